This design comes from an exercise in tuning for small area, a short achievable clock period and few clock cycles on the open sky130 flow, not from production work.
The RTL was checked by simulation tests, not by an equivalence proof against the original design.
The runs stand in the order in which they began. Some may have run side by side, so a run need not build on the results above it, and the first need not be the original design.
Not every run is shown, and edits may drop behaviour that the tests do not exercise.

--- flow/design.v ---
package fpdiv_fmt_pkg;
	typedef enum logic [1:0] {
		FMT_FP16 = 2'd0,
		FMT_FP32 = 2'd1,
		FMT_FP64 = 2'd2
	} fp_format_e;
	localparam int FRAC_W = 53;
	localparam int QUO_OUT_W = 55;
	localparam int FP16_FRAC_W = 11;
	localparam int FP32_FRAC_W = 24;
	localparam int FP64_FRAC_W = 53;
	localparam int ITER_CNT_W = 4;
	localparam logic [ITER_CNT_W-1:0] ITER_CNT_FP16 = 4'd1;
	localparam logic [ITER_CNT_W-1:0] ITER_CNT_FP32 = 4'd3;
	localparam logic [ITER_CNT_W-1:0] ITER_CNT_FP64 = 4'd8;
	typedef logic [FRAC_W-1:0] frac_t;
endpackage
package srt_pkg;
	localparam int REM_W = 60;
	localparam int SCALED_W = 58;
	localparam int QUO_W = 56;
	localparam int QDS_REM_W = 6;
	localparam int STAGES_PER_CYCLE = 3;
	typedef logic [4:0] quo_dig_t;
	localparam int DIG_NEG2 = 4;
	localparam int DIG_NEG1 = 3;
	localparam int DIG_ZERO = 2;
	localparam int DIG_POS1 = 1;
	localparam int DIG_POS2 = 0;
	typedef struct packed {
		logic [REM_W-1:0] sum;
		logic [REM_W-1:0] carry;
	} rem_cs_t;
	typedef struct packed {
		logic [QUO_W-1:0] pos;
		logic [QUO_W-1:0] neg;
	} quo_pair_t;
	typedef struct packed {
		logic [REM_W-1:0] pos_2;
		logic [REM_W-1:0] pos_1;
		logic [REM_W-1:0] neg_1;
		logic [REM_W-1:0] neg_2;
	} divisor_mults_t;
	typedef enum logic [4:0] {
		ST_IDLE  = 5'b00001,
		ST_SETUP = 5'b00010,
		ST_ITER  = 5'b00100,
		ST_POST  = 5'b01000,
		ST_DONE  = 5'b10000
	} ctrl_state_e;
endpackage
`timescale 1ns/1ps
module srt_ctrl
(
	input  logic        clk,
	input  logic        rst_n,
	input  logic        start_valid_i,
	input  logic        finish_ready_i,
	input  logic        flush_i,
	input  fpdiv_fmt_pkg::fp_format_e  fp_format_i,
	output srt_pkg::ctrl_state_e state_o,
	output logic        start_ready_o,
	output logic        finish_valid_o
);
	srt_pkg::ctrl_state_e           state_d;
	srt_pkg::ctrl_state_e           state_q;
	logic [fpdiv_fmt_pkg::ITER_CNT_W-1:0] iter_cnt_init;
	logic [fpdiv_fmt_pkg::ITER_CNT_W-1:0] iter_cnt_q;
	logic                  last_iter;
	always_comb begin
		case (fp_format_i)
			fpdiv_fmt_pkg::FMT_FP16: iter_cnt_init = fpdiv_fmt_pkg::ITER_CNT_FP16;
			fpdiv_fmt_pkg::FMT_FP32: iter_cnt_init = fpdiv_fmt_pkg::ITER_CNT_FP32;
			default:  iter_cnt_init = fpdiv_fmt_pkg::ITER_CNT_FP64;
		endcase
	end
	always_ff @(posedge clk) begin
		if (state_q == srt_pkg::ST_IDLE) begin
			iter_cnt_q <= iter_cnt_init;
		end else if (state_q == srt_pkg::ST_ITER) begin
			iter_cnt_q <= iter_cnt_q - 1'b1;
		end
	end
	assign last_iter = (iter_cnt_q == '0);
	always_comb begin
		unique case (state_q)
			srt_pkg::ST_IDLE:  state_d = start_valid_i ? srt_pkg::ST_SETUP : srt_pkg::ST_IDLE;
			srt_pkg::ST_SETUP: state_d = srt_pkg::ST_ITER;
			srt_pkg::ST_ITER:  state_d = last_iter ? srt_pkg::ST_POST : srt_pkg::ST_ITER;
			srt_pkg::ST_POST:  state_d = srt_pkg::ST_DONE;
			srt_pkg::ST_DONE:  state_d = finish_ready_i ? srt_pkg::ST_IDLE : srt_pkg::ST_DONE;
			default:  state_d = srt_pkg::ST_IDLE;
		endcase
		if (flush_i) begin
			state_d = srt_pkg::ST_IDLE;
		end
	end
	always_ff @(posedge clk or negedge rst_n) begin
		if (!rst_n) begin
			state_q <= srt_pkg::ST_IDLE;
		end else begin
			state_q <= state_d;
		end
	end
	assign start_ready_o  = (state_q == srt_pkg::ST_IDLE);
	assign finish_valid_o = (state_q == srt_pkg::ST_DONE);
	assign state_o        = state_q;
endmodule
`timescale 1ns/1ps
module srt_prescale
(
	input  fpdiv_fmt_pkg::fp_format_e          fp_format_i,
	input  fpdiv_fmt_pkg::frac_t               a_frac_i,
	input  fpdiv_fmt_pkg::frac_t               b_frac_i,
	output srt_pkg::rem_cs_t             init_rem_o,
	output srt_pkg::quo_pair_t           init_quo_o,
	output logic [srt_pkg::SCALED_W-1:0] scaled_div_o
);
	localparam logic [4:0] FIRST_POS2_MIN = 5'd12;
	fpdiv_fmt_pkg::frac_t               a_align;
	fpdiv_fmt_pkg::frac_t               b_align;
	logic [2:0]          factor_sel;
	logic [4:0]          factor;
	logic [srt_pkg::SCALED_W-1:0] scaled_a;
	logic [srt_pkg::SCALED_W-1:0] scaled_b;
	logic                a_lt_b;
	logic [srt_pkg::SCALED_W:0]   dividend;
	logic [srt_pkg::REM_W-1:0]    div_ext;
	logic                first_pos_2;
	always_comb begin
		case (fp_format_i)
			fpdiv_fmt_pkg::FMT_FP16: begin
				a_align = {a_frac_i[fpdiv_fmt_pkg::FP16_FRAC_W-1:0], {(fpdiv_fmt_pkg::FRAC_W-fpdiv_fmt_pkg::FP16_FRAC_W){1'b0}}};
				b_align = {b_frac_i[fpdiv_fmt_pkg::FP16_FRAC_W-1:0], {(fpdiv_fmt_pkg::FRAC_W-fpdiv_fmt_pkg::FP16_FRAC_W){1'b0}}};
			end
			fpdiv_fmt_pkg::FMT_FP32: begin
				a_align = {a_frac_i[fpdiv_fmt_pkg::FP32_FRAC_W-1:0], {(fpdiv_fmt_pkg::FRAC_W-fpdiv_fmt_pkg::FP32_FRAC_W){1'b0}}};
				b_align = {b_frac_i[fpdiv_fmt_pkg::FP32_FRAC_W-1:0], {(fpdiv_fmt_pkg::FRAC_W-fpdiv_fmt_pkg::FP32_FRAC_W){1'b0}}};
			end
			default: begin
				a_align = a_frac_i[fpdiv_fmt_pkg::FP64_FRAC_W-1:0];
				b_align = b_frac_i[fpdiv_fmt_pkg::FP64_FRAC_W-1:0];
			end
		endcase
	end
	assign factor_sel = b_align[fpdiv_fmt_pkg::FRAC_W-2 -: 3];
	always_comb begin
		case (factor_sel)
			3'd0:    factor = 5'd16;
			3'd1:    factor = 5'd14;
			3'd2:    factor = 5'd13;
			3'd3:    factor = 5'd12;
			3'd4:    factor = 5'd11;
			3'd5:    factor = 5'd10;
			default: factor = 5'd9;
		endcase
	end
	assign scaled_a = a_align * factor;
	assign scaled_b = b_align * factor;
	assign a_lt_b   = (scaled_a < scaled_b);
	assign dividend = a_lt_b ? {scaled_a, 1'b0} : {1'b0, scaled_a};
	assign init_rem_o.sum = {dividend, 1'b1};
	assign first_pos_2 = (init_rem_o.sum[srt_pkg::REM_W-2 -: 5] >= FIRST_POS2_MIN);
	assign div_ext          = {1'b0, scaled_b, 1'b0};
	assign init_rem_o.carry = first_pos_2 ? ~{div_ext[srt_pkg::REM_W-2:0], 1'b0} : ~div_ext;
	assign init_quo_o.pos = {{(srt_pkg::QUO_W-2){1'b0}}, first_pos_2, ~first_pos_2};
	assign init_quo_o.neg = '0;
	assign scaled_div_o = scaled_b;
endmodule
`timescale 1ns/1ps
module srt_r4_qds
(
	input  logic [srt_pkg::QDS_REM_W-1:0] rem_top_i,
	output srt_pkg::quo_dig_t             quo_dig_o
);
	localparam logic signed [srt_pkg::QDS_REM_W-1:0] M_POS2 = 6'sd12;
	localparam logic signed [srt_pkg::QDS_REM_W-1:0] M_POS1 = 6'sd4;
	localparam logic signed [srt_pkg::QDS_REM_W-1:0] M_ZERO = -6'sd4;
	localparam logic signed [srt_pkg::QDS_REM_W-1:0] M_NEG1 = -6'sd13;
	logic signed [srt_pkg::QDS_REM_W-1:0] rem_est;
	assign rem_est = rem_top_i;
	always_comb begin
		quo_dig_o = '0;
		if (rem_est >= M_POS2) begin
			quo_dig_o[srt_pkg::DIG_POS2] = 1'b1;
		end else if (rem_est >= M_POS1) begin
			quo_dig_o[srt_pkg::DIG_POS1] = 1'b1;
		end else if (rem_est >= M_ZERO) begin
			quo_dig_o[srt_pkg::DIG_ZERO] = 1'b1;
		end else if (rem_est >= M_NEG1) begin
			quo_dig_o[srt_pkg::DIG_NEG1] = 1'b1;
		end else begin
			quo_dig_o[srt_pkg::DIG_NEG2] = 1'b1;
		end
	end
endmodule
`timescale 1ns/1ps
module srt_r4_stage
(
	input  srt_pkg::rem_cs_t        rem_i,
	input  srt_pkg::quo_pair_t      quo_i,
	input  srt_pkg::divisor_mults_t mults_i,
	output srt_pkg::rem_cs_t        rem_o,
	output srt_pkg::quo_pair_t      quo_o
);
	logic [srt_pkg::QDS_REM_W-1:0] rem_top;
	srt_pkg::quo_dig_t             quo_dig;
	logic [srt_pkg::REM_W-1:0]     sum_sh;
	logic [srt_pkg::REM_W-1:0]     carry_sh;
	logic [srt_pkg::REM_W-1:0]     mult_sel;
	logic                 mult_neg;
	logic [srt_pkg::REM_W-1:0]     maj;
	assign rem_top = rem_i.sum[srt_pkg::REM_W-3 -: srt_pkg::QDS_REM_W] + rem_i.carry[srt_pkg::REM_W-3 -: srt_pkg::QDS_REM_W];
	srt_r4_qds u_qds (
		.rem_top_i (rem_top),
		.quo_dig_o (quo_dig)
	);
	assign sum_sh   = {rem_i.sum[srt_pkg::REM_W-3:0], 2'b00};
	assign carry_sh = {rem_i.carry[srt_pkg::REM_W-3:0], 2'b00};
	assign mult_sel =
		  ({srt_pkg::REM_W{quo_dig[srt_pkg::DIG_NEG2]}} & mults_i.pos_2)
		| ({srt_pkg::REM_W{quo_dig[srt_pkg::DIG_NEG1]}} & mults_i.pos_1)
		| ({srt_pkg::REM_W{quo_dig[srt_pkg::DIG_POS1]}} & mults_i.neg_1)
		| ({srt_pkg::REM_W{quo_dig[srt_pkg::DIG_POS2]}} & mults_i.neg_2);
	assign mult_neg = quo_dig[srt_pkg::DIG_POS1] | quo_dig[srt_pkg::DIG_POS2];
	assign maj = (sum_sh & carry_sh) | (sum_sh & mult_sel) | (carry_sh & mult_sel);
	assign rem_o.sum   = sum_sh ^ carry_sh ^ mult_sel;
	assign rem_o.carry = {maj[srt_pkg::REM_W-2:0], mult_neg};
	assign quo_o.pos = {quo_i.pos[srt_pkg::QUO_W-3:0], quo_dig[srt_pkg::DIG_POS2], quo_dig[srt_pkg::DIG_POS1]};
	assign quo_o.neg = {quo_i.neg[srt_pkg::QUO_W-3:0], quo_dig[srt_pkg::DIG_NEG2], quo_dig[srt_pkg::DIG_NEG1]};
endmodule
`timescale 1ns/1ps
module srt_iter_core
(
	input  logic                clk,
	input  srt_pkg::ctrl_state_e         state_i,
	input  srt_pkg::rem_cs_t             init_rem_i,
	input  srt_pkg::quo_pair_t           init_quo_i,
	input  logic [srt_pkg::SCALED_W-1:0] scaled_div_i,
	output srt_pkg::rem_cs_t             rem_o,
	output srt_pkg::quo_pair_t           quo_o,
	output logic [srt_pkg::REM_W-1:0]    divisor_o
);
	srt_pkg::rem_cs_t             rem_q;
	srt_pkg::quo_pair_t           quo_q;
	logic [srt_pkg::SCALED_W-1:0] div_q;
	logic [srt_pkg::REM_W-1:0]    div_ext;
	srt_pkg::divisor_mults_t      mults;
	logic [srt_pkg::STAGES_PER_CYCLE:0][2*srt_pkg::REM_W-1:0] rem_chain;
	logic [srt_pkg::STAGES_PER_CYCLE:0][2*srt_pkg::QUO_W-1:0] quo_chain;
	always_ff @(posedge clk) begin
		if (state_i == srt_pkg::ST_IDLE) begin
			rem_q <= init_rem_i;
			quo_q <= init_quo_i;
			div_q <= scaled_div_i;
		end else if (state_i == srt_pkg::ST_ITER) begin
			rem_q <= rem_chain[srt_pkg::STAGES_PER_CYCLE];
			quo_q <= quo_chain[srt_pkg::STAGES_PER_CYCLE];
		end
	end
	assign div_ext = {1'b0, div_q, 1'b0};
	assign mults.pos_1 = div_ext;
	assign mults.pos_2 = {div_ext[srt_pkg::REM_W-2:0], 1'b0};
	assign mults.neg_1 = ~mults.pos_1;
	assign mults.neg_2 = ~mults.pos_2;
	assign rem_chain[0] = rem_q;
	assign quo_chain[0] = quo_q;
	for (genvar i = 0; i < srt_pkg::STAGES_PER_CYCLE; i++) begin : g_stage
		srt_r4_stage u_stage (
			.rem_i   (rem_chain[i]),
			.quo_i   (quo_chain[i]),
			.mults_i (mults),
			.rem_o   (rem_chain[i+1]),
			.quo_o   (quo_chain[i+1])
		);
	end
	assign rem_o     = rem_q;
	assign quo_o     = quo_q;
	assign divisor_o = div_ext;
endmodule
`timescale 1ns/1ps
module srt_post
(
	input  srt_pkg::rem_cs_t                rem_i,
	input  srt_pkg::quo_pair_t              quo_i,
	output logic [fpdiv_fmt_pkg::QUO_OUT_W-1:0]   quo_o
);
	logic [srt_pkg::REM_W-1:0] rem_nr;
	logic             rem_neg;
	logic [srt_pkg::QUO_W-1:0] quo_nr;
	assign rem_nr  = rem_i.sum + rem_i.carry;
	assign rem_neg = rem_nr[srt_pkg::REM_W-1];
	assign quo_nr = quo_i.pos - quo_i.neg - {{(srt_pkg::QUO_W-1){1'b0}}, rem_neg};
	assign quo_o = quo_nr[fpdiv_fmt_pkg::QUO_OUT_W-1:0];
endmodule
`timescale 1ns/1ps
module fpdiv_frac
(
	input  logic                 clk,
	input  logic                 rst_n,
	input  logic                 start_valid_i,
	output logic                 start_ready_o,
	input  logic                 flush_i,
	input  fpdiv_fmt_pkg::fp_format_e           fp_format_i,
	input  fpdiv_fmt_pkg::frac_t                a_frac_i,
	input  fpdiv_fmt_pkg::frac_t                b_frac_i,
	output logic                 finish_valid_o,
	input  logic                 finish_ready_i,
	output logic [fpdiv_fmt_pkg::QUO_OUT_W-1:0] fpdiv_frac_o
);
	srt_pkg::ctrl_state_e         state;
	srt_pkg::rem_cs_t             init_rem;
	srt_pkg::quo_pair_t           init_quo;
	logic [srt_pkg::SCALED_W-1:0] scaled_div;
	srt_pkg::rem_cs_t             rem;
	srt_pkg::quo_pair_t           quo;
	srt_ctrl u_ctrl (
		.clk            (clk),
		.rst_n          (rst_n),
		.start_valid_i  (start_valid_i),
		.finish_ready_i (finish_ready_i),
		.flush_i        (flush_i),
		.fp_format_i    (fp_format_i),
		.state_o        (state),
		.start_ready_o  (start_ready_o),
		.finish_valid_o (finish_valid_o)
	);
	srt_prescale u_prescale (
		.fp_format_i  (fp_format_i),
		.a_frac_i     (a_frac_i),
		.b_frac_i     (b_frac_i),
		.init_rem_o   (init_rem),
		.init_quo_o   (init_quo),
		.scaled_div_o (scaled_div)
	);
	srt_iter_core u_core (
		.clk          (clk),
		.state_i      (state),
		.init_rem_i   (init_rem),
		.init_quo_i   (init_quo),
		.scaled_div_i (scaled_div),
		.rem_o        (rem),
		.quo_o        (quo),
		.divisor_o    ()
	);
	srt_post u_post (
		.rem_i (rem),
		.quo_i (quo),
		.quo_o (fpdiv_frac_o)
	);
endmodule
--- flow/run.sh ---
#!/bin/bash
# synth_recipe.tcl (not shown) runs the flow's synth.tcl, then flattens the netlist and writes it again
# the make line also repeats each setting of config.mk as NAME=value (left out here)
make -C /OpenROAD-flow-scripts/flow DESIGN_CONFIG=/design/flow/config.mk WORK_HOME=/design/flow/orfs CLKGATE_MAP_FILE= SYNTH_SCRIPT=/design/flow/synth_recipe.tcl finish
--- flow/config.mk ---
export PLATFORM = sky130hd
export DESIGN_NAME = fpdiv_frac
export DESIGN_NICKNAME = fpdiv_frac
export VERILOG_FILES = /design/flow/design.v
export SDC_FILE = /design/flow/constraint.sdc
export NUM_CORES = 4
export LEC_CHECK = 0
export CAP_MARGIN = 20
export CORE_MARGIN = 2
export CORE_UTILIZATION = 40
export PLACE_DENSITY = 0.6
export SLEW_MARGIN = 20
--- flow/constraint.sdc ---
create_clock -name core_clock -period 11.0 [get_ports {clk}]
set_input_delay 2.2000 -clock core_clock [delete_from_list [all_inputs] [get_ports {clk}]]
set_output_delay 2.2000 -clock core_clock [all_outputs]
set_load 0.01 [all_outputs]
==> results.py, run 1 <==
metrics = {
    "status": {
        "status": "complete, no violations",
    },
    "sta": {
        "fin_crit_sh_pct": 97.0,
        "skew_ps": 20.8,
        "tightest_slew_ps": 1020,
        "max-slew-margin-rel_pct": 31.4,
        "period_needed_ps": 10670,
        "final-hold-violation-count": 0,
        "maxSlewViolCount": 0,
        "finalSetupViolations": 0,
        "fmax_ghz": 0.0937,
    },
    "floorplanning": {
        "rows": 122,
        "die_x_um": 338,
        "initial_core_util_pct": 40.3,
        "core_mm2": 0.111,
        "dieArea_mm2": 0.114,
        "ioPinCount": 170,
        "die_h_um": 338,
    },
    "setup_path": {
        "startpoint_type": "input pin",
        "critPathBufInv": 5,
        "cp.required_ps": 11340,
        "critPathSlowestCell": "a2111o_2",
        "worstPathMaxFanout": 38,
        "crit_start": "b_frac_i[7]",
        "reg2reg_depth": 43,
        "criticalPathCategory": "input pin to register",
        "slowest_delay_ps": 490,
        "crit_cells": 35,
        "cp.arrival_ps": 11010,
        "r2r_start": "u_core.rem_q[112]$_DFFE_PP_",
        "regToRegSetupSlack_ps": 690,
        "crit_path_end_kind": "register",
        "r2r_end": "u_core.rem_q[84]$_DFFE_PP_",
        "worst_path_dominant_cell_family": "compound AO/OA/AOI/OAI gates",
    },
    "clocking": {
        "cts.sinks": 297,
        "clkTransAtPathRegs_ps": 70,
        "cts_setup_buffers": 0,
        "cts.path.max_buffers": 3,
        "root_buffer": "clkbuf_16",
        "clkLatencyLatePin_ps": 610,
        "cts_buffers": 31,
        "cts_tree": "done",
        "htreeDepth": 1,
    },
    "logic_synthesis": {
        "synthFlopType": "edfxtp_1",
        "synth-seq-cells": 297,
        "synth_edf_count": 183,
        "avgSynthCellArea_um2": 8.47,
        "seq_area_frac_synth_pct": 17.5,
        "yosys_warnings": 4,
        "ys_types": 105,
        "syn-instance-count": 5256,
        "ys_async_sr_fraction_pct": 1.68,
        "synth_area_mm2": 0.0445,
    },
    "detailed_routing": {
        "post_drt_wl_per_cell_um": 20.2,
        "num_vias": 40491,
        "drt_iter0_drc": 3324,
        "drc": 0,
        "wl_um": 145000,
        "viasPerCell": 5.67,
        "antenna_left": 0,
        "drt-pass1-iter-count": 6,
    },
    "layout": {
        "diodes": 0,
        "mostFrequentLayoutCells": "618 x inv_1, 529 x nand2_1, 472 x fa_1, 472 x buf_4, 467 x nor2_1",
        "drive_gt1_share_pct": 13.2,
        "final_nets": 6583,
        "syn2layout_area_growth_pct": 17.2,
        "final_util_pct": 47.2,
        "n_fill_cell": 10803,
        "postLayoutCellArea_mm2": 0.0522,
        "layout_commonest_cell": "inv_1",
    },
    "grt": {
        "grt_usage_pct": 24.9,
        "grt_max_degree": 111,
        "grt_antenna_before_repair": 0,
        "overflow": 0,
        "grt_pass1_wl_um": 224000,
        "grt_pass1_vias": 39665,
    },
    "worst_hold_path": {
        "hold_path_startpoint": "u_core.quo_q[106]$_SDFFE_PP0P_",
        "whs_endpoint": "u_core.quo_q[106]$_SDFFE_PP0P_",
        "whs_path_depth": 2,
        "hold_path_class": "register to register",
    },
    "placed_design": {
        "place_hpwl_um": 118000,
        "placed_area_mm2": 0.0510,
        "gp_congestion": 0.942,
        "port_buffers": 169,
    },
    "job": {
        "drv_cap": 0,
    },
}
-- metal layers --
layer	part of all wire, %	vias up	track usage (%)	routed length, µm
li1	-	19046	-	-
met1	43	19771	33.5	62200
met2	47	1450	41.6	67500
met3	6.0	224	2.33	8710
met4	4.3	0	9.53	6160
met5	0	-	0	0
-- cells by family (layout without fill, tap and decap cells) --
logic type / count (synthesis) / count (layout) / synth area share, %
other cells: 2 / 5 / 0.0169
xor+xnor: 168 / 168 / 3.41
compound gates: 1288 / 1288 / 20.4
buf+inv: 957 / 1349 / 8.34
flops: 297 / 297 / 17.5
fa+ha+maj: 841 / 841 / 31.6
mux: 124 / 124 / 2.98
simple gates: 1579 / 1580 / 15.8
-- worst min-delay path, delay by kind of cell, from the launching register on --
| kind | cells | cell delay, ps |
|---|---|---|
| buffers and inverters | 1 | 60 |
| DFF | 1 | 300 |
| AOI/OAI and AO/OA | 1 | 60 |
-- sequential cells by signal (all words and copies together) (netlist names) --
name / count
u_ctrl.state_q: 5
u_core.quo_q: 110
u_core.div_q: 58
u_core.rem_q: 120
u_ctrl.iter_cnt_q: 4
-- synth_stat cells (79+ instances only) --
cell / count / share of area, %
clkbuf_1: 264 / 2.2
xnor2_1: 108 / 2.1
o211ai_1: 79 / 1.3
inv_1: 618 / 5.2
ha_1: 369 / 10
edfxtp_1: 183 / 12
nor2_1: 473 / 4.0
nand2_1: 531 / 4.5
o22ai_1: 102 / 1.4
fa_1: 472 / 21
dfxtp_1: 109 / 4.9
nand3_1: 226 / 2.5
a21oi_1: 251 / 2.8
a21o_1: 113 / 1.9
nor3_1: 118 / 1.3
o21ai_0: 214 / 2.4
-- layout make-up --
cell class / count / area (µm²) / area share [%]
Multi-Input combinational cell: 4006 / 33300 / 63.8
Sequential cell: 297 / 7800 / 15.0
Timing Repair Buffer: 671 / 5830 / 11.2
Inverter: 622 / 2340 / 4.49
Tap cell: 1488 / 1860 / 3.57
Clock buffer: 42 / 932 / 1.79
Clock inverter: 14 / 150 / 0.288
-- worst max path at each step --
stage / endpoint / slack, ps
2_1_floorplan: u_core.rem_q[45]$_DFFE_PP_ / 20
3_3_place_gp: u_core.rem_q[13]$_DFFE_PP_ / -90
3_5_place_dp: u_core.rem_q[21]$_DFFE_PP_ / -260
4_1_cts: fpdiv_frac_o[50] / 170
5_1_grt: u_core.rem_q[21]$_DFFE_PP_ / -30
6_report: u_core.rem_q[15]$_DFFE_PP_ / 330
-- what timing repair did --
item                                    CTS  global route
hold buffers                              0             0
endpoints found under the setup margin    0            94
resized for setup                         0            16
-- per-stage QoR --
stage	hold slack (ps)	setup WS, ps	setup TNS (ps)	std cells
detailed placement	458	-265	-15990	7083
global route	498	-30.0	-173	7140
floorplan	439	22.6	0	5259
finish	466	329	0	7140
global placement	453	-93.8	-4190	7083
CTS	468	170	0	7139
Testbench counts, summed over its fixed seeds: cycles 21,789.
Power of run 1 is left out: the tool's default activity adds up to more than one toggle a clock period on the data nets, which glitch-free logic cannot reach.
==> run 2, diff against run 1 <==
==> flow/design.v (replaced) <==
package fpdiv_fmt_pkg;
	typedef enum logic [1:0] {
		FMT_FP16 = 2'd0,
		FMT_FP32 = 2'd1,
		FMT_FP64 = 2'd2
	} fp_format_e;
	localparam int FRAC_W = 53;
	localparam int QUO_OUT_W = 55;
	localparam int FP16_FRAC_W = 11;
	localparam int FP32_FRAC_W = 24;
	localparam int FP64_FRAC_W = 53;
	localparam int ITER_CNT_W = 4;
	localparam logic [ITER_CNT_W-1:0] ITER_CNT_FP16 = 4'd1;
	localparam logic [ITER_CNT_W-1:0] ITER_CNT_FP32 = 4'd3;
	localparam logic [ITER_CNT_W-1:0] ITER_CNT_FP64 = 4'd8;
	typedef logic [FRAC_W-1:0] frac_t;
endpackage
package srt_pkg;
	localparam int REM_W = 55;
	localparam int DIV_W = 52;
	localparam int QUO_W = 55;
	localparam int QDS_REM_W = 7;
	localparam int STAGES_PER_CYCLE = 3;
	typedef logic [4:0] quo_dig_t;
	localparam int DIG_NEG2 = 4;
	localparam int DIG_NEG1 = 3;
	localparam int DIG_ZERO = 2;
	localparam int DIG_POS1 = 1;
	localparam int DIG_POS2 = 0;
	typedef struct packed {
		logic [REM_W-1:0] sum;
		logic [REM_W-1:0] carry;
	} rem_cs_t;
endpackage
`timescale 1ns/1ps
module srt_ctrl
(
	input  logic                      clk,
	input  logic                      rst_n,
	input  logic                      start_valid_i,
	input  logic                      finish_ready_i,
	input  logic                      flush_i,
	input  fpdiv_fmt_pkg::fp_format_e fp_format_i,
	output logic                      load_o,
	output logic                      iter_o,
	output logic                      hold_o,
	output logic                      start_ready_o,
	output logic                      finish_valid_o
);
	logic                                 busy_q;
	logic                                 valid_q;
	logic                                 hold_q;
	logic [fpdiv_fmt_pkg::ITER_CNT_W-1:0] iter_cnt_init;
	logic [fpdiv_fmt_pkg::ITER_CNT_W-1:0] iter_cnt_q;
	logic                                 last_iter;
	always_comb begin
		case (fp_format_i)
			fpdiv_fmt_pkg::FMT_FP16: iter_cnt_init = fpdiv_fmt_pkg::ITER_CNT_FP16;
			fpdiv_fmt_pkg::FMT_FP32: iter_cnt_init = fpdiv_fmt_pkg::ITER_CNT_FP32;
			default:                 iter_cnt_init = fpdiv_fmt_pkg::ITER_CNT_FP64;
		endcase
	end
	always_ff @(posedge clk) begin
		if (load_o) begin
			iter_cnt_q <= iter_cnt_init;
		end else begin
			iter_cnt_q <= iter_cnt_q - 1'b1;
		end
	end
	assign last_iter = (iter_cnt_q == '0);
	assign start_ready_o = !busy_q && (!valid_q || finish_ready_i);
	assign load_o        = start_valid_i && start_ready_o && !flush_i;
	always_ff @(posedge clk or negedge rst_n) begin
		if (!rst_n) begin
			busy_q  <= 1'b0;
			valid_q <= 1'b0;
		end else if (flush_i) begin
			busy_q  <= 1'b0;
			valid_q <= 1'b0;
		end else if (load_o) begin
			busy_q  <= 1'b1;
			valid_q <= 1'b0;
		end else if (busy_q) begin
			busy_q  <= !last_iter;
			valid_q <= last_iter;
		end else if (finish_ready_i) begin
			valid_q <= 1'b0;
		end
	end
	always_ff @(posedge clk) begin
		hold_q <= valid_q;
	end
	assign iter_o         = busy_q;
	assign hold_o         = hold_q;
	assign finish_valid_o = valid_q;
endmodule
`timescale 1ns/1ps
module srt_prescale
(
	input  fpdiv_fmt_pkg::fp_format_e     fp_format_i,
	input  fpdiv_fmt_pkg::frac_t          a_frac_i,
	input  fpdiv_fmt_pkg::frac_t          b_frac_i,
	output srt_pkg::rem_cs_t              init_rem_o,
	output logic [1:0]                    init_quo_o,
	output logic [srt_pkg::DIV_W-1:0]     div_o
);
	localparam int FW = fpdiv_fmt_pkg::FRAC_W - 1;
	logic [FW-1:0]             a_al;
	logic [FW-1:0]             b_al;
	logic                      lt16;
	logic                      lt32;
	logic                      lt64;
	logic                      a_lt_b;
	logic [srt_pkg::REM_W-1:0] a_vec;
	logic [srt_pkg::REM_W-1:0] a2_vec;
	logic [srt_pkg::REM_W-1:0] d_vec;
	srt_pkg::quo_dig_t         dig_a;
	srt_pkg::quo_dig_t         dig_a2;
	logic                      q0_two;
	always_comb begin
		case (fp_format_i)
			fpdiv_fmt_pkg::FMT_FP16: begin
				a_al = {a_frac_i[fpdiv_fmt_pkg::FP16_FRAC_W-2:0], {(FW-fpdiv_fmt_pkg::FP16_FRAC_W+1){1'b0}}};
				b_al = {b_frac_i[fpdiv_fmt_pkg::FP16_FRAC_W-2:0], {(FW-fpdiv_fmt_pkg::FP16_FRAC_W+1){1'b0}}};
			end
			fpdiv_fmt_pkg::FMT_FP32: begin
				a_al = {a_frac_i[fpdiv_fmt_pkg::FP32_FRAC_W-2:0], {(FW-fpdiv_fmt_pkg::FP32_FRAC_W+1){1'b0}}};
				b_al = {b_frac_i[fpdiv_fmt_pkg::FP32_FRAC_W-2:0], {(FW-fpdiv_fmt_pkg::FP32_FRAC_W+1){1'b0}}};
			end
			default: begin
				a_al = a_frac_i[FW-1:0];
				b_al = b_frac_i[FW-1:0];
			end
		endcase
	end
	assign lt16 = a_frac_i[fpdiv_fmt_pkg::FP16_FRAC_W-2:0] < b_frac_i[fpdiv_fmt_pkg::FP16_FRAC_W-2:0];
	assign lt32 = a_frac_i[fpdiv_fmt_pkg::FP32_FRAC_W-2:0] < b_frac_i[fpdiv_fmt_pkg::FP32_FRAC_W-2:0];
	assign lt64 = a_frac_i[FW-1:0] < b_frac_i[FW-1:0];
	always_comb begin
		case (fp_format_i)
			fpdiv_fmt_pkg::FMT_FP16: a_lt_b = lt16;
			fpdiv_fmt_pkg::FMT_FP32: a_lt_b = lt32;
			default:                 a_lt_b = lt64;
		endcase
	end
	assign a_vec  = {2'b01, a_al, 1'b0};
	assign a2_vec = {1'b1, a_al, 2'b00};
	assign d_vec  = {2'b01, b_al, 1'b0};
	srt_r4_qds u_qds_a (
		.rem_top_i ({4'b0001, a_al[FW-1 -: 3]}),
		.div_top_i (b_al[FW-1 -: 3]),
		.quo_dig_o (dig_a)
	);
	srt_r4_qds u_qds_a2 (
		.rem_top_i ({3'b001, a_al[FW-1 -: 4]}),
		.div_top_i (b_al[FW-1 -: 3]),
		.quo_dig_o (dig_a2)
	);
	assign q0_two = a_lt_b ? dig_a2[srt_pkg::DIG_POS2] : dig_a[srt_pkg::DIG_POS2];
	assign init_rem_o.sum   = (a_lt_b ? a2_vec : a_vec) | {{(srt_pkg::REM_W-1){1'b0}}, 1'b1};
	assign init_rem_o.carry = q0_two ? ~{d_vec[srt_pkg::REM_W-2:0], 1'b0} : ~d_vec;
	assign init_quo_o = {q0_two, ~q0_two};
	assign div_o      = b_al;
endmodule
`timescale 1ns/1ps
module srt_r4_qds
(
	input  logic [srt_pkg::QDS_REM_W-1:0] rem_top_i,
	input  logic [2:0]                    div_top_i,
	output srt_pkg::quo_dig_t             quo_dig_o
);
	logic signed [srt_pkg::QDS_REM_W-1:0] rem_est;
	logic signed [srt_pkg::QDS_REM_W-1:0] m_pos2;
	logic signed [srt_pkg::QDS_REM_W-1:0] m_pos1;
	logic signed [srt_pkg::QDS_REM_W-1:0] m_zero;
	logic signed [srt_pkg::QDS_REM_W-1:0] m_neg1;
	assign rem_est = rem_top_i;
	always_comb begin
		case (div_top_i)
			3'd0:    begin m_pos2 = 7'sd12; m_pos1 = 7'sd4; m_zero = -7'sd4; m_neg1 = -7'sd13; end
			3'd1:    begin m_pos2 = 7'sd14; m_pos1 = 7'sd4; m_zero = -7'sd5; m_neg1 = -7'sd15; end
			3'd2:    begin m_pos2 = 7'sd15; m_pos1 = 7'sd4; m_zero = -7'sd5; m_neg1 = -7'sd16; end
			3'd3:    begin m_pos2 = 7'sd16; m_pos1 = 7'sd4; m_zero = -7'sd5; m_neg1 = -7'sd17; end
			3'd4:    begin m_pos2 = 7'sd18; m_pos1 = 7'sd6; m_zero = -7'sd6; m_neg1 = -7'sd19; end
			3'd5:    begin m_pos2 = 7'sd20; m_pos1 = 7'sd6; m_zero = -7'sd6; m_neg1 = -7'sd20; end
			3'd6:    begin m_pos2 = 7'sd20; m_pos1 = 7'sd6; m_zero = -7'sd8; m_neg1 = -7'sd22; end
			default: begin m_pos2 = 7'sd24; m_pos1 = 7'sd8; m_zero = -7'sd8; m_neg1 = -7'sd24; end
		endcase
	end
	always_comb begin
		quo_dig_o = '0;
		if (rem_est >= m_pos2) begin
			quo_dig_o[srt_pkg::DIG_POS2] = 1'b1;
		end else if (rem_est >= m_pos1) begin
			quo_dig_o[srt_pkg::DIG_POS1] = 1'b1;
		end else if (rem_est >= m_zero) begin
			quo_dig_o[srt_pkg::DIG_ZERO] = 1'b1;
		end else if (rem_est >= m_neg1) begin
			quo_dig_o[srt_pkg::DIG_NEG1] = 1'b1;
		end else begin
			quo_dig_o[srt_pkg::DIG_NEG2] = 1'b1;
		end
	end
endmodule
`timescale 1ns/1ps
module srt_r4_stage
(
	input  srt_pkg::rem_cs_t              rem_i,
	input  logic [srt_pkg::REM_W-1:0]     div_i,
	output srt_pkg::rem_cs_t              rem_o,
	output srt_pkg::quo_dig_t             quo_dig_o
);
	logic [srt_pkg::QDS_REM_W-1:0] rem_top;
	srt_pkg::quo_dig_t             quo_dig;
	logic [srt_pkg::REM_W-1:0]     sum_sh;
	logic [srt_pkg::REM_W-1:0]     carry_sh;
	logic [srt_pkg::REM_W-1:0]     div_2;
	logic [srt_pkg::REM_W-1:0]     mult_sel;
	logic                          mult_neg;
	logic [srt_pkg::REM_W-1:0]     maj;
	assign rem_top = rem_i.sum[srt_pkg::REM_W-1 -: srt_pkg::QDS_REM_W]
	               + rem_i.carry[srt_pkg::REM_W-1 -: srt_pkg::QDS_REM_W];
	srt_r4_qds u_qds (
		.rem_top_i (rem_top),
		.div_top_i (div_i[srt_pkg::REM_W-3 -: 3]),
		.quo_dig_o (quo_dig)
	);
	assign sum_sh   = {rem_i.sum[srt_pkg::REM_W-3:0], 2'b00};
	assign carry_sh = {rem_i.carry[srt_pkg::REM_W-3:0], 2'b00};
	assign div_2    = {div_i[srt_pkg::REM_W-2:0], 1'b0};
	assign mult_sel =
		  ({srt_pkg::REM_W{quo_dig[srt_pkg::DIG_NEG2]}} &  div_2)
		| ({srt_pkg::REM_W{quo_dig[srt_pkg::DIG_NEG1]}} &  div_i)
		| ({srt_pkg::REM_W{quo_dig[srt_pkg::DIG_POS1]}} & ~div_i)
		| ({srt_pkg::REM_W{quo_dig[srt_pkg::DIG_POS2]}} & ~div_2);
	assign mult_neg = quo_dig[srt_pkg::DIG_POS1] | quo_dig[srt_pkg::DIG_POS2];
	assign maj = (sum_sh & carry_sh) | (sum_sh & mult_sel) | (carry_sh & mult_sel);
	assign rem_o.sum   = sum_sh ^ carry_sh ^ mult_sel;
	assign rem_o.carry = {maj[srt_pkg::REM_W-2:0], mult_neg};
	assign quo_dig_o = quo_dig;
endmodule
`timescale 1ns/1ps
module srt_iter_core
(
	input  logic                          clk,
	input  logic                          load_i,
	input  logic                          iter_i,
	input  srt_pkg::rem_cs_t              init_rem_i,
	input  logic [1:0]                    init_quo_i,
	input  logic [srt_pkg::DIV_W-1:0]     div_i,
	output srt_pkg::rem_cs_t              rem_o,
	output logic [srt_pkg::QUO_W-1:0]     quo_o,
	output logic [srt_pkg::QUO_W-1:0]     quo_m1_o
);
	localparam int S = srt_pkg::STAGES_PER_CYCLE;
	srt_pkg::rem_cs_t                  rem_q;
	logic [srt_pkg::DIV_W-1:0]         div_q;
	logic [srt_pkg::QUO_W-1:0]         quo_q;
	logic [srt_pkg::QUO_W-1:0]         quo_m1;
	logic [srt_pkg::REM_W-1:0]         div_ext;
	logic [S:0][2*srt_pkg::REM_W-1:0]  rem_chain;
	srt_pkg::quo_dig_t [S-1:0]         digs;
	logic signed [2*S:0]               grp;
	logic [srt_pkg::QUO_W-1:0]         quo_base;
	always_ff @(posedge clk) begin
		if (load_i) begin
			rem_q <= init_rem_i;
		end else begin
			rem_q <= rem_chain[S];
		end
	end
	always_ff @(posedge clk) begin
		if (load_i) begin
			div_q <= div_i;
			quo_q <= {{(srt_pkg::QUO_W-2){1'b0}}, init_quo_i};
		end else if (iter_i) begin
			quo_q <= {quo_base[srt_pkg::QUO_W-2*S-1:0], grp[2*S-1:0]};
		end
	end
	assign div_ext = {2'b01, div_q, 1'b0};
	assign rem_chain[0] = rem_q;
	for (genvar i = 0; i < S; i++) begin : g_stage
		srt_r4_stage u_stage (
			.rem_i     (rem_chain[i]),
			.div_i     (div_ext),
			.rem_o     (rem_chain[i+1]),
			.quo_dig_o (digs[i])
		);
	end
	always_comb begin
		grp = '0;
		for (int i = 0; i < S; i++) begin
			grp = grp * 4;
			if (digs[i][srt_pkg::DIG_POS2]) grp = grp + 2;
			if (digs[i][srt_pkg::DIG_POS1]) grp = grp + 1;
			if (digs[i][srt_pkg::DIG_NEG1]) grp = grp - 1;
			if (digs[i][srt_pkg::DIG_NEG2]) grp = grp - 2;
		end
	end
	assign quo_m1   = quo_q - 1'b1;
	assign quo_base = grp[2*S] ? quo_m1 : quo_q;
	assign rem_o    = rem_q;
	assign quo_o    = quo_q;
	assign quo_m1_o = quo_m1;
endmodule
`timescale 1ns/1ps
module srt_post
(
	input  srt_pkg::rem_cs_t                   rem_i,
	input  logic                               hold_i,
	input  logic                               neg_held_i,
	input  logic [srt_pkg::QUO_W-1:0]          quo_i,
	input  logic [srt_pkg::QUO_W-1:0]          quo_m1_i,
	output logic                               neg_o,
	output logic [fpdiv_fmt_pkg::QUO_OUT_W-1:0] quo_o
);
	logic [srt_pkg::REM_W-1:0] rem_nr;
	assign rem_nr = rem_i.sum + rem_i.carry;
	assign neg_o = hold_i ? neg_held_i : rem_nr[srt_pkg::REM_W-1];
	assign quo_o = neg_o ? quo_m1_i : quo_i;
endmodule
`timescale 1ns/1ps
module fpdiv_frac
(
	input  logic                 clk,
	input  logic                 rst_n,
	input  logic                 start_valid_i,
	output logic                 start_ready_o,
	input  logic                 flush_i,
	input  fpdiv_fmt_pkg::fp_format_e           fp_format_i,
	input  fpdiv_fmt_pkg::frac_t                a_frac_i,
	input  fpdiv_fmt_pkg::frac_t                b_frac_i,
	output logic                 finish_valid_o,
	input  logic                 finish_ready_i,
	output logic [fpdiv_fmt_pkg::QUO_OUT_W-1:0] fpdiv_frac_o
);
	logic                          load;
	logic                          iter;
	logic                          hold;
	srt_pkg::rem_cs_t              init_rem;
	logic [1:0]                    init_quo;
	logic [srt_pkg::DIV_W-1:0]     init_div;
	srt_pkg::rem_cs_t              rem;
	logic [srt_pkg::QUO_W-1:0]     quo;
	logic [srt_pkg::QUO_W-1:0]     quo_m1;
	logic                          neg;
	logic                          neg_q;
	srt_ctrl u_ctrl (
		.clk            (clk),
		.rst_n          (rst_n),
		.start_valid_i  (start_valid_i),
		.finish_ready_i (finish_ready_i),
		.flush_i        (flush_i),
		.fp_format_i    (fp_format_i),
		.load_o         (load),
		.iter_o         (iter),
		.hold_o         (hold),
		.start_ready_o  (start_ready_o),
		.finish_valid_o (finish_valid_o)
	);
	srt_prescale u_prescale (
		.fp_format_i (fp_format_i),
		.a_frac_i    (a_frac_i),
		.b_frac_i    (b_frac_i),
		.init_rem_o  (init_rem),
		.init_quo_o  (init_quo),
		.div_o       (init_div)
	);
	srt_iter_core u_core (
		.clk        (clk),
		.load_i     (load),
		.iter_i     (iter),
		.init_rem_i (init_rem),
		.init_quo_i (init_quo),
		.div_i      (init_div),
		.rem_o      (rem),
		.quo_o      (quo),
		.quo_m1_o   (quo_m1)
	);
	srt_post u_post (
		.rem_i      (rem),
		.hold_i     (hold),
		.neg_held_i (neg_q),
		.quo_i      (quo),
		.quo_m1_i   (quo_m1),
		.neg_o      (neg),
		.quo_o      (fpdiv_frac_o)
	);
	always_ff @(posedge clk) begin
		neg_q <= neg;
	end
endmodule
==> run 2 against run 1 <==
Effect of this change:
- global-route usage rose by 1.8 points
- wire length fell by 42%
- fmax rose by 0.81%
- clock skew rose by 1.8 ps
- flip-flop and latch count fell by 73
- clock-buffer cell count fell by 3
- largest cell class unchanged
==> results.py, run 2 <==
metrics = {
    "setup_path": {
        "r2r_end": "u_core.rem_q[28]$_DFF_P_",
        "startpoint_type": "register",
        "slowest_delay_ps": 600,
        "regToRegSetupSlack_ps": 410,
        "r2r_start": "u_core.rem_q[48]$_DFF_P_",
        "cp.required_ps": 11380,
        "crit_path_end_kind": "register",
        "worstPathMaxFanout": 19,
        "cp.arrival_ps": 10960,
        "criticalPathCategory": "register to register",
        "reg2reg_depth": 45,
        "critPathSlowestCell": "fa_2",
    },
    "detailed_routing": {
        "wl_met1_um": 35200,
        "num_vias": 22722,
        "antenna_left": 0,
        "wl_um": 83900,
        "wl_met3_um": 5950,
        "highest_layer": "met5",
        "post_drt_wl_per_cell_um": 21.6,
        "viasPerCell": 5.86,
        "drc": 0,
        "drt_iter0_drc": 1962,
        "wl_met2_um": 38200,
        "drt-pass1-iter-count": 6,
    },
    "layout": {
        "n_fill_cell": 5846,
        "layout_commonest_cell": "nand2_1",
        "syn2layout_area_growth_pct": 14.7,
        "mostFrequentLayoutCells": "580 x nand2_1, 318 x inv_1, 179 x ha_1, 175 x a21oi_1, 168 x dfxtp_1",
        "diodes": 0,
        "largest_reg_flops": 109,
        "largestRegisters": "u_core.rem_q x109, u_core.quo_q x55, u_core.div_q x52",
        "seq_area_mm2": 0.00504,
        "final_nets": 3528,
        "regMostFlops": "u_core.rem_q",
        "multi_input_area_mm2": 0.0169,
        "drive_gt1_share_pct": 7.72,
    },
    "grt": {
        "grt_antenna_before_repair": 1,
        "grt_max_degree": 189,
        "grt_pass1_vias": 22061,
        "grt_pass1_wl_um": 128000,
        "grt_usage_pct": 26.8,
        "overflow": 0,
    },
    "placed_design": {
        "port_buffers": 167,
        "place_hpwl_um": 62400,
        "gp_congestion": 0.951,
    },
    "logic_synthesis": {
        "ys_top_cells_by_count": "582 x nand2_1, 318 x inv_1, 180 x ha_1, 177 x a21oi_1, 172 x clkbuf_1",
        "synthFlopType": "dfxtp_1",
        "yosys_warnings": 5,
        "seq_area_frac_synth_pct": 21.1,
        "ys_types": 99,
        "syn-instance-count": 3040,
        "synth_top_area_share_pct": 14.1,
        "ys_top_cells_by_area": "dfxtp_1 14%, fa_1 13%, ha_1 9.4%",
        "synth_edf_count": 54,
        "avgSynthCellArea_um2": 7.86,
        "ys_async_sr_fraction_pct": 0.893,
        "synth-seq-cells": 224,
        "synth_top_cell_by_area": "dfxtp_1",
        "synth_area_mm2": 0.0239,
        "yosysMostFrequentCell": "nand2_1",
    },
    "worst_hold_path": {
        "whs_path_depth": 1,
        "whs_endpoint": "u_ctrl.iter_cnt_q[0]$_DFF_P_",
        "hold_path_startpoint": "u_ctrl.iter_cnt_q[0]$_DFF_P_",
        "hold_path_class": "register to register",
    },
    "clocking": {
        "clkLatencyLatePin_ps": 600,
        "cts.path.max_buffers": 3,
        "cts.sinks": 224,
        "root_buffer": "clkbuf_16",
        "clkTransAtPathRegs_ps": 70,
        "cts_tree": "done",
        "cts_buffers": 29,
        "htreeDepth": 1,
        "hold_buffers": 0,
    },
    "sta": {
        "fmax_ghz": 0.0945,
        "fin_crit_sh_pct": 96.2,
        "tightest_slew_ps": 1200,
        "final-hold-violation-count": 0,
        "skew_ps": 22.7,
        "period_needed_ps": 10590,
        "max-slew-margin-rel_pct": 18.9,
        "finalSetupViolations": 0,
        "maxSlewViolCount": 0,
        "whs_ps": 480,
    },
    "job": {
        "drv_cap": 0,
    },
    "floorplanning": {
        "core_mm2": 0.0590,
        "die_x_um": 248,
        "initial_core_util_pct": 40.5,
        "ioPinCount": 170,
        "rows": 89,
        "dieArea_mm2": 0.0617,
        "die_h_um": 248,
    },
    "status": {
        "status": "complete, no violations",
    },
}
==> run 2: changes by cell type after synthesis, moves of 92 or more <==
cell      before  now
nor2_1       473  119
fa_1         472  151
inv_1        618  318
ha_1         369  180
nand3_1      226   48
edfxtp_1     183   54
clkbuf_1     264  172
==> run 2: timing repair <==
action | CTS | global route
setup buffers | 0 | 11
setup endpoints to repair | 0 | 106
hold endpoints to repair | 0 | 0
gates resized for setup | 0 | 27
==> run 2: cells by family (layout without fill, tap and decap cells) <==
| logic type | after synthesis | in the layout | synth area share, % |
|---|---|---|---|
| and+or+nand+nor | 1012 | 1013 | 19.3 |
| AOI/OAI and AO/OA | 694 | 694 | 19.1 |
| buffers and inverters | 547 | 613 | 8.90 |
| adders and majority gates | 331 | 331 | 22.1 |
| DFF | 224 | 224 | 21.1 |
| muxes | 151 | 151 | 6.57 |
| xor gates and xnor gates | 81 | 81 | 2.97 |
==> run 2: per-layer routing <==
metal  global-route usage (%)  up-vias
met1                     34.7    10971
met3                     4.35      211
met4                     12.9        2
li1                         -    10588
met5                        0        -
met2                     43.4      950
==> run 2: area by class of cell <==
type                       count  area share (%)
clock inverter                15           0.521
multi-input combinational   2270            61.8
tap                          773            3.53
timing repair buffer         238            8.37
clock buffer                  39            3.00
inverter                     321            4.40
sequential                   224            18.4
==> run 2: worst max path at each step <==
stage,to,depth (start not counted),slack (ps),from
floorplan,u_core.rem_q[36]$_DFF_P_,43,130,u_core.rem_q[48]$_DFF_P_
finish,u_core.rem_q[28]$_DFF_P_,45,410,u_core.rem_q[48]$_DFF_P_
CTS,u_core.rem_q[28]$_DFF_P_,43,60,u_core.rem_q[48]$_DFF_P_
global route,u_core.rem_q[77]$_DFF_P_,44,-50,u_core.rem_q[48]$_DFF_P_
detailed placement,u_core.rem_q[28]$_DFF_P_,43,120,u_core.rem_q[48]$_DFF_P_
global placement,u_core.rem_q[86]$_DFF_P_,43,230,u_core.rem_q[48]$_DFF_P_
==> run 2: worst max-delay path, delay by kind of cell, from the launching register on <==
family	cells	cell delay, ps
simple gates	8	1150
flops	1	330
compound gates	17	3180
buf+inv	7	920
mux	1	190
fa+ha+maj	12	4550
==> run 2: stage by stage <==
| step | setup slack (ps) | instances | utilization [%] | setup TNS, ps | area (µm²) |
|---|---|---|---|---|---|
| 2_1_floorplan | 131 | 3040 | - | 0 | 23900 |
| 3_3_place_gp | 225 | 3813 | 44.4 | 0 | 26200 |
| 3_5_place_dp | 120 | 3813 | 44.4 | 0 | 26200 |
| 4_1_cts | 55.6 | 3867 | 46.0 | 0 | 27200 |
| 5_1_grt | -47.0 | 3880 | 46.4 | -579 | 27400 |
| 6_report | 414 | 3880 | 46.4 | 0 | 27400 |
Testbench counts for the RTL of run 2, summed over its fixed seeds: cycles 14,597.
Power of run 2 is left out for the same reason.
==> run 3, diff against run 2 <==
--- a/flow/design.v
+++ b/flow/design.v
@@ -14,12 +14,16 @@
 	localparam logic [ITER_CNT_W-1:0] ITER_CNT_FP32 = 4'd3;
 	localparam logic [ITER_CNT_W-1:0] ITER_CNT_FP64 = 4'd8;
+	localparam logic [ITER_CNT_W-1:0] ITER2_CNT_FP16 = 4'd2;
+	localparam logic [ITER_CNT_W-1:0] ITER2_CNT_FP32 = 4'd5;
+	localparam logic [ITER_CNT_W-1:0] ITER2_CNT_FP64 = 4'd13;
 	typedef logic [FRAC_W-1:0] frac_t;
 endpackage
 package srt_pkg;
-	localparam int REM_W = 55;
+	localparam int STAGES_PER_CYCLE = 2;
+	localparam int FP64_INT_ITER = (27 % STAGES_PER_CYCLE) != 0 ? 1 : 0;
+	localparam int REM_W = 55 + FP64_INT_ITER;
 	localparam int DIV_W = 52;
 	localparam int QUO_W = 55;
 	localparam int QDS_REM_W = 7;
-	localparam int STAGES_PER_CYCLE = 3;
 	typedef logic [4:0] quo_dig_t;
 	localparam int DIG_NEG2 = 4;
@@ -32,4 +36,57 @@
 		logic [REM_W-1:0] carry;
 	} rem_cs_t;
+	typedef struct packed {
+		logic [6:0] pos2;
+		logic [6:0] pos1;
+		logic [6:0] zero;
+		logic [6:0] neg1;
+	} qds_k_t;
+	function automatic logic [27:0] qds_m(input logic [2:0] d_top);
+		case (d_top)
+			3'd0:    qds_m = {7'd12, 7'd4, -7'd5, -7'd13};
+			3'd1:    qds_m = {7'd14, 7'd4, -7'd5, -7'd15};
+			3'd2:    qds_m = {7'd15, 7'd4, -7'd5, -7'd16};
+			3'd3:    qds_m = {7'd16, 7'd4, -7'd5, -7'd18};
+			3'd4:    qds_m = {7'd18, 7'd6, -7'd7, -7'd19};
+			3'd5:    qds_m = {7'd19, 7'd6, -7'd7, -7'd21};
+			3'd6:    qds_m = {7'd20, 7'd6, -7'd7, -7'd22};
+			default: qds_m = {7'd22, 7'd6, -7'd7, -7'd24};
+		endcase
+	endfunction
+	function automatic logic [27:0] qds_k(input logic [2:0] d_top);
+		logic [27:0] m;
+		m = qds_m(d_top);
+		qds_k = {7'd0 - m[27:21], 7'd0 - m[20:14], 7'd0 - m[13:7], 7'd0 - m[6:0]};
+	endfunction
+	localparam int K_VAR_W = 7;
+	function automatic logic [K_VAR_W-1:0] qds_k_var(input logic [2:0] d_top);
+		logic [27:0] k;
+		k = qds_k(d_top);
+		qds_k_var = {k[4:1], k[23:21]};
+	endfunction
+	function automatic logic [27:0] qds_k_build(input logic [K_VAR_W-1:0] kv, input logic [2:0] d_top);
+		qds_k_build = {2'b11, !d_top[2], d_top[2], kv[2:0],
+		               4'b1111, !d_top[2], d_top[2], 1'b0,
+		               4'b0000, 1'b1, d_top[2], 1'b1,
+		               2'b00, kv[6:3], !d_top[1]};
+	endfunction
+	function automatic logic int_dig_two(input logic [4:0] y, input logic [2:0] d_top);
+		logic [27:0] m;
+		m = qds_m(d_top);
+		int_dig_two = ({2'b00, y} >= m[27:21]);
+	endfunction
+	function automatic logic carry_tree(input logic [63:0] g_in, input logic [63:0] p_in);
+		logic [63:0] g;
+		logic [63:0] p;
+		g = g_in;
+		p = p_in;
+		for (int lvl = 1; lvl < 64; lvl = lvl * 2) begin
+			for (int i = 0; i + lvl < 64; i = i + 2 * lvl) begin
+				g[i] = g[i + lvl] | (p[i + lvl] & g[i]);
+				p[i] = p[i + lvl] & p[i];
+			end
+		end
+		carry_tree = g[0];
+	endfunction
 endpackage
 `timescale 1ns/1ps
@@ -55,9 +112,17 @@
 	logic                                 last_iter;
 	always_comb begin
-		case (fp_format_i)
-			fpdiv_fmt_pkg::FMT_FP16: iter_cnt_init = fpdiv_fmt_pkg::ITER_CNT_FP16;
-			fpdiv_fmt_pkg::FMT_FP32: iter_cnt_init = fpdiv_fmt_pkg::ITER_CNT_FP32;
-			default:                 iter_cnt_init = fpdiv_fmt_pkg::ITER_CNT_FP64;
-		endcase
+		if (srt_pkg::STAGES_PER_CYCLE == 2) begin
+			case (fp_format_i)
+				fpdiv_fmt_pkg::FMT_FP16: iter_cnt_init = fpdiv_fmt_pkg::ITER2_CNT_FP16;
+				fpdiv_fmt_pkg::FMT_FP32: iter_cnt_init = fpdiv_fmt_pkg::ITER2_CNT_FP32;
+				default:                 iter_cnt_init = fpdiv_fmt_pkg::ITER2_CNT_FP64;
+			endcase
+		end else begin
+			case (fp_format_i)
+				fpdiv_fmt_pkg::FMT_FP16: iter_cnt_init = fpdiv_fmt_pkg::ITER_CNT_FP16;
+				fpdiv_fmt_pkg::FMT_FP32: iter_cnt_init = fpdiv_fmt_pkg::ITER_CNT_FP32;
+				default:                 iter_cnt_init = fpdiv_fmt_pkg::ITER_CNT_FP64;
+			endcase
+		end
 	end
 	always_ff @(posedge clk) begin
@@ -103,18 +168,14 @@
 	output srt_pkg::rem_cs_t              init_rem_o,
 	output logic [1:0]                    init_quo_o,
-	output logic [srt_pkg::DIV_W-1:0]     div_o
+	output logic [srt_pkg::DIV_W-1:0]     div_o,
+	output logic [srt_pkg::K_VAR_W-1:0]   k_var_o
 );
 	localparam int FW = fpdiv_fmt_pkg::FRAC_W - 1;
 	logic [FW-1:0]             a_al;
 	logic [FW-1:0]             b_al;
-	logic                      lt16;
-	logic                      lt32;
-	logic                      lt64;
 	logic                      a_lt_b;
 	logic [srt_pkg::REM_W-1:0] a_vec;
 	logic [srt_pkg::REM_W-1:0] a2_vec;
 	logic [srt_pkg::REM_W-1:0] d_vec;
-	srt_pkg::quo_dig_t         dig_a;
-	srt_pkg::quo_dig_t         dig_a2;
 	logic                      q0_two;
 	always_comb begin
@@ -134,72 +195,69 @@
 		endcase
 	end
-	assign lt16 = a_frac_i[fpdiv_fmt_pkg::FP16_FRAC_W-2:0] < b_frac_i[fpdiv_fmt_pkg::FP16_FRAC_W-2:0];
-	assign lt32 = a_frac_i[fpdiv_fmt_pkg::FP32_FRAC_W-2:0] < b_frac_i[fpdiv_fmt_pkg::FP32_FRAC_W-2:0];
-	assign lt64 = a_frac_i[FW-1:0] < b_frac_i[FW-1:0];
-	always_comb begin
-		case (fp_format_i)
-			fpdiv_fmt_pkg::FMT_FP16: a_lt_b = lt16;
-			fpdiv_fmt_pkg::FMT_FP32: a_lt_b = lt32;
-			default:                 a_lt_b = lt64;
-		endcase
-	end
-	assign a_vec  = {2'b01, a_al, 1'b0};
-	assign a2_vec = {1'b1, a_al, 2'b00};
-	assign d_vec  = {2'b01, b_al, 1'b0};
-	srt_r4_qds u_qds_a (
-		.rem_top_i ({4'b0001, a_al[FW-1 -: 3]}),
-		.div_top_i (b_al[FW-1 -: 3]),
-		.quo_dig_o (dig_a)
-	);
-	srt_r4_qds u_qds_a2 (
-		.rem_top_i ({3'b001, a_al[FW-1 -: 4]}),
-		.div_top_i (b_al[FW-1 -: 3]),
-		.quo_dig_o (dig_a2)
-	);
-	assign q0_two = a_lt_b ? dig_a2[srt_pkg::DIG_POS2] : dig_a[srt_pkg::DIG_POS2];
-	assign init_rem_o.sum   = (a_lt_b ? a2_vec : a_vec) | {{(srt_pkg::REM_W-1){1'b0}}, 1'b1};
-	assign init_rem_o.carry = q0_two ? ~{d_vec[srt_pkg::REM_W-2:0], 1'b0} : ~d_vec;
-	assign init_quo_o = {q0_two, ~q0_two};
-	assign div_o      = b_al;
+	assign a_lt_b = srt_pkg::carry_tree({{(64-FW){1'b0}}, ~a_al & b_al}, {{(64-FW){1'b1}}, ~(a_al ^ b_al)});
+	localparam int X = srt_pkg::FP64_INT_ITER;
+	assign a_vec  = {2'b01, a_al, 1'b0, {X{1'b0}}};
+	assign a2_vec = {1'b1, a_al, 2'b00, {X{1'b0}}};
+	assign d_vec  = {2'b01, b_al, 1'b0, {X{1'b0}}};
+	assign q0_two = a_lt_b ? srt_pkg::int_dig_two({1'b1, a_al[FW-1 -: 4]}, b_al[FW-1 -: 3])
+	                       : srt_pkg::int_dig_two({2'b01, a_al[FW-1 -: 3]}, b_al[FW-1 -: 3]);
+	generate
+		if (X != 0) begin : g_int_iter
+			logic int_iter;
+			assign int_iter = (fp_format_i != fpdiv_fmt_pkg::FMT_FP16) && (fp_format_i != fpdiv_fmt_pkg::FMT_FP32);
+			assign init_rem_o.sum   = int_iter ? (a_lt_b ? {2'b00, 1'b1, a_al, 1'b0} : {3'b000, 1'b1, a_al})
+			                                   : (a_lt_b ? a2_vec : a_vec) | {{(srt_pkg::REM_W-1){1'b0}}, 1'b1};
+			assign init_rem_o.carry = int_iter ? '0
+			                                   : (q0_two ? ~{d_vec[srt_pkg::REM_W-2:0], 1'b0} : ~d_vec);
+			assign init_quo_o       = int_iter ? 2'b00 : {q0_two, ~q0_two};
+		end else begin : g_int_pre
+			assign init_rem_o.sum   = (a_lt_b ? a2_vec : a_vec) | {{(srt_pkg::REM_W-1){1'b0}}, 1'b1};
+			assign init_rem_o.carry = q0_two ? ~{d_vec[srt_pkg::REM_W-2:0], 1'b0} : ~d_vec;
+			assign init_quo_o       = {q0_two, ~q0_two};
+		end
+	endgenerate
+	assign div_o   = b_al;
+	assign k_var_o = srt_pkg::qds_k_var(b_al[FW-1 -: 3]);
 endmodule
 `timescale 1ns/1ps
 module srt_r4_qds
 (
-	input  logic [srt_pkg::QDS_REM_W-1:0] rem_top_i,
-	input  logic [2:0]                    div_top_i,
-	output srt_pkg::quo_dig_t             quo_dig_o
+	input  logic [srt_pkg::QDS_REM_W-1:0]      sum_top_i,
+	input  logic [srt_pkg::QDS_REM_W-1:0]      carry_top_i,
+	input  srt_pkg::qds_k_t                    k_i,
+	output srt_pkg::quo_dig_t                  quo_dig_o
 );
-	logic signed [srt_pkg::QDS_REM_W-1:0] rem_est;
-	logic signed [srt_pkg::QDS_REM_W-1:0] m_pos2;
-	logic signed [srt_pkg::QDS_REM_W-1:0] m_pos1;
-	logic signed [srt_pkg::QDS_REM_W-1:0] m_zero;
-	logic signed [srt_pkg::QDS_REM_W-1:0] m_neg1;
-	assign rem_est = rem_top_i;
-	always_comb begin
-		case (div_top_i)
-			3'd0:    begin m_pos2 = 7'sd12; m_pos1 = 7'sd4; m_zero = -7'sd4; m_neg1 = -7'sd13; end
-			3'd1:    begin m_pos2 = 7'sd14; m_pos1 = 7'sd4; m_zero = -7'sd5; m_neg1 = -7'sd15; end
-			3'd2:    begin m_pos2 = 7'sd15; m_pos1 = 7'sd4; m_zero = -7'sd5; m_neg1 = -7'sd16; end
-			3'd3:    begin m_pos2 = 7'sd16; m_pos1 = 7'sd4; m_zero = -7'sd5; m_neg1 = -7'sd17; end
-			3'd4:    begin m_pos2 = 7'sd18; m_pos1 = 7'sd6; m_zero = -7'sd6; m_neg1 = -7'sd19; end
-			3'd5:    begin m_pos2 = 7'sd20; m_pos1 = 7'sd6; m_zero = -7'sd6; m_neg1 = -7'sd20; end
-			3'd6:    begin m_pos2 = 7'sd20; m_pos1 = 7'sd6; m_zero = -7'sd8; m_neg1 = -7'sd22; end
-			default: begin m_pos2 = 7'sd24; m_pos1 = 7'sd8; m_zero = -7'sd8; m_neg1 = -7'sd24; end
-		endcase
-	end
-	always_comb begin
-		quo_dig_o = '0;
-		if (rem_est >= m_pos2) begin
-			quo_dig_o[srt_pkg::DIG_POS2] = 1'b1;
-		end else if (rem_est >= m_pos1) begin
-			quo_dig_o[srt_pkg::DIG_POS1] = 1'b1;
-		end else if (rem_est >= m_zero) begin
-			quo_dig_o[srt_pkg::DIG_ZERO] = 1'b1;
-		end else if (rem_est >= m_neg1) begin
-			quo_dig_o[srt_pkg::DIG_NEG1] = 1'b1;
-		end else begin
-			quo_dig_o[srt_pkg::DIG_NEG2] = 1'b1;
-		end
-	end
+	function automatic logic not_neg(input logic [6:0] a, input logic [6:0] b, input logic [6:0] k);
+		logic [6:0] x;
+		logic [6:0] y;
+		logic [6:0] g;
+		logic [6:0] p;
+		logic       g54;
+		logic       p54;
+		logic       g31;
+		logic       c6;
+		x = a ^ b ^ k;
+		y = {(a[5:0] & b[5:0]) | (a[5:0] & k[5:0]) | (b[5:0] & k[5:0]), 1'b0};
+		g = x & y;
+		p = x ^ y;
+		g54 = g[5] | (p[5] & g[4]);
+		p54 = p[5] & p[4];
+		g31 = g[3] | (p[3] & g[2]) | (p[3] & p[2] & g[1]);
+		c6  = g54 | (p54 & g31);
+		not_neg = !(p[6] ^ c6);
+	endfunction
+	logic ge_pos2_raw;
+	logic ge_pos1;
+	logic ge_zero;
+	logic ge_neg1_raw;
+	assign ge_pos2_raw = not_neg(sum_top_i, carry_top_i, k_i.pos2);
+	assign ge_pos1     = not_neg(sum_top_i, carry_top_i, k_i.pos1);
+	assign ge_zero     = not_neg(sum_top_i, carry_top_i, k_i.zero);
+	assign ge_neg1_raw = not_neg(sum_top_i, carry_top_i, k_i.neg1);
+	assign quo_dig_o[srt_pkg::DIG_POS2] = ge_pos2_raw && ge_pos1;
+	assign quo_dig_o[srt_pkg::DIG_POS1] = ge_pos1 && !ge_pos2_raw;
+	assign quo_dig_o[srt_pkg::DIG_ZERO] = ge_zero && !ge_pos1;
+	assign quo_dig_o[srt_pkg::DIG_NEG1] = ge_neg1_raw && !ge_zero;
+	assign quo_dig_o[srt_pkg::DIG_NEG2] = !ge_neg1_raw && !ge_zero;
 endmodule
 `timescale 1ns/1ps
@@ -208,8 +266,8 @@
 	input  srt_pkg::rem_cs_t              rem_i,
 	input  logic [srt_pkg::REM_W-1:0]     div_i,
+	input  srt_pkg::qds_k_t               k_i,
 	output srt_pkg::rem_cs_t              rem_o,
 	output srt_pkg::quo_dig_t             quo_dig_o
 );
-	logic [srt_pkg::QDS_REM_W-1:0] rem_top;
 	srt_pkg::quo_dig_t             quo_dig;
 	logic [srt_pkg::REM_W-1:0]     sum_sh;
@@ -219,10 +277,9 @@
 	logic                          mult_neg;
 	logic [srt_pkg::REM_W-1:0]     maj;
-	assign rem_top = rem_i.sum[srt_pkg::REM_W-1 -: srt_pkg::QDS_REM_W]
-	               + rem_i.carry[srt_pkg::REM_W-1 -: srt_pkg::QDS_REM_W];
 	srt_r4_qds u_qds (
-		.rem_top_i (rem_top),
-		.div_top_i (div_i[srt_pkg::REM_W-3 -: 3]),
-		.quo_dig_o (quo_dig)
+		.sum_top_i   (rem_i.sum[srt_pkg::REM_W-1 -: srt_pkg::QDS_REM_W]),
+		.carry_top_i (rem_i.carry[srt_pkg::REM_W-1 -: srt_pkg::QDS_REM_W]),
+		.k_i         (k_i),
+		.quo_dig_o   (quo_dig)
 	);
 	assign sum_sh   = {rem_i.sum[srt_pkg::REM_W-3:0], 2'b00};
@@ -249,4 +306,5 @@
 	input  logic [1:0]                    init_quo_i,
 	input  logic [srt_pkg::DIV_W-1:0]     div_i,
+	input  logic [srt_pkg::K_VAR_W-1:0]   k_var_i,
 	output srt_pkg::rem_cs_t              rem_o,
 	output logic [srt_pkg::QUO_W-1:0]     quo_o,
@@ -263,4 +321,6 @@
 	logic signed [2*S:0]               grp;
 	logic [srt_pkg::QUO_W-1:0]         quo_base;
+	srt_pkg::qds_k_t                   qds_k;
+	logic [srt_pkg::K_VAR_W-1:0]       k_var_q;
 	always_ff @(posedge clk) begin
 		if (load_i) begin
@@ -273,4 +333,5 @@
 		if (load_i) begin
 			div_q <= div_i;
+			k_var_q <= k_var_i;
 			quo_q <= {{(srt_pkg::QUO_W-2){1'b0}}, init_quo_i};
 		end else if (iter_i) begin
@@ -278,5 +339,6 @@
 		end
 	end
-	assign div_ext = {2'b01, div_q, 1'b0};
+	assign div_ext = {2'b01, div_q, {(srt_pkg::REM_W-srt_pkg::DIV_W-2){1'b0}}};
+	assign qds_k = srt_pkg::qds_k_build(k_var_q, div_q[srt_pkg::DIV_W-1 -: 3]);
 	assign rem_chain[0] = rem_q;
 	for (genvar i = 0; i < S; i++) begin : g_stage
@@ -284,4 +346,5 @@
 			.rem_i     (rem_chain[i]),
 			.div_i     (div_ext),
+			.k_i       (qds_k),
 			.rem_o     (rem_chain[i+1]),
 			.quo_dig_o (digs[i])
@@ -298,5 +361,16 @@
 		end
 	end
-	assign quo_m1   = quo_q - 1'b1;
+	logic [srt_pkg::QUO_W-1:0] zero_below;
+	always_comb begin
+		zero_below = {~quo_q[srt_pkg::QUO_W-2:0], 1'b1};
+		for (int d = 1; d < srt_pkg::QUO_W; d = d * 2) begin
+			for (int i = srt_pkg::QUO_W - 1; i >= d; i--) begin
+				if (i % (2 * d) >= d) begin
+					zero_below[i] = zero_below[i] & zero_below[(i / (2 * d)) * (2 * d) + d - 1];
+				end
+			end
+		end
+		quo_m1 = quo_q ^ zero_below;
+	end
 	assign quo_base = grp[2*S] ? quo_m1 : quo_q;
 	assign rem_o    = rem_q;
@@ -315,7 +389,10 @@
 	output logic [fpdiv_fmt_pkg::QUO_OUT_W-1:0] quo_o
 );
-	logic [srt_pkg::REM_W-1:0] rem_nr;
-	assign rem_nr = rem_i.sum + rem_i.carry;
-	assign neg_o = hold_i ? neg_held_i : rem_nr[srt_pkg::REM_W-1];
+	localparam int W = srt_pkg::REM_W;
+	logic rem_neg;
+	assign rem_neg = rem_i.sum[W-1] ^ rem_i.carry[W-1]
+	               ^ srt_pkg::carry_tree({{(65-W){1'b0}}, rem_i.sum[W-2:0] & rem_i.carry[W-2:0]},
+	                                     {{(65-W){1'b1}}, rem_i.sum[W-2:0] ^ rem_i.carry[W-2:0]});
+	assign neg_o = hold_i ? neg_held_i : rem_neg;
 	assign quo_o = neg_o ? quo_m1_i : quo_i;
 endmodule
@@ -341,4 +418,5 @@
 	logic [1:0]                    init_quo;
 	logic [srt_pkg::DIV_W-1:0]     init_div;
+	logic [srt_pkg::K_VAR_W-1:0]   init_k_var;
 	srt_pkg::rem_cs_t              rem;
 	logic [srt_pkg::QUO_W-1:0]     quo;
@@ -365,5 +443,6 @@
 		.init_rem_o  (init_rem),
 		.init_quo_o  (init_quo),
-		.div_o       (init_div)
+		.div_o       (init_div),
+		.k_var_o     (init_k_var)
 	);
 	srt_iter_core u_core (
@@ -374,4 +453,5 @@
 		.init_quo_i (init_quo),
 		.div_i      (init_div),
+		.k_var_i    (init_k_var),
 		.rem_o      (rem),
 		.quo_o      (quo),
==> flow/flow/run.sh (new file) <==
#!/bin/bash
# Standard ORFS layout, with Yosys's full/half-adder extraction turned off
# (ADDER_MAP_FILE empty): the digit-selection logic maps faster as plain
# gates than as chained fa/ha cells. Everything else is the standard flow.
set -euo pipefail
bash standard.sh ADDER_MAP_FILE= finish > flow_make.log 2>&1
==> flow/standard.sh (new file) <==
#!/bin/bash
# synth_recipe.tcl (not shown) runs the flow's synth.tcl, then flattens the netlist and writes it again
# the make line also repeats each setting of config.mk as NAME=value (left out here)
make -C /OpenROAD-flow-scripts/flow DESIGN_CONFIG=/design/flow/config.mk WORK_HOME=/design/flow/orfs CLKGATE_MAP_FILE= SYNTH_SCRIPT=/design/flow/synth_recipe.tcl "${@:-finish}"
--- a/flow/config.mk
+++ b/flow/config.mk
@@ -6,4 +6,5 @@
 export NUM_CORES = 4
 export LEC_CHECK = 0
+export ABC_AREA = 1
 export CAP_MARGIN = 20
 export CORE_MARGIN = 2
removed: flow/run.sh
==> run 3 against run 2 <==
Effect of this change:
- sequential share of layout area rose by 3.3 points
- via count increased by 3.3%
- highest routed layer is now met4
- hold slack worse by 9.0 ps
- critical path type is now input pin to register
- clock skew shrank 9.7 ps
- critical endpoint is now u_core.rem_q[35]$_DFF_P_
- final area fell by 11%
==> results.py, run 3 <==
metrics = {
    "sta": {
        "fmax_ghz": 0.130,
        "period_needed_ps": 7720,
        "rsz0062_at_grt": "false",
        "fin_crit_sh_pct": 70.2,
        "tightest_slew_ps": 1080,
        "finalSetupViolations": 0,
        "setup_tns_ps": 0,
        "max-slew-margin-rel_pct": 27.3,
        "final-hold-violation-count": 0,
        "skew_ps": 12.9,
        "maxSlewViolCount": 0,
    },
    "logic_synthesis": {
        "synth-seq-cells": 234,
        "ys_types": 56,
        "avgSynthCellArea_um2": 5.73,
        "ys_async_sr_fraction_pct": 0.855,
        "synth_top_cell_by_area": "nand2_1",
        "yosys_warnings": 6,
        "synth_area_mm2": 0.0211,
        "syn-instance-count": 3690,
        "synth_top_area_share_pct": 19.2,
        "synthFlopType": "dfxtp_1",
        "synth_edf_count": 61,
        "yosysMostFrequentCell": "nand2_1",
        "ys_top_cells_by_area": "nand2_1 19%, dfxtp_1 16%, inv_1 9.9%",
        "ys_top_cells_by_count": "1,080 x nand2_1, 558 x inv_1, 340 x nor2_1, 322 x o21ai_0, 313 x nand3_1",
        "seq_area_frac_synth_pct": 25.1,
    },
    "setup_path": {
        "startpoint_type": "input pin",
        "critPathSlowestCell": "inv_1",
        "criticalPathCategory": "input pin to register",
        "worstPathMaxFanout": 69,
        "reg2reg_depth": 28,
        "r2r_end": "u_core.quo_q[13]$_SDFFE_PP0P_",
        "r2r_start": "u_core.div_q[51]$_DFFE_PP_",
        "worst_path_dominant_cell_family": "buffers and inverters",
        "cp.arrival_ps": 8240,
        "critPathBufInv": 9,
        "slowest_delay_ps": 730,
        "crit_path_end_kind": "register",
        "cp.required_ps": 11520,
        "regToRegSetupSlack_ps": 4430,
    },
    "layout": {
        "mostFrequentLayoutCells": "1,079 x nand2_1, 557 x inv_1, 338 x nor2_1, 322 x o21ai_0, 313 x nand3_1",
        "diodes": 0,
        "n_fill_cell": 5624,
        "largest_reg_flops": 112,
        "seq_area_mm2": 0.00531,
        "regMostFlops": "u_core.rem_q",
        "syn2layout_area_growth_pct": 15.9,
        "layout_commonest_cell": "nand2_1",
        "drive_gt1_share_pct": 5.98,
        "multi_input_area_mm2": 0.0130,
        "final_nets": 3900,
        "largestRegisters": "u_core.rem_q x112, u_core.quo_q x55, u_core.div_q x52",
    },
    "clocking": {
        "cts_tree": "done",
        "clkTransAtPathRegs_ps": 60,
        "cts_resized": 0,
        "htreeDepth": 1,
        "cts_buffers": 30,
        "cts.sinks": 234,
        "cts.path.max_buffers": 3,
        "cts_setup_buffers": 0,
        "hold_buffers": 0,
        "root_buffer": "clkbuf_16",
        "clkLatencyLatePin_ps": 590,
    },
    "detailed_routing": {
        "viasPerCell": 5.21,
        "drt-pass1-iter-count": 6,
        "drt_iter0_drc": 2147,
        "post_drt_wl_per_cell_um": 17.2,
        "drc": 0,
        "antenna_left": 0,
        "num_vias": 23462,
        "wl_um": 77200,
    },
    "grt": {
        "grt_pass1_vias": 21095,
        "grt_pass1_wl_um": 119000,
        "grt_antenna_before_repair": 0,
        "grt_max_degree": 92,
        "overflow": 0,
        "grt_usage_pct": 27.8,
    },
    "placed_design": {
        "port_buffers": 167,
        "place_hpwl_um": 56600,
        "gp_congestion": 0.957,
    },
    "status": {
        "status": "complete, no violations",
    },
    "worst_hold_path": {
        "hold_path_class": "register to register",
        "whs_endpoint": "u_ctrl.iter_cnt_q[3]$_DFF_P_",
        "whs_path_depth": 2,
        "hold_path_startpoint": "u_ctrl.iter_cnt_q[3]$_DFF_P_",
    },
    "floorplanning": {
        "rows": 84,
        "die_h_um": 234,
        "dieArea_mm2": 0.0547,
        "core_mm2": 0.0524,
        "ioPinCount": 170,
        "initial_core_util_pct": 40.3,
        "die_x_um": 234,
    },
    "job": {
        "drv_cap": 0,
    },
}
[run 3: worst max-delay path by stage]
stage                                          from                  endpoint  slack, ps  depth (start not counted)
after global routing                 fp_format_i[1]  u_core.rem_q[35]$_DFF_P_       2910                         28
after CTS                            fp_format_i[1]  u_core.rem_q[35]$_DFF_P_       3490                         28
after global placement               fp_format_i[1]  u_core.rem_q[33]$_DFF_P_       3030                         28
final                                fp_format_i[1]  u_core.rem_q[35]$_DFF_P_       3280                         26
after floorplan           u_core.quo_q[0]$_DFFE_PP_          fpdiv_frac_o[54]       5300                         28
after detailed placement             fp_format_i[1]  u_core.rem_q[35]$_DFF_P_       2890                         28
[run 3: routing by layer]
metal  vias to the layer above  part of all wire, %  track usage, %
met1                     10381                   45            38.5
met5                         -                    0               0
met3                       142                  8.3            4.77
li1                      12063                    -               -
met4                         0                  3.4            8.98
met2                       876                   43            43.6
[run 3: layout make-up]
cell class	count	area share (%)
multi-input combinational	2727	53.1
sequential	234	21.7
inverter	598	9.19
timing repair buffer	196	7.70
clock buffer	41	3.79
tap	688	3.52
clock inverter	15	1.02
[run 3: per-stage QoR]
stage | instance area, µm² | utilization (%) | hold slack [ps] | setup slack (ps) | cells
4_1_cts | 24500 | 46.7 | 466 | 3490 | 4499
2_1_floorplan | 21100 | - | 429 | 5300 | 3690
6_report | 24500 | 46.7 | 471 | 3280 | 4499
3_5_place_dp | 23300 | 44.4 | 457 | 2890 | 4443
3_3_place_gp | 23300 | 44.4 | 454 | 3030 | 4443
5_1_grt | 24500 | 46.7 | 483 | 2910 | 4499
[run 3: cell families (layout without fill, tap and decap cells)]
family,count (synthesis),count (layout),synth area share [%]
AND/OR/NAND/NOR,1894,1894,37.8
buffers and inverters,729,850,13.4
flip-flops,234,234,25.1
AO/OA/AOI/OAI,762,762,20.6
XOR/XNOR,71,71,3.05
[run 3: worst register-to-register path, delay by kind of cell, from the launching register on]
family	cells	cell delay, ps
AOI/OAI and AO/OA	2	190
xor gates and xnor gates	3	650
DFF	1	860
buffers and inverters	4	1450
and+or+nand+nor	19	3320
Testbench counts for the RTL of run 3, summed over its fixed seeds: cycles 21,108.
Power of run 3 is left out for the same reason.
==> run 4, diff against run 3 <==
--- a/flow/design.v
+++ b/flow/design.v
@@ -98,34 +98,31 @@
 	input  logic                      finish_ready_i,
 	input  logic                      flush_i,
-	input  fpdiv_fmt_pkg::fp_format_e fp_format_i,
-	output logic                      load_o,
+	input  logic [1:0]                fmt_q_i,
+	output logic                      accept_o,
+	output logic                      setup_go_o,
+	output logic                      setup_o,
 	output logic                      iter_o,
-	output logic                      hold_o,
+	output logic                      final_o,
+	output logic                      first_o,
 	output logic                      start_ready_o,
 	output logic                      finish_valid_o
 );
-	logic                                 busy_q;
+	logic                                 st_setup_q;
+	logic                                 st_iter_q;
+	logic                                 st_final_q;
+	logic                                 first_q;
 	logic                                 valid_q;
-	logic                                 hold_q;
 	logic [fpdiv_fmt_pkg::ITER_CNT_W-1:0] iter_cnt_init;
 	logic [fpdiv_fmt_pkg::ITER_CNT_W-1:0] iter_cnt_q;
 	logic                                 last_iter;
 	always_comb begin
-		if (srt_pkg::STAGES_PER_CYCLE == 2) begin
-			case (fp_format_i)
-				fpdiv_fmt_pkg::FMT_FP16: iter_cnt_init = fpdiv_fmt_pkg::ITER2_CNT_FP16;
-				fpdiv_fmt_pkg::FMT_FP32: iter_cnt_init = fpdiv_fmt_pkg::ITER2_CNT_FP32;
-				default:                 iter_cnt_init = fpdiv_fmt_pkg::ITER2_CNT_FP64;
-			endcase
-		end else begin
-			case (fp_format_i)
-				fpdiv_fmt_pkg::FMT_FP16: iter_cnt_init = fpdiv_fmt_pkg::ITER_CNT_FP16;
-				fpdiv_fmt_pkg::FMT_FP32: iter_cnt_init = fpdiv_fmt_pkg::ITER_CNT_FP32;
-				default:                 iter_cnt_init = fpdiv_fmt_pkg::ITER_CNT_FP64;
-			endcase
-		end
+		case (fmt_q_i)
+			fpdiv_fmt_pkg::FMT_FP16: iter_cnt_init = fpdiv_fmt_pkg::ITER2_CNT_FP16;
+			fpdiv_fmt_pkg::FMT_FP32: iter_cnt_init = fpdiv_fmt_pkg::ITER2_CNT_FP32;
+			default:                 iter_cnt_init = fpdiv_fmt_pkg::ITER2_CNT_FP64;
+		endcase
 	end
 	always_ff @(posedge clk) begin
-		if (load_o) begin
+		if (st_setup_q) begin
 			iter_cnt_q <= iter_cnt_init;
 		end else begin
@@ -134,28 +131,32 @@
 	end
 	assign last_iter = (iter_cnt_q == '0);
-	assign start_ready_o = !busy_q && (!valid_q || finish_ready_i);
-	assign load_o        = start_valid_i && start_ready_o && !flush_i;
+	assign start_ready_o = !st_setup_q && !st_iter_q;
+	assign accept_o      = start_valid_i && start_ready_o && !flush_i;
+	assign setup_go_o = st_setup_q && (!valid_q || finish_ready_i);
 	always_ff @(posedge clk or negedge rst_n) begin
 		if (!rst_n) begin
-			busy_q  <= 1'b0;
-			valid_q <= 1'b0;
+			st_setup_q <= 1'b0;
+			st_iter_q  <= 1'b0;
+			st_final_q <= 1'b0;
+			valid_q    <= 1'b0;
 		end else if (flush_i) begin
-			busy_q  <= 1'b0;
-			valid_q <= 1'b0;
-		end else if (load_o) begin
-			busy_q  <= 1'b1;
-			valid_q <= 1'b0;
-		end else if (busy_q) begin
-			busy_q  <= !last_iter;
-			valid_q <= last_iter;
-		end else if (finish_ready_i) begin
-			valid_q <= 1'b0;
+			st_setup_q <= 1'b0;
+			st_iter_q  <= 1'b0;
+			st_final_q <= 1'b0;
+			valid_q    <= 1'b0;
+		end else begin
+			st_setup_q <= accept_o || (st_setup_q && !setup_go_o);
+			st_iter_q  <= setup_go_o || (st_iter_q && !last_iter);
+			st_final_q <= st_iter_q && last_iter;
+			valid_q    <= st_final_q || (valid_q && !finish_ready_i);
 		end
 	end
 	always_ff @(posedge clk) begin
-		hold_q <= valid_q;
+		first_q <= setup_go_o;
 	end
-	assign iter_o         = busy_q;
-	assign hold_o         = hold_q;
+	assign setup_o        = st_setup_q;
+	assign first_o        = first_q;
+	assign iter_o         = st_iter_q;
+	assign final_o        = st_final_q;
 	assign finish_valid_o = valid_q;
 endmodule
@@ -163,15 +164,21 @@
 module srt_prescale
 (
-	input  fpdiv_fmt_pkg::fp_format_e     fp_format_i,
-	input  fpdiv_fmt_pkg::frac_t          a_frac_i,
-	input  fpdiv_fmt_pkg::frac_t          b_frac_i,
+	input  logic [1:0]                    fmt_i,
+	input  logic [srt_pkg::DIV_W-1:0]     a_raw_i,
+	input  logic [srt_pkg::DIV_W-1:0]     b_raw_i,
 	output srt_pkg::rem_cs_t              init_rem_o,
 	output logic [1:0]                    init_quo_o,
-	output logic [srt_pkg::DIV_W-1:0]     div_o,
-	output logic [srt_pkg::K_VAR_W-1:0]   k_var_o
+	output logic [srt_pkg::K_VAR_W-1:0]   k_var_o,
+	output logic [2:0]                    d_top_o
 );
-	localparam int FW = fpdiv_fmt_pkg::FRAC_W - 1;
+	localparam int FW  = srt_pkg::DIV_W;
+	localparam int W16 = fpdiv_fmt_pkg::FP16_FRAC_W - 1;
+	localparam int W32 = fpdiv_fmt_pkg::FP32_FRAC_W - 1;
+	localparam int X   = srt_pkg::FP64_INT_ITER;
 	logic [FW-1:0]             a_al;
 	logic [FW-1:0]             b_al;
+	logic                      lt16;
+	logic                      lt32;
+	logic                      lt64;
 	logic                      a_lt_b;
 	logic [srt_pkg::REM_W-1:0] a_vec;
@@ -180,21 +187,32 @@
 	logic                      q0_two;
 	always_comb begin
-		case (fp_format_i)
+		case (fmt_i)
 			fpdiv_fmt_pkg::FMT_FP16: begin
-				a_al = {a_frac_i[fpdiv_fmt_pkg::FP16_FRAC_W-2:0], {(FW-fpdiv_fmt_pkg::FP16_FRAC_W+1){1'b0}}};
-				b_al = {b_frac_i[fpdiv_fmt_pkg::FP16_FRAC_W-2:0], {(FW-fpdiv_fmt_pkg::FP16_FRAC_W+1){1'b0}}};
+				a_al = {a_raw_i[W16-1:0], {(FW-W16){1'b0}}};
+				b_al = {b_raw_i[W16-1:0], {(FW-W16){1'b0}}};
 			end
 			fpdiv_fmt_pkg::FMT_FP32: begin
-				a_al = {a_frac_i[fpdiv_fmt_pkg::FP32_FRAC_W-2:0], {(FW-fpdiv_fmt_pkg::FP32_FRAC_W+1){1'b0}}};
-				b_al = {b_frac_i[fpdiv_fmt_pkg::FP32_FRAC_W-2:0], {(FW-fpdiv_fmt_pkg::FP32_FRAC_W+1){1'b0}}};
+				a_al = {a_raw_i[W32-1:0], {(FW-W32){1'b0}}};
+				b_al = {b_raw_i[W32-1:0], {(FW-W32){1'b0}}};
 			end
 			default: begin
-				a_al = a_frac_i[FW-1:0];
-				b_al = b_frac_i[FW-1:0];
+				a_al = a_raw_i;
+				b_al = b_raw_i;
 			end
 		endcase
 	end
-	assign a_lt_b = srt_pkg::carry_tree({{(64-FW){1'b0}}, ~a_al & b_al}, {{(64-FW){1'b1}}, ~(a_al ^ b_al)});
-	localparam int X = srt_pkg::FP64_INT_ITER;
+	assign lt16 = srt_pkg::carry_tree({{(64-W16){1'b0}}, ~a_raw_i[W16-1:0] & b_raw_i[W16-1:0]},
+	                                  {{(64-W16){1'b1}}, ~(a_raw_i[W16-1:0] ^ b_raw_i[W16-1:0])});
+	assign lt32 = srt_pkg::carry_tree({{(64-W32+W16){1'b0}}, ~a_raw_i[W32-1:W16] & b_raw_i[W32-1:W16], lt16},
+	                                  {{(64-W32+W16){1'b1}}, ~(a_raw_i[W32-1:W16] ^ b_raw_i[W32-1:W16]), 1'b0});
+	assign lt64 = srt_pkg::carry_tree({{(64-FW+W32){1'b0}}, ~a_raw_i[FW-1:W32] & b_raw_i[FW-1:W32], lt32},
+	                                  {{(64-FW+W32){1'b1}}, ~(a_raw_i[FW-1:W32] ^ b_raw_i[FW-1:W32]), 1'b0});
+	always_comb begin
+		case (fmt_i)
+			fpdiv_fmt_pkg::FMT_FP16: a_lt_b = lt16;
+			fpdiv_fmt_pkg::FMT_FP32: a_lt_b = lt32;
+			default:                 a_lt_b = lt64;
+		endcase
+	end
 	assign a_vec  = {2'b01, a_al, 1'b0, {X{1'b0}}};
 	assign a2_vec = {1'b1, a_al, 2'b00, {X{1'b0}}};
@@ -205,5 +223,5 @@
 		if (X != 0) begin : g_int_iter
 			logic int_iter;
-			assign int_iter = (fp_format_i != fpdiv_fmt_pkg::FMT_FP16) && (fp_format_i != fpdiv_fmt_pkg::FMT_FP32);
+			assign int_iter = (fmt_i != fpdiv_fmt_pkg::FMT_FP16) && (fmt_i != fpdiv_fmt_pkg::FMT_FP32);
 			assign init_rem_o.sum   = int_iter ? (a_lt_b ? {2'b00, 1'b1, a_al, 1'b0} : {3'b000, 1'b1, a_al})
 			                                   : (a_lt_b ? a2_vec : a_vec) | {{(srt_pkg::REM_W-1){1'b0}}, 1'b1};
@@ -217,5 +235,5 @@
 		end
 	endgenerate
-	assign div_o   = b_al;
+	assign d_top_o = b_al[FW-1 -: 3];
 	assign k_var_o = srt_pkg::qds_k_var(b_al[FW-1 -: 3]);
 endmodule
@@ -301,44 +319,91 @@
 (
 	input  logic                          clk,
-	input  logic                          load_i,
+	input  logic                          take_i,
+	input  logic                          setup_i,
+	input  logic                          setup_go_i,
 	input  logic                          iter_i,
+	input  logic                          final_i,
+	input  logic                          first_i,
+	input  logic [1:0]                    fmt_i,
+	input  logic [srt_pkg::DIV_W-1:0]     a_raw_i,
+	input  logic [srt_pkg::DIV_W-1:0]     b_raw_i,
 	input  srt_pkg::rem_cs_t              init_rem_i,
 	input  logic [1:0]                    init_quo_i,
-	input  logic [srt_pkg::DIV_W-1:0]     div_i,
 	input  logic [srt_pkg::K_VAR_W-1:0]   k_var_i,
+	input  logic [2:0]                    d_top_i,
+	input  logic                          rem_neg_i,
+	output logic [1:0]                    fmt_o,
+	output logic [srt_pkg::DIV_W-1:0]     a_raw_o,
+	output logic [srt_pkg::DIV_W-1:0]     b_raw_o,
 	output srt_pkg::rem_cs_t              rem_o,
-	output logic [srt_pkg::QUO_W-1:0]     quo_o,
-	output logic [srt_pkg::QUO_W-1:0]     quo_m1_o
+	output logic [srt_pkg::QUO_W-1:0]     quo_o
 );
 	localparam int S = srt_pkg::STAGES_PER_CYCLE;
+	localparam int G = 2 * S;
 	srt_pkg::rem_cs_t                  rem_q;
 	logic [srt_pkg::DIV_W-1:0]         div_q;
+	logic [1:0]                        fmt_q;
+	logic [srt_pkg::K_VAR_W-1:0]       k_var_q;
+	logic [2:0]                        d_top_q;
+	logic [srt_pkg::DIV_W-1:0]         div_al;
 	logic [srt_pkg::QUO_W-1:0]         quo_q;
+	logic signed [G:0]                 grp_q;
+	logic signed [G:0]                 grp_m1;
 	logic [srt_pkg::QUO_W-1:0]         quo_m1;
+	logic [srt_pkg::QUO_W-1:0]         zero_below;
+	logic                              base_m1;
+	logic [G-1:0]                      low;
 	logic [srt_pkg::REM_W-1:0]         div_ext;
 	logic [S:0][2*srt_pkg::REM_W-1:0]  rem_chain;
 	srt_pkg::quo_dig_t [S-1:0]         digs;
-	logic signed [2*S:0]               grp;
-	logic [srt_pkg::QUO_W-1:0]         quo_base;
+	logic signed [G:0]                 grp;
 	srt_pkg::qds_k_t                   qds_k;
-	logic [srt_pkg::K_VAR_W-1:0]       k_var_q;
 	always_ff @(posedge clk) begin
-		if (load_i) begin
-			rem_q <= init_rem_i;
+		if (take_i) begin
+			rem_q.carry <= {{(srt_pkg::REM_W-srt_pkg::DIV_W){1'b0}}, a_raw_i};
+		end else if (setup_i) begin
+			if (setup_go_i) begin
+				rem_q.carry <= init_rem_i.carry;
+			end
+		end else begin
+			rem_q.carry <= rem_chain[S][srt_pkg::REM_W-1:0];
+		end
+	end
+	always_ff @(posedge clk) begin
+		if (setup_i) begin
+			rem_q.sum <= init_rem_i.sum;
 		end else begin
-			rem_q <= rem_chain[S];
+			rem_q.sum <= rem_chain[S][2*srt_pkg::REM_W-1:srt_pkg::REM_W];
 		end
 	end
 	always_ff @(posedge clk) begin
-		if (load_i) begin
-			div_q <= div_i;
+		if (take_i) begin
+			div_q <= b_raw_i;
+			fmt_q <= fmt_i;
+		end
+	end
+	always_ff @(posedge clk) begin
+		if (setup_i) begin
 			k_var_q <= k_var_i;
-			quo_q <= {{(srt_pkg::QUO_W-2){1'b0}}, init_quo_i};
-		end else if (iter_i) begin
-			quo_q <= {quo_base[srt_pkg::QUO_W-2*S-1:0], grp[2*S-1:0]};
+			d_top_q <= d_top_i;
 		end
 	end
-	assign div_ext = {2'b01, div_q, {(srt_pkg::REM_W-srt_pkg::DIV_W-2){1'b0}}};
-	assign qds_k = srt_pkg::qds_k_build(k_var_q, div_q[srt_pkg::DIV_W-1 -: 3]);
+	always_ff @(posedge clk) begin
+		if (setup_i) begin
+			grp_q <= {{(G-1){1'b0}}, init_quo_i};
+		end else if (iter_i || final_i) begin
+			quo_q <= {(first_i ? '0 : (base_m1 ? quo_m1[srt_pkg::QUO_W-G-1:0] : quo_q[srt_pkg::QUO_W-G-1:0])), low};
+			grp_q <= grp;
+		end
+	end
+	always_comb begin
+		case (fmt_q)
+			fpdiv_fmt_pkg::FMT_FP16: div_al = {div_q[fpdiv_fmt_pkg::FP16_FRAC_W-2:0], {(srt_pkg::DIV_W-fpdiv_fmt_pkg::FP16_FRAC_W+1){1'b0}}};
+			fpdiv_fmt_pkg::FMT_FP32: div_al = {div_q[fpdiv_fmt_pkg::FP32_FRAC_W-2:0], {(srt_pkg::DIV_W-fpdiv_fmt_pkg::FP32_FRAC_W+1){1'b0}}};
+			default:                 div_al = div_q;
+		endcase
+	end
+	assign div_ext = {2'b01, div_al, {(srt_pkg::REM_W-srt_pkg::DIV_W-2){1'b0}}};
+	assign qds_k = srt_pkg::qds_k_build(k_var_q, d_top_q);
 	assign rem_chain[0] = rem_q;
 	for (genvar i = 0; i < S; i++) begin : g_stage
@@ -361,5 +426,4 @@
 		end
 	end
-	logic [srt_pkg::QUO_W-1:0] zero_below;
 	always_comb begin
 		zero_below = {~quo_q[srt_pkg::QUO_W-2:0], 1'b1};
@@ -373,27 +437,23 @@
 		quo_m1 = quo_q ^ zero_below;
 	end
-	assign quo_base = grp[2*S] ? quo_m1 : quo_q;
-	assign rem_o    = rem_q;
-	assign quo_o    = quo_q;
-	assign quo_m1_o = quo_m1;
+	assign grp_m1  = grp_q - 1'b1;
+	assign base_m1 = (final_i && rem_neg_i) ? grp_m1[G] : grp_q[G];
+	assign low     = (final_i && rem_neg_i) ? grp_m1[G-1:0] : grp_q[G-1:0];
+	assign fmt_o   = fmt_q;
+	assign a_raw_o = rem_q.carry[srt_pkg::DIV_W-1:0];
+	assign b_raw_o = div_q;
+	assign rem_o   = rem_q;
+	assign quo_o   = quo_q;
 endmodule
 `timescale 1ns/1ps
 module srt_post
 (
-	input  srt_pkg::rem_cs_t                   rem_i,
-	input  logic                               hold_i,
-	input  logic                               neg_held_i,
-	input  logic [srt_pkg::QUO_W-1:0]          quo_i,
-	input  logic [srt_pkg::QUO_W-1:0]          quo_m1_i,
-	output logic                               neg_o,
-	output logic [fpdiv_fmt_pkg::QUO_OUT_W-1:0] quo_o
+	input  srt_pkg::rem_cs_t rem_i,
+	output logic             neg_o
 );
 	localparam int W = srt_pkg::REM_W;
-	logic rem_neg;
-	assign rem_neg = rem_i.sum[W-1] ^ rem_i.carry[W-1]
-	               ^ srt_pkg::carry_tree({{(65-W){1'b0}}, rem_i.sum[W-2:0] & rem_i.carry[W-2:0]},
-	                                     {{(65-W){1'b1}}, rem_i.sum[W-2:0] ^ rem_i.carry[W-2:0]});
-	assign neg_o = hold_i ? neg_held_i : rem_neg;
-	assign quo_o = neg_o ? quo_m1_i : quo_i;
+	assign neg_o = rem_i.sum[W-1] ^ rem_i.carry[W-1]
+	             ^ srt_pkg::carry_tree({{(65-W){1'b0}}, rem_i.sum[W-2:0] & rem_i.carry[W-2:0]},
+	                                   {{(65-W){1'b1}}, rem_i.sum[W-2:0] ^ rem_i.carry[W-2:0]});
 endmodule
 `timescale 1ns/1ps
@@ -412,16 +472,19 @@
 	output logic [fpdiv_fmt_pkg::QUO_OUT_W-1:0] fpdiv_frac_o
 );
-	logic                          load;
+	logic                          accept;
+	logic                          setup;
+	logic                          setup_go;
 	logic                          iter;
-	logic                          hold;
+	logic                          final_step;
+	logic [1:0]                    fmt_q;
+	logic [srt_pkg::DIV_W-1:0]     a_raw;
+	logic [srt_pkg::DIV_W-1:0]     b_raw;
 	srt_pkg::rem_cs_t              init_rem;
 	logic [1:0]                    init_quo;
-	logic [srt_pkg::DIV_W-1:0]     init_div;
 	logic [srt_pkg::K_VAR_W-1:0]   init_k_var;
+	logic [2:0]                    init_d_top;
+	logic                          first_iter;
 	srt_pkg::rem_cs_t              rem;
-	logic [srt_pkg::QUO_W-1:0]     quo;
-	logic [srt_pkg::QUO_W-1:0]     quo_m1;
-	logic                          neg;
-	logic                          neg_q;
+	logic                          rem_neg;
 	srt_ctrl u_ctrl (
 		.clk            (clk),
@@ -430,43 +493,48 @@
 		.finish_ready_i (finish_ready_i),
 		.flush_i        (flush_i),
-		.fp_format_i    (fp_format_i),
-		.load_o         (load),
+		.fmt_q_i        (fmt_q),
+		.accept_o       (accept),
+		.setup_go_o     (setup_go),
+		.setup_o        (setup),
 		.iter_o         (iter),
-		.hold_o         (hold),
+		.final_o        (final_step),
+		.first_o        (first_iter),
 		.start_ready_o  (start_ready_o),
 		.finish_valid_o (finish_valid_o)
 	);
 	srt_prescale u_prescale (
-		.fp_format_i (fp_format_i),
-		.a_frac_i    (a_frac_i),
-		.b_frac_i    (b_frac_i),
-		.init_rem_o  (init_rem),
-		.init_quo_o  (init_quo),
-		.div_o       (init_div),
-		.k_var_o     (init_k_var)
+		.fmt_i      (fmt_q),
+		.a_raw_i    (a_raw),
+		.b_raw_i    (b_raw),
+		.init_rem_o (init_rem),
+		.init_quo_o (init_quo),
+		.k_var_o    (init_k_var),
+		.d_top_o    (init_d_top)
 	);
 	srt_iter_core u_core (
 		.clk        (clk),
-		.load_i     (load),
+		.take_i     (start_ready_o),
+		.setup_i    (setup),
+		.setup_go_i (setup_go),
 		.iter_i     (iter),
+		.final_i    (final_step),
+		.first_i    (first_iter),
+		.fmt_i      (fp_format_i),
+		.a_raw_i    (a_frac_i[srt_pkg::DIV_W-1:0]),
+		.b_raw_i    (b_frac_i[srt_pkg::DIV_W-1:0]),
 		.init_rem_i (init_rem),
 		.init_quo_i (init_quo),
-		.div_i      (init_div),
 		.k_var_i    (init_k_var),
+		.d_top_i    (init_d_top),
+		.rem_neg_i  (rem_neg),
+		.fmt_o      (fmt_q),
+		.a_raw_o    (a_raw),
+		.b_raw_o    (b_raw),
 		.rem_o      (rem),
-		.quo_o      (quo),
-		.quo_m1_o   (quo_m1)
+		.quo_o      (fpdiv_frac_o)
 	);
 	srt_post u_post (
-		.rem_i      (rem),
-		.hold_i     (hold),
-		.neg_held_i (neg_q),
-		.quo_i      (quo),
-		.quo_m1_i   (quo_m1),
-		.neg_o      (neg),
-		.quo_o      (fpdiv_frac_o)
+		.rem_i (rem),
+		.neg_o (rem_neg)
 	);
-	always_ff @(posedge clk) begin
-		neg_q <= neg;
-	end
 endmodule
==> run 4 against run 3 <==
Effect of this change:
- clock-buffer cell count increased by 3
- die area rose by 4.0%
- sequential share of layout area rose by 4.5 points
==> results.py, run 4 <==
metrics = {
    "logic_synthesis": {
        "synth_top_area_share_pct": 23.5,
        "synthFlopType": "edfxtp_1",
        "seq_area_frac_synth_pct": 30.1,
        "ys_top_cells_by_count": "962 x nand2_1, 473 x inv_1, 403 x nor2_1, 271 x nand3_1, 233 x a21oi_1",
        "syn-instance-count": 3526,
        "ys_top_cells_by_area": "edfxtp_1 23%, nand2_1 16%, inv_1 8.1%",
        "ys_async_sr_fraction_pct": 1.64,
        "synth_area_mm2": 0.0220,
        "avgSynthCellArea_um2": 6.24,
        "ys_types": 65,
        "synth_top_cell_by_area": "edfxtp_1",
        "synth-seq-cells": 244,
        "synth_edf_count": 172,
        "yosys_warnings": 5,
        "yosysMostFrequentCell": "nand2_1",
    },
    "clocking": {
        "cts_resized": 0,
        "hold_buffers": 0,
        "cts.sinks": 244,
        "cts_tree": "done",
        "clkLatencyLatePin_ps": 560,
        "cts_setup_buffers": 0,
        "htreeDepth": 2,
        "cts_buffers": 34,
        "cts.path.max_buffers": 3,
        "root_buffer": "clkbuf_16",
        "clkTransAtPathRegs_ps": 70,
    },
    "setup_path": {
        "r2r_end": "u_core.rem_q[24]$_DFFE_PP_",
        "reg2reg_depth": 27,
        "criticalPathCategory": "register to register",
        "r2r_start": "u_core.d_top_q[2]$_DFFE_PP_",
        "regToRegSetupSlack_ps": 4410,
        "crit_start": "u_core.d_top_q[2]$_DFFE_PP_",
        "startpoint_type": "register",
        "worstPathMaxFanout": 40,
        "cp.required_ps": 11390,
        "cp.arrival_ps": 6970,
        "crit_path_end_kind": "register",
    },
    "worst_hold_path": {
        "hold_path_startpoint": "u_ctrl.iter_cnt_q[0]$_DFF_P_",
        "whs_endpoint": "u_ctrl.iter_cnt_q[1]$_DFF_P_",
        "whs_path_depth": 2,
        "hold_path_class": "register to register",
    },
    "floorplanning": {
        "dieArea_mm2": 0.0569,
        "rows": 85,
        "ioPinCount": 170,
        "initial_core_util_pct": 40.6,
        "core_mm2": 0.0541,
        "die_h_um": 238,
        "die_x_um": 238,
    },
    "placed_design": {
        "gp_congestion": 1.01,
        "port_buffers": 167,
        "place_hpwl_um": 58800,
    },
    "sta": {
        "period_needed_ps": 6590,
        "tightest_slew_ps": 1070,
        "final-hold-violation-count": 0,
        "max-slew-margin-rel_pct": 28.6,
        "fin_crit_sh_pct": 59.9,
        "rsz0062_at_grt": "false",
        "setup_tns_ps": 0,
        "skew_ps": 41.0,
        "finalSetupViolations": 0,
        "fmax_ghz": 0.152,
        "maxSlewViolCount": 0,
    },
    "grt": {
        "grt_usage_pct": 28.5,
        "grt_max_degree": 66,
        "grt_antenna_before_repair": 0,
        "grt_pass1_vias": 21731,
        "overflow": 0,
        "grt_pass1_wl_um": 125000,
    },
    "layout": {
        "syn2layout_area_growth_pct": 15.0,
        "final_nets": 3745,
        "layout_commonest_cell": "nand2_1",
        "regMostFlops": "u_core.rem_q",
        "largestRegisters": "u_core.rem_q x112, u_core.quo_q x55, u_core.div_q x52",
        "drive_gt1_share_pct": 6.86,
        "mostFrequentLayoutCells": "961 x nand2_1, 472 x inv_1, 400 x nor2_1, 271 x nand3_1, 233 x a21oi_1",
        "largest_reg_flops": 112,
        "diodes": 0,
        "n_fill_cell": 5666,
    },
    "detailed_routing": {
        "post_drt_wl_per_cell_um": 18.9,
        "drt-pass1-iter-count": 6,
        "num_vias": 24104,
        "viasPerCell": 5.54,
        "drc": 0,
        "antenna_left": 0,
        "wl_um": 82400,
        "drt_iter0_drc": 2638,
    },
    "status": {
        "status": "complete, no violations",
    },
    "job": {
        "drv_cap": 0,
    },
}
-- run 4: cell types whose count changed after synthesis, sizes merged, moves of 14 or more --
cell    delta
nor2      +68
o21ai    -111
o211ai    -32
edfxtp   +111
nand3b    +18
a21oi    +120
or2       -20
nor3      +14
nand3     -40
o21bai    -44
o221ai    +15
nand2    -111
dfxtp    -103
inv       -87
-- run 4: metrics by stage --
stage               instance area (µm²)  cells  hold WS [ps]  util, %  setup WS, ps
finish                            25300   4353           461     46.7          4410
global route                      25300   4353           475     46.7          4120
CTS                               25300   4353           462     46.7          4630
detailed placement                24200   4292           459     44.6          4630
global placement                  24200   4292           454     44.6          4640
floorplan                         22000   3526           434        -          5870
-- run 4: worst max-delay path by stage --
stage                                  to  slack (ps)  depth (start not counted)
2_1_floorplan               start_ready_o        5870                          4
3_3_place_gp     u_core.rem_q[63]$_DFF_P_        4640                         28
3_5_place_dp     u_core.rem_q[66]$_DFF_P_        4630                         28
4_1_cts        u_core.rem_q[24]$_DFFE_PP_        4630                         27
5_1_grt          u_core.rem_q[63]$_DFF_P_        4120                         34
6_report       u_core.rem_q[24]$_DFFE_PP_        4410                         27
-- run 4: final cells by class --
| type | count | area (µm²) | area share [%] |
|---|---|---|---|
| inverter | 511 | 1930 | 7.62 |
| sequential | 244 | 6630 | 26.2 |
| clock buffer | 44 | 930 | 3.68 |
| multi-input combinational | 2642 | 12800 | 50.7 |
| timing repair buffer | 199 | 1910 | 7.56 |
| clock inverter | 17 | 188 | 0.742 |
| tap | 696 | 871 | 3.44 |
-- run 4: critical path, cell delays in order, from the launching register on --
cell and delay, ps:
edfxtp_1 730, inv_2 250, nand2_2 130, nand2_1 70
nand2_1 60, nand2_1 50, inv_1 60, nor2_1 50
a21oi_1 210, nand2_1 100, nand2_1 80, nand2_2 110
nand2_2 560, clkinv_4 490, nand2_2 200, nand2_1 80
o21ai_1 220, xnor2_2 180, xor2_1 400, nand3_1 150
nand2_2 90, buf_4 560, nand2_2 710, o21ai_0 380
inv_1 90, nand2_1 90, nor2_1 40, o21ai_1 140
-- run 4: per-layer routing --
layer  routed length (µm)  vias to the layer above  GRT usage (%)  part of all wire (%)
met5                    0                        -              0                     0
met4                 3630                        0           12.5                   4.4
met3                 7040                      191           3.56                   8.5
met2                36400                     1132           45.9                    44
met1                35200                    10938           38.3                    43
li1                     -                    11843              -                     -
-- run 4: kinds of logic (layout without fill, tap and decap cells) --
family                    count (synthesis)  count (layout)  share of synthesized area (%)
DFF                                     244             244                           30.1
xor gates and xnor gates                 71              71                           2.90
AOI/OAI and AO/OA                       750             750                           19.8
buffers and inverters                   640             771                           11.6
and+or+nand+nor                        1821            1821                           35.5
Testbench counts for the RTL of run 4, summed over its fixed seeds: cycles 23,516.
Power of run 4 is left out for the same reason.
==> run 5, diff against run 4 <==
--- a/flow/config.mk
+++ b/flow/config.mk
@@ -11,3 +11,4 @@
 export CORE_UTILIZATION = 40
 export PLACE_DENSITY = 0.6
+export SETUP_SLACK_MARGIN = 5
 export SLEW_MARGIN = 20
==> run 5 against run 4 <==
Effect of this change:
- critical path depth increased by 5
- first-iteration DRC count increased by 1.2%
- cell count about the same
- setup slack improved by 900 ps
- hold slack improved by 0.69 ps
- final area increased by 0.31%
- still clean on timing, DRC and antenna
- synthesized area unchanged
- wire length increased by 0.49%
- global-route usage increased by 0.15 points
- highest routed layer unchanged
==> results.py, run 5 <==
metrics = {
    "detailed_routing": {
        "drt-pass1-iter-count": 8,
        "num_vias": 24071,
        "post_drt_wl_per_cell_um": 19.0,
        "viasPerCell": 5.52,
        "drc": 0,
        "antenna_left": 0,
        "wl_um": 82800,
        "drt_iter0_drc": 2669,
    },
    "setup_path": {
        "cp.required_ps": 11380,
        "slowest_delay_ps": 620,
        "cp.arrival_ps": 6060,
        "crit_path_end_kind": "register",
        "startpoint_type": "register",
        "worstPathMaxFanout": 32,
        "regToRegSetupSlack_ps": 5320,
        "cpMostUsedCell": "nand2_1",
        "critPathBufInv": 6,
        "criticalPathCategory": "register to register",
        "worst_path_dominant_cell_family": "simple AND/OR/NAND/NOR gates",
        "critPathSlowestCell": "edfxtp_1",
    },
    "logic_synthesis": {
        "synth-seq-cells": 244,
        "synthFlopType": "edfxtp_1",
        "syn-instance-count": 3526,
        "seq_area_frac_synth_pct": 30.1,
        "synth_edf_count": 172,
        "synth_area_mm2": 0.0220,
        "avgSynthCellArea_um2": 6.24,
        "synth_top_area_share_pct": 23.5,
        "ys_async_sr_fraction_pct": 1.64,
        "yosysMostFrequentCell": "nand2_1",
        "yosys_warnings": 5,
        "synth_top_cell_by_area": "edfxtp_1",
        "ys_top_cells_by_area": "edfxtp_1 23%, nand2_1 16%, inv_1 8.1%",
        "ys_top_cells_by_count": "962 x nand2_1, 473 x inv_1, 403 x nor2_1, 271 x nand3_1, 233 x a21oi_1",
        "ys_types": 65,
    },
    "layout": {
        "final_nets": 3749,
        "seq_area_mm2": 0.00663,
        "largest_reg_flops": 112,
        "drive_gt1_share_pct": 6.99,
        "largestRegisters": "u_core.rem_q x112, u_core.quo_q x55, u_core.div_q x52",
        "regMostFlops": "u_core.rem_q",
        "diodes": 0,
        "syn2layout_area_growth_pct": 15.3,
        "post_layout_nonfiller_instances": 4357,
        "layout_commonest_cell": "nand2_1",
        "mostFrequentLayoutCells": "961 x nand2_1, 472 x inv_1, 399 x nor2_1, 271 x nand3_1, 233 x a21oi_1",
        "n_fill_cell": 5667,
        "final_util_pct": 46.9,
        "multi_input_area_mm2": 0.0129,
    },
    "floorplanning": {
        "ioPinCount": 170,
        "core_mm2": 0.0541,
        "rows": 85,
        "dieArea_mm2": 0.0569,
        "die_h_um": 238,
        "die_x_um": 238,
        "initial_core_util_pct": 40.6,
    },
    "placed_design": {
        "gp_congestion": 1.01,
        "dpl.cell_count": 4292,
        "place_hpwl_um": 58800,
        "port_buffers": 167,
    },
    "worst_hold_path": {
        "hold_path_class": "register to register",
    },
    "sta": {
        "finalSetupViolations": 0,
        "maxSlewViolCount": 0,
        "fmax_ghz": 0.176,
        "rsz0062_at_grt": "true",
        "max-slew-margin-rel_pct": 30.3,
        "period_needed_ps": 5680,
        "tightest_slew_ps": 1040,
        "skew_ps": 39.9,
        "setup_tns_ps": 0,
        "final-hold-violation-count": 0,
        "fin_crit_sh_pct": 51.7,
    },
    "grt": {
        "grt_max_degree": 66,
        "grt_pass1_vias": 21725,
        "grt_usage_pct": 28.6,
        "grt_pass1_wl_um": 126000,
        "overflow": 0,
        "grt_antenna_before_repair": 0,
    },
    "clocking": {
        "htreeDepth": 2,
        "clkTransAtPathRegs_ps": 60,
        "hold_buffers": 0,
        "clkLatencyLatePin_ps": 560,
        "cts.path.max_buffers": 3,
        "cts_buffers": 34,
        "root_buffer": "clkbuf_16",
        "cts.sinks": 244,
        "cts_tree": "done",
    },
    "status": {
        "status": "complete, no violations",
    },
    "job": {
        "drv_cap": 0,
    },
}
run 5: worst reg2reg max path, delay by kind of cell (launching register included):
family / cells / cell delay [ps]
AO/OA/AOI/OAI: 2 / 410
buffers and inverters: 6 / 1370
AND/OR/NAND/NOR: 24 / 3130
flip-flops: 1 / 620
run 5: through the flow:
step           hold WS, ps  worst slack, ps  area, µm²
2_1_floorplan          434             5870      22000
3_3_place_gp           454             4640      24200
3_5_place_dp           459             4630      24200
4_1_cts                462             5130      25300
5_1_grt                475             4970      25400
6_report               462             5320      25400
run 5: final cells by class:
cell class / instances / area share (%)
Clock buffer: 44 / 3.67
Multi-Input combinational cell: 2643 / 50.8
Clock inverter: 17 / 0.740
Timing Repair Buffer: 202 / 7.67
Sequential cell: 244 / 26.1
Inverter: 511 / 7.59
Tap cell: 696 / 3.43
run 5: path summary, 6_finish.rpt:
check | from | to | depth (start not counted)
worst max-delay path | u_core.d_top_q[2]$_DFFE_PP_ | u_core.rem_q[109]$_DFF_P_ | 32
worst min-delay path | u_ctrl.iter_cnt_q[0]$_DFF_P_ | u_ctrl.iter_cnt_q[1]$_DFF_P_ | 2
worst max register to register | u_core.d_top_q[2]$_DFFE_PP_ | u_core.rem_q[109]$_DFF_P_ | 32
worst min register to register | u_ctrl.iter_cnt_q[0]$_DFF_P_ | u_ctrl.iter_cnt_q[1]$_DFF_P_ | 2
max in group asynchronous | rst_n | u_ctrl.st_setup_q$_DFF_PN0_ | 1
min in group asynchronous | rst_n | u_ctrl.valid_q$_DFF_PN0_ | 1
run 5: logic make-up after synthesis:
group,count (synthesis),share of synthesized area [%]
compound gates,750,19.8
xor+xnor,71,2.90
buf+inv,640,11.6
flops,244,30.1
simple gates,1821,35.5
run 5: repair_timing:
item,in CTS,in global routing
resized for setup,3,6
cloned,1,0
pin swaps,1,0
setup endpoints to repair,80,109
setup buffers,0,3
run 5: per-layer routing:
layer	part of all wire, %	up-vias	track usage, %
met5	0	-	0
met4	5.0	0	13.2
met3	8.3	222	3.53
met2	44	1138	46.0
met1	43	10860	38.5
li1	-	11851	-
Power of run 5 is left out for the same reason.
==> run 6, diff against run 5 <==
--- a/flow/design.v
+++ b/flow/design.v
@@ -59,15 +59,15 @@
 		qds_k = {7'd0 - m[27:21], 7'd0 - m[20:14], 7'd0 - m[13:7], 7'd0 - m[6:0]};
 	endfunction
-	localparam int K_VAR_W = 7;
+	localparam int K_VAR_W = 13;
 	function automatic logic [K_VAR_W-1:0] qds_k_var(input logic [2:0] d_top);
 		logic [27:0] k;
 		k = qds_k(d_top);
-		qds_k_var = {k[4:1], k[23:21]};
+		qds_k_var = {k[4:0], k[8], k[16:15], k[25:21]};
 	endfunction
-	function automatic logic [27:0] qds_k_build(input logic [K_VAR_W-1:0] kv, input logic [2:0] d_top);
-		qds_k_build = {2'b11, !d_top[2], d_top[2], kv[2:0],
-		               4'b1111, !d_top[2], d_top[2], 1'b0,
-		               4'b0000, 1'b1, d_top[2], 1'b1,
-		               2'b00, kv[6:3], !d_top[1]};
+	function automatic logic [27:0] qds_k_build(input logic [K_VAR_W-1:0] kv);
+		qds_k_build = {2'b11, kv[4:0],
+		               4'b1111, kv[6:5], 1'b0,
+		               4'b0000, 1'b1, kv[7], 1'b1,
+		               2'b00, kv[12:8]};
 	endfunction
 	function automatic logic int_dig_two(input logic [4:0] y, input logic [2:0] d_top);
@@ -345,5 +345,4 @@
 	logic [1:0]                        fmt_q;
 	logic [srt_pkg::K_VAR_W-1:0]       k_var_q;
-	logic [2:0]                        d_top_q;
 	logic [srt_pkg::DIV_W-1:0]         div_al;
 	logic [srt_pkg::QUO_W-1:0]         quo_q;
@@ -386,5 +385,4 @@
 		if (setup_i) begin
 			k_var_q <= k_var_i;
-			d_top_q <= d_top_i;
 		end
 	end
@@ -405,5 +403,5 @@
 	end
 	assign div_ext = {2'b01, div_al, {(srt_pkg::REM_W-srt_pkg::DIV_W-2){1'b0}}};
-	assign qds_k = srt_pkg::qds_k_build(k_var_q, d_top_q);
+	assign qds_k = srt_pkg::qds_k_build(k_var_q);
 	assign rem_chain[0] = rem_q;
 	for (genvar i = 0; i < S; i++) begin : g_stage
==> run 6 against run 5 <==
Effect of this change:
- still clean on timing, DRC and antenna
- non-clock buffer count is 4 higher
- first-iteration DRC count is 8.1% lower
- final area up 1.9%
- wire length grew 1.2%
- clock skew fell by 13 ps
- cell count rose by 4.4%
- global-route usage fell by 0.30 points
- sequential share of layout area shrank 0.25 points
- setup slack improved by 17 ps
- critical path type unchanged
- highest routed layer unchanged
==> results.py, run 6 <==
metrics = {
    "grt": {
        "grt_usage_pct": 28.3,
        "overflow": 0,
        "grt_pass1_vias": 21833,
        "grt_max_degree": 70,
        "grt_antenna_before_repair": 0,
        "grt_pass1_wl_um": 126000,
    },
    "floorplanning": {
        "die_h_um": 240,
        "dieArea_mm2": 0.0577,
        "ioPinCount": 170,
        "core_mm2": 0.0551,
        "initial_core_util_pct": 40.5,
        "rows": 86,
        "die_x_um": 240,
    },
    "logic_synthesis": {
        "yosys.area_share.simple_pct": 38.1,
        "ys_async_sr_fraction_pct": 1.63,
        "synthFlopType": "edfxtp_1",
        "avgSynthCellArea_um2": 6.07,
        "ys_types": 57,
        "synth_fa_ha_area_share_pct": 0,
        "ys_top_cells_by_area": "edfxtp_1 23%, nand2_1 19%, inv_1 8.5%",
        "synth_top_cell_by_area": "edfxtp_1",
        "synthXorXnorAreaFrac_pct": 3.35,
        "ys_top_cells_by_count": "1,113 x nand2_1, 506 x inv_1, 419 x nor2_1, 313 x nand3_1, 206 x a21oi_1",
        "synth-seq-cells": 246,
        "synth_edf_count": 174,
        "synth_compound_area_share_pct": 16.6,
        "yosysMostFrequentCell": "nand2_1",
        "synth_top_area_share_pct": 23.4,
        "yosys_warnings": 5,
        "synth_comb_area_leader": "simple AND/OR/NAND/NOR gates",
        "synth_area_mm2": 0.0223,
        "syn-instance-count": 3674,
        "synthMuxAreaShare_pct": 0,
        "seq_area_frac_synth_pct": 30.0,
    },
    "detailed_routing": {
        "wl_met1_um": 36000,
        "wl_um": 83700,
        "post_drt_wl_per_cell_um": 18.4,
        "num_vias": 24452,
        "drc": 0,
        "wl_met3_um": 6680,
        "drt_iter0_drc": 2452,
        "wl_met2_um": 37700,
        "viasPerCell": 5.37,
        "drt-pass1-iter-count": 6,
        "highest_layer": "met4",
        "antenna_left": 0,
    },
    "layout": {
        "largestRegisters": "u_core.rem_q x112, u_core.quo_q x55, u_core.div_q x52",
        "syn2layout_area_growth_pct": 15.8,
        "final_nets": 3889,
        "n_fill_cell": 5864,
        "largest_reg_flops": 112,
        "final_util_pct": 46.9,
        "drive_gt1_share_pct": 6.29,
        "layout_commonest_cell": "nand2_1",
        "mostFrequentLayoutCells": "1,110 x nand2_1, 504 x inv_1, 415 x nor2_1, 313 x nand3_1, 204 x a21oi_1",
        "regMostFlops": "u_core.rem_q",
    },
    "setup_path": {
        "criticalPathCategory": "register to register",
        "cp.required_ps": 11330,
        "r2r_start": "u_core.rem_q[50]$_DFFE_PP_",
        "cp.arrival_ps": 6000,
        "slowest_delay_ps": 510,
        "worst_path_dominant_cell_family": "simple AND/OR/NAND/NOR gates",
        "startpoint_type": "register",
        "cpMostUsedCell": "nand2_1",
        "crit_path_end_kind": "register",
        "reg2reg_depth": 36,
        "worstPathMaxFanout": 50,
        "regToRegSetupSlack_ps": 5330,
        "r2r_end": "u_core.grp_q[1]$_DFFE_PP_",
        "critPathBufInv": 6,
        "critPathSlowestCell": "edfxtp_1",
    },
    "clocking": {
        "htreeDepth": 1,
        "clkLatencyLatePin_ps": 630,
        "cts_buffers": 31,
        "cts.path.max_buffers": 3,
        "clkTransAtPathRegs_ps": 60,
        "cts.sinks": 246,
        "root_buffer": "clkbuf_16",
        "cts_tree": "done",
    },
    "worst_hold_path": {
        "whs_endpoint": "u_ctrl.iter_cnt_q[1]$_DFF_P_",
        "whs_path_depth": 2,
        "hold_path_startpoint": "u_ctrl.iter_cnt_q[1]$_DFF_P_",
        "hold_path_class": "register to register",
    },
    "sta": {
        "maxSlewViolCount": 0,
        "fmax_ghz": 0.177,
        "final-hold-violation-count": 0,
        "fin_crit_sh_pct": 51.5,
        "skew_ps": 26.5,
        "finalSetupViolations": 0,
        "max-slew-margin-rel_pct": 32.5,
        "period_needed_ps": 5670,
        "rsz0062_at_grt": "false",
        "setup_tns_ps": 0,
        "tightest_slew_ps": 1010,
    },
    "status": {
        "status": "complete, no violations",
    },
    "job": {
        "drv_cap": 0,
    },
    "placed_design": {
        "port_buffers": 167,
        "gp_congestion": 1.01,
        "place_hpwl_um": 59900,
    },
}
-- run 6: changes by cell type after synthesis, sizes merged, moves of 6 or more --
cell	previous run	this run
o21bai	17	8
buf	48	54
a221oi	14	26
o221ai	17	4
nor2	423	439
o22ai	90	103
a21oi	234	206
nand3b	23	15
nand3	280	317
xnor2	17	28
nand4	20	11
nand2	1013	1166
inv	504	535
o21ai	288	221
-- run 6: area by class of cell --
class	instances	area (µm²)	area share (%)
Timing Repair Buffer	206	2000	7.73
Tap cell	748	936	3.62
Clock inverter	21	313	1.21
Antenna cell	1	2.50	0.00969
Multi-Input combinational cell	2749	13000	50.5
Sequential cell	246	6690	25.9
Clock buffer	37	818	3.17
Inverter	542	2040	7.88
-- run 6: metal layers --
layer  vias to the layer above  GRT usage, %
met2                       990          46.1
met4                         0          11.2
met1                     11146          37.9
met5                         -             0
met3                       168          3.93
li1                      12148             -
-- run 6: logic make-up after synthesis --
| logic type | count (synthesis) |
|---|---|
| AO/OA/AOI/OAI | 645 |
| AND/OR/NAND/NOR | 2021 |
| XOR/XNOR | 82 |
| buffers and inverters | 680 |
| flip-flops | 246 |
-- run 6: repair_timing --
item                                    4_1_cts  5_1_grt
gates resized for setup                      11       15
hold endpoints to repair                      0        0
endpoints found under the setup margin      110      111
pin swaps                                     0        1
cloned                                        0        1
setup buffers                                 0        6
hold buffers                                  0        0
-- run 6: worst max-delay path by stage --
stage / end / depth (start not counted) / from
floorplan: start_ready_o / 4 / u_ctrl.st_setup_q$_DFF_PN0_
global placement: u_core.rem_q[5]$_DFFE_PP_ / 37 / u_core.rem_q[50]$_DFFE_PP_
detailed placement: u_core.rem_q[5]$_DFFE_PP_ / 37 / u_core.rem_q[50]$_DFFE_PP_
CTS: u_core.rem_q[28]$_DFFE_PP_ / 35 / u_core.rem_q[50]$_DFFE_PP_
global route: u_core.rem_q[46]$_DFFE_PP_ / 38 / u_core.rem_q[50]$_DFFE_PP_
finish: u_core.grp_q[1]$_DFFE_PP_ / 36 / u_core.rem_q[50]$_DFFE_PP_
-- run 6: metrics by stage --
| step | setup WS (ps) | instance area (µm²) | hold slack [ps] | instances |
|---|---|---|---|---|
| after detailed placement | 4430 | 24500 | 462 | 4484 |
| final | 5330 | 25800 | 468 | 4550 |
| after global placement | 4480 | 24500 | 451 | 4484 |
| after CTS | 5050 | 25700 | 470 | 4542 |
| after global routing | 5000 | 25800 | 483 | 4549 |
| after floorplan | 5840 | 22300 | 434 | 3674 |
-- run 6: worst register-to-register path, delay by kind of cell (launching register included) --
family / cells / cell delay, ps
flops: 1 / 510
simple gates: 28 / 3300
compound gates: 2 / 260
buf+inv: 6 / 1330
Testbench counts for the RTL of run 6, summed over its fixed seeds: cycles 23,516.
Power of run 6 is left out for the same reason.
==> run 7, diff against run 6 <==
--- a/flow/design.v
+++ b/flow/design.v
@@ -59,15 +59,15 @@
 		qds_k = {7'd0 - m[27:21], 7'd0 - m[20:14], 7'd0 - m[13:7], 7'd0 - m[6:0]};
 	endfunction
-	localparam int K_VAR_W = 13;
+	localparam int K_VAR_W = 7;
 	function automatic logic [K_VAR_W-1:0] qds_k_var(input logic [2:0] d_top);
 		logic [27:0] k;
 		k = qds_k(d_top);
-		qds_k_var = {k[4:0], k[8], k[16:15], k[25:21]};
+		qds_k_var = {k[4:1], k[23:21]};
 	endfunction
-	function automatic logic [27:0] qds_k_build(input logic [K_VAR_W-1:0] kv);
-		qds_k_build = {2'b11, kv[4:0],
-		               4'b1111, kv[6:5], 1'b0,
-		               4'b0000, 1'b1, kv[7], 1'b1,
-		               2'b00, kv[12:8]};
+	function automatic logic [27:0] qds_k_build(input logic [K_VAR_W-1:0] kv, input logic [2:0] d_top);
+		qds_k_build = {2'b11, !d_top[2], d_top[2], kv[2:0],
+		               4'b1111, !d_top[2], d_top[2], 1'b0,
+		               4'b0000, 1'b1, d_top[2], 1'b1,
+		               2'b00, kv[6:3], !d_top[1]};
 	endfunction
 	function automatic logic int_dig_two(input logic [4:0] y, input logic [2:0] d_top);
@@ -345,4 +345,5 @@
 	logic [1:0]                        fmt_q;
 	logic [srt_pkg::K_VAR_W-1:0]       k_var_q;
+	logic [2:0]                        d_top_q;
 	logic [srt_pkg::DIV_W-1:0]         div_al;
 	logic [srt_pkg::QUO_W-1:0]         quo_q;
@@ -385,4 +386,5 @@
 		if (setup_i) begin
 			k_var_q <= k_var_i;
+			d_top_q <= d_top_i;
 		end
 	end
@@ -403,5 +405,5 @@
 	end
 	assign div_ext = {2'b01, div_al, {(srt_pkg::REM_W-srt_pkg::DIV_W-2){1'b0}}};
-	assign qds_k = srt_pkg::qds_k_build(k_var_q);
+	assign qds_k = srt_pkg::qds_k_build(k_var_q, d_top_q);
 	assign rem_chain[0] = rem_q;
 	for (genvar i = 0; i < S; i++) begin : g_stage
==> flow/flow/run.sh (replaced) <==
#!/bin/bash
set -euo pipefail
bash standard.sh ADDER_MAP_FILE= SETUP_SLACK_MARGIN=7 finish > flow_make.log 2>&1
==> run 7 against run 6 <==
Effect of this change:
- still clean
- global-route usage is 4.3 points higher
- utilization grew 8.1 points
- fmax rose by 25%
- via count up 7.4%
- largest cell class unchanged
==> results.py, run 7 <==
metrics = {
    "floorplanning": {
        "ioPinCount": 170,
        "initial_core_util_pct": 40.6,
        "rows": 85,
        "dieArea_mm2": 0.0569,
        "core_mm2": 0.0541,
        "die_x_um": 238,
        "die_h_um": 238,
    },
    "logic_synthesis": {
        "synth_top_cell_by_area": "edfxtp_1",
        "synth_edf_count": 172,
        "syn-instance-count": 3526,
        "yosys_warnings": 5,
        "ys_types": 65,
        "avgSynthCellArea_um2": 6.24,
        "ys_async_sr_fraction_pct": 1.64,
        "synth_top_area_share_pct": 23.5,
        "yosysMostFrequentCell": "nand2_1",
        "synth-seq-cells": 244,
        "ys_top_cells_by_area": "edfxtp_1 23%, nand2_1 16%, inv_1 8.1%",
        "synthFlopType": "edfxtp_1",
        "seq_area_frac_synth_pct": 30.1,
        "synth_area_mm2": 0.0220,
        "ys_top_cells_by_count": "962 x nand2_1, 473 x inv_1, 403 x nor2_1, 271 x nand3_1, 233 x a21oi_1",
    },
    "clocking": {
        "clkTransAtPathRegs_ps": 60,
        "cts.path.max_buffers": 3,
        "cts.sinks": 244,
        "cts_buffers": 30,
        "root_buffer": "clkbuf_16",
        "hold_buffers": 0,
        "htreeDepth": 1,
        "cts_tree": "done",
        "clkLatencyLatePin_ps": 610,
    },
    "detailed_routing": {
        "drt-pass1-iter-count": 8,
        "wl_um": 97500,
        "antenna_left": 0,
        "post_drt_wl_per_cell_um": 21.3,
        "drc": 0,
        "viasPerCell": 5.75,
        "num_vias": 26268,
        "drt_iter0_drc": 3490,
    },
    "placed_design": {
        "place_hpwl_um": 58400,
        "port_buffers": 167,
        "dpl.cell_count": 4291,
        "gp_congestion": 0.978,
    },
    "sta": {
        "setup_tns_ps": 0,
        "tightest_slew_ps": 1110,
        "fmax_ghz": 0.221,
        "max-slew-margin-rel_pct": 26.3,
        "whs_ps": 466,
        "period_needed_ps": 4530,
        "rsz0062_at_grt": "true",
        "maxSlewViolCount": 0,
        "skew_ps": 23.5,
        "final-hold-violation-count": 0,
        "finalSetupViolations": 0,
        "fin_crit_sh_pct": 41.2,
    },
    "worst_hold_path": {
        "hold_path_class": "register to register",
    },
    "status": {
        "status": "complete, no violations",
    },
    "grt": {
        "grt_pass1_vias": 23299,
        "grt_max_degree": 65,
        "grt_usage_pct": 32.6,
        "grt_pass1_wl_um": 141000,
        "overflow": 0,
        "grt_antenna_before_repair": 0,
    },
    "layout": {
        "regMostFlops": "u_core.rem_q",
        "layout_commonest_cell": "nand2_1",
        "largestRegisters": "u_core.rem_q x112, u_core.quo_q x55, u_core.div_q x52",
        "diodes": 0,
        "post_layout_nonfiller_instances": 4570,
        "largest_reg_flops": 112,
        "mostFrequentLayoutCells": "816 x nand2_1, 439 x inv_1, 379 x nor2_1, 217 x nand3_1, 216 x a21oi_1",
        "drive_gt1_share_pct": 20.0,
        "final_util_pct": 55.0,
        "final_nets": 3964,
        "syn2layout_area_growth_pct": 35.4,
    },
    "job": {
        "drv_cap": 0,
    },
    "setup_path": {
        "startpoint_type": "register",
        "reg2reg_depth": 34,
        "criticalPathCategory": "register to register",
        "cp.arrival_ps": 4950,
        "regToRegSetupSlack_ps": 6470,
        "cpMostUsedCell": "nand2_1",
        "cp-endpoint": "u_core.rem_q[24]$_DFFE_PP_",
        "critPathSlowestCell": "edfxtp_1",
        "worstPathMaxFanout": 8,
        "crit_path_end_kind": "register",
        "r2r_start": "u_core.rem_q[50]$_DFFE_PP_",
        "cp.required_ps": 11420,
        "crit_start": "u_core.rem_q[50]$_DFFE_PP_",
        "slowest_delay_ps": 510,
        "r2r_end": "u_core.rem_q[24]$_DFFE_PP_",
    },
}
## run 7: what timing repair did
action / CTS / global route
cloned: 33 / 4
endpoints found under the hold margin: 0 / 0
resized for setup: 369 / 194
setup buffers: 141 / 46
setup endpoints to repair: 166 / 165
pin swaps: 113 / 115
## run 7: critical path, delay by kind of cell (launching register included)
family                 cells  cell delay (ps)
AND/OR/NAND/NOR           24             2200
flip-flops                 1              510
buffers and inverters      7              950
AO/OA/AOI/OAI              3              630
## run 7: stage by stage
step | worst slack [ps] | area [µm²]
CTS | 6650 | 28600
floorplan | 7030 | 22000
global route | 6280 | 29800
global placement | 4240 | 24200
finish | 6470 | 29800
detailed placement | 4190 | 24200
## run 7: cell type report
class	count	area, µm²
repair inverters	1	16.3
well taps	696	871
clock buffers	39	816
multi-input cells	2660	14800
repair buffers	403	4380
flip-flops and latches	244	6640
fillers	5145	24400
inverters	511	2010
clock inverters	16	259
## run 7: worst min-delay path by stage
stage	slack, ps	cells past startpoint	end	startpoint
after floorplan	430	1	u_ctrl.iter_cnt_q[0]$_DFF_P_	u_ctrl.iter_cnt_q[0]$_DFF_P_
after global placement	460	2	u_ctrl.iter_cnt_q[1]$_DFF_P_	u_ctrl.iter_cnt_q[1]$_DFF_P_
after detailed placement	450	2	u_ctrl.iter_cnt_q[1]$_DFF_P_	u_ctrl.iter_cnt_q[1]$_DFF_P_
after CTS	460	2	u_ctrl.iter_cnt_q[1]$_DFF_P_	u_ctrl.iter_cnt_q[1]$_DFF_P_
after global routing	520	2	u_ctrl.iter_cnt_q[1]$_DFF_P_	u_ctrl.iter_cnt_q[1]$_DFF_P_
final	470	2	u_ctrl.iter_cnt_q[1]$_DFF_P_	u_ctrl.iter_cnt_q[1]$_DFF_P_
## run 7: logic make-up after synthesis
| logic type | count (synthesis) | synth area share, % |
|---|---|---|
| compound gates | 750 | 19.8 |
| xor+xnor | 71 | 2.90 |
| buf+inv | 640 | 11.6 |
| flops | 244 | 30.1 |
| simple gates | 1821 | 35.5 |
## run 7: layer usage
layer / vias to the layer above / wire length (µm) / track usage (%)
li1: 12325 / - / -
met1: 11817 / 37000 / 42.2
met2: 1655 / 40600 / 49.7
met3: 471 / 11600 / 6.47
met4: 0 / 8240 / 21.0
met5: - / 0 / 0
Testbench counts for the RTL of run 7, summed over its fixed seeds: cycles 23,516.
Power of run 7 is left out for the same reason.
==> run 8, diff against run 7 <==
==> flow/flow/run.sh (replaced) <==
#!/bin/bash
set -euo pipefail
bash standard.sh ADDER_MAP_FILE= SETUP_SLACK_MARGIN=8 finish > flow_make.log 2>&1
--- a/flow/config.mk
+++ b/flow/config.mk
@@ -9,6 +9,6 @@
 export CAP_MARGIN = 20
 export CORE_MARGIN = 2
-export CORE_UTILIZATION = 40
-export PLACE_DENSITY = 0.6
+export CORE_UTILIZATION = 55
+export PLACE_DENSITY = 0.7
 export SETUP_SLACK_MARGIN = 5
 export SLEW_MARGIN = 20
==> run 8 against run 7 <==
Effect of this change:
- the run now fails in global routing
- synthesized cell count stayed put
- synthesized area stayed put
==> results.py, run 8 <==
metrics = {
    "logic_synthesis": {
        "synth_edf_count": 172,
        "syn-instance-count": 3526,
        "ys_top_cells_by_area": "edfxtp_1 23%, nand2_1 16%, inv_1 8.1%",
        "avgSynthCellArea_um2": 6.24,
        "synth_top_cell_by_area": "edfxtp_1",
        "ys_async_sr_fraction_pct": 1.64,
        "synth-seq-cells": 244,
        "synth_top_area_share_pct": 23.5,
        "synth_area_mm2": 0.0220,
        "synthFlopType": "edfxtp_1",
        "seq_area_frac_synth_pct": 30.1,
        "yosys_warnings": 5,
        "ys_top_cells_by_count": "962 x nand2_1, 473 x inv_1, 403 x nor2_1, 271 x nand3_1, 233 x a21oi_1",
        "ys_types": 65,
        "yosysMostFrequentCell": "nand2_1",
    },
    "clocking": {
        "htreeDepth": 1,
        "root_buffer": "clkbuf_16",
        "cts_buffers": 29,
        "cts.sinks": 244,
        "hold_buffers": 0,
        "cts.path.max_buffers": 3,
    },
    "floorplanning": {
        "initial_core_util_pct": 55.5,
        "rows": 73,
        "die_x_um": 204,
        "die_h_um": 204,
        "ioPinCount": 170,
    },
    "grt": {
        "grt_max_degree": 59,
        "grt_usage_pct": 79.4,
        "overflow": 25,
    },
    "placed_design": {
        "port_buffers": 167,
        "gp_congestion": 1.03,
        "place_hpwl_um": 58200,
    },
    "sta": {
        "grt_repair_worst_endpoint": "u_core.rem_q[17]$_DFFE_PP_/D",
        "worst_endpoint_kind": "register input",
    },
    "status": {
        "firstError": "[ERROR GRT-0232] Routing congestion too high. Check the congestion heatmap in the GUI.",
        "status": "aborted with a tool error",
        "haltStage": "global routing",
    },
}
run 8: cell counts after synthesis:
Identical to the previous run, type by type.
run 8: worst max-delay path by stage:
| stage | slack, ps | start | endpoint |
|---|---|---|---|
| 3_3_place_gp | 5100 | u_core.d_top_q[2]$_DFFE_PP_ | u_core.rem_q[66]$_DFF_P_ |
| 3_5_place_dp | 4940 | u_core.d_top_q[2]$_DFFE_PP_ | u_core.rem_q[24]$_DFFE_PP_ |
| 2_1_floorplan | 7290 | u_core.quo_q[1]$_DFFE_PP_ | u_core.quo_q[50]$_SDFFCE_PP0P_ |
| 4_1_cts | 6820 | u_core.rem_q[51]$_DFFE_PP_ | u_core.rem_q[4]$_DFFE_PP_ |
run 8: stage by stage:
| stage | instance area, µm² | worst slack (ps) | cells | utilization (%) |
|---|---|---|---|---|
| floorplan | 22600 | 7290 | 3526 | - |
| global placement | 24400 | 5100 | 4116 | 61.5 |
| detailed placement | 24400 | 4940 | 4116 | 61.5 |
| CTS | 31400 | 6820 | 4477 | 79.3 |
run 8: repair_timing:
item	in CTS
pin swaps	301
setup buffers	250
setup endpoints to repair	280
cloned	57
gates resized for setup	1039
run 8: kinds of logic after synthesis:
group,after synthesis,share of synthesized area [%]
compound gates,750,19.8
xor+xnor,71,2.90
buf+inv,640,11.6
flops,244,30.1
simple gates,1821,35.5
run 8: layer usage:
| metal | overflow | global-route usage [%] |
|---|---|---|
| met1 | 1 | 80.1 |
| met2 | 9 | 91.9 |
| met3 | 4 | 68.6 |
| met4 | 11 | 75.1 |
| met5 | 0 | 49.5 |
==> run 9, diff against run 8 <==
==> flow/flow/run.sh (replaced) <==
#!/bin/bash
set -euo pipefail
bash standard.sh ADDER_MAP_FILE= SETUP_SLACK_MARGIN=6 finish > flow_make.log 2>&1
--- a/flow/config.mk
+++ b/flow/config.mk
@@ -9,6 +9,6 @@
 export CAP_MARGIN = 20
 export CORE_MARGIN = 2
-export CORE_UTILIZATION = 55
-export PLACE_DENSITY = 0.7
+export CORE_UTILIZATION = 40
+export PLACE_DENSITY = 0.6
 export SETUP_SLACK_MARGIN = 5
 export SLEW_MARGIN = 20
==> run 9 against run 8 <==
Effect of this change:
- the run now finishes clean
- synthesized area is the same
- synthesized cell count is the same
==> results.py, run 9 <==
metrics = {
    "status": {
        "status": "complete, no violations",
    },
    "sta": {
        "setup_ws_ps": 6210,
        "period_needed_ps": 4790,
        "setup_tns_ps": 0,
        "tightest_slew_ps": 1030,
        "fmax_ghz": 0.209,
        "fin_crit_sh_pct": 43.6,
        "rsz0062_at_grt": "false",
        "skew_ps": 41.0,
        "final-hold-violation-count": 0,
        "maxSlewViolCount": 0,
        "finalSetupViolations": 0,
        "max-slew-margin-rel_pct": 31.1,
    },
    "clocking": {
        "htreeDepth": 1,
        "root_buffer": "clkbuf_16",
        "clkLatencyLatePin_ps": 620,
        "cts.sinks": 244,
        "cts.path.max_buffers": 3,
        "cts_buffers": 31,
        "cts_tree": "done",
        "hold_buffers": 0,
        "clkTransAtPathRegs_ps": 60,
    },
    "logic_synthesis": {
        "yosysMostFrequentCell": "nand2_1",
        "synth_area_mm2": 0.0220,
        "synth_fa_ha_area_share_pct": 0,
        "synthFlopType": "edfxtp_1",
        "ys_async_sr_fraction_pct": 1.64,
        "yosys_warnings": 5,
        "synth_top_cell_by_area": "edfxtp_1",
        "synth_comb_area_leader": "simple AND/OR/NAND/NOR gates",
        "avgSynthCellArea_um2": 6.24,
        "ys_types": 65,
        "ys_top_cells_by_area": "edfxtp_1 23%, nand2_1 16%, inv_1 8.1%",
        "seq_area_frac_synth_pct": 30.1,
        "synthXorXnorAreaFrac_pct": 2.90,
        "synth_top_area_share_pct": 23.5,
        "synthMuxAreaShare_pct": 0,
        "synth-seq-cells": 244,
        "syn-instance-count": 3526,
        "synth_compound_area_share_pct": 19.8,
        "synth_edf_count": 172,
        "yosys.area_share.simple_pct": 35.5,
        "ys_top_cells_by_count": "962 x nand2_1, 473 x inv_1, 403 x nor2_1, 271 x nand3_1, 233 x a21oi_1",
    },
    "grt": {
        "grt_pass1_vias": 21897,
        "overflow": 0,
        "use_met3_pct": 4.71,
        "grt_usage_pct": 28.9,
        "grt_max_degree": 59,
        "met2_usage_pct": 46.2,
        "use_met1_pct": 38.3,
        "grt_busiest_layer": "met2",
        "grt_pass1_wl_um": 127000,
        "grt_antenna_before_repair": 0,
    },
    "detailed_routing": {
        "drc": 0,
        "drt-pass1-iter-count": 6,
        "viasPerCell": 5.60,
        "wl_um": 88400,
        "num_vias": 24630,
        "post_drt_wl_per_cell_um": 20.1,
        "antenna_left": 0,
        "drt_iter0_drc": 3140,
    },
    "setup_path": {
        "reg2reg_depth": 39,
        "cp.required_ps": 11360,
        "slowest_delay_ps": 380,
        "r2r_end": "u_core.rem_q[13]$_DFFE_PP_",
        "crit_path_end_kind": "register",
        "worstPathMaxFanout": 16,
        "cp.arrival_ps": 5150,
        "regToRegSetupSlack_ps": 6210,
        "cpMostUsedCell": "nand2_1",
        "r2r_start": "u_core.rem_q[51]$_DFFE_PP_",
        "criticalPathCategory": "register to register",
        "critPathSlowestCell": "edfxtp_1",
        "startpoint_type": "register",
    },
    "floorplanning": {
        "initial_core_util_pct": 40.6,
        "die_x_um": 238,
        "core_mm2": 0.0541,
        "rows": 85,
        "dieArea_mm2": 0.0569,
        "ioPinCount": 170,
        "die_h_um": 238,
    },
    "layout": {
        "final_util_pct": 48.5,
        "mostFrequentLayoutCells": "952 x nand2_1, 469 x inv_1, 397 x nor2_1, 269 x nand3_1, 233 x a21oi_1",
        "syn2layout_area_growth_pct": 19.3,
        "largest_reg_flops": 112,
        "final_nets": 3789,
        "regMostFlops": "u_core.rem_q",
        "layout_commonest_cell": "nand2_1",
        "n_fill_cell": 5545,
        "drive_gt1_share_pct": 8.65,
        "largestRegisters": "u_core.rem_q x112, u_core.quo_q x55, u_core.div_q x52",
        "diodes": 0,
    },
    "job": {
        "drv_cap": 0,
    },
    "placed_design": {
        "place_hpwl_um": 58200,
        "port_buffers": 167,
        "dp_slack_ps": 4500,
        "gp_congestion": 0.981,
    },
    "worst_hold_path": {
        "hold_path_startpoint": "u_ctrl.iter_cnt_q[1]$_DFF_P_",
        "hold_path_class": "register to register",
        "whs_endpoint": "u_ctrl.iter_cnt_q[1]$_DFF_P_",
        "whs_path_depth": 2,
    },
}
==> run 9: cell counts after synthesis <==
Identical to the previous run, type by type.
==> run 9: per-stage QoR <==
stage               std cells  instance area (µm²)  hold WS (ps)
finish                   4396                26200           468
CTS                      4361                25500           472
global placement         4293                24200           455
detailed placement       4293                24200           461
global route             4396                26200           503
floorplan                3526                22000           434
==> run 9: worst max-delay path by stage <==
stage / depth (start not counted) / from / end
5_1_grt: 37 / u_core.rem_q[51]$_DFFE_PP_ / u_core.rem_q[15]$_DFFE_PP_
2_1_floorplan: 4 / u_ctrl.st_setup_q$_DFF_PN0_ / start_ready_o
3_3_place_gp: 27 / u_core.d_top_q[2]$_DFFE_PP_ / u_core.rem_q[24]$_DFFE_PP_
6_report: 39 / u_core.rem_q[51]$_DFFE_PP_ / u_core.rem_q[13]$_DFFE_PP_
3_5_place_dp: 27 / u_core.d_top_q[2]$_DFFE_PP_ / u_core.rem_q[24]$_DFFE_PP_
4_1_cts: 37 / u_core.rem_q[51]$_DFFE_PP_ / u_core.grp_q[1]$_DFFE_PP_
==> run 9: cell families after synthesis <==
family | after synthesis
xor+xnor | 71
buf+inv | 640
flops | 244
compound gates | 750
simple gates | 1821
==> run 9: per-layer routing <==
metal  share of wire, %  wire length (µm)
met5                  0                 0
met4                5.7              5010
met3                 11              9560
met2                 43             37800
met1                 41             36000
==> run 9: what timing repair did <==
| item | CTS | global route |
|---|---|---|
| resized for setup | 31 | 72 |
| setup buffers | 8 | 24 |
| gates cloned | 3 | 11 |
| pin swaps | 3 | 10 |
| endpoints found under the setup margin | 115 | 161 |
==> run 9: area by class of cell <==
type                    count  area [µm²]  share of cell area (%)
inverters                 511        1970                    7.52
flip-flops and latches    244        6630                    25.3
well taps                 696         871                    3.32
clock inverters            17         190                   0.725
repair buffers            240        2520                    9.60
multi-input cells        2648       13200                    50.3
clock buffers              40         861                    3.28
==> run 9: worst max-delay path, delay by kind of cell, from the launching register on <==
| kind | cells | cell delay (ps) |
|---|---|---|
| flip-flops | 1 | 380 |
| AO/OA/AOI/OAI | 3 | 470 |
| AND/OR/NAND/NOR | 28 | 2480 |
| buffers and inverters | 8 | 1230 |
Power of run 9 is left out for the same reason.
==> run 10, diff against run 9 <==
--- a/flow/design.v
+++ b/flow/design.v
@@ -279,4 +279,48 @@
 	assign quo_dig_o[srt_pkg::DIG_NEG2] = !ge_neg1_raw && !ge_zero;
 endmodule
+module srt_r4_qds_pre
+(
+	input  logic [4*srt_pkg::QDS_REM_W-1:0] u_i,
+	input  logic [4*srt_pkg::QDS_REM_W-1:0] v_i,
+	input  logic [srt_pkg::QDS_REM_W-1:0]   mult_top_i,
+	input  logic                            cin_i,
+	output srt_pkg::quo_dig_t               quo_dig_o
+);
+	function automatic logic not_neg(input logic [6:0] a, input logic [6:0] b, input logic [6:0] c, input logic cin);
+		logic [6:0] x;
+		logic [6:0] y;
+		logic [6:0] g;
+		logic [6:0] p;
+		logic       g54;
+		logic       p54;
+		logic       g31;
+		logic       g0;
+		logic       c6;
+		x = a ^ b ^ c;
+		y = {(a[5:0] & b[5:0]) | (a[5:0] & c[5:0]) | (b[5:0] & c[5:0]), cin};
+		g = x & y;
+		p = x ^ y;
+		g54 = g[5] | (p[5] & g[4]);
+		p54 = p[5] & p[4];
+		g0  = g[0];
+		g31 = g[3] | (p[3] & g[2]) | (p[3] & p[2] & g[1]) | (p[3] & p[2] & p[1] & g0);
+		c6  = g54 | (p54 & g31);
+		not_neg = !(p[6] ^ c6);
+	endfunction
+	localparam int Q = srt_pkg::QDS_REM_W;
+	logic ge_pos2_raw;
+	logic ge_pos1;
+	logic ge_zero;
+	logic ge_neg1_raw;
+	assign ge_pos2_raw = not_neg(u_i[4*Q-1 -: Q], v_i[4*Q-1 -: Q], mult_top_i, cin_i);
+	assign ge_pos1     = not_neg(u_i[3*Q-1 -: Q], v_i[3*Q-1 -: Q], mult_top_i, cin_i);
+	assign ge_zero     = not_neg(u_i[2*Q-1 -: Q], v_i[2*Q-1 -: Q], mult_top_i, cin_i);
+	assign ge_neg1_raw = not_neg(u_i[Q-1 -: Q],   v_i[Q-1 -: Q],   mult_top_i, cin_i);
+	assign quo_dig_o[srt_pkg::DIG_POS2] = ge_pos2_raw && ge_pos1;
+	assign quo_dig_o[srt_pkg::DIG_POS1] = ge_pos1 && !ge_pos2_raw;
+	assign quo_dig_o[srt_pkg::DIG_ZERO] = ge_zero && !ge_pos1;
+	assign quo_dig_o[srt_pkg::DIG_NEG1] = ge_neg1_raw && !ge_zero;
+	assign quo_dig_o[srt_pkg::DIG_NEG2] = !ge_neg1_raw && !ge_zero;
+endmodule
 `timescale 1ns/1ps
 module srt_r4_stage
@@ -286,4 +330,6 @@
 	input  srt_pkg::qds_k_t               k_i,
 	output srt_pkg::rem_cs_t              rem_o,
+	output logic [srt_pkg::REM_W-1:0]     mult_o,
+	output logic                          win_cin_o,
 	output srt_pkg::quo_dig_t             quo_dig_o
 );
@@ -313,4 +359,45 @@
 	assign rem_o.sum   = sum_sh ^ carry_sh ^ mult_sel;
 	assign rem_o.carry = {maj[srt_pkg::REM_W-2:0], mult_neg};
+	assign mult_o    = mult_sel;
+	assign win_cin_o = maj[srt_pkg::REM_W-srt_pkg::QDS_REM_W-1];
+	assign quo_dig_o = quo_dig;
+endmodule
+module srt_r4_stage_pre
+(
+	input  srt_pkg::rem_cs_t                rem_i,
+	input  logic [srt_pkg::REM_W-1:0]       div_i,
+	input  logic [4*srt_pkg::QDS_REM_W-1:0] u_i,
+	input  logic [4*srt_pkg::QDS_REM_W-1:0] v_i,
+	input  logic [srt_pkg::QDS_REM_W-1:0]   mult_top_i,
+	input  logic                            cin_i,
+	output srt_pkg::rem_cs_t                rem_o,
+	output srt_pkg::quo_dig_t               quo_dig_o
+);
+	srt_pkg::quo_dig_t             quo_dig;
+	logic [srt_pkg::REM_W-1:0]     sum_sh;
+	logic [srt_pkg::REM_W-1:0]     carry_sh;
+	logic [srt_pkg::REM_W-1:0]     div_2;
+	logic [srt_pkg::REM_W-1:0]     mult_sel;
+	logic                          mult_neg;
+	logic [srt_pkg::REM_W-1:0]     maj;
+	srt_r4_qds_pre u_qds (
+		.u_i        (u_i),
+		.v_i        (v_i),
+		.mult_top_i (mult_top_i),
+		.cin_i      (cin_i),
+		.quo_dig_o  (quo_dig)
+	);
+	assign sum_sh   = {rem_i.sum[srt_pkg::REM_W-3:0], 2'b00};
+	assign carry_sh = {rem_i.carry[srt_pkg::REM_W-3:0], 2'b00};
+	assign div_2    = {div_i[srt_pkg::REM_W-2:0], 1'b0};
+	assign mult_sel =
+		  ({srt_pkg::REM_W{quo_dig[srt_pkg::DIG_NEG2]}} &  div_2)
+		| ({srt_pkg::REM_W{quo_dig[srt_pkg::DIG_NEG1]}} &  div_i)
+		| ({srt_pkg::REM_W{quo_dig[srt_pkg::DIG_POS1]}} & ~div_i)
+		| ({srt_pkg::REM_W{quo_dig[srt_pkg::DIG_POS2]}} & ~div_2);
+	assign mult_neg = quo_dig[srt_pkg::DIG_POS1] | quo_dig[srt_pkg::DIG_POS2];
+	assign maj = (sum_sh & carry_sh) | (sum_sh & mult_sel) | (carry_sh & mult_sel);
+	assign rem_o.sum   = sum_sh ^ carry_sh ^ mult_sel;
+	assign rem_o.carry = {maj[srt_pkg::REM_W-2:0], mult_neg};
 	assign quo_dig_o = quo_dig;
 endmodule
@@ -407,13 +494,38 @@
 	assign qds_k = srt_pkg::qds_k_build(k_var_q, d_top_q);
 	assign rem_chain[0] = rem_q;
-	for (genvar i = 0; i < S; i++) begin : g_stage
-		srt_r4_stage u_stage (
-			.rem_i     (rem_chain[i]),
-			.div_i     (div_ext),
-			.k_i       (qds_k),
-			.rem_o     (rem_chain[i+1]),
-			.quo_dig_o (digs[i])
-		);
-	end
+	localparam int Q = srt_pkg::QDS_REM_W;
+	logic [srt_pkg::REM_W-1:0] mult_1;
+	logic                      win_cin_1;
+	logic [Q-1:0]              s_sh_top;
+	logic [Q-1:0]              c_sh_top;
+	logic [4*Q-1:0]            pre_u;
+	logic [4*Q-1:0]            pre_v;
+	srt_r4_stage u_stage_1 (
+		.rem_i     (rem_chain[0]),
+		.div_i     (div_ext),
+		.k_i       (qds_k),
+		.rem_o     (rem_chain[1]),
+		.mult_o    (mult_1),
+		.win_cin_o (win_cin_1),
+		.quo_dig_o (digs[0])
+	);
+	assign s_sh_top = rem_q.sum[srt_pkg::REM_W-3 -: Q];
+	assign c_sh_top = rem_q.carry[srt_pkg::REM_W-3 -: Q];
+	for (genvar k = 0; k < 4; k++) begin : g_pre
+		logic [Q-1:0] kk;
+		assign kk = qds_k[(k+1)*Q-1 -: Q];
+		assign pre_u[(k+1)*Q-1 -: Q] = s_sh_top ^ c_sh_top ^ kk;
+		assign pre_v[(k+1)*Q-1 -: Q] = {(s_sh_top[Q-2:0] & c_sh_top[Q-2:0]) | (s_sh_top[Q-2:0] & kk[Q-2:0]) | (c_sh_top[Q-2:0] & kk[Q-2:0]), 1'b0};
+	end
+	srt_r4_stage_pre u_stage_2 (
+		.rem_i      (rem_chain[1]),
+		.div_i      (div_ext),
+		.u_i        (pre_u),
+		.v_i        (pre_v),
+		.mult_top_i (mult_1[srt_pkg::REM_W-1 -: Q]),
+		.cin_i      (win_cin_1),
+		.rem_o      (rem_chain[2]),
+		.quo_dig_o  (digs[1])
+	);
 	always_comb begin
 		grp = '0;
==> flow/flow/run.sh (replaced) <==
#!/bin/bash
set -euo pipefail
bash standard.sh ADDER_MAP_FILE= SETUP_SLACK_MARGIN=7 finish > flow_make.log 2>&1
==> run 10 against run 9 <==
Effect of this change:
- still clean on timing, DRC and antenna
- non-clock buffer count grew 165
- fmax grew 11%
- clock skew decreased by 9.1 ps
- setup slack better by 460 ps
- die area rose by 2.8%
- critical path type unchanged
==> results.py, run 10 <==
metrics = {
    "floorplanning": {
        "initial_core_util_pct": 40.3,
        "rows": 87,
        "die_x_um": 242,
        "dieArea_mm2": 0.0585,
        "ioPinCount": 170,
        "core_mm2": 0.0562,
        "die_h_um": 242,
    },
    "setup_path": {
        "r2r_end": "u_core.rem_q[19]$_DFFE_PP_",
        "worstPathMaxFanout": 7,
        "criticalPathCategory": "register to register",
        "crit_path_end_kind": "register",
        "cp-endpoint": "u_core.rem_q[19]$_DFFE_PP_",
        "crit_start": "u_core.rem_q[51]$_DFFE_PP_",
        "cp.arrival_ps": 4640,
        "slowest_delay_ps": 550,
        "cpMostUsedCell": "nand2_2",
        "regToRegSetupSlack_ps": 6670,
        "reg2reg_depth": 35,
        "r2r_start": "u_core.rem_q[51]$_DFFE_PP_",
        "cp.required_ps": 11310,
        "critPathSlowestCell": "edfxtp_1",
        "startpoint_type": "register",
    },
    "logic_synthesis": {
        "synth-seq-cells": 244,
        "synth_top_cell_by_area": "edfxtp_1",
        "yosysMostFrequentCell": "nand2_1",
        "ys_types": 55,
        "synth_top_area_share_pct": 22.8,
        "ys_top_cells_by_count": "1,014 x nand2_1, 576 x inv_1, 471 x nor2_1, 298 x nand3_1, 278 x o21ai_0",
        "synth_edf_count": 172,
        "seq_area_frac_synth_pct": 29.3,
        "ys_top_cells_by_area": "edfxtp_1 23%, nand2_1 17%, inv_1 9.6%",
        "ys_async_sr_fraction_pct": 1.64,
        "syn-instance-count": 3761,
        "synth_area_mm2": 0.0226,
        "avgSynthCellArea_um2": 6.02,
        "yosys_warnings": 6,
        "synthFlopType": "edfxtp_1",
    },
    "clocking": {
        "cts.path.max_buffers": 3,
        "cts.sinks": 244,
        "cts_tree": "done",
        "root_buffer": "clkbuf_16",
        "hold_buffers": 0,
        "clkLatencyLatePin_ps": 570,
        "htreeDepth": 2,
        "cts_buffers": 34,
        "clkTransAtPathRegs_ps": 60,
    },
    "sta": {
        "skew_ps": 31.9,
        "setup_ws_ps": 6670,
        "period_needed_ps": 4330,
        "setup_tns_ps": 0,
        "whs_ps": 477,
        "fin_crit_sh_pct": 39.3,
        "final-hold-violation-count": 0,
        "max-slew-margin-rel_pct": 26.0,
        "finalSetupViolations": 0,
        "fmax_ghz": 0.231,
        "tightest_slew_ps": 1110,
        "maxSlewViolCount": 0,
        "rsz0062_at_grt": "true",
    },
    "grt": {
        "grt_usage_pct": 32.2,
        "grt_antenna_before_repair": 2,
        "grt_pass1_vias": 24109,
        "overflow": 0,
        "grt_pass1_wl_um": 144000,
        "grt_max_degree": 70,
    },
    "layout": {
        "regMostFlops": "u_core.rem_q",
        "n_fill_cell": 5335,
        "seq_area_mm2": 0.00663,
        "mostFrequentLayoutCells": "803 x nand2_1, 520 x inv_1, 436 x nor2_1, 236 x o21ai_0, 213 x a21oi_1",
        "drive_gt1_share_pct": 23.1,
        "largestRegisters": "u_core.rem_q x112, u_core.quo_q x55, u_core.div_q x52",
        "multi_input_area_mm2": 0.0162,
        "layout_commonest_cell": "nand2_1",
        "largest_reg_flops": 112,
        "syn2layout_area_growth_pct": 40.5,
        "final_nets": 4204,
    },
    "placed_design": {
        "gp_congestion": 0.988,
        "port_buffers": 167,
        "place_hpwl_um": 61300,
        "dp_slack_ps": 5060,
    },
    "detailed_routing": {
        "viasPerCell": 5.60,
        "post_drt_wl_per_cell_um": 21.0,
        "drt-pass1-iter-count": 12,
        "antenna_left": 0,
        "drc": 0,
        "wl_um": 102000,
        "drt_iter0_drc": 2885,
        "num_vias": 27300,
    },
    "status": {
        "status": "complete, no violations",
    },
    "job": {
        "drv_cap": 0,
    },
    "worst_hold_path": {
        "hold_path_class": "register to register",
    },
}
==> run 10: stage by stage <==
step	util, %	area (µm²)	std cells
5_1_grt	56.6	31800	4873
3_5_place_dp	44.3	24900	4583
2_1_floorplan	-	22600	3761
3_3_place_gp	44.3	24900	4583
6_report	56.6	31800	4874
4_1_cts	51.6	29000	4786
==> run 10: metal layers <==
layer | vias to the layer above | global-route usage [%] | wire length, µm
met3 | 396 | 6.53 | 10600
met1 | 12534 | 41.3 | 40000
met2 | 1492 | 50.8 | 44700
met4 | 2 | 17.3 | 6820
met5 | - | 0 | 10
li1 | 12876 | - | -
==> run 10: area by class of cell <==
| cell class | count | share of cell area (%) |
|---|---|---|
| multi-input cells | 2804 | 51.1 |
| flip-flops and latches | 244 | 20.9 |
| repair buffers | 405 | 14.2 |
| inverters | 602 | 7.27 |
| well taps | 756 | 2.98 |
| clock buffers | 44 | 2.96 |
| clock inverters | 18 | 0.602 |
| diodes | 1 | 0.00787 |
==> run 10: worst max-delay path: cells and delay by family (launching register included) <==
family	cells	cell delay, ps
simple gates	27	2530
buf+inv	5	700
flops	1	550
compound gates	3	270
==> run 10: how the worst min path moves through the flow <==
stage | from | cells past startpoint | endpoint
2_1_floorplan | u_ctrl.iter_cnt_q[0]$_DFF_P_ | 1 | u_ctrl.iter_cnt_q[0]$_DFF_P_
3_3_place_gp | u_ctrl.iter_cnt_q[1]$_DFF_P_ | 2 | u_ctrl.iter_cnt_q[1]$_DFF_P_
3_5_place_dp | u_ctrl.iter_cnt_q[1]$_DFF_P_ | 2 | u_ctrl.iter_cnt_q[1]$_DFF_P_
4_1_cts | u_ctrl.iter_cnt_q[1]$_DFF_P_ | 2 | u_ctrl.iter_cnt_q[1]$_DFF_P_
5_1_grt | u_core.grp_q[4]$_SDFFE_PP0N_ | 2 | u_core.grp_q[4]$_SDFFE_PP0N_
6_report | u_core.grp_q[4]$_SDFFE_PP0N_ | 2 | u_core.grp_q[4]$_SDFFE_PP0N_
==> run 10: kinds of logic after synthesis <==
family | count (synthesis) | synth area share, %
simple gates | 1913 | 35.2
compound gates | 769 | 18.8
buf+inv | 732 | 12.7
flops | 244 | 29.3
xor+xnor | 101 | 3.91
fa+ha+maj | 2 | 0.0885
==> run 10: timing repair <==
item	in CTS	in global routing
hold endpoints to repair	0	0
setup buffers	112	78
gates resized for setup	360	527
pin swaps	93	210
gates cloned	29	9
setup endpoints to repair	166	207
Testbench counts for the RTL of run 10, summed over its fixed seeds: cycles 23,516.
Power of run 10 is left out for the same reason.
==> run 11, diff against run 10 <==
--- a/flow/design.v
+++ b/flow/design.v
@@ -21,6 +21,6 @@
 package srt_pkg;
 	localparam int STAGES_PER_CYCLE = 2;
-	localparam int FP64_INT_ITER = (27 % STAGES_PER_CYCLE) != 0 ? 1 : 0;
-	localparam int REM_W = 55 + FP64_INT_ITER;
+	localparam int FP64_INT_ITER = 1;
+	localparam int REM_W = 58;
 	localparam int DIV_W = 52;
 	localparam int QUO_W = 55;
@@ -169,4 +169,5 @@
 	output srt_pkg::rem_cs_t              init_rem_o,
 	output logic [1:0]                    init_quo_o,
+	output srt_pkg::quo_dig_t             init_dig_o,
 	output logic [srt_pkg::K_VAR_W-1:0]   k_var_o,
 	output logic [2:0]                    d_top_o
@@ -175,5 +176,4 @@
 	localparam int W16 = fpdiv_fmt_pkg::FP16_FRAC_W - 1;
 	localparam int W32 = fpdiv_fmt_pkg::FP32_FRAC_W - 1;
-	localparam int X   = srt_pkg::FP64_INT_ITER;
 	logic [FW-1:0]             a_al;
 	logic [FW-1:0]             b_al;
@@ -182,7 +182,4 @@
 	logic                      lt64;
 	logic                      a_lt_b;
-	logic [srt_pkg::REM_W-1:0] a_vec;
-	logic [srt_pkg::REM_W-1:0] a2_vec;
-	logic [srt_pkg::REM_W-1:0] d_vec;
 	logic                      q0_two;
 	always_comb begin
@@ -215,24 +212,28 @@
 		endcase
 	end
-	assign a_vec  = {2'b01, a_al, 1'b0, {X{1'b0}}};
-	assign a2_vec = {1'b1, a_al, 2'b00, {X{1'b0}}};
-	assign d_vec  = {2'b01, b_al, 1'b0, {X{1'b0}}};
 	assign q0_two = a_lt_b ? srt_pkg::int_dig_two({1'b1, a_al[FW-1 -: 4]}, b_al[FW-1 -: 3])
 	                       : srt_pkg::int_dig_two({2'b01, a_al[FW-1 -: 3]}, b_al[FW-1 -: 3]);
-	generate
-		if (X != 0) begin : g_int_iter
-			logic int_iter;
-			assign int_iter = (fmt_i != fpdiv_fmt_pkg::FMT_FP16) && (fmt_i != fpdiv_fmt_pkg::FMT_FP32);
-			assign init_rem_o.sum   = int_iter ? (a_lt_b ? {2'b00, 1'b1, a_al, 1'b0} : {3'b000, 1'b1, a_al})
-			                                   : (a_lt_b ? a2_vec : a_vec) | {{(srt_pkg::REM_W-1){1'b0}}, 1'b1};
-			assign init_rem_o.carry = int_iter ? '0
-			                                   : (q0_two ? ~{d_vec[srt_pkg::REM_W-2:0], 1'b0} : ~d_vec);
-			assign init_quo_o       = int_iter ? 2'b00 : {q0_two, ~q0_two};
-		end else begin : g_int_pre
-			assign init_rem_o.sum   = (a_lt_b ? a2_vec : a_vec) | {{(srt_pkg::REM_W-1){1'b0}}, 1'b1};
-			assign init_rem_o.carry = q0_two ? ~{d_vec[srt_pkg::REM_W-2:0], 1'b0} : ~d_vec;
-			assign init_quo_o       = {q0_two, ~q0_two};
+	logic int_iter;
+	assign int_iter = (fmt_i != fpdiv_fmt_pkg::FMT_FP16) && (fmt_i != fpdiv_fmt_pkg::FMT_FP32);
+	always_comb begin
+		case ({int_iter, a_lt_b})
+			2'b00:   init_rem_o.sum = {3'b000,  1'b1, a_al, 2'b00};
+			2'b01:   init_rem_o.sum = {2'b00,   1'b1, a_al, 3'b000};
+			2'b10:   init_rem_o.sum = {5'b00000, 1'b1, a_al};
+			default: init_rem_o.sum = {4'b0000, 1'b1, a_al, 1'b0};
+		endcase
+	end
+	assign init_rem_o.carry = '0;
+	always_comb begin
+		init_dig_o = '0;
+		if (int_iter) begin
+			init_dig_o[srt_pkg::DIG_ZERO] = 1'b1;
+		end else if (q0_two) begin
+			init_dig_o[srt_pkg::DIG_POS2] = 1'b1;
+		end else begin
+			init_dig_o[srt_pkg::DIG_POS1] = 1'b1;
 		end
-	endgenerate
+	end
+	assign init_quo_o = int_iter ? 2'b00 : {q0_two, ~q0_two};
 	assign d_top_o = b_al[FW-1 -: 3];
 	assign k_var_o = srt_pkg::qds_k_var(b_al[FW-1 -: 3]);
@@ -279,48 +280,4 @@
 	assign quo_dig_o[srt_pkg::DIG_NEG2] = !ge_neg1_raw && !ge_zero;
 endmodule
-module srt_r4_qds_pre
-(
-	input  logic [4*srt_pkg::QDS_REM_W-1:0] u_i,
-	input  logic [4*srt_pkg::QDS_REM_W-1:0] v_i,
-	input  logic [srt_pkg::QDS_REM_W-1:0]   mult_top_i,
-	input  logic                            cin_i,
-	output srt_pkg::quo_dig_t               quo_dig_o
-);
-	function automatic logic not_neg(input logic [6:0] a, input logic [6:0] b, input logic [6:0] c, input logic cin);
-		logic [6:0] x;
-		logic [6:0] y;
-		logic [6:0] g;
-		logic [6:0] p;
-		logic       g54;
-		logic       p54;
-		logic       g31;
-		logic       g0;
-		logic       c6;
-		x = a ^ b ^ c;
-		y = {(a[5:0] & b[5:0]) | (a[5:0] & c[5:0]) | (b[5:0] & c[5:0]), cin};
-		g = x & y;
-		p = x ^ y;
-		g54 = g[5] | (p[5] & g[4]);
-		p54 = p[5] & p[4];
-		g0  = g[0];
-		g31 = g[3] | (p[3] & g[2]) | (p[3] & p[2] & g[1]) | (p[3] & p[2] & p[1] & g0);
-		c6  = g54 | (p54 & g31);
-		not_neg = !(p[6] ^ c6);
-	endfunction
-	localparam int Q = srt_pkg::QDS_REM_W;
-	logic ge_pos2_raw;
-	logic ge_pos1;
-	logic ge_zero;
-	logic ge_neg1_raw;
-	assign ge_pos2_raw = not_neg(u_i[4*Q-1 -: Q], v_i[4*Q-1 -: Q], mult_top_i, cin_i);
-	assign ge_pos1     = not_neg(u_i[3*Q-1 -: Q], v_i[3*Q-1 -: Q], mult_top_i, cin_i);
-	assign ge_zero     = not_neg(u_i[2*Q-1 -: Q], v_i[2*Q-1 -: Q], mult_top_i, cin_i);
-	assign ge_neg1_raw = not_neg(u_i[Q-1 -: Q],   v_i[Q-1 -: Q],   mult_top_i, cin_i);
-	assign quo_dig_o[srt_pkg::DIG_POS2] = ge_pos2_raw && ge_pos1;
-	assign quo_dig_o[srt_pkg::DIG_POS1] = ge_pos1 && !ge_pos2_raw;
-	assign quo_dig_o[srt_pkg::DIG_ZERO] = ge_zero && !ge_pos1;
-	assign quo_dig_o[srt_pkg::DIG_NEG1] = ge_neg1_raw && !ge_zero;
-	assign quo_dig_o[srt_pkg::DIG_NEG2] = !ge_neg1_raw && !ge_zero;
-endmodule
 `timescale 1ns/1ps
 module srt_r4_stage
@@ -330,15 +287,7 @@
 	input  srt_pkg::qds_k_t               k_i,
 	output srt_pkg::rem_cs_t              rem_o,
-	output logic [srt_pkg::REM_W-1:0]     mult_o,
-	output logic                          win_cin_o,
 	output srt_pkg::quo_dig_t             quo_dig_o
 );
-	srt_pkg::quo_dig_t             quo_dig;
-	logic [srt_pkg::REM_W-1:0]     sum_sh;
-	logic [srt_pkg::REM_W-1:0]     carry_sh;
-	logic [srt_pkg::REM_W-1:0]     div_2;
-	logic [srt_pkg::REM_W-1:0]     mult_sel;
-	logic                          mult_neg;
-	logic [srt_pkg::REM_W-1:0]     maj;
+	srt_pkg::quo_dig_t quo_dig;
 	srt_r4_qds u_qds (
 		.sum_top_i   (rem_i.sum[srt_pkg::REM_W-1 -: srt_pkg::QDS_REM_W]),
@@ -347,32 +296,19 @@
 		.quo_dig_o   (quo_dig)
 	);
-	assign sum_sh   = {rem_i.sum[srt_pkg::REM_W-3:0], 2'b00};
-	assign carry_sh = {rem_i.carry[srt_pkg::REM_W-3:0], 2'b00};
-	assign div_2    = {div_i[srt_pkg::REM_W-2:0], 1'b0};
-	assign mult_sel =
-		  ({srt_pkg::REM_W{quo_dig[srt_pkg::DIG_NEG2]}} &  div_2)
-		| ({srt_pkg::REM_W{quo_dig[srt_pkg::DIG_NEG1]}} &  div_i)
-		| ({srt_pkg::REM_W{quo_dig[srt_pkg::DIG_POS1]}} & ~div_i)
-		| ({srt_pkg::REM_W{quo_dig[srt_pkg::DIG_POS2]}} & ~div_2);
-	assign mult_neg = quo_dig[srt_pkg::DIG_POS1] | quo_dig[srt_pkg::DIG_POS2];
-	assign maj = (sum_sh & carry_sh) | (sum_sh & mult_sel) | (carry_sh & mult_sel);
-	assign rem_o.sum   = sum_sh ^ carry_sh ^ mult_sel;
-	assign rem_o.carry = {maj[srt_pkg::REM_W-2:0], mult_neg};
-	assign mult_o    = mult_sel;
-	assign win_cin_o = maj[srt_pkg::REM_W-srt_pkg::QDS_REM_W-1];
+	srt_r4_apply u_apply (
+		.rem_i     (rem_i),
+		.div_i     (div_i),
+		.quo_dig_i (quo_dig),
+		.rem_o     (rem_o)
+	);
 	assign quo_dig_o = quo_dig;
 endmodule
-module srt_r4_stage_pre
+module srt_r4_apply
 (
-	input  srt_pkg::rem_cs_t                rem_i,
-	input  logic [srt_pkg::REM_W-1:0]       div_i,
-	input  logic [4*srt_pkg::QDS_REM_W-1:0] u_i,
-	input  logic [4*srt_pkg::QDS_REM_W-1:0] v_i,
-	input  logic [srt_pkg::QDS_REM_W-1:0]   mult_top_i,
-	input  logic                            cin_i,
-	output srt_pkg::rem_cs_t                rem_o,
-	output srt_pkg::quo_dig_t               quo_dig_o
+	input  srt_pkg::rem_cs_t              rem_i,
+	input  logic [srt_pkg::REM_W-1:0]     div_i,
+	input  srt_pkg::quo_dig_t             quo_dig_i,
+	output srt_pkg::rem_cs_t              rem_o
 );
-	srt_pkg::quo_dig_t             quo_dig;
 	logic [srt_pkg::REM_W-1:0]     sum_sh;
 	logic [srt_pkg::REM_W-1:0]     carry_sh;
@@ -381,24 +317,16 @@
 	logic                          mult_neg;
 	logic [srt_pkg::REM_W-1:0]     maj;
-	srt_r4_qds_pre u_qds (
-		.u_i        (u_i),
-		.v_i        (v_i),
-		.mult_top_i (mult_top_i),
-		.cin_i      (cin_i),
-		.quo_dig_o  (quo_dig)
-	);
 	assign sum_sh   = {rem_i.sum[srt_pkg::REM_W-3:0], 2'b00};
 	assign carry_sh = {rem_i.carry[srt_pkg::REM_W-3:0], 2'b00};
 	assign div_2    = {div_i[srt_pkg::REM_W-2:0], 1'b0};
 	assign mult_sel =
-		  ({srt_pkg::REM_W{quo_dig[srt_pkg::DIG_NEG2]}} &  div_2)
-		| ({srt_pkg::REM_W{quo_dig[srt_pkg::DIG_NEG1]}} &  div_i)
-		| ({srt_pkg::REM_W{quo_dig[srt_pkg::DIG_POS1]}} & ~div_i)
-		| ({srt_pkg::REM_W{quo_dig[srt_pkg::DIG_POS2]}} & ~div_2);
-	assign mult_neg = quo_dig[srt_pkg::DIG_POS1] | quo_dig[srt_pkg::DIG_POS2];
+		  ({srt_pkg::REM_W{quo_dig_i[srt_pkg::DIG_NEG2]}} &  div_2)
+		| ({srt_pkg::REM_W{quo_dig_i[srt_pkg::DIG_NEG1]}} &  div_i)
+		| ({srt_pkg::REM_W{quo_dig_i[srt_pkg::DIG_POS1]}} & ~div_i)
+		| ({srt_pkg::REM_W{quo_dig_i[srt_pkg::DIG_POS2]}} & ~div_2);
+	assign mult_neg = quo_dig_i[srt_pkg::DIG_POS1] | quo_dig_i[srt_pkg::DIG_POS2];
 	assign maj = (sum_sh & carry_sh) | (sum_sh & mult_sel) | (carry_sh & mult_sel);
 	assign rem_o.sum   = sum_sh ^ carry_sh ^ mult_sel;
 	assign rem_o.carry = {maj[srt_pkg::REM_W-2:0], mult_neg};
-	assign quo_dig_o = quo_dig;
 endmodule
 `timescale 1ns/1ps
@@ -417,4 +345,5 @@
 	input  srt_pkg::rem_cs_t              init_rem_i,
 	input  logic [1:0]                    init_quo_i,
+	input  srt_pkg::quo_dig_t             init_dig_i,
 	input  logic [srt_pkg::K_VAR_W-1:0]   k_var_i,
 	input  logic [2:0]                    d_top_i,
@@ -423,5 +352,5 @@
 	output logic [srt_pkg::DIV_W-1:0]     a_raw_o,
 	output logic [srt_pkg::DIV_W-1:0]     b_raw_o,
-	output srt_pkg::rem_cs_t              rem_o,
+	output srt_pkg::rem_cs_t              rem_o,    
 	output logic [srt_pkg::QUO_W-1:0]     quo_o
 );
@@ -429,4 +358,9 @@
 	localparam int G = 2 * S;
 	srt_pkg::rem_cs_t                  rem_q;
+	srt_pkg::quo_dig_t                 pend_q;
+	srt_pkg::rem_cs_t                  rem_cur;
+	srt_pkg::rem_cs_t                  rem_mid;
+	srt_pkg::quo_dig_t                 dig_1;
+	srt_pkg::quo_dig_t                 dig_2;
 	logic [srt_pkg::DIV_W-1:0]         div_q;
 	logic [1:0]                        fmt_q;
@@ -442,6 +376,4 @@
 	logic [G-1:0]                      low;
 	logic [srt_pkg::REM_W-1:0]         div_ext;
-	logic [S:0][2*srt_pkg::REM_W-1:0]  rem_chain;
-	srt_pkg::quo_dig_t [S-1:0]         digs;
 	logic signed [G:0]                 grp;
 	srt_pkg::qds_k_t                   qds_k;
@@ -454,5 +386,5 @@
 			end
 		end else begin
-			rem_q.carry <= rem_chain[S][srt_pkg::REM_W-1:0];
+			rem_q.carry <= rem_mid.carry;
 		end
 	end
@@ -461,5 +393,5 @@
 			rem_q.sum <= init_rem_i.sum;
 		end else begin
-			rem_q.sum <= rem_chain[S][2*srt_pkg::REM_W-1:srt_pkg::REM_W];
+			rem_q.sum <= rem_mid.sum;
 		end
 	end
@@ -472,4 +404,11 @@
 	always_ff @(posedge clk) begin
 		if (setup_i) begin
+			pend_q <= init_dig_i;
+		end else begin
+			pend_q <= dig_2;
+		end
+	end
+	always_ff @(posedge clk) begin
+		if (setup_i) begin
 			k_var_q <= k_var_i;
 			d_top_q <= d_top_i;
@@ -493,49 +432,28 @@
 	assign div_ext = {2'b01, div_al, {(srt_pkg::REM_W-srt_pkg::DIV_W-2){1'b0}}};
 	assign qds_k = srt_pkg::qds_k_build(k_var_q, d_top_q);
-	assign rem_chain[0] = rem_q;
-	localparam int Q = srt_pkg::QDS_REM_W;
-	logic [srt_pkg::REM_W-1:0] mult_1;
-	logic                      win_cin_1;
-	logic [Q-1:0]              s_sh_top;
-	logic [Q-1:0]              c_sh_top;
-	logic [4*Q-1:0]            pre_u;
-	logic [4*Q-1:0]            pre_v;
-	srt_r4_stage u_stage_1 (
-		.rem_i     (rem_chain[0]),
+	srt_r4_apply u_apply (
+		.rem_i     (rem_q),
+		.div_i     (div_ext),
+		.quo_dig_i (pend_q),
+		.rem_o     (rem_cur)
+	);
+	srt_r4_stage u_stage (
+		.rem_i     (rem_cur),
 		.div_i     (div_ext),
 		.k_i       (qds_k),
-		.rem_o     (rem_chain[1]),
-		.mult_o    (mult_1),
-		.win_cin_o (win_cin_1),
-		.quo_dig_o (digs[0])
+		.rem_o     (rem_mid),
+		.quo_dig_o (dig_1)
 	);
-	assign s_sh_top = rem_q.sum[srt_pkg::REM_W-3 -: Q];
-	assign c_sh_top = rem_q.carry[srt_pkg::REM_W-3 -: Q];
-	for (genvar k = 0; k < 4; k++) begin : g_pre
-		logic [Q-1:0] kk;
-		assign kk = qds_k[(k+1)*Q-1 -: Q];
-		assign pre_u[(k+1)*Q-1 -: Q] = s_sh_top ^ c_sh_top ^ kk;
-		assign pre_v[(k+1)*Q-1 -: Q] = {(s_sh_top[Q-2:0] & c_sh_top[Q-2:0]) | (s_sh_top[Q-2:0] & kk[Q-2:0]) | (c_sh_top[Q-2:0] & kk[Q-2:0]), 1'b0};
-	end
-	srt_r4_stage_pre u_stage_2 (
-		.rem_i      (rem_chain[1]),
-		.div_i      (div_ext),
-		.u_i        (pre_u),
-		.v_i        (pre_v),
-		.mult_top_i (mult_1[srt_pkg::REM_W-1 -: Q]),
-		.cin_i      (win_cin_1),
-		.rem_o      (rem_chain[2]),
-		.quo_dig_o  (digs[1])
+	srt_r4_qds u_qds_2 (
+		.sum_top_i   (rem_mid.sum[srt_pkg::REM_W-1 -: srt_pkg::QDS_REM_W]),
+		.carry_top_i (rem_mid.carry[srt_pkg::REM_W-1 -: srt_pkg::QDS_REM_W]),
+		.k_i         (qds_k),
+		.quo_dig_o   (dig_2)
 	);
-	always_comb begin
-		grp = '0;
-		for (int i = 0; i < S; i++) begin
-			grp = grp * 4;
-			if (digs[i][srt_pkg::DIG_POS2]) grp = grp + 2;
-			if (digs[i][srt_pkg::DIG_POS1]) grp = grp + 1;
-			if (digs[i][srt_pkg::DIG_NEG1]) grp = grp - 1;
-			if (digs[i][srt_pkg::DIG_NEG2]) grp = grp - 2;
-		end
-	end
+	function automatic logic signed [2:0] dig_val(input srt_pkg::quo_dig_t d);
+		dig_val = d[srt_pkg::DIG_POS2] ? 3'sd2 : d[srt_pkg::DIG_POS1] ? 3'sd1
+		        : d[srt_pkg::DIG_NEG1] ? -3'sd1 : d[srt_pkg::DIG_NEG2] ? -3'sd2 : 3'sd0;
+	endfunction
+	assign grp = 5'(4 * dig_val(dig_1)) + 5'(dig_val(dig_2));
 	always_comb begin
 		zero_below = {~quo_q[srt_pkg::QUO_W-2:0], 1'b1};
@@ -555,5 +473,5 @@
 	assign a_raw_o = rem_q.carry[srt_pkg::DIV_W-1:0];
 	assign b_raw_o = div_q;
-	assign rem_o   = rem_q;
+	assign rem_o   = rem_cur;
 	assign quo_o   = quo_q;
 endmodule
@@ -594,4 +512,5 @@
 	srt_pkg::rem_cs_t              init_rem;
 	logic [1:0]                    init_quo;
+	srt_pkg::quo_dig_t             init_dig;
 	logic [srt_pkg::K_VAR_W-1:0]   init_k_var;
 	logic [2:0]                    init_d_top;
@@ -621,4 +540,5 @@
 		.init_rem_o (init_rem),
 		.init_quo_o (init_quo),
+		.init_dig_o (init_dig),
 		.k_var_o    (init_k_var),
 		.d_top_o    (init_d_top)
@@ -637,4 +557,5 @@
 		.init_rem_i (init_rem),
 		.init_quo_i (init_quo),
+		.init_dig_i (init_dig),
 		.k_var_i    (init_k_var),
 		.d_top_i    (init_d_top),
==> flow/flow/run.sh (replaced) <==
#!/bin/bash
set -euo pipefail
bash standard.sh ADDER_MAP_FILE= SETUP_SLACK_MARGIN=6 finish > flow_make.log 2>&1
==> run 11 against run 10 <==
Effect of this change:
- cell count fell by 16%
- synthesized cell count fell by 15%
- fmax fell by 11%
- wire length fell by 22%
- global-route usage fell by 3.6 points
- clock-buffer cell count did not move
- flip-flop and latch count rose by 4
- critical endpoint is now u_core.grp_q[0]$_DFFE_PP_
==> results.py, run 11 <==
metrics = {
    "sta": {
        "period_needed_ps": 4870,
        "fmax_ghz": 0.205,
        "final-hold-violation-count": 0,
        "rsz0062_at_grt": "true",
        "whs_ps": 469,
        "fin_crit_sh_pct": 44.3,
        "finalSetupViolations": 0,
        "skew_ps": 32.6,
        "max-slew-margin-rel_pct": 28.8,
        "setup_tns_ps": 0,
        "maxSlewViolCount": 0,
        "tightest_slew_ps": 1070,
    },
    "detailed_routing": {
        "viasPerCell": 5.52,
        "drt-pass1-iter-count": 6,
        "drc": 0,
        "drt_iter0_drc": 2155,
        "antenna_left": 0,
        "wl_um": 80000,
        "post_drt_wl_per_cell_um": 19.5,
        "num_vias": 22688,
    },
    "setup_path": {
        "cp.required_ps": 11310,
        "crit_start": "u_core.fmt_q[1]$_DFFE_PP_",
        "cpMostUsedCell": "nand2_2",
        "crit_path_end_kind": "register",
        "startpoint_type": "register",
        "slowest_delay_ps": 440,
        "worstPathMaxFanout": 7,
        "regToRegSetupSlack_ps": 6130,
        "critPathSlowestCell": "edfxtp_1",
        "criticalPathCategory": "register to register",
        "cp.arrival_ps": 5180,
        "r2r_start": "u_core.fmt_q[1]$_DFFE_PP_",
    },
    "grt": {
        "overflow": 0,
        "grt_pass1_wl_um": 119000,
        "grt_usage_pct": 28.6,
        "grt_pass1_vias": 20760,
        "grt_antenna_before_repair": 1,
        "grt_max_degree": 76,
    },
    "clocking": {
        "clkTransAtPathRegs_ps": 60,
        "cts_buffers": 34,
        "cts.sinks": 248,
        "htreeDepth": 2,
        "cts_tree": "done",
        "root_buffer": "clkbuf_16",
        "clkLatencyLatePin_ps": 570,
        "cts.path.max_buffers": 3,
    },
    "layout": {
        "mostFrequentLayoutCells": "858 x nand2_1, 393 x inv_1, 311 x o21ai_0, 286 x nor2_1, 172 x edfxtp_1",
        "post_layout_nonfiller_instances": 4112,
        "regMostFlops": "u_core.rem_q",
        "largest_reg_flops": 112,
        "final_nets": 3519,
        "drive_gt1_share_pct": 14.8,
        "final_util_pct": 51.3,
        "largestRegisters": "u_core.rem_q x112, u_core.quo_q x55, u_core.div_q x52",
        "syn2layout_area_growth_pct": 26.5,
        "layout_commonest_cell": "nand2_1",
        "diodes": 0,
    },
    "logic_synthesis": {
        "synth_top_cell_by_area": "edfxtp_1",
        "ys_async_sr_fraction_pct": 1.61,
        "synth_top_area_share_pct": 24.8,
        "yosys_warnings": 6,
        "synth_edf_count": 172,
        "avgSynthCellArea_um2": 6.53,
        "seq_area_frac_synth_pct": 32.3,
        "yosysMostFrequentCell": "nand2_1",
        "synth_area_mm2": 0.0208,
        "synthFlopType": "edfxtp_1",
        "syn-instance-count": 3183,
        "ys_top_cells_by_count": "926 x nand2_1, 401 x inv_1, 320 x o21ai_0, 299 x nor2_1, 172 x edfxtp_1",
        "ys_top_cells_by_area": "edfxtp_1 25%, nand2_1 17%, o21ai_0 7.7%",
        "ys_types": 70,
        "synth-seq-cells": 248,
    },
    "floorplanning": {
        "dieArea_mm2": 0.0538,
        "rows": 83,
        "ioPinCount": 170,
        "die_x_um": 232,
        "die_h_um": 232,
        "core_mm2": 0.0513,
        "initial_core_util_pct": 40.5,
    },
    "status": {
        "status": "complete, no violations",
    },
    "placed_design": {
        "gp_congestion": 0.956,
        "port_buffers": 167,
        "place_hpwl_um": 54600,
        "dpl.cell_count": 3941,
    },
    "worst_hold_path": {
        "hold_path_class": "register to register",
        "hold_path_startpoint": "u_ctrl.iter_cnt_q[1]$_DFF_P_",
    },
    "job": {
        "drv_cap": 0,
    },
}
## run 11: cell count changes in the layout (fill, tap and decap cells not counted), sizes merged, moves of 18 or more
cell,previous run,this run
nand3,299,134
buf,233,118
a21boi,4,22
nor2,483,323
nand4,13,35
or2,18,56
nand2,1069,983
inv,593,421
xnor2,26,55
o22ai,65,104
o21ai,355,334
a21oi,249,154
## run 11: area by class of cell
class	count	area, µm²
clock inverters	18	263
repair inverters	2	20.0
fillers	5040	25000
flip-flops and latches	248	6710
well taps	680	851
inverters	425	1740
repair buffers	289	2830
clock buffers	44	950
multi-input cells	2406	12900
## run 11: per-layer routing
metal / GRT usage [%] / part of all wire (%) / wire length [µm] / vias up
li1: - / - / - / 10960
met1: 37.1 / 41 / 32700 / 10456
met2: 45.7 / 45 / 36100 / 1023
met3: 5.01 / 8.6 / 6890 / 249
met4: 14.0 / 5.3 / 4250 / 0
met5: 0 / 0 / 0 / -
## run 11: cells by family (layout without fill, tap and decap cells)
group | Yosys count | in the layout | share of synthesized area, %
flip-flops | 248 | 248 | 32.3
buffers and inverters | 534 | 778 | 10.0
XOR/XNOR | 116 | 116 | 4.96
AND/OR/NAND/NOR | 1552 | 1557 | 32.2
AO/OA/AOI/OAI | 733 | 733 | 20.6
## run 11: worst paths after layout
path | endpoint | cells past startpoint
worst max-delay path | u_core.grp_q[0]$_DFFE_PP_ | 40
worst min-delay path | u_ctrl.iter_cnt_q[1]$_DFF_P_ | 2
worst max register to register | u_core.grp_q[0]$_DFFE_PP_ | 40
worst min register to register | u_ctrl.iter_cnt_q[1]$_DFF_P_ | 2
max in group asynchronous | u_ctrl.st_setup_q$_DFF_PN0_ | 1
min in group asynchronous | u_ctrl.valid_q$_DFF_PN0_ | 1
## run 11: through the flow
step | setup slack [ps] | cell area (µm²)
6_report | 6130 | 26300
5_1_grt | 5800 | 26300
4_1_cts | 6000 | 24900
3_5_place_dp | 4110 | 23000
3_3_place_gp | 4290 | 23000
2_1_floorplan | 6810 | 20800
## run 11: critical path, delay by kind of cell, from the launching register on
| family | cells | cell delay (ps) |
|---|---|---|
| AOI/OAI and AO/OA | 1 | 100 |
| buffers and inverters | 7 | 860 |
| DFF | 1 | 440 |
| and+or+nand+nor | 32 | 3200 |
## run 11: what timing repair did
item	in CTS	in global routing
endpoints found under the setup margin	161	74
pin swaps	14	92
gates cloned	7	4
gates resized for setup	70	199
hold buffers	0	0
setup buffers	36	62
Testbench counts for the RTL of run 11, summed over its fixed seeds: cycles 23,516.
Power of run 11 is left out for the same reason.
==> run 12, diff against run 11 <==
--- a/flow/design.v
+++ b/flow/design.v
@@ -280,4 +280,48 @@
 	assign quo_dig_o[srt_pkg::DIG_NEG2] = !ge_neg1_raw && !ge_zero;
 endmodule
+module srt_r4_qds_pre
+(
+	input  logic [4*srt_pkg::QDS_REM_W-1:0] u_i,
+	input  logic [4*srt_pkg::QDS_REM_W-1:0] v_i,
+	input  logic [srt_pkg::QDS_REM_W-1:0]   mult_top_i,
+	input  logic                            cin_i,
+	output srt_pkg::quo_dig_t               quo_dig_o
+);
+	function automatic logic not_neg(input logic [6:0] a, input logic [6:0] b, input logic [6:0] c, input logic cin);
+		logic [6:0] x;
+		logic [6:0] y;
+		logic [6:0] g;
+		logic [6:0] p;
+		logic       g54;
+		logic       p54;
+		logic       g31;
+		logic       g0;
+		logic       c6;
+		x = a ^ b ^ c;
+		y = {(a[5:0] & b[5:0]) | (a[5:0] & c[5:0]) | (b[5:0] & c[5:0]), cin};
+		g = x & y;
+		p = x ^ y;
+		g54 = g[5] | (p[5] & g[4]);
+		p54 = p[5] & p[4];
+		g0  = g[0];
+		g31 = g[3] | (p[3] & g[2]) | (p[3] & p[2] & g[1]) | (p[3] & p[2] & p[1] & g0);
+		c6  = g54 | (p54 & g31);
+		not_neg = !(p[6] ^ c6);
+	endfunction
+	localparam int Q = srt_pkg::QDS_REM_W;
+	logic ge_pos2_raw;
+	logic ge_pos1;
+	logic ge_zero;
+	logic ge_neg1_raw;
+	assign ge_pos2_raw = not_neg(u_i[4*Q-1 -: Q], v_i[4*Q-1 -: Q], mult_top_i, cin_i);
+	assign ge_pos1     = not_neg(u_i[3*Q-1 -: Q], v_i[3*Q-1 -: Q], mult_top_i, cin_i);
+	assign ge_zero     = not_neg(u_i[2*Q-1 -: Q], v_i[2*Q-1 -: Q], mult_top_i, cin_i);
+	assign ge_neg1_raw = not_neg(u_i[Q-1 -: Q],   v_i[Q-1 -: Q],   mult_top_i, cin_i);
+	assign quo_dig_o[srt_pkg::DIG_POS2] = ge_pos2_raw && ge_pos1;
+	assign quo_dig_o[srt_pkg::DIG_POS1] = ge_pos1 && !ge_pos2_raw;
+	assign quo_dig_o[srt_pkg::DIG_ZERO] = ge_zero && !ge_pos1;
+	assign quo_dig_o[srt_pkg::DIG_NEG1] = ge_neg1_raw && !ge_zero;
+	assign quo_dig_o[srt_pkg::DIG_NEG2] = !ge_neg1_raw && !ge_zero;
+endmodule
 `timescale 1ns/1ps
 module srt_r4_stage
@@ -300,5 +344,7 @@
 		.div_i     (div_i),
 		.quo_dig_i (quo_dig),
-		.rem_o     (rem_o)
+		.rem_o     (rem_o),
+		.mult_o    (),
+		.win_cin_o ()
 	);
 	assign quo_dig_o = quo_dig;
@@ -309,5 +355,7 @@
 	input  logic [srt_pkg::REM_W-1:0]     div_i,
 	input  srt_pkg::quo_dig_t             quo_dig_i,
-	output srt_pkg::rem_cs_t              rem_o
+	output srt_pkg::rem_cs_t              rem_o,
+	output logic [srt_pkg::REM_W-1:0]     mult_o,
+	output logic                          win_cin_o
 );
 	logic [srt_pkg::REM_W-1:0]     sum_sh;
@@ -329,4 +377,6 @@
 	assign rem_o.sum   = sum_sh ^ carry_sh ^ mult_sel;
 	assign rem_o.carry = {maj[srt_pkg::REM_W-2:0], mult_neg};
+	assign mult_o    = mult_sel;
+	assign win_cin_o = maj[srt_pkg::REM_W-srt_pkg::QDS_REM_W-1];
 endmodule
 `timescale 1ns/1ps
@@ -432,22 +482,53 @@
 	assign div_ext = {2'b01, div_al, {(srt_pkg::REM_W-srt_pkg::DIV_W-2){1'b0}}};
 	assign qds_k = srt_pkg::qds_k_build(k_var_q, d_top_q);
+	localparam int Q = srt_pkg::QDS_REM_W;
+	logic [srt_pkg::REM_W-1:0] mult_p;
+	logic                      cin_p;
+	logic [srt_pkg::REM_W-1:0] mult_1;
+	logic                      cin_1;
+	logic [4*Q-1:0]            pre_u1;
+	logic [4*Q-1:0]            pre_v1;
+	logic [4*Q-1:0]            pre_u2;
+	logic [4*Q-1:0]            pre_v2;
+	function automatic logic [8*Q-1:0] pre_sums(input logic [Q-1:0] s4, input logic [Q-1:0] c4, input logic [4*Q-1:0] k);
+		logic [4*Q-1:0] u;
+		logic [4*Q-1:0] v;
+		for (int t = 0; t < 4; t++) begin
+			u[t*Q +: Q] = s4 ^ c4 ^ k[t*Q +: Q];
+			v[t*Q +: Q] = {(s4[Q-2:0] & c4[Q-2:0]) | (s4[Q-2:0] & k[t*Q +: Q-1]) | (c4[Q-2:0] & k[t*Q +: Q-1]), 1'b0};
+		end
+		pre_sums = {u, v};
+	endfunction
 	srt_r4_apply u_apply (
 		.rem_i     (rem_q),
 		.div_i     (div_ext),
 		.quo_dig_i (pend_q),
-		.rem_o     (rem_cur)
+		.rem_o     (rem_cur),
+		.mult_o    (mult_p),
+		.win_cin_o (cin_p)
+	);
+	assign {pre_u1, pre_v1} = pre_sums(rem_q.sum[srt_pkg::REM_W-3 -: Q], rem_q.carry[srt_pkg::REM_W-3 -: Q], qds_k);
+	srt_r4_qds_pre u_qds_1 (
+		.u_i        (pre_u1),
+		.v_i        (pre_v1),
+		.mult_top_i (mult_p[srt_pkg::REM_W-1 -: Q]),
+		.cin_i      (cin_p),
+		.quo_dig_o  (dig_1)
 	);
-	srt_r4_stage u_stage (
+	srt_r4_apply u_apply_1 (
 		.rem_i     (rem_cur),
 		.div_i     (div_ext),
-		.k_i       (qds_k),
+		.quo_dig_i (dig_1),
 		.rem_o     (rem_mid),
-		.quo_dig_o (dig_1)
+		.mult_o    (mult_1),
+		.win_cin_o (cin_1)
 	);
-	srt_r4_qds u_qds_2 (
-		.sum_top_i   (rem_mid.sum[srt_pkg::REM_W-1 -: srt_pkg::QDS_REM_W]),
-		.carry_top_i (rem_mid.carry[srt_pkg::REM_W-1 -: srt_pkg::QDS_REM_W]),
-		.k_i         (qds_k),
-		.quo_dig_o   (dig_2)
+	assign {pre_u2, pre_v2} = pre_sums(rem_cur.sum[srt_pkg::REM_W-3 -: Q], rem_cur.carry[srt_pkg::REM_W-3 -: Q], qds_k);
+	srt_r4_qds_pre u_qds_2 (
+		.u_i        (pre_u2),
+		.v_i        (pre_v2),
+		.mult_top_i (mult_1[srt_pkg::REM_W-1 -: Q]),
+		.cin_i      (cin_1),
+		.quo_dig_o  (dig_2)
 	);
 	function automatic logic signed [2:0] dig_val(input srt_pkg::quo_dig_t d);
==> run 12 against run 11 <==
Effect of this change:
- sequential share of layout area down 0.23 points
- critical path depth fell by 20
- flip-flop and latch count is the same
- register-to-register slack better by 150 ps
- first-iteration DRC count up 16%
- fmax increased by 3.2%
- clock-buffer cell count is 2 lower
- synthesized area rose by 7.7%
==> results.py, run 12 <==
metrics = {
    "status": {
        "status": "complete, no violations",
    },
    "floorplanning": {
        "die_x_um": 241,
        "dieArea_mm2": 0.0579,
        "core_mm2": 0.0552,
        "die_h_um": 241,
        "rows": 86,
        "initial_core_util_pct": 40.6,
        "ioPinCount": 170,
    },
    "clocking": {
        "cts_buffers": 34,
        "cts_tree": "done",
        "htreeDepth": 2,
        "clkLatencyLatePin_ps": 550,
        "hold_buffers": 0,
        "cts.path.max_buffers": 3,
        "cts.sinks": 248,
        "clkTransAtPathRegs_ps": 60,
        "root_buffer": "clkbuf_16",
    },
    "detailed_routing": {
        "drt-pass1-iter-count": 6,
        "num_vias": 24079,
        "drc": 0,
        "wl_um": 83500,
        "drt_iter0_drc": 2492,
        "viasPerCell": 5.39,
        "antenna_left": 0,
        "post_drt_wl_per_cell_um": 18.7,
    },
    "sta": {
        "rsz0062_at_grt": "false",
        "maxSlewViolCount": 0,
        "skew_ps": 15.2,
        "final-hold-violation-count": 0,
        "tightest_slew_ps": 1060,
        "max-slew-margin-rel_pct": 29.4,
        "fin_crit_sh_pct": 43.0,
        "finalSetupViolations": 0,
        "period_needed_ps": 4730,
        "fmax_ghz": 0.212,
        "setup_tns_ps": 0,
    },
    "worst_hold_path": {
        "hold_path_startpoint": "u_ctrl.iter_cnt_q[1]$_DFF_P_",
        "whs_endpoint": "u_ctrl.iter_cnt_q[1]$_DFF_P_",
        "hold_path_class": "register to register",
        "whs_path_depth": 2,
    },
    "grt": {
        "overflow": 0,
        "grt_max_degree": 79,
        "grt_antenna_before_repair": 0,
        "grt_pass1_wl_um": 123000,
        "grt_usage_pct": 27.8,
        "grt_pass1_vias": 21516,
    },
    "layout": {
        "mostFrequentLayoutCells": "1,110 x nand2_1, 425 x inv_1, 331 x nor2_1, 276 x o21ai_0, 201 x nand3_1",
        "drive_gt1_share_pct": 8.15,
        "layout_commonest_cell": "nand2_1",
        "regMostFlops": "u_core.rem_q",
        "diodes": 0,
        "syn2layout_area_growth_pct": 18.6,
        "final_nets": 3805,
        "largest_reg_flops": 112,
        "largestRegisters": "u_core.rem_q x112, u_core.quo_q x55, u_core.div_q x52",
    },
    "setup_path": {
        "cp.arrival_ps": 4980,
        "r2r_start": "u_core.pend_q[3]$_SDFF_PP0_",
        "startpoint_type": "register",
        "reg2reg_depth": 20,
        "criticalPathCategory": "register to register",
        "crit_path_end_kind": "register",
        "r2r_end": "u_core.quo_q[23]$_SDFFCE_PP0P_",
        "cp.required_ps": 11250,
        "regToRegSetupSlack_ps": 6280,
        "worstPathMaxFanout": 29,
    },
    "logic_synthesis": {
        "synthFlopType": "edfxtp_1",
        "synth_top_area_share_pct": 23.1,
        "yosys_warnings": 6,
        "synth_top_cell_by_area": "edfxtp_1",
        "synth_area_mm2": 0.0224,
        "ys_top_cells_by_count": "1,120 x nand2_1, 428 x inv_1, 335 x nor2_1, 276 x o21ai_0, 207 x nand3_1",
        "syn-instance-count": 3539,
        "synth_edf_count": 172,
        "ys_top_cells_by_area": "edfxtp_1 23%, nand2_1 19%, inv_1 7.2%",
        "ys_async_sr_fraction_pct": 1.61,
        "avgSynthCellArea_um2": 6.33,
        "seq_area_frac_synth_pct": 30.0,
        "yosysMostFrequentCell": "nand2_1",
        "synth-seq-cells": 248,
        "ys_types": 65,
    },
    "placed_design": {
        "gp_congestion": 0.971,
        "place_hpwl_um": 59100,
        "port_buffers": 167,
    },
    "job": {
        "drv_cap": 0,
    },
}
[run 12: cell type report]
| cell class | count | area, µm² |
|---|---|---|
| clock inverters | 20 | 146 |
| well taps | 748 | 936 |
| flip-flops and latches | 248 | 6720 |
| repair inverters | 1 | 8.76 |
| repair buffers | 226 | 2270 |
| clock buffers | 42 | 911 |
| multi-input cells | 2724 | 13800 |
| fillers | 5761 | 28700 |
| inverters | 457 | 1750 |
[run 12: metrics by stage]
stage	setup slack, ps	area, µm²	utilization (%)	hold WS (ps)	cells
finish	6280	26600	48.1	457	4466
global route	5990	26600	48.1	499	4466
CTS	6000	26000	47.1	457	4435
detailed placement	3710	24600	44.6	450	4360
global placement	3690	24600	44.6	444	4360
floorplan	6060	22400	-	435	3539
[run 12: layer usage]
metal / share of wire (%) / GRT usage, % / vias up
li1: - / - / 11935
met3: 7.8 / 3.82 / 246
met4: 5.6 / 13.9 / 0
met2: 45 / 45.1 / 1016
met5: 0 / 0 / -
met1: 42 / 36.2 / 10882
[run 12: kinds of logic after synthesis]
group	share of synthesized area [%]
adders and majority gates	0.0894
AOI/OAI and AO/OA	18.3
DFF	30.0
xor gates and xnor gates	6.33
buffers and inverters	10.1
and+or+nand+nor	35.2
[run 12: repair_timing]
item | 4_1_cts | 5_1_grt
gates resized for setup | 34 | 51
setup buffers | 12 | 22
endpoints found under the setup margin | 160 | 99
hold endpoints to repair | 0 | 0
cloned | 1 | 9
pin swaps | 3 | 13
[run 12: worst max-delay path by stage]
stage          slack (ps)                        start  depth (start not counted)                              to
2_1_floorplan        6060  u_ctrl.st_setup_q$_DFF_PN0_                          3                   start_ready_o
3_3_place_gp         3690    u_core.fmt_q[1]$_DFFE_PP_                         22   u_core.quo_q[5]$_SDFFCE_PP0P_
3_5_place_dp         3710    u_core.fmt_q[1]$_DFFE_PP_                         22  u_core.quo_q[51]$_SDFFCE_PP0P_
4_1_cts              6000    u_core.fmt_q[1]$_DFFE_PP_                         22  u_core.quo_q[23]$_SDFFCE_PP0P_
5_1_grt              5990    u_core.fmt_q[1]$_DFFE_PP_                         40       u_core.grp_q[0]$_DFFE_PP_
6_report             6280  u_core.pend_q[3]$_SDFF_PP0_                         20  u_core.quo_q[23]$_SDFFCE_PP0P_
[run 12: worst max-delay path: stages, from the launching register on]
cell and delay (ps):
dfxtp_4 440, clkinv_4 190, buf_4 390, o22ai_1 150, a221oi_1 390, xor2_1 220
nor2_1 100, nor2_1 200, nand2_1 130, nor3_1 240, nor3b_2 330, nand4_1 130
nand2_1 220, nand3_1 130, nand3_1 170, nand2_1 180, nand4_4 200, buf_12 220
nand2_8 180, nand2_1 110, a21oi_1 60
Testbench counts for the RTL of run 12, summed over its fixed seeds: cycles 23,516.
Power of run 12 is left out for the same reason.
==> run 13, diff against run 12 <==
--- a/flow/design.v
+++ b/flow/design.v
@@ -98,8 +98,6 @@
 	input  logic                      finish_ready_i,
 	input  logic                      flush_i,
-	input  logic [1:0]                fmt_q_i,
-	output logic                      accept_o,
-	output logic                      setup_go_o,
-	output logic                      setup_o,
+	input  fpdiv_fmt_pkg::fp_format_e fp_format_i,
+	output logic                      stall_o,
 	output logic                      iter_o,
 	output logic                      final_o,
@@ -108,14 +106,14 @@
 	output logic                      finish_valid_o
 );
-	logic                                 st_setup_q;
 	logic                                 st_iter_q;
 	logic                                 st_final_q;
-	logic                                 first_q;
 	logic                                 valid_q;
+	logic                                 first_q;
+	logic                                 accept;
 	logic [fpdiv_fmt_pkg::ITER_CNT_W-1:0] iter_cnt_init;
 	logic [fpdiv_fmt_pkg::ITER_CNT_W-1:0] iter_cnt_q;
 	logic                                 last_iter;
 	always_comb begin
-		case (fmt_q_i)
+		case (fp_format_i)
 			fpdiv_fmt_pkg::FMT_FP16: iter_cnt_init = fpdiv_fmt_pkg::ITER2_CNT_FP16;
 			fpdiv_fmt_pkg::FMT_FP32: iter_cnt_init = fpdiv_fmt_pkg::ITER2_CNT_FP32;
@@ -124,28 +122,25 @@
 	end
 	always_ff @(posedge clk) begin
-		if (st_setup_q) begin
+		if (start_ready_o) begin
 			iter_cnt_q <= iter_cnt_init;
-		end else begin
+		end else if (!stall_o) begin
 			iter_cnt_q <= iter_cnt_q - 1'b1;
 		end
 	end
 	assign last_iter = (iter_cnt_q == '0);
-	assign start_ready_o = !st_setup_q && !st_iter_q;
-	assign accept_o      = start_valid_i && start_ready_o && !flush_i;
-	assign setup_go_o = st_setup_q && (!valid_q || finish_ready_i);
+	assign start_ready_o = !st_iter_q;
+	assign accept        = start_valid_i && start_ready_o && !flush_i;
+	assign stall_o = st_iter_q && first_q && valid_q && !finish_ready_i;
 	always_ff @(posedge clk or negedge rst_n) begin
 		if (!rst_n) begin
-			st_setup_q <= 1'b0;
 			st_iter_q  <= 1'b0;
 			st_final_q <= 1'b0;
 			valid_q    <= 1'b0;
 		end else if (flush_i) begin
-			st_setup_q <= 1'b0;
 			st_iter_q  <= 1'b0;
 			st_final_q <= 1'b0;
 			valid_q    <= 1'b0;
 		end else begin
-			st_setup_q <= accept_o || (st_setup_q && !setup_go_o);
-			st_iter_q  <= setup_go_o || (st_iter_q && !last_iter);
+			st_iter_q  <= accept || (st_iter_q && !last_iter);
 			st_final_q <= st_iter_q && last_iter;
 			valid_q    <= st_final_q || (valid_q && !finish_ready_i);
@@ -153,9 +148,8 @@
 	end
 	always_ff @(posedge clk) begin
-		first_q <= setup_go_o;
+		first_q <= accept || (first_q && stall_o);
 	end
-	assign setup_o        = st_setup_q;
 	assign first_o        = first_q;
-	assign iter_o         = st_iter_q;
+	assign iter_o         = st_iter_q && !stall_o;
 	assign final_o        = st_final_q;
 	assign finish_valid_o = valid_q;
@@ -167,4 +161,5 @@
 	input  logic [srt_pkg::DIV_W-1:0]     a_raw_i,
 	input  logic [srt_pkg::DIV_W-1:0]     b_raw_i,
+	output logic [srt_pkg::DIV_W-1:0]     b_al_o,
 	output srt_pkg::rem_cs_t              init_rem_o,
 	output logic [1:0]                    init_quo_o,
@@ -237,4 +232,5 @@
 	assign init_quo_o = int_iter ? 2'b00 : {q0_two, ~q0_two};
 	assign d_top_o = b_al[FW-1 -: 3];
+	assign b_al_o  = b_al;
 	assign k_var_o = srt_pkg::qds_k_var(b_al[FW-1 -: 3]);
 endmodule
@@ -280,48 +276,4 @@
 	assign quo_dig_o[srt_pkg::DIG_NEG2] = !ge_neg1_raw && !ge_zero;
 endmodule
-module srt_r4_qds_pre
-(
-	input  logic [4*srt_pkg::QDS_REM_W-1:0] u_i,
-	input  logic [4*srt_pkg::QDS_REM_W-1:0] v_i,
-	input  logic [srt_pkg::QDS_REM_W-1:0]   mult_top_i,
-	input  logic                            cin_i,
-	output srt_pkg::quo_dig_t               quo_dig_o
-);
-	function automatic logic not_neg(input logic [6:0] a, input logic [6:0] b, input logic [6:0] c, input logic cin);
-		logic [6:0] x;
-		logic [6:0] y;
-		logic [6:0] g;
-		logic [6:0] p;
-		logic       g54;
-		logic       p54;
-		logic       g31;
-		logic       g0;
-		logic       c6;
-		x = a ^ b ^ c;
-		y = {(a[5:0] & b[5:0]) | (a[5:0] & c[5:0]) | (b[5:0] & c[5:0]), cin};
-		g = x & y;
-		p = x ^ y;
-		g54 = g[5] | (p[5] & g[4]);
-		p54 = p[5] & p[4];
-		g0  = g[0];
-		g31 = g[3] | (p[3] & g[2]) | (p[3] & p[2] & g[1]) | (p[3] & p[2] & p[1] & g0);
-		c6  = g54 | (p54 & g31);
-		not_neg = !(p[6] ^ c6);
-	endfunction
-	localparam int Q = srt_pkg::QDS_REM_W;
-	logic ge_pos2_raw;
-	logic ge_pos1;
-	logic ge_zero;
-	logic ge_neg1_raw;
-	assign ge_pos2_raw = not_neg(u_i[4*Q-1 -: Q], v_i[4*Q-1 -: Q], mult_top_i, cin_i);
-	assign ge_pos1     = not_neg(u_i[3*Q-1 -: Q], v_i[3*Q-1 -: Q], mult_top_i, cin_i);
-	assign ge_zero     = not_neg(u_i[2*Q-1 -: Q], v_i[2*Q-1 -: Q], mult_top_i, cin_i);
-	assign ge_neg1_raw = not_neg(u_i[Q-1 -: Q],   v_i[Q-1 -: Q],   mult_top_i, cin_i);
-	assign quo_dig_o[srt_pkg::DIG_POS2] = ge_pos2_raw && ge_pos1;
-	assign quo_dig_o[srt_pkg::DIG_POS1] = ge_pos1 && !ge_pos2_raw;
-	assign quo_dig_o[srt_pkg::DIG_ZERO] = ge_zero && !ge_pos1;
-	assign quo_dig_o[srt_pkg::DIG_NEG1] = ge_neg1_raw && !ge_zero;
-	assign quo_dig_o[srt_pkg::DIG_NEG2] = !ge_neg1_raw && !ge_zero;
-endmodule
 `timescale 1ns/1ps
 module srt_r4_stage
@@ -344,7 +296,5 @@
 		.div_i     (div_i),
 		.quo_dig_i (quo_dig),
-		.rem_o     (rem_o),
-		.mult_o    (),
-		.win_cin_o ()
+		.rem_o     (rem_o)
 	);
 	assign quo_dig_o = quo_dig;
@@ -355,7 +305,5 @@
 	input  logic [srt_pkg::REM_W-1:0]     div_i,
 	input  srt_pkg::quo_dig_t             quo_dig_i,
-	output srt_pkg::rem_cs_t              rem_o,
-	output logic [srt_pkg::REM_W-1:0]     mult_o,
-	output logic                          win_cin_o
+	output srt_pkg::rem_cs_t              rem_o
 );
 	logic [srt_pkg::REM_W-1:0]     sum_sh;
@@ -377,6 +325,4 @@
 	assign rem_o.sum   = sum_sh ^ carry_sh ^ mult_sel;
 	assign rem_o.carry = {maj[srt_pkg::REM_W-2:0], mult_neg};
-	assign mult_o    = mult_sel;
-	assign win_cin_o = maj[srt_pkg::REM_W-srt_pkg::QDS_REM_W-1];
 endmodule
 `timescale 1ns/1ps
@@ -385,12 +331,8 @@
 	input  logic                          clk,
 	input  logic                          take_i,
-	input  logic                          setup_i,
-	input  logic                          setup_go_i,
 	input  logic                          iter_i,
 	input  logic                          final_i,
 	input  logic                          first_i,
-	input  logic [1:0]                    fmt_i,
-	input  logic [srt_pkg::DIV_W-1:0]     a_raw_i,
-	input  logic [srt_pkg::DIV_W-1:0]     b_raw_i,
+	input  logic [srt_pkg::DIV_W-1:0]     b_al_i,
 	input  srt_pkg::rem_cs_t              init_rem_i,
 	input  logic [1:0]                    init_quo_i,
@@ -399,7 +341,4 @@
 	input  logic [2:0]                    d_top_i,
 	input  logic                          rem_neg_i,
-	output logic [1:0]                    fmt_o,
-	output logic [srt_pkg::DIV_W-1:0]     a_raw_o,
-	output logic [srt_pkg::DIV_W-1:0]     b_raw_o,
 	output srt_pkg::rem_cs_t              rem_o,    
 	output logic [srt_pkg::QUO_W-1:0]     quo_o
@@ -414,8 +353,6 @@
 	srt_pkg::quo_dig_t                 dig_2;
 	logic [srt_pkg::DIV_W-1:0]         div_q;
-	logic [1:0]                        fmt_q;
 	logic [srt_pkg::K_VAR_W-1:0]       k_var_q;
 	logic [2:0]                        d_top_q;
-	logic [srt_pkg::DIV_W-1:0]         div_al;
 	logic [srt_pkg::QUO_W-1:0]         quo_q;
 	logic signed [G:0]                 grp_q;
@@ -430,105 +367,50 @@
 	always_ff @(posedge clk) begin
 		if (take_i) begin
-			rem_q.carry <= {{(srt_pkg::REM_W-srt_pkg::DIV_W){1'b0}}, a_raw_i};
-		end else if (setup_i) begin
-			if (setup_go_i) begin
-				rem_q.carry <= init_rem_i.carry;
-			end
-		end else begin
-			rem_q.carry <= rem_mid.carry;
-		end
-	end
-	always_ff @(posedge clk) begin
-		if (setup_i) begin
-			rem_q.sum <= init_rem_i.sum;
-		end else begin
-			rem_q.sum <= rem_mid.sum;
+			rem_q   <= init_rem_i;
+			pend_q  <= init_dig_i;
+		end else if (iter_i || final_i) begin
+			rem_q   <= rem_mid;
+			pend_q  <= dig_2;
 		end
 	end
 	always_ff @(posedge clk) begin
 		if (take_i) begin
-			div_q <= b_raw_i;
-			fmt_q <= fmt_i;
-		end
-	end
-	always_ff @(posedge clk) begin
-		if (setup_i) begin
-			pend_q <= init_dig_i;
-		end else begin
-			pend_q <= dig_2;
+			div_q   <= b_al_i;
+			k_var_q <= k_var_i;
+			d_top_q <= d_top_i;
 		end
 	end
 	always_ff @(posedge clk) begin
-		if (setup_i) begin
-			k_var_q <= k_var_i;
-			d_top_q <= d_top_i;
+		if (iter_i || final_i) begin
+			quo_q <= {(first_i ? '0 : (base_m1 ? quo_m1[srt_pkg::QUO_W-G-1:0] : quo_q[srt_pkg::QUO_W-G-1:0])), low};
 		end
 	end
 	always_ff @(posedge clk) begin
-		if (setup_i) begin
+		if (take_i) begin
 			grp_q <= {{(G-1){1'b0}}, init_quo_i};
-		end else if (iter_i || final_i) begin
-			quo_q <= {(first_i ? '0 : (base_m1 ? quo_m1[srt_pkg::QUO_W-G-1:0] : quo_q[srt_pkg::QUO_W-G-1:0])), low};
+		end else if (iter_i) begin
 			grp_q <= grp;
 		end
 	end
-	always_comb begin
-		case (fmt_q)
-			fpdiv_fmt_pkg::FMT_FP16: div_al = {div_q[fpdiv_fmt_pkg::FP16_FRAC_W-2:0], {(srt_pkg::DIV_W-fpdiv_fmt_pkg::FP16_FRAC_W+1){1'b0}}};
-			fpdiv_fmt_pkg::FMT_FP32: div_al = {div_q[fpdiv_fmt_pkg::FP32_FRAC_W-2:0], {(srt_pkg::DIV_W-fpdiv_fmt_pkg::FP32_FRAC_W+1){1'b0}}};
-			default:                 div_al = div_q;
-		endcase
-	end
-	assign div_ext = {2'b01, div_al, {(srt_pkg::REM_W-srt_pkg::DIV_W-2){1'b0}}};
+	assign div_ext = {2'b01, div_q, {(srt_pkg::REM_W-srt_pkg::DIV_W-2){1'b0}}};
 	assign qds_k = srt_pkg::qds_k_build(k_var_q, d_top_q);
-	localparam int Q = srt_pkg::QDS_REM_W;
-	logic [srt_pkg::REM_W-1:0] mult_p;
-	logic                      cin_p;
-	logic [srt_pkg::REM_W-1:0] mult_1;
-	logic                      cin_1;
-	logic [4*Q-1:0]            pre_u1;
-	logic [4*Q-1:0]            pre_v1;
-	logic [4*Q-1:0]            pre_u2;
-	logic [4*Q-1:0]            pre_v2;
-	function automatic logic [8*Q-1:0] pre_sums(input logic [Q-1:0] s4, input logic [Q-1:0] c4, input logic [4*Q-1:0] k);
-		logic [4*Q-1:0] u;
-		logic [4*Q-1:0] v;
-		for (int t = 0; t < 4; t++) begin
-			u[t*Q +: Q] = s4 ^ c4 ^ k[t*Q +: Q];
-			v[t*Q +: Q] = {(s4[Q-2:0] & c4[Q-2:0]) | (s4[Q-2:0] & k[t*Q +: Q-1]) | (c4[Q-2:0] & k[t*Q +: Q-1]), 1'b0};
-		end
-		pre_sums = {u, v};
-	endfunction
 	srt_r4_apply u_apply (
 		.rem_i     (rem_q),
 		.div_i     (div_ext),
 		.quo_dig_i (pend_q),
-		.rem_o     (rem_cur),
-		.mult_o    (mult_p),
-		.win_cin_o (cin_p)
-	);
-	assign {pre_u1, pre_v1} = pre_sums(rem_q.sum[srt_pkg::REM_W-3 -: Q], rem_q.carry[srt_pkg::REM_W-3 -: Q], qds_k);
-	srt_r4_qds_pre u_qds_1 (
-		.u_i        (pre_u1),
-		.v_i        (pre_v1),
-		.mult_top_i (mult_p[srt_pkg::REM_W-1 -: Q]),
-		.cin_i      (cin_p),
-		.quo_dig_o  (dig_1)
+		.rem_o     (rem_cur)
 	);
-	srt_r4_apply u_apply_1 (
+	srt_r4_stage u_stage (
 		.rem_i     (rem_cur),
 		.div_i     (div_ext),
-		.quo_dig_i (dig_1),
+		.k_i       (qds_k),
 		.rem_o     (rem_mid),
-		.mult_o    (mult_1),
-		.win_cin_o (cin_1)
+		.quo_dig_o (dig_1)
 	);
-	assign {pre_u2, pre_v2} = pre_sums(rem_cur.sum[srt_pkg::REM_W-3 -: Q], rem_cur.carry[srt_pkg::REM_W-3 -: Q], qds_k);
-	srt_r4_qds_pre u_qds_2 (
-		.u_i        (pre_u2),
-		.v_i        (pre_v2),
-		.mult_top_i (mult_1[srt_pkg::REM_W-1 -: Q]),
-		.cin_i      (cin_1),
-		.quo_dig_o  (dig_2)
+	srt_r4_qds u_qds_2 (
+		.sum_top_i   (rem_mid.sum[srt_pkg::REM_W-1 -: srt_pkg::QDS_REM_W]),
+		.carry_top_i (rem_mid.carry[srt_pkg::REM_W-1 -: srt_pkg::QDS_REM_W]),
+		.k_i         (qds_k),
+		.quo_dig_o   (dig_2)
 	);
 	function automatic logic signed [2:0] dig_val(input srt_pkg::quo_dig_t d);
@@ -551,7 +433,4 @@
 	assign base_m1 = (final_i && rem_neg_i) ? grp_m1[G] : grp_q[G];
 	assign low     = (final_i && rem_neg_i) ? grp_m1[G-1:0] : grp_q[G-1:0];
-	assign fmt_o   = fmt_q;
-	assign a_raw_o = rem_q.carry[srt_pkg::DIV_W-1:0];
-	assign b_raw_o = div_q;
 	assign rem_o   = rem_cur;
 	assign quo_o   = quo_q;
@@ -583,12 +462,8 @@
 	output logic [fpdiv_fmt_pkg::QUO_OUT_W-1:0] fpdiv_frac_o
 );
-	logic                          accept;
-	logic                          setup;
-	logic                          setup_go;
+	logic                          stall;
 	logic                          iter;
 	logic                          final_step;
-	logic [1:0]                    fmt_q;
-	logic [srt_pkg::DIV_W-1:0]     a_raw;
-	logic [srt_pkg::DIV_W-1:0]     b_raw;
+	logic [srt_pkg::DIV_W-1:0]     b_al;
 	srt_pkg::rem_cs_t              init_rem;
 	logic [1:0]                    init_quo;
@@ -605,8 +480,6 @@
 		.finish_ready_i (finish_ready_i),
 		.flush_i        (flush_i),
-		.fmt_q_i        (fmt_q),
-		.accept_o       (accept),
-		.setup_go_o     (setup_go),
-		.setup_o        (setup),
+		.fp_format_i    (fp_format_i),
+		.stall_o        (stall),
 		.iter_o         (iter),
 		.final_o        (final_step),
@@ -616,7 +489,8 @@
 	);
 	srt_prescale u_prescale (
-		.fmt_i      (fmt_q),
-		.a_raw_i    (a_raw),
-		.b_raw_i    (b_raw),
+		.fmt_i      (fp_format_i),
+		.a_raw_i    (a_frac_i[srt_pkg::DIV_W-1:0]),
+		.b_raw_i    (b_frac_i[srt_pkg::DIV_W-1:0]),
+		.b_al_o     (b_al),
 		.init_rem_o (init_rem),
 		.init_quo_o (init_quo),
@@ -628,12 +502,8 @@
 		.clk        (clk),
 		.take_i     (start_ready_o),
-		.setup_i    (setup),
-		.setup_go_i (setup_go),
 		.iter_i     (iter),
 		.final_i    (final_step),
 		.first_i    (first_iter),
-		.fmt_i      (fp_format_i),
-		.a_raw_i    (a_frac_i[srt_pkg::DIV_W-1:0]),
-		.b_raw_i    (b_frac_i[srt_pkg::DIV_W-1:0]),
+		.b_al_i     (b_al),
 		.init_rem_i (init_rem),
 		.init_quo_i (init_quo),
@@ -642,7 +512,4 @@
 		.d_top_i    (init_d_top),
 		.rem_neg_i  (rem_neg),
-		.fmt_o      (fmt_q),
-		.a_raw_o    (a_raw),
-		.b_raw_o    (b_raw),
 		.rem_o      (rem),
 		.quo_o      (fpdiv_frac_o)
==> run 13 against run 12 <==
Effect of this change:
- synthesized area fell by 5.7%
- critical path type is now input pin to register
- first-iteration DRC count grew 2.2%
- clock-buffer cell count grew 2
- die area fell by 5.6%
- clock skew is 18 ps higher
- hold slack lost 8.1 ps
==> results.py, run 13 <==
metrics = {
    "grt": {
        "grt_pass1_vias": 20948,
        "grt_usage_pct": 28.9,
        "grt_pass1_wl_um": 122000,
        "overflow": 0,
        "grt_max_degree": 67,
        "grt_antenna_before_repair": 0,
    },
    "setup_path": {
        "cp.arrival_ps": 5270,
        "startpoint_type": "input pin",
        "cp.required_ps": 11360,
        "slowest_delay_ps": 610,
        "crit_path_end_kind": "register",
        "criticalPathCategory": "input pin to register",
        "worstPathCellList": "clkdlybuf4s50_1 > inv_1 > nand2_1 > nand2_1 > a211o_1 > nor4b_1 > nand2_1 > nand2_2 > nor2_1 > o21bai_1 > nand2_1 > nand2_2 > nand2_1 > nand2_2 > nand2_4 > nand2_4 > nand2_8 > clkbuf_16 > or2_2 > nand3_2 > nand2_1",
        "cpMostUsedCell": "nand2_1",
        "reg2reg_depth": 27,
        "critPathSlowestCell": "clkdlybuf4s50_1",
        "worstPathMaxFanout": 7,
    },
    "layout": {
        "mostFrequentLayoutCells": "1,044 x nand2_1, 414 x inv_1, 255 x o21ai_0, 244 x nor2_1, 228 x nand3_1",
        "final_nets": 3623,
        "syn2layout_area_growth_pct": 22.0,
        "postLayoutCellArea_mm2": 0.0257,
        "layout_commonest_cell": "nand2_1",
        "largest_reg_flops": 110,
        "drive_gt1_share_pct": 11.6,
        "largestRegisters": "u_core.rem_q x110, u_core.quo_q x55, u_core.div_q x49",
        "diodes": 0,
        "regMostFlops": "u_core.rem_q",
    },
    "sta": {
        "skew_ps": 33.6,
        "setup_tns_ps": 0,
        "finalSetupViolations": 0,
        "rsz0062_at_grt": "true",
        "period_needed_ps": 4910,
        "max-slew-margin-rel_pct": 36.5,
        "tightest_slew_ps": 952,
        "fmax_ghz": 0.204,
        "whs_ps": 449,
        "maxSlewViolCount": 0,
        "final-hold-violation-count": 0,
        "fin_crit_sh_pct": 44.6,
    },
    "logic_synthesis": {
        "yosysMostFrequentCell": "nand2_1",
        "yosys_warnings": 6,
        "seq_area_frac_synth_pct": 31.4,
        "ys_async_sr_fraction_pct": 1.24,
        "synth-seq-cells": 241,
        "ys_top_cells_by_area": "edfxtp_1 25%, nand2_1 19%, inv_1 7.7%",
        "ys_top_cells_by_count": "1,067 x nand2_1, 435 x inv_1, 273 x o21ai_0, 257 x nor2_1, 235 x nand3_1",
        "ys_types": 58,
        "synth_top_cell_by_area": "edfxtp_1",
        "syn-instance-count": 3351,
        "synth_area_mm2": 0.0211,
        "avgSynthCellArea_um2": 6.30,
        "synth_top_area_share_pct": 25.3,
        "synth_edf_count": 178,
        "synthFlopType": "edfxtp_1",
    },
    "clocking": {
        "cts_buffers": 31,
        "hold_buffers": 0,
        "clkTransAtPathRegs_ps": 60,
        "htreeDepth": 1,
        "root_buffer": "clkbuf_16",
        "cts.sinks": 241,
        "cts_tree": "done",
        "clkLatencyLatePin_ps": 610,
        "cts.path.max_buffers": 3,
    },
    "detailed_routing": {
        "drc": 0,
        "antenna_left": 0,
        "post_drt_wl_per_cell_um": 19.3,
        "wl_um": 81500,
        "drt-pass1-iter-count": 6,
        "viasPerCell": 5.52,
        "num_vias": 23301,
        "drt_iter0_drc": 2547,
    },
    "floorplanning": {
        "die_x_um": 234,
        "ioPinCount": 170,
        "die_h_um": 234,
        "dieArea_mm2": 0.0546,
        "core_mm2": 0.0523,
        "rows": 84,
        "initial_core_util_pct": 40.3,
    },
    "placed_design": {
        "gp_congestion": 1.00,
        "placed_area_mm2": 0.0234,
        "port_buffers": 167,
        "place_hpwl_um": 55800,
    },
    "job": {
        "drv_cap": 0,
    },
    "status": {
        "status": "complete, no violations",
    },
    "worst_hold_path": {
        "whs_path_depth": 2,
        "hold_path_class": "register to register",
    },
}
[run 13: changes by cell type after synthesis, moves of 19 or more]
cell,change
xor2_1,-81
nand3_1,+28
or2_2,+60
o22ai_1,+19
nand2_1,-53
a221oi_1,+26
nor2_1,-78
clkbuf_1,+23
[run 13: stage by stage]
step                instances  setup WS, ps  utilization [%]
floorplan                3351          6260                -
global placement         4109          3640             44.6
detailed placement       4109          3640             44.6
CTS                      4197          5970             48.1
global route             4223          5880             49.2
finish                   4223          6090             49.2
[run 13: logic make-up (layout without fill, tap and decap cells)]
family	count (synthesis)	in the layout	synth area share, %
buffers and inverters	578	758	10.6
AO/OA/AOI/OAI	703	703	19.6
AND/OR/NAND/NOR	1757	1761	35.4
flip-flops	241	241	31.4
XOR/XNOR	72	72	2.99
[run 13: path summary, 6_finish.rpt]
check	from	end	slack [ps]
min in group asynchronous	rst_n	u_ctrl.st_final_q$_DFF_PN0_	1800
setup / recovery	a_frac_i[22]	u_core.rem_q[93]$_DFFE_PP_	6090
hold / removal	u_core.grp_q[3]$_SDFFE_PN0P_	u_core.grp_q[3]$_SDFFE_PN0P_	450
setup reg to reg	u_core.pend_q[1]$_DFFE_PP_	u_core.quo_q[31]$_SDFFCE_PP0N_	6160
max in group asynchronous	rst_n	u_ctrl.st_iter_q$_DFF_PN0_	9050
hold reg to reg	u_core.grp_q[3]$_SDFFE_PN0P_	u_core.grp_q[3]$_SDFFE_PN0P_	450
[run 13: cell type report]
type | instances | area [µm²]
clock inverter | 14 | 180
timing repair inverter | 1 | 5.00
tap | 688 | 861
multi-input combinational | 2536 | 12800
sequential | 241 | 6630
inverter | 450 | 1730
fill | 5390 | 26600
timing repair buffer | 249 | 2660
clock buffer | 44 | 896
[run 13: routing by layer]
| metal | vias up | wire (µm) | GRT usage, % | share of wire, % |
|---|---|---|---|---|
| met4 | 0 | 3620 | 11.7 | 4.4 |
| met3 | 194 | 6830 | 3.81 | 8.4 |
| met2 | 1053 | 36300 | 46.6 | 45 |
| met5 | - | 0 | 0 | 0 |
| met1 | 10673 | 34700 | 39.1 | 43 |
| li1 | 11381 | - | - | - |
[run 13: what timing repair did]
item | CTS | global route
hold endpoints to repair | 0 | 0
resized for setup | 134 | 125
pin swaps | 8 | 24
setup endpoints to repair | 172 | 140
cloned | 7 | 8
setup buffers | 23 | 18
[run 13: worst max-delay path, delay by kind of cell]
family / cells / cell delay [ps]
AOI/OAI and AO/OA: 2 / 360
and+or+nand+nor: 16 / 1750
buffers and inverters: 3 / 940
Testbench counts for the RTL of run 13, summed over its fixed seeds: cycles 21,116.
Power of run 13 is not shown: the default activity estimate is doubtful for this run.
==> run 14, diff against run 13 <==
--- a/flow/design.v
+++ b/flow/design.v
@@ -276,4 +276,48 @@
 	assign quo_dig_o[srt_pkg::DIG_NEG2] = !ge_neg1_raw && !ge_zero;
 endmodule
+module srt_r4_qds_pre
+(
+	input  logic [4*srt_pkg::QDS_REM_W-1:0] u_i,
+	input  logic [4*srt_pkg::QDS_REM_W-1:0] v_i,
+	input  logic [srt_pkg::QDS_REM_W-1:0]   mult_top_i,
+	input  logic                            cin_i,
+	output srt_pkg::quo_dig_t               quo_dig_o
+);
+	function automatic logic not_neg(input logic [6:0] a, input logic [6:0] b, input logic [6:0] c, input logic cin);
+		logic [6:0] x;
+		logic [6:0] y;
+		logic [6:0] g;
+		logic [6:0] p;
+		logic       g54;
+		logic       p54;
+		logic       g31;
+		logic       g0;
+		logic       c6;
+		x = a ^ b ^ c;
+		y = {(a[5:0] & b[5:0]) | (a[5:0] & c[5:0]) | (b[5:0] & c[5:0]), cin};
+		g = x & y;
+		p = x ^ y;
+		g54 = g[5] | (p[5] & g[4]);
+		p54 = p[5] & p[4];
+		g0  = g[0];
+		g31 = g[3] | (p[3] & g[2]) | (p[3] & p[2] & g[1]) | (p[3] & p[2] & p[1] & g0);
+		c6  = g54 | (p54 & g31);
+		not_neg = !(p[6] ^ c6);
+	endfunction
+	localparam int Q = srt_pkg::QDS_REM_W;
+	logic ge_pos2_raw;
+	logic ge_pos1;
+	logic ge_zero;
+	logic ge_neg1_raw;
+	assign ge_pos2_raw = not_neg(u_i[4*Q-1 -: Q], v_i[4*Q-1 -: Q], mult_top_i, cin_i);
+	assign ge_pos1     = not_neg(u_i[3*Q-1 -: Q], v_i[3*Q-1 -: Q], mult_top_i, cin_i);
+	assign ge_zero     = not_neg(u_i[2*Q-1 -: Q], v_i[2*Q-1 -: Q], mult_top_i, cin_i);
+	assign ge_neg1_raw = not_neg(u_i[Q-1 -: Q],   v_i[Q-1 -: Q],   mult_top_i, cin_i);
+	assign quo_dig_o[srt_pkg::DIG_POS2] = ge_pos2_raw && ge_pos1;
+	assign quo_dig_o[srt_pkg::DIG_POS1] = ge_pos1 && !ge_pos2_raw;
+	assign quo_dig_o[srt_pkg::DIG_ZERO] = ge_zero && !ge_pos1;
+	assign quo_dig_o[srt_pkg::DIG_NEG1] = ge_neg1_raw && !ge_zero;
+	assign quo_dig_o[srt_pkg::DIG_NEG2] = !ge_neg1_raw && !ge_zero;
+endmodule
 `timescale 1ns/1ps
 module srt_r4_stage
@@ -296,5 +340,7 @@
 		.div_i     (div_i),
 		.quo_dig_i (quo_dig),
-		.rem_o     (rem_o)
+		.rem_o     (rem_o),
+		.mult_o    (),
+		.win_cin_o ()
 	);
 	assign quo_dig_o = quo_dig;
@@ -305,5 +351,7 @@
 	input  logic [srt_pkg::REM_W-1:0]     div_i,
 	input  srt_pkg::quo_dig_t             quo_dig_i,
-	output srt_pkg::rem_cs_t              rem_o
+	output srt_pkg::rem_cs_t              rem_o,
+	output logic [srt_pkg::REM_W-1:0]     mult_o,
+	output logic                          win_cin_o
 );
 	logic [srt_pkg::REM_W-1:0]     sum_sh;
@@ -325,4 +373,6 @@
 	assign rem_o.sum   = sum_sh ^ carry_sh ^ mult_sel;
 	assign rem_o.carry = {maj[srt_pkg::REM_W-2:0], mult_neg};
+	assign mult_o    = mult_sel;
+	assign win_cin_o = maj[srt_pkg::REM_W-srt_pkg::QDS_REM_W-1];
 endmodule
 `timescale 1ns/1ps
@@ -395,22 +445,53 @@
 	assign div_ext = {2'b01, div_q, {(srt_pkg::REM_W-srt_pkg::DIV_W-2){1'b0}}};
 	assign qds_k = srt_pkg::qds_k_build(k_var_q, d_top_q);
+	localparam int Q = srt_pkg::QDS_REM_W;
+	logic [srt_pkg::REM_W-1:0] mult_p;
+	logic                      cin_p;
+	logic [srt_pkg::REM_W-1:0] mult_1;
+	logic                      cin_1;
+	logic [4*Q-1:0]            pre_u1;
+	logic [4*Q-1:0]            pre_v1;
+	logic [4*Q-1:0]            pre_u2;
+	logic [4*Q-1:0]            pre_v2;
+	function automatic logic [8*Q-1:0] pre_sums(input logic [Q-1:0] s4, input logic [Q-1:0] c4, input logic [4*Q-1:0] k);
+		logic [4*Q-1:0] u;
+		logic [4*Q-1:0] v;
+		for (int t = 0; t < 4; t++) begin
+			u[t*Q +: Q] = s4 ^ c4 ^ k[t*Q +: Q];
+			v[t*Q +: Q] = {(s4[Q-2:0] & c4[Q-2:0]) | (s4[Q-2:0] & k[t*Q +: Q-1]) | (c4[Q-2:0] & k[t*Q +: Q-1]), 1'b0};
+		end
+		pre_sums = {u, v};
+	endfunction
 	srt_r4_apply u_apply (
 		.rem_i     (rem_q),
 		.div_i     (div_ext),
 		.quo_dig_i (pend_q),
-		.rem_o     (rem_cur)
+		.rem_o     (rem_cur),
+		.mult_o    (mult_p),
+		.win_cin_o (cin_p)
+	);
+	assign {pre_u1, pre_v1} = pre_sums(rem_q.sum[srt_pkg::REM_W-3 -: Q], rem_q.carry[srt_pkg::REM_W-3 -: Q], qds_k);
+	srt_r4_qds_pre u_qds_1 (
+		.u_i        (pre_u1),
+		.v_i        (pre_v1),
+		.mult_top_i (mult_p[srt_pkg::REM_W-1 -: Q]),
+		.cin_i      (cin_p),
+		.quo_dig_o  (dig_1)
 	);
-	srt_r4_stage u_stage (
+	srt_r4_apply u_apply_1 (
 		.rem_i     (rem_cur),
 		.div_i     (div_ext),
-		.k_i       (qds_k),
+		.quo_dig_i (dig_1),
 		.rem_o     (rem_mid),
-		.quo_dig_o (dig_1)
+		.mult_o    (mult_1),
+		.win_cin_o (cin_1)
 	);
-	srt_r4_qds u_qds_2 (
-		.sum_top_i   (rem_mid.sum[srt_pkg::REM_W-1 -: srt_pkg::QDS_REM_W]),
-		.carry_top_i (rem_mid.carry[srt_pkg::REM_W-1 -: srt_pkg::QDS_REM_W]),
-		.k_i         (qds_k),
-		.quo_dig_o   (dig_2)
+	assign {pre_u2, pre_v2} = pre_sums(rem_cur.sum[srt_pkg::REM_W-3 -: Q], rem_cur.carry[srt_pkg::REM_W-3 -: Q], qds_k);
+	srt_r4_qds_pre u_qds_2 (
+		.u_i        (pre_u2),
+		.v_i        (pre_v2),
+		.mult_top_i (mult_1[srt_pkg::REM_W-1 -: Q]),
+		.cin_i      (cin_1),
+		.quo_dig_o  (dig_2)
 	);
 	function automatic logic signed [2:0] dig_val(input srt_pkg::quo_dig_t d);
==> flow/flow/run.sh (replaced) <==
#!/bin/bash
set -euo pipefail
bash standard.sh ADDER_MAP_FILE= SETUP_SLACK_MARGIN=6.5 finish > flow_make.log 2>&1
==> run 14 against run 13 <==
Effect of this change:
- cell count increased by 9.7%
- critical endpoint is now u_core.rem_q[97]$_DFFE_PP_
- hold slack improved by 5.0 ps
- final area increased by 8.5%
- critical path type unchanged
- still clean
- sequential share of layout area decreased by 2.0 points
- synthesized cell count increased by 10%
- critical path depth decreased by 1
==> results.py, run 14 <==
metrics = {
    "sta": {
        "maxSlewViolCount": 0,
        "fin_crit_sh_pct": 42.2,
        "max-slew-margin-rel_pct": 35.0,
        "fmax_ghz": 0.215,
        "tightest_slew_ps": 976,
        "period_needed_ps": 4650,
        "setup_tns_ps": 0,
        "skew_ps": 38.4,
        "final-hold-violation-count": 0,
        "finalSetupViolations": 0,
        "rsz0062_at_grt": "true",
    },
    "floorplanning": {
        "initial_core_util_pct": 40.7,
        "die_x_um": 241,
        "core_mm2": 0.0554,
        "ioPinCount": 170,
        "dieArea_mm2": 0.0582,
        "rows": 86,
        "die_h_um": 241,
    },
    "grt": {
        "grt_max_degree": 73,
        "grt_antenna_before_repair": 0,
        "grt_usage_pct": 28.9,
        "grt_pass1_wl_um": 129000,
        "overflow": 0,
        "grt_pass1_vias": 22562,
    },
    "logic_synthesis": {
        "yosysMostFrequentCell": "nand2_1",
        "avgSynthCellArea_um2": 6.10,
        "synthFlopType": "edfxtp_1",
        "synth_top_cell_by_area": "edfxtp_1",
        "ys_top_cells_by_count": "1,202 x nand2_1, 484 x inv_1, 336 x nor2_1, 317 x nand3_1, 238 x a21oi_1",
        "ys_top_cells_by_area": "edfxtp_1 24%, nand2_1 20%, inv_1 8.1%",
        "ys_types": 62,
        "seq_area_frac_synth_pct": 29.4,
        "syn-instance-count": 3693,
        "synth_top_area_share_pct": 23.7,
        "synth_edf_count": 178,
        "ys_async_sr_fraction_pct": 1.24,
        "yosys_warnings": 6,
        "synth_area_mm2": 0.0225,
        "synth-seq-cells": 241,
    },
    "layout": {
        "postLayoutCellArea_mm2": 0.0279,
        "largest_reg_flops": 110,
        "diodes": 0,
        "final_util_pct": 50.4,
        "mostFrequentLayoutCells": "1,147 x nand2_1, 461 x inv_1, 323 x nor2_1, 295 x nand3_1, 233 x a21oi_1",
        "seq_area_mm2": 0.00663,
        "final_nets": 3972,
        "largestRegisters": "u_core.rem_q x110, u_core.quo_q x55, u_core.div_q x49",
        "post_layout_nonfiller_instances": 4633,
        "drive_gt1_share_pct": 11.7,
        "layout_commonest_cell": "nand2_1",
        "regMostFlops": "u_core.rem_q",
        "n_fill_cell": 5627,
        "syn2layout_area_growth_pct": 24.0,
        "multi_input_area_mm2": 0.0146,
    },
    "setup_path": {
        "crit_path_end_kind": "register",
        "cp.arrival_ps": 4960,
        "startpoint_type": "input pin",
        "cp.required_ps": 11310,
        "r2r_start": "u_core.pend_q[1]$_DFFE_PP_",
        "crit_start": "a_frac_i[22]",
        "worstPathMaxFanout": 6,
        "reg2reg_depth": 36,
        "r2r_end": "u_core.grp_q[0]$_DFFE_PP_",
        "criticalPathCategory": "input pin to register",
        "cp-endpoint": "u_core.rem_q[97]$_DFFE_PP_",
        "regToRegSetupSlack_ps": 6720,
    },
    "clocking": {
        "cts_buffers": 34,
        "root_buffer": "clkbuf_16",
        "htreeDepth": 2,
        "cts.path.max_buffers": 3,
        "clkLatencyLatePin_ps": 570,
        "cts.sinks": 241,
        "cts_tree": "done",
        "clkTransAtPathRegs_ps": 60,
    },
    "detailed_routing": {
        "num_vias": 25243,
        "wl_um": 87200,
        "viasPerCell": 5.45,
        "drt-pass1-iter-count": 6,
        "antenna_left": 0,
        "drt_iter0_drc": 2568,
        "drc": 0,
        "post_drt_wl_per_cell_um": 18.8,
    },
    "worst_hold_path": {
        "hold_path_class": "register to register",
    },
    "placed_design": {
        "placed_area_mm2": 0.0248,
        "port_buffers": 167,
        "gp_congestion": 0.964,
        "place_hpwl_um": 58900,
        "dpl.cell_count": 4502,
    },
    "job": {
        "drv_cap": 0,
    },
    "status": {
        "status": "complete, no violations",
    },
}
-- run 14: per-layer routing --
layer | global-route usage [%] | part of all wire, % | vias to the layer above
met3 | 3.76 | 8.1 | 248
met4 | 13.9 | 5.3 | 0
met1 | 38.0 | 42 | 11383
li1 | - | - | 12476
met2 | 47.1 | 44 | 1136
met5 | 0 | 0 | -
-- run 14: worst min-delay path by stage --
stage | startpoint | end | slack (ps) | cells past startpoint
after floorplan | u_core.grp_q[4]$_SDFFE_PN0P_ | u_core.grp_q[4]$_SDFFE_PN0P_ | 430 | 2
after global placement | u_core.grp_q[4]$_SDFFE_PN0P_ | u_core.grp_q[4]$_SDFFE_PN0P_ | 450 | 2
after detailed placement | u_core.grp_q[4]$_SDFFE_PN0P_ | u_core.grp_q[4]$_SDFFE_PN0P_ | 440 | 2
after CTS | u_core.grp_q[4]$_SDFFE_PN0P_ | u_core.grp_q[4]$_SDFFE_PN0P_ | 450 | 2
after global routing | u_core.grp_q[4]$_SDFFE_PN0P_ | u_core.grp_q[4]$_SDFFE_PN0P_ | 470 | 2
final | u_core.grp_q[4]$_SDFFE_PN0P_ | u_core.grp_q[4]$_SDFFE_PN0P_ | 450 | 2
-- run 14: area by class of cell --
cell class / instances / share of cell area [%]
Multi-Input combinational cell: 2837 / 52.3
Sequential cell: 241 / 23.7
Timing Repair Buffer: 246 / 9.43
Inverter: 498 / 7.02
Clock buffer: 44 / 3.36
Tap cell: 748 / 3.35
Clock inverter: 18 / 0.779
Timing Repair inverter: 1 / 0.0269
-- run 14: logic make-up (layout without fill, tap and decap cells) --
logic type,after synthesis,after routing,share of synthesized area (%)
compound gates,680,680,17.2
xor+xnor,110,110,4.28
buf+inv,626,807,10.9
flops,241,241,29.4
simple gates,2036,2047,38.3
-- run 14: what timing repair did --
item | CTS | global route
setup buffers | 30 | 20
cloned | 14 | 5
setup endpoints to repair | 286 | 118
hold buffers | 0 | 0
endpoints found under the hold margin | 0 | 0
gates resized for setup | 252 | 168
pin swaps | 30 | 46
-- run 14: critical path: stages --
cell and delay, ps:
dlygate4sd2_1 340, inv_1 140, nand2_1 100, nand2_1 60, a211o_1 260, a2111oi_2 370, nand2_2 110, nand3_2 90
nand2_2 60, nand2_1 60, nand2_1 50, nand2_2 100, nand2_2 70, nand2_4 120, nand2_8 90, nand2_8 190
nand2_8 100, or2_4 260, nand3_2 100, nand2_1 70
-- run 14: per-stage QoR --
stage | hold slack (ps) | worst slack (ps)
floorplan | 426 | 6480
CTS | 453 | 6470
global placement | 448 | 4160
detailed placement | 443 | 4130
finish | 454 | 6350
global route | 472 | 6210
Testbench counts for the RTL of run 14, summed over its fixed seeds: cycles 21,116.
Power of run 14 is not shown: the default activity estimate is doubtful for this run.
==> run 15, diff against run 14 <==
==> flow/design.v: back to that of run 13 <==
==> flow/flow/run.sh (replaced) <==
#!/bin/bash
set -euo pipefail
bash standard.sh ADDER_MAP_FILE= SETUP_SLACK_MARGIN=6 "BUFFER_PORTS_ARGS=-buffer_cell sky130_fd_sc_hd__buf_1" finish > flow_make.log 2>&1
==> run 15 against run 14 <==
Effect of this change:
- global-route usage decreased by 0.50 points
- synthesized area is 6.3% lower
- wire length fell by 5.7%
- critical path depth fell by 7
- fmax shrank 6.0%
- final area down 11%
- utilization is 3.1 points lower
- non-clock buffer count up 5
- critical path type unchanged
==> results.py, run 15 <==
metrics = {
    "status": {
        "status": "complete, no violations",
    },
    "layout": {
        "regMostFlops": "u_core.rem_q",
        "multi_input_area_mm2": 0.0128,
        "largest_reg_flops": 110,
        "drive_gt1_share_pct": 11.2,
        "final_util_pct": 47.3,
        "seq_area_mm2": 0.00663,
        "final_nets": 3624,
        "n_fill_cell": 5462,
        "syn2layout_area_growth_pct": 17.2,
        "largestRegisters": "u_core.rem_q x110, u_core.quo_q x55, u_core.div_q x49",
        "layout_commonest_cell": "nand2_1",
        "mostFrequentLayoutCells": "1,038 x nand2_1, 422 x inv_1, 256 x o21ai_0, 246 x nor2_1, 228 x nand3_1",
    },
    "floorplanning": {
        "dieArea_mm2": 0.0546,
        "die_x_um": 234,
        "initial_core_util_pct": 40.3,
        "core_mm2": 0.0523,
        "rows": 84,
        "ioPinCount": 170,
        "die_h_um": 234,
    },
    "detailed_routing": {
        "drt-pass1-iter-count": 6,
        "drc": 0,
        "viasPerCell": 5.49,
        "drt_iter0_drc": 2544,
        "antenna_left": 0,
        "wl_um": 82200,
        "num_vias": 23201,
        "post_drt_wl_per_cell_um": 19.5,
    },
    "worst_hold_path": {
        "whs_path_depth": 2,
        "hold_path_class": "register to register",
        "hold_path_startpoint": "u_core.grp_q[3]$_SDFFE_PN0P_",
        "whs_endpoint": "u_core.grp_q[3]$_SDFFE_PN0P_",
    },
    "clocking": {
        "cts_buffers": 31,
        "cts.sinks": 241,
        "clkLatencyLatePin_ps": 600,
        "clkTransAtPathRegs_ps": 60,
        "cts_tree": "done",
        "htreeDepth": 1,
        "hold_buffers": 0,
        "cts.path.max_buffers": 3,
        "root_buffer": "clkbuf_16",
    },
    "logic_synthesis": {
        "yosys_warnings": 6,
        "synth_fa_ha_area_share_pct": 0,
        "synth_top_cell_by_area": "edfxtp_1",
        "synthMuxAreaShare_pct": 0,
        "synth_edf_count": 178,
        "yosys.area_share.simple_pct": 35.4,
        "synth_top_area_share_pct": 25.3,
        "synthFlopType": "edfxtp_1",
        "synth_compound_area_share_pct": 19.6,
        "ys_async_sr_fraction_pct": 1.24,
        "yosysMostFrequentCell": "nand2_1",
        "synth-seq-cells": 241,
        "avgSynthCellArea_um2": 6.30,
        "ys_top_cells_by_count": "1,067 x nand2_1, 435 x inv_1, 273 x o21ai_0, 257 x nor2_1, 235 x nand3_1",
        "synthXorXnorAreaFrac_pct": 2.99,
        "ys_types": 58,
        "syn-instance-count": 3351,
        "synth_area_mm2": 0.0211,
        "seq_area_frac_synth_pct": 31.4,
        "ys_top_cells_by_area": "edfxtp_1 25%, nand2_1 19%, inv_1 7.7%",
        "synth_comb_area_leader": "simple AND/OR/NAND/NOR gates",
    },
    "grt": {
        "grt_usage_pct": 28.4,
        "grt_max_degree": 62,
        "overflow": 0,
        "grt_pass1_vias": 20005,
        "grt_pass1_wl_um": 119000,
        "grt_antenna_before_repair": 4,
    },
    "sta": {
        "whs_ps": 451,
        "maxSlewViolCount": 0,
        "fmax_ghz": 0.202,
        "period_needed_ps": 4950,
        "skew_ps": 31.7,
        "fin_crit_sh_pct": 45.0,
        "setup_ws_ps": 6050,
        "final-hold-violation-count": 0,
        "max-slew-margin-rel_pct": 25.2,
        "setup_tns_ps": 0,
        "finalSetupViolations": 0,
        "tightest_slew_ps": 1120,
        "rsz0062_at_grt": "true",
    },
    "setup_path": {
        "slowest_delay_ps": 800,
        "startpoint_type": "input pin",
        "criticalPathCategory": "input pin to register",
        "cp.arrival_ps": 5260,
        "cpMostUsedCell": "nand2_1",
        "r2r_start": "u_core.pend_q[0]$_DFFE_PP_",
        "worstPathMaxFanout": 9,
        "regToRegSetupSlack_ps": 6220,
        "critPathSlowestCell": "a2111oi_0",
        "worstPathCellList": "buf_1 > nor2_1 > nor3b_1 > o21ai_0 > a2111oi_0 > nand2_1 > a21oi_1 > a221oi_2 > nand2_4 > nand2_8 > clkbuf_16 > o211ai_1 > nand2_1",
        "crit_path_end_kind": "register",
        "cp.required_ps": 11310,
        "reg2reg_depth": 25,
        "r2r_end": "u_core.quo_q[4]$_SDFFCE_PP0N_",
    },
    "placed_design": {
        "gp_congestion": 0.984,
        "dp_slack_ps": 3630,
        "place_hpwl_um": 55300,
        "port_buffers": 167,
    },
    "job": {
        "drv_cap": 0,
    },
}
[run 15: cell type report]
class	instances	share of cell area (%)
inverter	450	6.99
multi-input combinational	2536	51.8
timing repair buffer	251	6.96
antenna	1	0.0101
sequential	241	26.8
clock inverter	15	0.541
tap	688	3.48
clock buffer	42	3.46
[run 15: timing repair]
action | 4_1_cts | 5_1_grt
gates cloned | 6 | 11
pin swaps | 5 | 26
endpoints found under the setup margin | 166 | 140
setup buffers | 14 | 27
resized for setup | 90 | 121
[run 15: critical path, delay by kind of cell]
kind / cells / cell delay (ps)
AO/OA/AOI/OAI: 5 / 1680
AND/OR/NAND/NOR: 6 / 830
buffers and inverters: 2 / 540
[run 15: per-layer routing]
metal  global-route usage [%]  wire length [µm]
met5                        0                35
met4                     10.7              3790
met3                     3.92              7420
met2                     45.1             36400
met1                     39.3             34500
[run 15: through the flow]
stage          instance area, µm²  cells
6_report                    24700   4224
5_1_grt                     24700   4224
4_1_cts                     23800   4185
3_5_place_dp                22300   4108
3_3_place_gp                22300   4108
2_1_floorplan               21100   3351
[run 15: worst max-delay path by stage]
stage	start	endpoint	slack (ps)
after floorplan	a_frac_i[3]	u_core.rem_q[93]$_DFFE_PP_	6260
after global placement	u_core.pend_q[1]$_DFFE_PP_	u_core.quo_q[26]$_SDFFCE_PP0N_	3610
after detailed placement	u_core.pend_q[1]$_DFFE_PP_	u_core.quo_q[52]$_SDFFCE_PP0N_	3630
after CTS	u_core.pend_q[0]$_DFFE_PP_	u_core.quo_q[52]$_SDFFCE_PP0N_	6000
after global routing	u_core.pend_q[4]$_SDFFE_PN0N_	u_core.grp_q[0]$_DFFE_PP_	5900
final	b_frac_i[45]	u_core.rem_q[100]$_DFFE_PP_	6050
[run 15: kinds of logic (layout without fill, tap and decap cells)]
kind of cell    after synthesis  in the layout
flops                       241            241
buf+inv                     578            758
compound gates              703            703
other cells                   0              1
simple gates               1757           1761
xor+xnor                     72             72
Testbench counts for the RTL of run 15, summed over its fixed seeds: cycles 21,116.
Power of run 15 is not shown: the default activity estimate is doubtful for this run.
==> run 16, diff against run 15 <==
--- a/flow/config.mk
+++ b/flow/config.mk
@@ -10,4 +10,6 @@
 export CORE_MARGIN = 2
 export CORE_UTILIZATION = 40
+export CTS_BUF_LIST = sky130_fd_sc_hd__clkbuf_8
+export CTS_CLUSTER_SIZE = 16
 export PLACE_DENSITY = 0.6
 export SETUP_SLACK_MARGIN = 5
==> run 16 against run 15 <==
Effect of this change:
- still clean on timing, DRC and antenna
- global-route usage increased by 0.21 points
- sequential share of layout area hardly changed
- clock-buffer cell count up 10
- final area down 0.14%
- synthesized area did not move
- wire length fell by 0.19%
- hold slack worse by 1.1 ps
- clock skew is 2.5 ps higher
- setup slack improved by 28 ps
- register-to-register slack got worse by 120 ps
- critical path depth grew 3
- critical endpoint unchanged
- highest routed layer unchanged
==> results.py, run 16 <==
metrics = {
    "floorplanning": {
        "die_x_um": 234,
        "initial_core_util_pct": 40.3,
        "ioPinCount": 170,
        "die_h_um": 234,
        "core_mm2": 0.0523,
        "rows": 84,
        "dieArea_mm2": 0.0546,
    },
    "logic_synthesis": {
        "synth_edf_count": 178,
        "ys_types": 58,
        "seq_area_frac_synth_pct": 31.4,
        "synth_top_cell_by_area": "edfxtp_1",
        "synthFlopType": "edfxtp_1",
        "yosysMostFrequentCell": "nand2_1",
        "ys_async_sr_fraction_pct": 1.24,
        "ys_top_cells_by_area": "edfxtp_1 25%, nand2_1 19%, inv_1 7.7%",
        "synth_area_mm2": 0.0211,
        "avgSynthCellArea_um2": 6.30,
        "synth_top_area_share_pct": 25.3,
        "syn-instance-count": 3351,
        "synth-seq-cells": 241,
        "ys_top_cells_by_count": "1,067 x nand2_1, 435 x inv_1, 273 x o21ai_0, 257 x nor2_1, 235 x nand3_1",
        "yosys_warnings": 6,
    },
    "setup_path": {
        "cp.required_ps": 11380,
        "criticalPathCategory": "input pin to register",
        "critPathSlowestCell": "a221oi_1",
        "startpoint_type": "input pin",
        "crit_path_end_kind": "register",
        "cpMostUsedCell": "nor2_1",
        "worstPathCellList": "buf_1 > inv_1 > nor2_1 > nor3b_1 > o21ai_0 > nor2_1 > a211oi_1 > a21oi_1 > a221oi_1 > clkbuf_2 > nand2_4 > nand2_8 > buf_12 > nand4_1 > o211ai_1 > nand2_1",
        "worstPathMaxFanout": 11,
        "slowest_delay_ps": 720,
        "cp.arrival_ps": 5300,
    },
    "job": {
        "drv_cap": 0,
    },
    "sta": {
        "fin_crit_sh_pct": 44.7,
        "fmax_ghz": 0.203,
        "final-hold-violation-count": 0,
        "rsz0062_at_grt": "true",
        "setup_tns_ps": 0,
        "setup_ws_ps": 6080,
        "maxSlewViolCount": 0,
        "period_needed_ps": 4920,
        "finalSetupViolations": 0,
        "max-slew-margin-rel_pct": 25.7,
        "tightest_slew_ps": 1110,
        "skew_ps": 34.3,
    },
    "detailed_routing": {
        "highest_layer": "met5",
        "wl_met1_um": 34500,
        "post_drt_wl_per_cell_um": 19.3,
        "viasPerCell": 5.47,
        "drt_iter0_drc": 2628,
        "num_vias": 23298,
        "drt-pass1-iter-count": 7,
        "wl_met2_um": 36200,
        "drc": 0,
        "antenna_left": 0,
        "wl_met3_um": 7600,
        "wl_um": 82100,
    },
    "clocking": {
        "cts.path.max_buffers": 3,
        "cts_tree": "done",
        "htreeDepth": 2,
        "cts.sinks": 241,
        "cts_buffers": 49,
        "clkLatencyLatePin_ps": 660,
        "root_buffer": "clkbuf_8",
        "hold_buffers": 0,
        "clkTransAtPathRegs_ps": 60,
    },
    "layout": {
        "drive_gt1_share_pct": 11.7,
        "largest_reg_flops": 110,
        "layout_commonest_cell": "nand2_1",
        "largestRegisters": "u_core.rem_q x110, u_core.quo_q x55, u_core.div_q x49",
        "syn2layout_area_growth_pct": 17.1,
        "mostFrequentLayoutCells": "1,033 x nand2_1, 431 x inv_1, 266 x o21ai_0, 246 x nor2_1, 229 x nand3_1",
        "regMostFlops": "u_core.rem_q",
        "final_nets": 3640,
    },
    "grt": {
        "grt_pass1_vias": 20223,
        "grt_max_degree": 62,
        "grt_usage_pct": 28.7,
        "grt_pass1_wl_um": 119000,
        "overflow": 0,
        "grt_antenna_before_repair": 5,
    },
    "worst_hold_path": {
        "hold_path_class": "register to register",
    },
    "status": {
        "status": "complete, no violations",
    },
    "placed_design": {
        "dp_slack_ps": 3630,
        "gp_congestion": 0.984,
        "port_buffers": 167,
        "place_hpwl_um": 55300,
    },
}
==> run 16: cell count changes in the layout (fill, tap and decap cells not counted), moves of 7 or more <==
cell and change:
clkbuf_8 +48, clkinv_2 +9, o21ai_1 -10, o21ai_0 +10
clkbuf_16 -32, buf_2 -9, inv_1 +9, clkbuf_1 -7
==> run 16: routing by layer <==
layer	track usage, %	vias to the layer above
li1	-	11439
met1	39.1	10607
met2	44.7	1043
met3	4.50	203
met4	12.6	6
met5	0	-
==> run 16: path summary, 6_finish.rpt <==
kind                                               from                              to  slack, ps  cells past startpoint
min in group asynchronous                         rst_n        u_ctrl.valid_q$_DFF_PN0_       1350                      1
max                                        b_frac_i[45]     u_core.rem_q[100]$_DFFE_PP_       6080                     16
max reg2reg                  u_core.pend_q[0]$_DFFE_PP_  u_core.quo_q[52]$_SDFFCE_PP0N_       6100                     24
min reg2reg                u_core.grp_q[3]$_SDFFE_PN0P_    u_core.grp_q[3]$_SDFFE_PN0P_        450                      2
min                        u_core.grp_q[3]$_SDFFE_PN0P_    u_core.grp_q[3]$_SDFFE_PN0P_        450                      2
max in group asynchronous                         rst_n      u_ctrl.st_iter_q$_DFF_PN0_       9490                      1
==> run 16: cell type report <==
cell class / count / area [µm²]
Timing Repair Buffer: 249 / 1750
Tap cell: 688 / 861
Inverter: 450 / 1730
Antenna cell: 2 / 5.00
Fill cell: 5506 / 27600
Multi-Input combinational cell: 2536 / 12800
Clock inverter: 39 / 260
Sequential cell: 241 / 6630
Clock buffer: 52 / 716
==> run 16: critical path, delay by kind of cell <==
kind	cells	cell delay (ps)
buf+inv	4	870
simple gates	7	730
compound gates	5	1490
==> run 16: kinds of logic (layout without fill, tap and decap cells) <==
group,count (synthesis),after routing,share of synthesized area (%)
AND/OR/NAND/NOR,1757,1761,35.4
AO/OA/AOI/OAI,703,703,19.6
buffers and inverters,578,790,10.6
flip-flops,241,241,31.4
XOR/XNOR,72,72,2.99
other,0,2,0
==> run 16: per-stage QoR <==
| stage | hold slack, ps | cell area (µm²) | instances | util, % |
|---|---|---|---|---|
| 6_report | 450 | 24700 | 4257 | 47.2 |
| 3_3_place_gp | 439 | 22300 | 4108 | 42.6 |
| 5_1_grt | 466 | 24700 | 4257 | 47.2 |
| 4_1_cts | 454 | 23700 | 4213 | 45.4 |
| 3_5_place_dp | 442 | 22300 | 4108 | 42.6 |
| 2_1_floorplan | 426 | 21100 | 3351 | - |
==> run 16: what timing repair did <==
action	4_1_cts	5_1_grt
pin swaps	3	26
setup buffers	10	32
cloned	4	9
resized for setup	82	126
setup endpoints to repair	166	114
Power of run 16 is not shown: the default activity estimate is doubtful for this run.
==> run 17, diff against run 16 <==
==> flow/flow/run.sh (replaced) <==
#!/bin/bash
set -euo pipefail
bash standard.sh ADDER_MAP_FILE= SETUP_SLACK_MARGIN=6.3 "BUFFER_PORTS_ARGS=-buffer_cell sky130_fd_sc_hd__buf_1" finish > flow_make.log 2>&1
==> run 17 against run 16 <==
Effect of this change:
- sequential share of layout area down 1.9 points
- synthesized area unchanged
- via count increased by 3.2%
- wire length is 3.5% higher
- die area unchanged
- register-to-register slack improved by 310 ps
- setup slack improved by 120 ps
- global-route usage increased by 0.53 points
- final area grew 7.7%
- highest routed layer unchanged
- non-clock buffer count is 71 higher
- first-iteration DRC count grew 10%
- fmax up 2.5%
==> results.py, run 17 <==
metrics = {
    "layout": {
        "final_nets": 3712,
        "layout_commonest_cell": "nand2_1",
        "drive_gt1_share_pct": 17.8,
        "mostFrequentLayoutCells": "989 x nand2_1, 426 x inv_1, 235 x nor2_1, 225 x o21ai_0, 210 x nand3_1",
        "largest_reg_flops": 110,
        "syn2layout_area_growth_pct": 26.1,
        "n_fill_cell": 5323,
        "regMostFlops": "u_core.rem_q",
        "largestRegisters": "u_core.rem_q x110, u_core.quo_q x55, u_core.div_q x49",
    },
    "placed_design": {
        "gp_congestion": 0.958,
        "port_buffers": 167,
        "dp_slack_ps": 4040,
        "place_hpwl_um": 55300,
    },
    "logic_synthesis": {
        "synth_edf_count": 178,
        "synth-seq-cells": 241,
        "synth_area_mm2": 0.0211,
        "synthMuxAreaShare_pct": 0,
        "synthFlopType": "edfxtp_1",
        "synth_top_area_share_pct": 25.3,
        "syn-instance-count": 3351,
        "synthXorXnorAreaFrac_pct": 2.99,
        "synth_top_cell_by_area": "edfxtp_1",
        "synth_comb_area_leader": "simple AND/OR/NAND/NOR gates",
        "seq_area_frac_synth_pct": 31.4,
        "synth_fa_ha_area_share_pct": 0,
        "yosys.area_share.simple_pct": 35.4,
        "yosys_warnings": 6,
        "ys_types": 58,
        "avgSynthCellArea_um2": 6.30,
        "synth_compound_area_share_pct": 19.6,
        "ys_top_cells_by_count": "1,067 x nand2_1, 435 x inv_1, 273 x o21ai_0, 257 x nor2_1, 235 x nand3_1",
        "ys_async_sr_fraction_pct": 1.24,
        "ys_top_cells_by_area": "edfxtp_1 25%, nand2_1 19%, inv_1 7.7%",
        "yosysMostFrequentCell": "nand2_1",
    },
    "grt": {
        "grt_usage_pct": 29.2,
        "grt_pass1_wl_um": 122000,
        "grt_antenna_before_repair": 6,
        "grt_max_degree": 78,
        "grt_pass1_vias": 20876,
        "overflow": 0,
    },
    "status": {
        "status": "complete, no violations",
    },
    "clocking": {
        "cts_buffers": 46,
        "cts_tree": "done",
        "cts.sinks": 241,
        "hold_buffers": 0,
        "clkTransAtPathRegs_ps": 60,
        "clkLatencyLatePin_ps": 660,
        "htreeDepth": 2,
        "cts.path.max_buffers": 3,
        "root_buffer": "clkbuf_8",
    },
    "detailed_routing": {
        "antenna_left": 0,
        "drt_iter0_drc": 2902,
        "num_vias": 24045,
        "drt-pass1-iter-count": 7,
        "drc": 0,
        "viasPerCell": 5.56,
        "wl_um": 85000,
        "post_drt_wl_per_cell_um": 19.6,
    },
    "sta": {
        "fin_crit_sh_pct": 43.6,
        "final-hold-violation-count": 0,
        "maxSlewViolCount": 0,
        "setup_ws_ps": 6200,
        "max-slew-margin-rel_pct": 28.3,
        "period_needed_ps": 4800,
        "rsz0062_at_grt": "true",
        "tightest_slew_ps": 1070,
        "fmax_ghz": 0.208,
        "finalSetupViolations": 0,
        "setup_tns_ps": 0,
        "skew_ps": 50.9,
    },
    "setup_path": {
        "critPathBufInv": 4,
        "cpMostUsedCell": "nand2_1",
        "criticalPathCategory": "input pin to register",
        "slowest_delay_ps": 230,
        "worst_path_dominant_cell_family": "simple AND/OR/NAND/NOR gates",
        "worstPathMaxFanout": 6,
        "cp.required_ps": 11370,
        "critPathSlowestCell": "o211ai_1",
        "cp.arrival_ps": 5160,
        "crit_path_end_kind": "register",
        "startpoint_type": "input pin",
    },
    "floorplanning": {
        "core_mm2": 0.0523,
        "dieArea_mm2": 0.0546,
        "die_h_um": 234,
        "die_x_um": 234,
        "ioPinCount": 170,
        "initial_core_util_pct": 40.3,
        "rows": 84,
    },
    "worst_hold_path": {
        "hold_path_class": "register to register",
    },
    "job": {
        "drv_cap": 0,
    },
}
run 17: cell count changes in the layout (fill, tap and decap cells not counted), sizes merged, moves of 2 or more:
| cell | change |
|---|---|
| clkinvlp | +4 |
| buf | +64 |
| clkbuf | +9 |
| inv | +2 |
| clkinv | -17 |
| nand2 | +4 |
| bufbuf | +6 |
run 17: worst min-delay path: stages, from the launching register on:
cell     delay (ps)
dfxtp_1         310
nand2_1          60
nand2_1          40
run 17: layer usage:
layer,track usage [%],vias to the layer above,share of wire (%)
li1,-,11601,-
met2,45.4,1196,44
met5,0,-,0.054
met3,4.76,225,11
met1,39.4,11015,40
met4,13.8,8,4.8
run 17: path summary, 6_finish.rpt:
kind,from,end,slack (ps),cells after the start
max,a_frac_i[6],u_core.rem_q[100]$_DFFE_PP_,6200,27
min,u_core.grp_q[3]$_SDFFE_PN0P_,u_core.grp_q[3]$_SDFFE_PN0P_,450,2
max reg2reg,u_core.pend_q[3]$_SDFFE_PN0N_,u_core.grp_q[0]$_DFFE_PP_,6410,36
min reg2reg,u_core.grp_q[3]$_SDFFE_PN0P_,u_core.grp_q[3]$_SDFFE_PN0P_,450,2
max in group asynchronous,rst_n,u_ctrl.st_final_q$_DFF_PN0_,9480,1
min in group asynchronous,rst_n,u_ctrl.st_iter_q$_DFF_PN0_,1370,1
run 17: logic make-up after synthesis:
group,Yosys count
buf+inv,578
xor+xnor,72
flops,241
simple gates,1757
compound gates,703
run 17: timing repair:
action                     4_1_cts  5_1_grt
setup endpoints to repair      172      188
setup buffers                   36       65
gates cloned                    13       15
pin swaps                       21      108
gates resized for setup        156      343
run 17: final cells by class:
| cell class | instances | area, µm² | area share (%) |
|---|---|---|---|
| multi-input cells | 2539 | 13700 | 51.5 |
| diodes | 2 | 5.00 | 0.0188 |
| repair buffers | 320 | 2640 | 9.93 |
| repair inverters | 1 | 5.00 | 0.0188 |
| clock inverters | 26 | 166 | 0.625 |
| clock buffers | 60 | 826 | 3.10 |
| well taps | 688 | 861 | 3.23 |
| inverters | 450 | 1780 | 6.67 |
| flip-flops and latches | 241 | 6630 | 24.9 |
run 17: metrics by stage:
step                      instance area [µm²]  cells  hold WS, ps  util [%]
final                                   26600   4327          448      50.9
after global routing                    26600   4327          467      50.9
after CTS                               24500   4245          453      46.9
after detailed placement                22300   4110          440      42.7
after global placement                  22300   4109          438      42.6
after floorplan                         21100   3351          426         -
Power of run 17 is left out: the tool's default activity adds up to more than one toggle a clock period on the data nets, which glitch-free logic cannot reach.
==> run 18, diff against run 17 <==
==> flow/flow/run.sh (replaced) <==
#!/bin/bash
set -euo pipefail
bash standard.sh ADDER_MAP_FILE= SETUP_SLACK_MARGIN=6.5 "BUFFER_PORTS_ARGS=-buffer_cell sky130_fd_sc_hd__buf_1" finish > flow_make.log 2>&1
==> run 18 against run 17 <==
Effect of this change:
- synthesized cell count unchanged
- clock-buffer cell count down 8
- fmax up 2.7%
- die area unchanged
- sequential share of layout area down 0.57 points
- register-to-register slack better by 100 ps
- cell count up 0.76%
- final area up 2.3%
- clock skew down 12 ps
- non-clock buffer count up 25
- critical endpoint unchanged
- highest routed layer unchanged
==> results.py, run 18 <==
metrics = {
    "placed_design": {
        "gp_congestion": 0.990,
        "dpl.cell_count": 4108,
        "port_buffers": 167,
        "place_hpwl_um": 55000,
    },
    "logic_synthesis": {
        "synth_edf_count": 178,
        "syn-instance-count": 3351,
        "yosysMostFrequentCell": "nand2_1",
        "ys_async_sr_fraction_pct": 1.24,
        "synth-seq-cells": 241,
        "synthFlopType": "edfxtp_1",
        "synth_area_mm2": 0.0211,
        "ys_types": 58,
        "synth_top_area_share_pct": 25.3,
        "synth_top_cell_by_area": "edfxtp_1",
        "ys_top_cells_by_area": "edfxtp_1 25%, nand2_1 19%, inv_1 7.7%",
        "avgSynthCellArea_um2": 6.30,
        "seq_area_frac_synth_pct": 31.4,
        "ys_top_cells_by_count": "1,067 x nand2_1, 435 x inv_1, 273 x o21ai_0, 257 x nor2_1, 235 x nand3_1",
        "yosys_warnings": 6,
    },
    "clocking": {
        "hold_buffers": 0,
        "cts_tree": "done",
        "cts.path.max_buffers": 3,
        "clkLatencyLatePin_ps": 650,
        "cts_buffers": 48,
        "clkTransAtPathRegs_ps": 60,
        "root_buffer": "clkbuf_8",
        "htreeDepth": 2,
        "cts.sinks": 241,
    },
    "setup_path": {
        "crit_path_end_kind": "register",
        "criticalPathCategory": "input pin to register",
        "worstPathMaxFanout": 7,
        "startpoint_type": "input pin",
        "cp.required_ps": 11370,
        "cp.arrival_ps": 5040,
    },
    "sta": {
        "fin_crit_sh_pct": 42.5,
        "rsz0062_at_grt": "true",
        "whs_ps": 453,
        "finalSetupViolations": 0,
        "skew_ps": 38.8,
        "max-slew-margin-rel_pct": 20.5,
        "tightest_slew_ps": 1190,
        "fmax_ghz": 0.214,
        "period_needed_ps": 4670,
        "maxSlewViolCount": 0,
        "setup_tns_ps": 0,
        "final-hold-violation-count": 0,
    },
    "layout": {
        "largest_reg_flops": 110,
        "syn2layout_area_growth_pct": 29.0,
        "post_layout_nonfiller_instances": 4360,
        "final_nets": 3742,
        "largestRegisters": "u_core.rem_q x110, u_core.quo_q x55, u_core.div_q x49",
        "mostFrequentLayoutCells": "964 x nand2_1, 421 x inv_1, 223 x nor2_1, 212 x o21ai_0, 211 x nand3_1",
        "layout_commonest_cell": "nand2_1",
        "drive_gt1_share_pct": 20.1,
        "regMostFlops": "u_core.rem_q",
    },
    "floorplanning": {
        "die_x_um": 234,
        "die_h_um": 234,
        "ioPinCount": 170,
        "initial_core_util_pct": 40.3,
        "rows": 84,
        "core_mm2": 0.0523,
        "dieArea_mm2": 0.0546,
    },
    "grt": {
        "grt_usage_pct": 30.2,
        "overflow": 0,
        "grt_antenna_before_repair": 10,
        "grt_pass1_vias": 21316,
        "grt_pass1_wl_um": 125000,
        "grt_max_degree": 69,
    },
    "detailed_routing": {
        "post_drt_wl_per_cell_um": 19.8,
        "highest_layer": "met5",
        "wl_met3_um": 8360,
        "viasPerCell": 5.55,
        "wl_met2_um": 38200,
        "drt_iter0_drc": 2723,
        "drt-pass1-iter-count": 10,
        "antenna_left": 0,
        "wl_met1_um": 35200,
        "wl_um": 86500,
        "num_vias": 24177,
        "drc": 0,
    },
    "worst_hold_path": {
        "hold_path_class": "register to register",
    },
    "job": {
        "drv_cap": 0,
    },
    "status": {
        "status": "complete, no violations",
    },
}
==> run 18: cell counts after synthesis <==
No cell type changed its count.
==> run 18: logic make-up after synthesis <==
logic type	count (synthesis)	synth area share (%)
XOR/XNOR	72	2.99
AO/OA/AOI/OAI	703	19.6
buffers and inverters	578	10.6
AND/OR/NAND/NOR	1757	35.4
flip-flops	241	31.4
==> run 18: path summary, 6_finish.rpt <==
path | start | endpoint | slack [ps] | cells after the start
setup / recovery | a_frac_i[7] | u_core.rem_q[100]$_DFFE_PP_ | 6330 | 25
hold / removal | u_core.grp_q[3]$_SDFFE_PN0P_ | u_core.grp_q[3]$_SDFFE_PN0P_ | 450 | 2
setup reg to reg | u_core.pend_q[1]$_DFFE_PP_ | u_core.quo_q[32]$_SDFFCE_PP0N_ | 6510 | 24
hold reg to reg | u_core.grp_q[3]$_SDFFE_PN0P_ | u_core.grp_q[3]$_SDFFE_PN0P_ | 450 | 2
max in group asynchronous | rst_n | u_ctrl.st_final_q$_DFF_PN0_ | 9450 | 1
min in group asynchronous | rst_n | u_ctrl.valid_q$_DFF_PN0_ | 1370 | 1
==> run 18: routing by layer <==
metal | vias to the layer above | global-route usage (%)
li1 | 11652 | -
met1 | 11083 | 39.5
met2 | 1175 | 47.9
met3 | 255 | 5.52
met4 | 12 | 14.7
met5 | - | 0
==> run 18: area by class of cell <==
| cell class | instances | area, µm² |
|---|---|---|
| Fill cell | 5254 | 25100 |
| Multi-Input combinational cell | 2543 | 14100 |
| Sequential cell | 241 | 6630 |
| Timing Repair Buffer | 345 | 2950 |
| Inverter | 450 | 1760 |
| Tap cell | 688 | 861 |
| Clock buffer | 52 | 716 |
| Clock inverter | 38 | 228 |
| Antenna cell | 3 | 7.51 |
==> run 18: stage by stage <==
stage | instance area, µm² | utilization, % | worst slack (ps)
2_1_floorplan | 21200 | - | 6340
3_3_place_gp | 22300 | 42.6 | 3670
3_5_place_dp | 22300 | 42.6 | 3670
4_1_cts | 25300 | 48.3 | 6440
5_1_grt | 27200 | 52.0 | 6210
6_report | 27200 | 52.0 | 6330
==> run 18: critical path: stages <==
cell and delay [ps]:
buf_8 110, xor2_2 200, nor3_2 80, a221oi_2 250, nand2_1 90, nand2_1 80
nand2_2 100, o221ai_2 160, inv_1 70, o21ai_1 110, nand2_1 70, nand2_1 70
nand2_2 60, nor2_2 80, o21bai_1 80, nand2_1 70, nand2_2 80, nand2_2 90
nand2_2 60, nand2_4 160, nand2_8 140, nand2_8 150, nand4_1 170, o211ai_1 210
nand2_1 80
==> run 18: timing repair <==
item,in CTS,in global routing
gates resized for setup,293,310
endpoints found under the setup margin,223,171
cloned,21,11
setup buffers,61,66
pin swaps,49,116
Power of run 18 is not shown: the default activity estimate is doubtful for this run.

## static timing again, ports no longer ideal
In the flow no input, the clock included, has a driving cell. The finished layouts below were timed again as built, in two steps. Step 1 assumes that a clkbuf_16 drives the clock port and a buf_2 every other input. Step 2 moves the port delays by t, midway between the first and last clock arrival at a register: inputs arrive t later, outputs are due t later. That takes back most of the time a late clock gives input paths. Slacks: ideal ports / drivers / drivers and shift; pairs: ideal ports / drivers.
| run | t, ns | setup slack, ns | clock arrival spread, ns |
|---|---|---|---|
| run 1 | 0.657 | 0.329 / 0.363 / -0.294 | 0.023 / 0.022 |
| run 2 | 0.653 | 0.414 / 0.414 / 0.414 | 0.023 / 0.023 |
| run 3 | 0.643 | 3.280 / 3.317 / 2.675 | 0.013 / 0.013 |
| run 4 | 0.601 | 4.413 / 4.413 / 4.413 | 0.041 / 0.041 |
| run 5 | 0.601 | 5.318 / 5.318 / 5.318 | 0.039 / 0.040 |
| run 6 | 0.674 | 5.335 / 5.335 / 5.335 | 0.027 / 0.026 |
| run 7 | 0.663 | 6.472 / 6.472 / 6.472 | 0.023 / 0.023 |
| run 9 | 0.663 | 6.208 / 6.208 / 6.208 | 0.041 / 0.041 |
| run 10 | 0.612 | 6.673 / 6.673 / 6.583 | 0.032 / 0.032 |
| run 11 | 0.615 | 6.125 / 6.125 / 6.125 | 0.033 / 0.033 |
| run 12 | 0.607 | 6.275 / 6.275 / 6.275 | 0.015 / 0.016 |
| run 13 | 0.651 | 6.094 / 6.123 / 5.472 | 0.033 / 0.033 |
| run 14 | 0.607 | 6.353 / 6.385 / 5.779 | 0.039 / 0.039 |
| run 15 | 0.644 | 6.054 / 6.083 / 5.439 | 0.032 / 0.032 |
| run 16 | 0.700 | 6.082 / 6.101 / 5.412 | 0.035 / 0.035 |
| run 17 | 0.698 | 6.203 / 6.222 / 5.525 | 0.051 / 0.051 |
| run 18 | 0.691 | 6.329 / 6.345 / 5.655 | 0.039 / 0.039 |
With both steps, setup timing fails in run 1, where it was met with ideal ports. The setup slack of run 17, which loses most, moves by +0.019 ns with the drivers and by -0.678 ns with both steps.
